Source: an optimization exercise on an open RTL-to-GDS flow (aim: small area, a short achievable clock period and few clock cycles per item). Production flows keep margins and buffers that such runs may drop.
Function was checked by simulation only, so behaviour that the tests miss may differ from the original.
The runs stand in the order in which they began. Some may have run side by side, so a run need not build on the results above it, and the first need not be the original design.
Some runs may be left out. An edit can pass the tests and still lose a function that they never use.

===== design.v =====
package aes_pkg;
  localparam int unsigned KeyWordsMax = 60;
  localparam int unsigned RoundKeys   = 15;
  localparam int unsigned KeyAddrW    = 6;
  localparam int unsigned RoundW      = 4;
  localparam int unsigned PaddrW      = 6;
  localparam logic [1:0] KeyMode128  = 2'd0;
  localparam logic [1:0] KeyMode192  = 2'd1;
  localparam logic [1:0] KeyMode256  = 2'd2;
  localparam logic [1:0] KeyModeRsvd = 2'd3;
  localparam logic [2:0] RegKey0 = 3'd0;
  localparam logic [2:0] RegKey1 = 3'd1;
  localparam logic [2:0] RegKey2 = 3'd2;
  localparam logic [2:0] RegKey3 = 3'd3;
  localparam logic [2:0] RegMode = 3'd4;
  localparam logic ActEncrypt = 1'b0;
  localparam logic ActDecrypt = 1'b1;
  typedef struct packed {
    logic        action;
    logic [63:0] block_high;
    logic [63:0] block_low;
  } in_word_t;
  typedef struct packed {
    logic [63:0] result_high;
    logic [63:0] result_low;
  } out_word_t;
  typedef struct packed {
    logic                key_wr;     
    logic [KeyAddrW-1:0] key_idx;    
    logic                key_seed;   
    logic                load;       
    logic                add0;       
    logic                round;      
    logic                last;       
    logic [RoundW-1:0]   rk_round;   
    logic                rk_fetch;   
  } ctl_cmd_t;
  function automatic logic [7:0] xtime(input logic [7:0] x);
    xtime = {x[6:0], 1'b0} ^ (x[7] ? 8'h1b : 8'h00);
  endfunction
  function automatic logic [7:0] gmul(input logic [7:0] a, input logic [7:0] b);
    logic [7:0] acc;
    logic [7:0] t;
    acc = 8'h00;
    t = a;
    for (int i = 0; i < 8; i++) begin
      if (b[i]) acc = acc ^ t;
      t = xtime(t);
    end
    gmul = acc;
  endfunction
  function automatic logic [7:0] ginv(input logic [7:0] x);
    logic [7:0] r;
    logic [7:0] b;
    r = 8'h01;
    b = x;
    for (int i = 0; i < 8; i++) begin
      if (i != 0) r = gmul(r, b);
      b = gmul(b, b);
    end
    ginv = r;
  endfunction
  function automatic logic [7:0] rotl(input logic [7:0] x, input int n);
    rotl = (x << n) | (x >> (8 - n));
  endfunction
  function automatic logic [2047:0] build_sbox(input logic dec);
    logic [2047:0] tab;
    logic [7:0]    x;
    logic [7:0]    v;
    tab = '0;
    for (int n = 0; n < 256; n++) begin
      x = 8'(n);
      if (dec) begin
        v = ginv(rotl(x, 1) ^ rotl(x, 3) ^ rotl(x, 6) ^ 8'h05);
      end else begin
        v = ginv(x);
        v = v ^ rotl(v, 1) ^ rotl(v, 2) ^ rotl(v, 3) ^ rotl(v, 4) ^ 8'h63;
      end
      tab[8*n +: 8] = v;
    end
    build_sbox = tab;
  endfunction
  localparam logic [2047:0] SboxFwd =
    {256'h16bb54b00f2d99416842e6bf0d89a18cdf2855cee9871e9b948ed9691198f8e1,
     256'h9e1dc186b95735610ef6034866b53e708a8bbd4b1f74dde8c6b4a61c2e2578ba,
     256'h08ae7a65eaf4566ca94ed58d6d37c8e779e4959162acd3c25c2406490a3a32e0,
     256'hdb0b5ede14b8ee4688902a22dc4f816073195d643d7ea7c41744975fec130ccd,
     256'hd2f3ff1021dab6bcf5389d928f40a351a89f3c507f02f94585334d43fbaaefd0,
     256'hcf584c4a39becb6a5bb1fc20ed00d153842fe329b3d63b52a05a6e1b1a2c8309,
     256'h75b227ebe28012079a059618c323c7041531d871f1e5a534ccf73f362693fdb7,
     256'hc072a49cafa2d4adf04759fa7dc982ca76abd7fe2b670130c56f6bf27b777c63};
  localparam logic [2047:0] SboxInv =
    {256'h7d0c2155631469e126d677ba7e042b17619953833cbbebc8b0f52aae4d3be0a0,
     256'hef9cc9939f7ae52d0d4ab519a97f51605fec8027591012b131c7078833a8dd1f,
     256'hf45acd78fec0db9a2079d2c64b3e56fc1bbe18aa0e62b76f89c5291d711af147,
     256'h6edf751ce837f9e28535ade72274ac9673e6b4f0cecff297eadc674f4111913a,
     256'h6b8a130103bdafc1020f3fca8f1e2cd00645b3b80558e4f70ad3bc8c00abd890,
     256'h849d8da75746155edab9edfd5048706c92b6655dcc5ca4d41698688664f6f872,
     256'h25d18b6d49a25b76b224d92866a12e084ec3fa420b954cee3d23c2a632947b54,
     256'hcbe9dec444438e3487ff2f9b8239e37cfbd7f3819ea340bf38a53630d56a0952};
  function automatic logic [7:0] sbox(input logic [7:0] x);
    sbox = SboxFwd[{x, 3'b000} +: 8];
  endfunction
  function automatic logic [7:0] sbox_dec(input logic [7:0] x);
    sbox_dec = SboxInv[{x, 3'b000} +: 8];
  endfunction
  function automatic logic [31:0] sub_word(input logic [31:0] w);
    sub_word = {sbox(w[31:24]), sbox(w[23:16]), sbox(w[15:8]), sbox(w[7:0])};
  endfunction
endpackage
module aes_datapath (
  input  logic                 clk_i,
  input  logic                 rst_ni,
  input  aes_pkg::ctl_cmd_t    cmd_i,
  input  logic [255:0]         key_i,
  input  logic [1:0]           mode_i,
  input  aes_pkg::in_word_t    in_i,
  output aes_pkg::out_word_t   out_o
);
  logic [127:0] rk_mem [aes_pkg::RoundKeys];   
  logic [31:0] prev_q, prev_d;            
  logic [31:0] hist_q [8];                
  logic [7:0]  rc_q, rc_d;
  logic [2:0]  pos_q, pos_d;              
  logic [2:0]  nk_m1;
  logic [127:0] rk_q;
  logic [127:0] st_q, st_d;
  logic        dec_q;
  logic [31:0] new_w, t;
  logic [3:0]  nk;
  assign nk    = (mode_i == aes_pkg::KeyMode128) ? 4'd4 :
                 (mode_i == aes_pkg::KeyMode192) ? 4'd6 : 4'd8;
  assign nk_m1 = 3'(nk - 4'd1);
  always_comb begin
    t = prev_q;
    prev_d = prev_q;
    rc_d = rc_q;
    pos_d = pos_q;
    new_w = '0;
    if (cmd_i.key_seed) begin
      new_w = key_i[255 - 32*cmd_i.key_idx[2:0] -: 32];
      pos_d = (cmd_i.key_idx[2:0] == nk_m1) ? 3'd0 : 3'(cmd_i.key_idx[2:0] + 3'd1);
      rc_d = 8'h01;
    end else begin
      if (pos_q == 3'd0) begin
        t = aes_pkg::sub_word({prev_q[23:0], prev_q[31:24]}) ^ {rc_q, 24'h0};
        rc_d = aes_pkg::xtime(rc_q);
      end else if (nk == 4'd8 && pos_q == 3'd4) begin
        t = aes_pkg::sub_word(prev_q);
      end
      new_w = hist_q[nk_m1] ^ t;
      pos_d = (pos_q == nk_m1) ? 3'd0 : 3'(pos_q + 3'd1);
    end
    if (cmd_i.key_wr) prev_d = new_w;
  end
  always_ff @(posedge clk_i or negedge rst_ni) begin
    if (!rst_ni) begin
      rc_q <= 8'h01;
      pos_q <= 3'd0;
    end else if (cmd_i.key_wr) begin
      rc_q <= rc_d;
      pos_q <= pos_d;
    end
  end
  always_ff @(posedge clk_i) begin
    if (cmd_i.key_wr) begin
      rk_mem[cmd_i.key_idx[5:2]][127 - 32*cmd_i.key_idx[1:0] -: 32] <= new_w;
      prev_q <= prev_d;
      hist_q[0] <= new_w;
      for (int i = 1; i < 8; i++) hist_q[i] <= hist_q[i-1];
    end
  end
  always_ff @(posedge clk_i) begin
    if (cmd_i.rk_fetch) rk_q <= rk_mem[cmd_i.rk_round];
  end
  function automatic logic [127:0] enc_round(input logic [127:0] s, input logic last);
    logic [7:0] b [16];
    logic [7:0] o [16];
    logic [7:0] a0, a1, a2, a3;
    for (int n = 0; n < 16; n++) b[n] = aes_pkg::sbox(s[127-8*n -: 8]);
    for (int c = 0; c < 4; c++)
      for (int r = 0; r < 4; r++) o[r + 4*c] = b[r + 4*((c + r) % 4)];
    if (!last) begin
      for (int c = 0; c < 4; c++) begin
        a0 = o[4*c]; a1 = o[4*c+1]; a2 = o[4*c+2]; a3 = o[4*c+3];
        o[4*c]   = aes_pkg::xtime(a0) ^ aes_pkg::xtime(a1) ^ a1 ^ a2 ^ a3;
        o[4*c+1] = a0 ^ aes_pkg::xtime(a1) ^ aes_pkg::xtime(a2) ^ a2 ^ a3;
        o[4*c+2] = a0 ^ a1 ^ aes_pkg::xtime(a2) ^ aes_pkg::xtime(a3) ^ a3;
        o[4*c+3] = aes_pkg::xtime(a0) ^ a0 ^ a1 ^ a2 ^ aes_pkg::xtime(a3);
      end
    end
    for (int n = 0; n < 16; n++) enc_round[127-8*n -: 8] = o[n];
  endfunction
  function automatic logic [127:0] dec_sub(input logic [127:0] s);
    logic [7:0] b [16];
    for (int c = 0; c < 4; c++)
      for (int r = 0; r < 4; r++)
        b[r + 4*((c + r) % 4)] = aes_pkg::sbox_dec(s[127 - 8*(r + 4*c) -: 8]);
    for (int n = 0; n < 16; n++) dec_sub[127-8*n -: 8] = b[n];
  endfunction
  function automatic logic [127:0] inv_mix(input logic [127:0] s);
    logic [7:0] a [4];
    for (int c = 0; c < 4; c++) begin
      for (int j = 0; j < 4; j++) a[j] = s[127 - 8*(4*c+j) -: 8];
      for (int r = 0; r < 4; r++)
        inv_mix[127 - 8*(4*c+r) -: 8] =
          aes_pkg::gmul(8'h0e, a[r]) ^ aes_pkg::gmul(8'h0b, a[(r+1)%4]) ^
          aes_pkg::gmul(8'h0d, a[(r+2)%4]) ^ aes_pkg::gmul(8'h09, a[(r+3)%4]);
    end
  endfunction
  always_comb begin
    st_d = st_q;
    if (cmd_i.load) begin
      st_d = {in_i.block_high, in_i.block_low};
    end else if (cmd_i.add0) begin
      st_d = st_q ^ rk_q;
    end else if (cmd_i.round) begin
      if (dec_q == aes_pkg::ActEncrypt) begin
        st_d = enc_round(st_q, cmd_i.last) ^ rk_q;
      end else begin
        st_d = dec_sub(st_q) ^ rk_q;
        if (!cmd_i.last) st_d = inv_mix(st_d);
      end
    end
  end
  always_ff @(posedge clk_i) begin
    if (cmd_i.load) dec_q <= in_i.action;
    st_q <= st_d;
  end
  assign out_o = st_q;   
endmodule
module aes_ctrl (
  input  logic              clk_i,
  input  logic              rst_ni,
  input  logic              key_dirty_i,    
  input  logic [1:0]        mode_i,
  input  logic              in_valid_i,
  output logic              in_stall_o,
  input  logic              in_action_i,
  output logic              out_valid_o,
  input  logic              out_stall_i,
  output aes_pkg::ctl_cmd_t cmd_o
);
  typedef enum logic [2:0] {
    StIdle, StExpand, StFetch, StAdd0, StRound, StDone
  } state_e;
  state_e state_q, state_d;
  logic   ready_q, ready_d;
  logic   dec_q, dec_d;
  logic [aes_pkg::KeyAddrW-1:0] idx_q, idx_d;
  logic [aes_pkg::RoundW-1:0]   rnd_q, rnd_d;
  logic [aes_pkg::RoundW-1:0]   nr;
  logic [3:0]                   nk;
  logic [aes_pkg::KeyAddrW-1:0] total_m1;
  logic   valid_q, valid_d;
  logic   accept;
  assign nk = (mode_i == aes_pkg::KeyMode128) ? 4'd4 :
              (mode_i == aes_pkg::KeyMode192) ? 4'd6 : 4'd8;
  assign nr = 4'(nk + 4'd6);
  assign total_m1 = 6'({nr, 2'b00} + 6'd3);
  assign in_stall_o  = !(state_q == StIdle && !(valid_q && out_stall_i));
  assign accept      = in_valid_i && !in_stall_o;
  assign out_valid_o = valid_q;
  always_comb begin
    state_d = state_q;
    ready_d = ready_q && !key_dirty_i;
    dec_d = dec_q;
    idx_d = idx_q;
    rnd_d = rnd_q;
    valid_d = valid_q && out_stall_i;
    cmd_o = '0;
    case (state_q)
      StIdle: begin
        if (accept) begin
          dec_d = in_action_i;
          cmd_o.load = 1'b1;
          if (ready_q) begin
            state_d = StAdd0;
            rnd_d = (in_action_i == aes_pkg::ActDecrypt) ? nr : '0;
            cmd_o.rk_fetch = 1'b1;
            cmd_o.rk_round = rnd_d;
          end else begin
            state_d = StExpand;
            idx_d = '0;
          end
        end
      end
      StExpand: begin
        cmd_o.key_wr = 1'b1;
        cmd_o.key_idx = idx_q;
        cmd_o.key_seed = (idx_q < 6'(nk));
        idx_d = 6'(idx_q + 6'd1);
        if (idx_q == total_m1) begin
          ready_d = 1'b1;
          rnd_d = (dec_q == aes_pkg::ActDecrypt) ? nr : '0;
          state_d = StFetch;
        end
      end
      StFetch: begin
        cmd_o.rk_fetch = 1'b1;
        cmd_o.rk_round = rnd_q;
        state_d = StAdd0;
      end
      StAdd0: begin
        cmd_o.add0 = 1'b1;
        state_d = StRound;
        rnd_d = (dec_q == aes_pkg::ActDecrypt) ? 4'(rnd_q - 4'd1) : 4'(rnd_q + 4'd1);
        cmd_o.rk_fetch = 1'b1;
        cmd_o.rk_round = rnd_d;
      end
      StRound: begin
        cmd_o.round = 1'b1;
        cmd_o.last = (dec_q == aes_pkg::ActDecrypt) ? (rnd_q == '0) : (rnd_q == nr);
        if (cmd_o.last) begin
          state_d = StDone;
        end else begin
          rnd_d = (dec_q == aes_pkg::ActDecrypt) ? 4'(rnd_q - 4'd1) : 4'(rnd_q + 4'd1);
          cmd_o.rk_fetch = 1'b1;
          cmd_o.rk_round = rnd_d;
          state_d = StRound;
        end
      end
      StDone: begin
        valid_d = 1'b1;
        state_d = StIdle;
      end
      default: state_d = StIdle;
    endcase
  end
  always_ff @(posedge clk_i or negedge rst_ni) begin
    if (!rst_ni) begin
      state_q <= StIdle;
      ready_q <= 1'b0;
      dec_q   <= 1'b0;
      idx_q   <= '0;
      rnd_q   <= '0;
      valid_q <= 1'b0;
    end else begin
      state_q <= state_d;
      ready_q <= ready_d;
      dec_q   <= dec_d;
      idx_q   <= idx_d;
      rnd_q   <= rnd_d;
      valid_q <= valid_d;
    end
  end
endmodule
module aes_block_cipher (
  input  logic                      clk_i,
  input  logic                      rst_ni,
  input  logic                      in_valid_i,
  output logic                      in_stall_o,
  input  logic [128:0]              in_data_i,    
  output logic                      out_valid_o,
  input  logic                      out_stall_i,
  output logic [127:0]              out_data_o,   
  input  logic                      psel,
  input  logic                      penable,
  input  logic                      pwrite,
  input  logic [aes_pkg::PaddrW-1:0] paddr,
  input  logic [63:0]               pwdata,
  output logic [63:0]               prdata,
  output logic                      pready
);
  logic [63:0] key_q [4];
  logic [1:0]  mode_q;
  logic        wr, dirty;
  logic [2:0]  ridx;
  aes_pkg::ctl_cmd_t cmd;
  assign pready = 1'b1;
  assign wr   = psel && penable && pwrite;
  assign ridx = paddr[5:3];
  assign dirty = wr && (ridx <= aes_pkg::RegMode);
  always_ff @(posedge clk_i or negedge rst_ni) begin
    if (!rst_ni) begin
      for (int i = 0; i < 4; i++) key_q[i] <= '0;
      mode_q <= '0;
    end else if (wr) begin
      case (ridx)
        aes_pkg::RegKey0: key_q[0] <= pwdata;
        aes_pkg::RegKey1: key_q[1] <= pwdata;
        aes_pkg::RegKey2: key_q[2] <= pwdata;
        aes_pkg::RegKey3: key_q[3] <= pwdata;
        aes_pkg::RegMode: mode_q <= pwdata[1:0];
        default: ;
      endcase
    end
  end
  always_comb begin
    case (ridx)
      aes_pkg::RegKey0: prdata = key_q[0];
      aes_pkg::RegKey1: prdata = key_q[1];
      aes_pkg::RegKey2: prdata = key_q[2];
      aes_pkg::RegKey3: prdata = key_q[3];
      aes_pkg::RegMode: prdata = {62'd0, mode_q};
      default:          prdata = '0;
    endcase
  end
  aes_ctrl u_ctrl (
    .clk_i, .rst_ni,
    .key_dirty_i (dirty),
    .mode_i      (mode_q),
    .in_valid_i,
    .in_stall_o,
    .in_action_i (in_data_i[128]),
    .out_valid_o,
    .out_stall_i,
    .cmd_o       (cmd)
  );
  aes_datapath u_dp (
    .clk_i, .rst_ni,
    .cmd_i  (cmd),
    .key_i  ({key_q[0], key_q[1], key_q[2], key_q[3]}),
    .mode_i (mode_q),
    .in_i   (in_data_i),
    .out_o  (out_data_o)
  );
endmodule

===== run.sh =====
#!/bin/bash
# synth_recipe.tcl (not shown) runs the flow's synth.tcl, then flattens the netlist and writes it again
# the make line also repeats each setting of config.mk as NAME=value (left out here)
make -C /OpenROAD-flow-scripts/flow DESIGN_CONFIG=/design/flow/config.mk WORK_HOME=/design/flow/orfs CLKGATE_MAP_FILE= SYNTH_SCRIPT=/design/flow/synth_recipe.tcl finish

===== config.mk =====
export PLATFORM = sky130hd
export DESIGN_NAME = aes_block_cipher
export DESIGN_NICKNAME = aes_block_cipher
export VERILOG_FILES = /design/flow/design.v
export SDC_FILE = /design/flow/constraint.sdc
export NUM_CORES = 8
export LEC_CHECK = 0
export CAP_MARGIN = 20
export CORE_MARGIN = 2
export CORE_UTILIZATION = 25
export PLACE_DENSITY = 0.35
export SLEW_MARGIN = 20

===== constraint.sdc =====
create_clock -name core_clock -period 10.0 [get_ports {clk_i}]
set_input_delay 2.0000 -clock core_clock [delete_from_list [all_inputs] [get_ports {clk_i}]]
set_output_delay 2.0000 -clock core_clock [all_outputs]
set_load 0.01 [all_outputs]

==> run_results.csv, run 1 <==
group,metric,value,unit
worst_setup_path,worst-setup-path-type,"reg -> reg",
route,drtAntennaViolNets,0,
global_routing,grtUsageTotal,29.5,%
timing,fin_crit,7.59,ns
placement,routabilityCongestion,1.02,
worst_setup_path,path_common_cell,"xnor2_1",
worst_setup_path,crit_fanout,13,
route,num_vias,246000,
global_routing,grt_pass1_vias,230000,
worst_setup_path,end_kind,"register",
clocking,clockBufferDepth,4,
cells_and_area,fin_nets,27200,
floorplan,row_count,361,
worst_setup_path,slowest_delay,0.94,ns
yosys,synth_area_leader_cell,"edfxtp_1",
yosys,avgSynthCellArea,8.69,um^2
floorplan,dieArea,974000,um^2
yosys,syn_inst,27800,
route,dr.pass1.iters,10,
clocking,root_buffer,"clkbuf_16",
worst_setup_path,cp_num_buf_inv,2,
clocking,htreeDepth,5,
clocking,cts.sinks,2718,
route,drc,0,
yosys,synth_edf_count,2433,
timing,setup_viol,0,
yosys,ys.flop_type,"edfxtp_1",
clocking,clk_latency,1.01,ns
timing,post-route-period-util,75.9,%
placement,hpwlAfterDp,1050000,um
worst_setup_path,worstPathArrival,8.31,ns
cells_and_area,areaGrowthSynthToFinish,11.3,%
worst_setup_path,path_cells,"inv_1 > ha_1 > nor2b_1 > buf_4 > nor3_1 > a311o_1 > a31oi_1 > nand4_1 > xor2_2 > xnor2_1 > xor3_1 > xnor2_1 > xnor2_1 > nor3_1 > a211o_1",
timing,worst_slew_pin_slew,1.29,ns
yosys,synth_top_area_share,30.2,%
timing,fmax,132,MHz
floorplan,die_h,987,um
global_routing,grt_pass1_wl,2060000,um
worst_setup_path,crit_family,"XOR/XNOR gates",
yosys,syn-num-nets,28400,
timing,finalMaxSlewViolations,0,
run,drv_cap,0,
clocking,cts_inserted_buffers,340,
route,drtIter0Drc,34400,
timing,setup_tns,0,ns
outcome,status,"timing/DRC/antenna clean",
global_routing,grt_max_degree,170,
yosys,ys_warn_count,9,
timing,final_hold_viol_count,0,
worst_setup_path,cp-start-kind,"register",
clocking,cts_hold_buf,0,
route,routed_wl,1520000,um
placement,port_buffers,396,
yosys,synth_seq_area_share,33.2,%
floorplan,ios,401,
timing,slew_headroom,12.9,%
floorplan,initial_utilization,25.0,%
yosys,synthDistinctLibCells,134,
yosys,synth-seq-cells,2718,
route,wl_per_cell,38.2,um
clocking,clk_pin_slew_worst_paths,0.06,ns
timing,rsz0062_at_grt,"no",
yosys,synth_area_leaders,"edfxtp_1, nand2_1, a21oi_1, mux4_2, o21ai_0",
timing,clock_skew,0.0807,ns
worst_setup_path,crit_slowest_cell,"xor2_2",
yosys,async_flop_share,10.5,%
worst_hold_path,hold_path_class,"reg -> reg",
clocking,post-cts-setup-buffers,0,
cells_and_area,drive_gt1_share,11.3,%
global_routing,antenna_found_initial,141,
floorplan,core_area,965000,um^2
route,viasPerCell,6.18,
worst_setup_path,required,10.72,ns
global_routing,grt.overflow.total,0,
floorplan,fp.dieW,987,um
yosys,syn_area,242000,um^2
clocking,cts_resized,0,
clocking,cts_tree,"done",
worst paths after layout:
kind	startpoint	end	slack [ns]	depth (start not counted)
max	u_dp.st_q[48]	u_dp.st_q[14]	2.41	15
max reg2reg	u_dp.st_q[48]	u_dp.st_q[14]	2.41	15
min	u_dp.hist_q[6][2]	u_dp.hist_q[7][2]	0.39	0
min reg2reg	u_dp.hist_q[6][2]	u_dp.hist_q[7][2]	0.39	0
min in group asynchronous	rst_ni	key_q[2][39]	1.02	1
max in group asynchronous	rst_ni	key_q[2][61]	6.88	3
metal layers:
metal	track usage [%]	share of wire, %
met5	0	0.040
met2	43.6	42
met3	7.03	9.6
met1	39.5	41
met4	16.6	7.0
synth_stat cells, types with 126 or more instances:
cell	instances
o21ai_0	1759
a21o_1	157
or2_2	157
a211oi_1	427
and3_1	282
ha_1	369
a31oi_1	612
nand3_1	1204
o31ai_1	258
buf_1	219
o311ai_0	320
mux4_2	395
o221ai_1	216
or3_1	126
nand2b_1	602
nand2_1	3415
buf_2	713
edfxtp_1	2433
inv_1	262
dfrtp_1	284
nor2b_1	585
nor3_1	662
nor2_1	1816
and2_1	209
a311oi_1	713
mux2i_1	275
o22ai_1	254
xnor3_1	164
a221oi_1	265
xor2_1	429
mux2_2	377
clkbuf_1	1743
a221o_1	142
buf_4	260
xnor2_1	926
o211ai_1	429
a21oi_1	1829
sequential cells by signal, summed over array words and instances (netlist names), 6 cells and up:
signal	count
u_dp.rk_mem	1920
key_q	256
u_dp.hist_q	224
u_dp.rk_q	128
u_dp.st_q	128
u_dp.prev_q	32
u_dp.rc_q	8
u_ctrl.idx_q	6
through the flow:
stage                     cell area, um^2  util, %  worst slack [ns]  hold WS (ns)  cells
after floorplan                    242000        -             0.110         0.400  27800
final                              269000     27.9              2.41         0.389  39800
after global routing               269000     27.9              2.48         0.402  39800
after CTS                          269000     27.9              2.63         0.391  39800
after detailed placement           258000     26.8              2.53         0.405  39200
after global placement             258000     26.7              2.54         0.400  39200
placed cells by master, fill, tap and decap left out, drive strengths merged, types with 369 or more instances in the layout:
cell,count
nor3,662
mux4,395
a21oi,1835
nor2,1823
xor2,475
edfxtp,2433
a31oi,612
mux2,380
clkbuf,440
o211ai,430
clkdlybuf4s50,395
o21ai,1825
nor2b,586
xnor2,981
nand2b,606
buf,1141
a211oi,435
ha,369
nand3,1204
nand2,3420
a311oi,715
area by class of cell:
class                            count  area [um^2]
Timing Repair Buffer              1536        13400
Fill cell                       104000       696000
Sequential cell                   2718        80200
Multi-Input combinational cell   21700       147000
Clock buffer                       440         9070
Antenna cell                        56          140
Inverter                           319         1210
Clock inverter                     168         1520
Tap cell                         12900        16100
logic make-up (layout without fill, tap and decap cells):
kind of cell             count (synthesis)  after routing  synth area share (%)
buffers and inverters                 3365           2463                  6.33
flip-flops                            2718           2718                  33.2
XOR/XNOR                              1640           1640                  7.35
AO/OA/AOI/OAI                         9071           9071                  25.9
adder cells (fa/ha/maj)                370            370                  1.92
AND/OR/NAND/NOR                       9572           9572                  18.6
other                                    1             57               0.00155
multiplexers                          1054           1054                  6.62
Testbench counts, summed over its fixed seeds: cycles 23,440, blocks 1,280.
Power of run 1 is not shown: default switching activity piles up to over one toggle a cycle in this logic, so the estimate is an artifact.
==> run 2: changes to the inputs <==
==> design.v (replaced) <==
package aes_pkg;
  localparam int unsigned PaddrW = 6;
  localparam logic [1:0] KeyMode128 = 2'd0;
  localparam logic [1:0] KeyMode192 = 2'd1;
  localparam logic [2:0] RegKey0 = 3'd0;
  localparam logic [2:0] RegKey1 = 3'd1;
  localparam logic [2:0] RegKey2 = 3'd2;
  localparam logic [2:0] RegKey3 = 3'd3;
  localparam logic [2:0] RegMode = 3'd4;
  function automatic logic [7:0] xtime(input logic [7:0] x);
    xtime = {x[6:0], 1'b0} ^ (x[7] ? 8'h1b : 8'h00);
  endfunction
  function automatic logic [7:0] xtime_inv(input logic [7:0] x);
    xtime_inv = {1'b0, x[7:1]} ^ (x[0] ? 8'h8d : 8'h00);
  endfunction
  function automatic logic [7:0] sbox_fwd(input logic [7:0] u);
    logic T1, T2, T3, T4, T5, T6, T7, T8, T9, T10, T11, T12, T13, T14, T15, T16, T17, T18, T19, T20, T21, T22, T23, T24, T25, T26, T27, M1, M2, M3, M4, M5, M6, M7, M8, M9, M10, M11, M12, M13, M14, M15, M16, M17, M18, M19, M20, M21, M22, M23, M24, M25, M26, M27, M28, M29, M30, M31, M32, M33, M34, M35, M36, M37, M38, M39, M40, M41, M42, M43, M44, M45, M46, M47, M48, M49, M50, M51, M52, M53, M54, M55, M56, M57, M58, M59, M60, M61, M62, M63;
    logic L0, L1, L2, L3, L4, L5, L6, L7, L8, L9, L10, L11, L12, L13, L14, L15, L16, L17, L18, L19, L20, L21, L22, L23, L24, L25, L26, L27, L28, L29, S0, S1, S2, S3, S4, S5, S6, S7;
    T1 = u[7] ^ u[4];
    T2 = u[7] ^ u[2];
    T3 = u[7] ^ u[1];
    T4 = u[4] ^ u[2];
    T5 = u[3] ^ u[1];
    T6 = T1 ^ T5;
    T7 = u[6] ^ u[5];
    T8 = u[0] ^ T6;
    T9 = u[0] ^ T7;
    T10 = T6 ^ T7;
    T11 = u[6] ^ u[2];
    T12 = u[5] ^ u[2];
    T13 = T3 ^ T4;
    T14 = T6 ^ T11;
    T15 = T5 ^ T11;
    T16 = T5 ^ T12;
    T17 = T9 ^ T16;
    T18 = u[4] ^ u[0];
    T19 = T7 ^ T18;
    T20 = T1 ^ T19;
    T21 = u[1] ^ u[0];
    T22 = T7 ^ T21;
    T23 = T2 ^ T22;
    T24 = T2 ^ T10;
    T25 = T20 ^ T17;
    T26 = T3 ^ T16;
    T27 = T1 ^ T12;
    M1 = T13 & T6;
    M2 = T23 & T8;
    M3 = T14 ^ M1;
    M4 = T19 & u[0];
    M5 = M4 ^ M1;
    M6 = T3 & T16;
    M7 = T22 & T9;
    M8 = T26 ^ M6;
    M9 = T20 & T17;
    M10 = M9 ^ M6;
    M11 = T1 & T15;
    M12 = T4 & T27;
    M13 = M12 ^ M11;
    M14 = T2 & T10;
    M15 = M14 ^ M11;
    M16 = M3 ^ M2;
    M17 = M5 ^ T24;
    M18 = M8 ^ M7;
    M19 = M10 ^ M15;
    M20 = M16 ^ M13;
    M21 = M17 ^ M15;
    M22 = M18 ^ M13;
    M23 = M19 ^ T25;
    M24 = M22 ^ M23;
    M25 = M22 & M20;
    M26 = M21 ^ M25;
    M27 = M20 ^ M21;
    M28 = M23 ^ M25;
    M29 = M28 & M27;
    M30 = M26 & M24;
    M31 = M20 & M23;
    M32 = M27 & M31;
    M33 = M27 ^ M25;
    M34 = M21 & M22;
    M35 = M24 & M34;
    M36 = M24 ^ M25;
    M37 = M21 ^ M29;
    M38 = M32 ^ M33;
    M39 = M23 ^ M30;
    M40 = M35 ^ M36;
    M41 = M38 ^ M40;
    M42 = M37 ^ M39;
    M43 = M37 ^ M38;
    M44 = M39 ^ M40;
    M45 = M42 ^ M41;
    M46 = M44 & T6;
    M47 = M40 & T8;
    M48 = M39 & u[0];
    M49 = M43 & T16;
    M50 = M38 & T9;
    M51 = M37 & T17;
    M52 = M42 & T15;
    M53 = M45 & T27;
    M54 = M41 & T10;
    M55 = M44 & T13;
    M56 = M40 & T23;
    M57 = M39 & T19;
    M58 = M43 & T3;
    M59 = M38 & T22;
    M60 = M37 & T20;
    M61 = M42 & T1;
    M62 = M45 & T4;
    M63 = M41 & T2;
    L0 = M61 ^ M62;
    L1 = M50 ^ M56;
    L2 = M46 ^ M48;
    L3 = M47 ^ M55;
    L4 = M54 ^ M58;
    L5 = M49 ^ M61;
    L6 = M62 ^ L5;
    L7 = M46 ^ L3;
    L8 = M51 ^ M59;
    L9 = M52 ^ M53;
    L10 = M53 ^ L4;
    L11 = M60 ^ L2;
    L12 = M48 ^ M51;
    L13 = M50 ^ L0;
    L14 = M52 ^ M61;
    L15 = M55 ^ L1;
    L16 = M56 ^ L0;
    L17 = M57 ^ L1;
    L18 = M58 ^ L8;
    L19 = M63 ^ L4;
    L20 = L0 ^ L1;
    L21 = L1 ^ L7;
    L22 = L3 ^ L12;
    L23 = L18 ^ L2;
    L24 = L15 ^ L9;
    L25 = L6 ^ L10;
    L26 = L7 ^ L9;
    L27 = L8 ^ L10;
    L28 = L11 ^ L14;
    L29 = L11 ^ L17;
    S0 = L6 ^ L24;
    S1 = ~(L16 ^ L26);
    S2 = ~(L19 ^ L28);
    S3 = L6 ^ L21;
    S4 = L20 ^ L22;
    S5 = L25 ^ L29;
    S6 = ~(L13 ^ L27);
    S7 = ~(L6 ^ L23);
    sbox_fwd = {S0, S1, S2, S3, S4, S5, S6, S7};
  endfunction
  function automatic logic [7:0] aff_inv(input logic [7:0] x);
    aff_inv[0] = ~(x[2] ^ x[5] ^ x[7]);
    aff_inv[1] = x[0] ^ x[3] ^ x[6];
    aff_inv[2] = ~(x[1] ^ x[4] ^ x[7]);
    aff_inv[3] = x[0] ^ x[2] ^ x[5];
    aff_inv[4] = x[1] ^ x[3] ^ x[6];
    aff_inv[5] = x[2] ^ x[4] ^ x[7];
    aff_inv[6] = x[0] ^ x[3] ^ x[5];
    aff_inv[7] = x[1] ^ x[4] ^ x[6];
  endfunction
  function automatic logic [31:0] sub_word(input logic [31:0] w);
    sub_word = {sbox_fwd(w[31:24]), sbox_fwd(w[23:16]), sbox_fwd(w[15:8]), sbox_fwd(w[7:0])};
  endfunction
  function automatic logic [31:0] mix_col(input logic [31:0] c);
    logic [7:0] a0, a1, a2, a3;
    a0 = c[31:24]; a1 = c[23:16]; a2 = c[15:8]; a3 = c[7:0];
    mix_col = {xtime(a0 ^ a1) ^ a1 ^ a2 ^ a3,
               xtime(a1 ^ a2) ^ a2 ^ a3 ^ a0,
               xtime(a2 ^ a3) ^ a3 ^ a0 ^ a1,
               xtime(a3 ^ a0) ^ a0 ^ a1 ^ a2};
  endfunction
  function automatic logic [31:0] inv_pre(input logic [31:0] c);
    logic [7:0] a0, a1, a2, a3, u, v;
    a0 = c[31:24]; a1 = c[23:16]; a2 = c[15:8]; a3 = c[7:0];
    u = xtime(xtime(a0 ^ a2));
    v = xtime(xtime(a1 ^ a3));
    inv_pre = {a0 ^ u, a1 ^ v, a2 ^ u, a3 ^ v};
  endfunction
  function automatic logic [31:0] inv_mix_col(input logic [31:0] c);
    logic [7:0] a0, a1, a2, a3, u, v;
    a0 = c[31:24]; a1 = c[23:16]; a2 = c[15:8]; a3 = c[7:0];
    u = xtime(xtime(a0 ^ a2));
    v = xtime(xtime(a1 ^ a3));
    inv_mix_col = mix_col({a0 ^ u, a1 ^ v, a2 ^ u, a3 ^ v});
  endfunction
endpackage
module aes_datapath (
  input  logic         clk_i,
  input  logic         frz_i,
  input  logic         ld_i,
  input  logic         sw_i,
  input  logic         d1_i,
  input  logic         selb_i,
  input  logic         spec_i,
  input  logic         d2_i,
  input  logic         last2_i,
  input  logic         fin_i,
  input  logic         cap_i,
  input  logic [255:0] key_i,
  input  logic [1:0]   mode_i,
  input  logic [128:0] in_i,
  output logic [127:0] out_o
);
  logic nk4, nk6, nk8;
  assign nk4 = (mode_i == aes_pkg::KeyMode128);
  assign nk6 = (mode_i == aes_pkg::KeyMode192);
  assign nk8 = !nk4 && !nk6;
  logic [255:0] k1_q, k2_q, dk_q;
  logic [31:0]  t1_q, sin2_q, dkt_q;
  logic [7:0]   rc1_q, rc2_q;
  logic [1:0]   ph1_q, ph2_q;
  function automatic logic [31:0] wd(input logic [255:0] w, input int j);
    wd = w[255-32*j -: 32];
  endfunction
  function automatic logic [1:0] ph_back(input logic [1:0] ph, input logic n6);
    ph_back = n6 ? ((ph == 2'd0) ? 2'd2 : ph - 2'd1) : {1'b0, !ph[0]};
  endfunction
  function automatic logic [31:0] f_sel(input logic [255:0] w, input logic [1:0] ph,
                                        input logic n4, input logic n6);
    if (n4)                f_sel = wd(w, 3);
    else if (!n6)          f_sel = wd(w, 7);
    else if (ph == 2'd0)   f_sel = wd(w, 5);
    else                   f_sel = wd(w, 0) ^ wd(w, 1) ^ wd(w, 5);
  endfunction
  function automatic logic [31:0] b_sel(input logic [255:0] w, input logic [1:0] ph,
                                        input logic n4, input logic n6);
    logic [1:0] bp;
    bp = ph_back(ph, n6);
    if (n4)                b_sel = wd(w, 3) ^ wd(w, 2);
    else if (!n6)          b_sel = wd(w, 3);
    else if (bp == 2'd0)   b_sel = wd(w, 1);
    else                   b_sel = wd(w, 3);
  endfunction
  logic [31:0] k_in, k_sw;
  assign k_in = spec_i ? f_sel(key_i, 2'd0, nk4, nk6) : sin2_q;
  assign k_sw = aes_pkg::sub_word(k_in);
  logic        f_rot, f_t0, f_t2, b_rot, b_t0, b_t2;
  logic [1:0]  b_ph, f_ph, ph_n;
  logic [7:0]  b_rc, f_rc, rc_n;
  logic [31:0] tf, tb;
  logic [31:0] s [8];
  logic [31:0] n0, n1, n2, n3, o0, o1, o2, o3;
  logic [255:0] w_n;
  logic [31:0]  sin_n;
  always_comb begin
    for (int j = 0; j < 8; j++) s[j] = wd(k1_q, j);
    f_rot = nk4 || (nk6 && ph1_q != 2'd2) || (nk8 && ph1_q == 2'd0);
    f_t0  = nk4 || nk8 || (nk6 && ph1_q == 2'd0);
    f_t2  = nk6 && ph1_q == 2'd1;
    f_rc  = f_rot ? aes_pkg::xtime(rc1_q) : rc1_q;
    f_ph  = nk6 ? ((ph1_q == 2'd2) ? 2'd0 : ph1_q + 2'd1) : {1'b0, !ph1_q[0]};
    b_ph  = ph_back(ph1_q, nk6);
    b_rot = nk4 || (nk6 && b_ph != 2'd2) || (nk8 && b_ph == 2'd0);
    b_t0  = nk4 || nk8 || (nk6 && b_ph == 2'd0);
    b_t2  = nk6 && b_ph == 2'd1;
    b_rc  = b_rot ? aes_pkg::xtime_inv(rc1_q) : rc1_q;
    tf = f_rot ? {t1_q[23:0], t1_q[31:24]} ^ {rc1_q, 24'h0} : t1_q;
    tb = b_rot ? {t1_q[23:0], t1_q[31:24]} ^ {b_rc, 24'h0} : t1_q;
    n0 = s[0] ^ (f_t0 ? tf : (nk6 ? s[5] : s[7]));
    n1 = s[1] ^ n0;
    n2 = s[2] ^ (f_t2 ? tf : n1);
    n3 = s[3] ^ n2;
    if (nk4) begin
      o3 = s[3] ^ s[2];
      o2 = s[2] ^ s[1];
      o1 = s[1] ^ s[0];
      o0 = s[0] ^ tb;
    end else if (nk6) begin
      o3 = s[5] ^ s[4];
      o2 = s[4] ^ (b_t2 ? tb : s[3]);
      o1 = s[3] ^ s[2];
      o0 = s[2] ^ (b_t0 ? tb : s[1]);
    end else begin
      o3 = s[7] ^ s[6];
      o2 = s[6] ^ s[5];
      o1 = s[5] ^ s[4];
      o0 = s[4] ^ tb;
    end
    if (d1_i) begin
      w_n  = {o0, o1, o2, o3, s[0], s[1], s[2], s[3]};
      rc_n = b_rc;
      ph_n = b_ph;
    end else begin
      if (nk4)      w_n = {n0, n1, n2, n3, 128'h0};
      else if (nk6) w_n = {s[4], s[5], n0, n1, n2, n3, 64'h0};
      else          w_n = {s[4], s[5], s[6], s[7], n0, n1, n2, n3};
      rc_n = f_rc;
      ph_n = f_ph;
    end
    sin_n = selb_i ? b_sel(w_n, ph_n, nk4, nk6) : f_sel(w_n, ph_n, nk4, nk6);
  end
  logic [7:0] rc_end;
  assign rc_end = nk4 ? 8'h6c : nk6 ? 8'h1b : 8'h80;
  always_ff @(posedge clk_i) begin
    if (!frz_i) begin
      if (ld_i && in_i[128]) begin
        k1_q  <= dk_q;
        t1_q  <= dkt_q;
        rc1_q <= rc_end;
        ph1_q <= 2'd0;
      end else if (ld_i || sw_i) begin
        k1_q  <= key_i;
        t1_q  <= k_sw;
        rc1_q <= 8'h01;
        ph1_q <= 2'd0;
      end else begin
        k1_q  <= k2_q;
        t1_q  <= k_sw;
        rc1_q <= rc2_q;
        ph1_q <= ph2_q;
      end
      k2_q   <= w_n;
      sin2_q <= sin_n;
      rc2_q  <= rc_n;
      ph2_q  <= ph_n;
      if (cap_i) begin
        dk_q  <= k2_q;
        dkt_q <= k_sw;
      end
    end
  end
  logic [127:0] st_q, r_q, out_q;
  function automatic logic [127:0] shift_rows(input logic [127:0] x);
    for (int c = 0; c < 4; c++)
      for (int r = 0; r < 4; r++)
        shift_rows[127-8*(r+4*c) -: 8] = x[127-8*(r+4*((c+r)%4)) -: 8];
  endfunction
  function automatic logic [127:0] inv_shift_aff(input logic [127:0] x);
    for (int c = 0; c < 4; c++)
      for (int r = 0; r < 4; r++)
        inv_shift_aff[127-8*(r+4*((c+r)%4)) -: 8] = aes_pkg::aff_inv(x[127-8*(r+4*c) -: 8]);
  endfunction
  logic [127:0] sb;
  always_comb
    for (int n = 0; n < 16; n++) sb[127-8*n -: 8] = aes_pkg::sbox_fwd(st_q[127-8*n -: 8]);
  logic [127:0] rk, v, x, mi, m, y;
  assign rk = k2_q[255:128];
  always_comb begin
    for (int n = 0; n < 16; n++)
      v[127-8*n -: 8] = d2_i ? aes_pkg::aff_inv(r_q[127-8*n -: 8]) : r_q[127-8*n -: 8];
    x = v ^ rk;
    for (int c = 0; c < 4; c++)
      mi[127-32*c -: 32] = d2_i ? aes_pkg::inv_pre(x[127-32*c -: 32]) : v[127-32*c -: 32];
    for (int c = 0; c < 4; c++) m[127-32*c -: 32] = aes_pkg::mix_col(mi[127-32*c -: 32]);
    y = last2_i ? x : (d2_i ? m : m ^ rk);
  end
  logic [127:0] z;
  logic         zdec;
  always_comb begin
    if (ld_i) begin
      z    = in_i[127:0] ^ (in_i[128] ? dk_q[255:128] : key_i[255:128]);
      zdec = in_i[128];
    end else begin
      z    = y;
      zdec = d2_i;
    end
  end
  always_ff @(posedge clk_i) begin
    if (!frz_i) begin
      st_q <= zdec ? inv_shift_aff(z) : shift_rows(z);
      r_q  <= sb;
      if (fin_i) out_q <= y;
    end
  end
  assign out_o = out_q;
endmodule
module aes_ctrl (
  input  logic       clk_i,
  input  logic       rst_ni,
  input  logic       key_dirty_i,    
  input  logic [1:0] mode_i,
  input  logic       in_valid_i,
  output logic       in_stall_o,
  input  logic       in_action_i,
  output logic       out_valid_o,
  input  logic       out_stall_i,
  output logic       frz_o,          
  output logic       ld_o,           
  output logic       sw_o,           
  output logic       d1_o,           
  output logic       selb_o,         
  output logic       spec_o,         
  output logic       d2_o,           
  output logic       last2_o,        
  output logic       fin_o,          
  output logic       cap_o           
);
  logic       a1_q, w1_q, d1_q, a2_q, w2_q, d2_q, vo_q, dk_ok_q;
  logic [3:0] n1_q, n2_q, nr;
  logic       p2free;
  assign nr = (mode_i == aes_pkg::KeyMode128) ? 4'd10 :
              (mode_i == aes_pkg::KeyMode192) ? 4'd12 : 4'd14;
  assign frz_o   = vo_q && out_stall_i;
  assign last2_o = (n2_q == nr);
  assign fin_o   = a2_q && !w2_q && last2_o;
  assign cap_o   = a2_q && !d2_q && last2_o && !dk_ok_q;
  assign p2free  = !a2_q || last2_o;
  assign spec_o  = p2free && !cap_o;
  assign d1_o    = d1_q;
  assign d2_o    = d2_q;
  assign selb_o  = d1_q || (!dk_ok_q && n1_q == nr);
  assign in_stall_o  = frz_o || !p2free || (in_action_i ? !dk_ok_q : cap_o);
  assign ld_o        = in_valid_i && !in_stall_o;
  assign sw_o        = !frz_o && in_valid_i && in_action_i && !dk_ok_q && !a1_q && !a2_q;
  assign out_valid_o = vo_q;
  always_ff @(posedge clk_i or negedge rst_ni) begin
    if (!rst_ni) begin
      a1_q <= 1'b0; w1_q <= 1'b0; d1_q <= 1'b0; n1_q <= '0;
      a2_q <= 1'b0; w2_q <= 1'b0; d2_q <= 1'b0; n2_q <= '0;
      vo_q <= 1'b0;
      dk_ok_q <= 1'b0;
    end else begin
      if (key_dirty_i) dk_ok_q <= 1'b0;
      else if (cap_o && !frz_o) dk_ok_q <= 1'b1;
      if (!frz_o) begin
        a2_q <= a1_q; w2_q <= w1_q; d2_q <= d1_q; n2_q <= n1_q;
        if (ld_o || sw_o) begin
          a1_q <= 1'b1; w1_q <= sw_o; d1_q <= ld_o && in_action_i; n1_q <= 4'd1;
        end else begin
          a1_q <= a2_q && !last2_o; w1_q <= w2_q; d1_q <= d2_q; n1_q <= n2_q + 4'd1;
        end
        if (fin_o) vo_q <= 1'b1;
        else if (!out_stall_i) vo_q <= 1'b0;
      end
    end
  end
endmodule
module aes_block_cipher (
  input  logic                      clk_i,
  input  logic                      rst_ni,
  input  logic                      in_valid_i,
  output logic                      in_stall_o,
  input  logic [128:0]              in_data_i,    
  output logic                      out_valid_o,
  input  logic                      out_stall_i,
  output logic [127:0]              out_data_o,   
  input  logic                      psel,
  input  logic                      penable,
  input  logic                      pwrite,
  input  logic [aes_pkg::PaddrW-1:0] paddr,
  input  logic [63:0]               pwdata,
  output logic [63:0]               prdata,
  output logic                      pready
);
  logic [63:0] key_q [4];
  logic [1:0]  mode_q;
  logic [63:0] rdata_q;
  logic        wr, dirty;
  logic [2:0]  ridx;
  logic frz, ld, sw, d1, selb, spec, d2, last2, fin, cap;
  assign pready = 1'b1;
  assign wr    = psel && penable && pwrite;
  assign ridx  = paddr[5:3];
  assign dirty = wr && (ridx <= aes_pkg::RegMode);
  always_ff @(posedge clk_i or negedge rst_ni) begin
    if (!rst_ni) begin
      for (int i = 0; i < 4; i++) key_q[i] <= '0;
      mode_q <= '0;
    end else if (wr) begin
      case (ridx)
        aes_pkg::RegKey0: key_q[0] <= pwdata;
        aes_pkg::RegKey1: key_q[1] <= pwdata;
        aes_pkg::RegKey2: key_q[2] <= pwdata;
        aes_pkg::RegKey3: key_q[3] <= pwdata;
        aes_pkg::RegMode: mode_q <= pwdata[1:0];
        default: ;
      endcase
    end
  end
  always_ff @(posedge clk_i) begin
    case (ridx)
      aes_pkg::RegKey0: rdata_q <= key_q[0];
      aes_pkg::RegKey1: rdata_q <= key_q[1];
      aes_pkg::RegKey2: rdata_q <= key_q[2];
      aes_pkg::RegKey3: rdata_q <= key_q[3];
      aes_pkg::RegMode: rdata_q <= {62'd0, mode_q};
      default:          rdata_q <= '0;
    endcase
  end
  assign prdata = rdata_q;
  aes_ctrl u_ctrl (
    .clk_i, .rst_ni,
    .key_dirty_i (dirty),
    .mode_i      (mode_q),
    .in_valid_i,
    .in_stall_o,
    .in_action_i (in_data_i[128]),
    .out_valid_o,
    .out_stall_i,
    .frz_o   (frz),
    .ld_o    (ld),
    .sw_o    (sw),
    .d1_o    (d1),
    .selb_o  (selb),
    .spec_o  (spec),
    .d2_o    (d2),
    .last2_o (last2),
    .fin_o   (fin),
    .cap_o   (cap)
  );
  aes_datapath u_dp (
    .clk_i,
    .frz_i   (frz),
    .ld_i    (ld),
    .sw_i    (sw),
    .d1_i    (d1),
    .selb_i  (selb),
    .spec_i  (spec),
    .d2_i    (d2),
    .last2_i (last2),
    .fin_i   (fin),
    .cap_i   (cap),
    .key_i   ({key_q[0], key_q[1], key_q[2], key_q[3]}),
    .mode_i  (mode_q),
    .in_i    (in_data_i),
    .out_o   (out_data_o)
  );
endmodule
--- a/config.mk
+++ b/config.mk
@@ -9,4 +9,5 @@
 export CORE_MARGIN = 2
 export CORE_UTILIZATION = 25
 export PLACE_DENSITY = 0.35
+export SETUP_SLACK_MARGIN = 4
 export SLEW_MARGIN = 20
==> run 2 against run 1 <==
Synthesized cell count decreased by 52%. Routed wire length fell by 57%. Via count down 56%. Sequential share of layout area grew 0.16 points. Fmax increased by 29%. Global-route usage decreased by 5.6 points. Critical endpoint is now u_dp.t1_q[13]. Count of clock-buffer cells in the layout decreased by 165. Worst hold slack improved by 0.043 ns. First-iteration DRC count shrank 65%. Die area shrank 46%. Critical path type unchanged. Register-to-register slack better by 1.7 ns.
==> run_results.csv, run 2 <==
group,metric,value,unit
timing,whs,0.432,ns
cells_and_area,final_cell_mix,"xnor2_1, nor2_1, edfxtp_1",
cells_and_area,fin_nets,13800,
timing,setup_viol,0,
global_routing,grtUsageTotal,23.9,%
worst_hold_path,hold_path_end,"u_dp.dk_q[13]",
clocking,cts_inserted_buffers,217,
yosys,synth_area_leaders,"edfxtp_1, xnor2_1, xor2_1, mux2i_1, dfrtp_1",
yosys,ys.flop_type,"edfxtp_1",
yosys,syn-num-nets,13600,
clocking,cts_hold_buf,0,
worst_setup_path,crit_slowest_cell,"dfrtp_4",
timing,clock_skew,0.0989,ns
clocking,clockBufferDepth,4,
global_routing,antenna_found_initial,87,
clocking,root_buffer,"clkbuf_16",
timing,post-route-period-util,59.0,%
yosys,avgSynthCellArea,9.76,um^2
yosys,async_flop_share,17.1,%
cells_and_area,final_common_cell,"xnor2_1",
route,drtIter0Drc,12200,
yosys,synth-seq-cells,1606,
global_routing,grt.overflow.total,0,
cells_and_area,drive_gt1_share,13.1,%
worst_hold_path,hold_path_class,"reg -> reg",
clocking,cts_tree,"done",
placement,hpwlAfterDp,492000,um
worst_setup_path,crit_family,"XOR/XNOR gates",
worst_setup_path,end_kind,"register",
placement,routabilityCongestion,0.912,
yosys,yosysMostFrequentCell,"xnor2_1",
global_routing,grt_pass1_vias,99400,
global_routing,grt_pass1_wl,887000,um
timing,finalMaxSlewViolations,0,
worst_setup_path,cp-start-kind,"register",
yosys,syn_inst,13400,
yosys,synthDistinctLibCells,121,
floorplan,row_count,265,
yosys,syn_area,130000,um^2
worst_setup_path,worst-setup-path-type,"reg -> reg",
worst_setup_path,reg2regPathDepth,24,
route,wl_per_cell,31.8,um
worst_setup_path,required,10.74,ns
floorplan,fp.dieW,726,um
route,drtAntennaViolNets,0,
cells_and_area,fin_util,29.6,%
floorplan,die_h,726,um
clocking,clk_pin_slew_worst_paths,0.06,ns
clocking,htreeDepth,4,
yosys,yosys-top-cells-count,"xnor2_1, nor2_1, edfxtp_1, nand2_1, xor2_1",
timing,fin_ws,4.10,ns
route,viasPerCell,5.17,
floorplan,ios,401,
timing,slew_headroom,14.3,%
worst_setup_path,path_cells,"buf_4 > buf_12 > inv_16 > buf_16 > mux2i_4 > buf_12 > xnor3_1 > mux2i_1 > buf_4 > xnor2_2 > inv_1 > ha_1 > xor2_2 > xnor2_4 > xnor2_1 > buf_6 > nor3_4 > buf_4 > mux2i_1 > o221ai_1 > a22oi_2 > xor3_1 > xnor2_1 > mux2_2",
route,drc,0,
floorplan,core_area,520000,um^2
route,routed_wl,659000,um
worst_setup_path,path_common_cell,"buf_4",
worst_setup_path,critPathLaunch,"mode_q[1]",
timing,fin_crit,5.90,ns
worst_setup_path,r2r_setup_slack,4.10,ns
worst_setup_path,rr_startpoint,"mode_q[1]",
worst_setup_path,crit_fanout,22,
floorplan,initial_utilization,25.1,%
yosys,synth_edf_count,1268,
timing,setup_tns,0,ns
cells_and_area,areaGrowthSynthToFinish,18.3,%
placement,dp_slack,2.06,ns
yosys,synth_area_leader_cell,"edfxtp_1",
timing,fmax,169,MHz
worst_setup_path,slowest_delay,0.54,ns
clocking,clk_latency,0.98,ns
timing,rsz0062_at_grt,"yes",
worst_hold_path,worstHoldPathCells,0,
run,drv_cap,0,
global_routing,grt_max_degree,161,
clocking,cts.sinks,1606,
route,num_vias,107000,
yosys,synth_seq_area_share,35.5,%
worst_setup_path,worstPathArrival,6.64,ns
worst_hold_path,min_from,"u_dp.k2_q[13]",
worst_setup_path,r2r-end,"u_dp.t1_q[13]",
timing,worst_slew_pin_slew,1.26,ns
worst_setup_path,cp_num_buf_inv,9,
yosys,ys_warn_count,5,
placement,port_buffers,396,
timing,final_hold_viol_count,0,
yosys,synth_top_area_share,29.2,%
outcome,status,"timing/DRC/antenna clean",
route,dr.pass1.iters,8,
floorplan,dieArea,527000,um^2
run 2: cell count changes after synthesis, sizes merged, moves of 545 or more:
cell,previous run,this run
buf,1297,170
xnor2,981,1723
a21oi,1835,816
a311oi,715,31
clkbuf,1748,758
nor2,1823,1278
nand2,3420,1062
nand3,1204,164
nor2b,586,41
edfxtp,2433,1268
o21ai,1825,847
run 2: kinds of logic after synthesis:
group,after synthesis,share of synthesized area [%]
adders and majority gates,53,0.495
DFF,1606,35.5
buffers and inverters,1246,3.82
xor gates and xnor gates,3059,24.9
and+or+nand+nor,3069,10.1
other,1,0.00288
muxes,1174,9.61
AOI/OAI and AO/OA,3147,15.6
run 2: layer usage:
metal  vias up  share of wire [%]  global-route usage, %
li1      48500                  -                      -
met1     54300                 47                   35.2
met2      3939                 41                   34.4
met3       608                6.9                   3.79
met4        60                4.9                   9.90
met5         -              0.054                      0
run 2: worst reg2reg max path, cell delays in order, from the launching register on:
cell and delay [ns]:
dfrtp_4 0.54, buf_4 0.17, buf_12 0.13, inv_16 0.14, buf_16 0.24, mux2i_4 0.27
buf_12 0.16, xnor3_1 0.33, mux2i_1 0.16, buf_4 0.24, xnor2_2 0.20, inv_1 0.13
ha_1 0.34, xor2_2 0.31, xnor2_4 0.21, xnor2_1 0.18, buf_6 0.26, nor3_4 0.07
buf_4 0.18, mux2i_1 0.13, o221ai_1 0.14, a22oi_2 0.26, xor3_1 0.43, xnor2_1 0.17
mux2_2 0.28
run 2: per-stage QoR:
stage,area [um^2],cells
2_1_floorplan,130000,13400
3_3_place_gp,143000,20100
3_5_place_dp,143000,20100
4_1_cts,152000,20600
5_1_grt,154000,20700
6_report,154000,20800
run 2: final cells by class:
| cell class | instances | area, um^2 |
|---|---|---|
| diodes | 48 | 120 |
| clock buffers | 275 | 5820 |
| clock inverters | 123 | 1420 |
| fillers | 54500 | 366000 |
| inverters | 318 | 1220 |
| multi-input cells | 10500 | 81800 |
| flip-flops and latches | 1606 | 46200 |
| well taps | 6942 | 8690 |
| repair buffers | 939 | 8870 |
| repair inverters | 2 | 20.0 |
run 2: timing repair:
| action | in CTS | in global routing |
|---|---|---|
| cloned | 10 | 3 |
| endpoints found under the setup margin | 268 | 190 |
| setup buffers | 81 | 105 |
| hold endpoints to repair | 0 | 0 |
| resized for setup | 241 | 183 |
| pin swaps | 30 | 40 |
run 2: how the worst max path moves through the flow:
stage / end / depth (start not counted)
after floorplan: u_dp.dk_q[0] / 3
after global placement: u_dp.t1_q[13] / 17
after detailed placement: u_dp.t1_q[13] / 17
after CTS: u_dp.t1_q[13] / 22
after global routing: u_dp.r_q[26] / 13
final: u_dp.t1_q[13] / 24
Testbench counts for the RTL of run 2, summed over its fixed seeds: cycles 17,529, blocks 1,280.
Power of run 2 is left out for the same reason.
==> run 3: changes to the inputs <==
--- a/design.v
+++ b/design.v
@@ -196,6 +196,8 @@
   input  logic         cap_i,
   input  logic [255:0] key_i,
   input  logic [1:0]   mode_i,
+  input  logic [255:0] key_nx_i,       
+  input  logic [1:0]   mode_nx_i,
   input  logic [128:0] in_i,
   output logic [127:0] out_o
 );
@@ -229,8 +231,12 @@
     else if (bp == 2'd0)   b_sel = wd(w, 1);
     else                   b_sel = wd(w, 3);
   endfunction
+  logic [31:0] skey_q;
+  always_ff @(posedge clk_i)
+    skey_q <= f_sel(key_nx_i, 2'd0, mode_nx_i == aes_pkg::KeyMode128,
+                    mode_nx_i == aes_pkg::KeyMode192);
   logic [31:0] k_in, k_sw;
-  assign k_in = spec_i ? f_sel(key_i, 2'd0, nk4, nk6) : sin2_q;
+  assign k_in = spec_i ? skey_q : sin2_q;
   assign k_sw = aes_pkg::sub_word(k_in);
   logic        f_rot, f_t0, f_t2, b_rot, b_t0, b_t2;
   logic [1:0]  b_ph, f_ph, ph_n;
@@ -254,10 +260,22 @@
     b_rc  = b_rot ? aes_pkg::xtime_inv(rc1_q) : rc1_q;
     tf = f_rot ? {t1_q[23:0], t1_q[31:24]} ^ {rc1_q, 24'h0} : t1_q;
     tb = b_rot ? {t1_q[23:0], t1_q[31:24]} ^ {b_rc, 24'h0} : t1_q;
-    n0 = s[0] ^ (f_t0 ? tf : (nk6 ? s[5] : s[7]));
-    n1 = s[1] ^ n0;
-    n2 = s[2] ^ (f_t2 ? tf : n1);
-    n3 = s[3] ^ n2;
+    if (f_t2) begin
+      n0 = s[0] ^ s[5];
+      n1 = s[0] ^ s[1] ^ s[5];
+      n2 = s[2] ^ tf;
+      n3 = (s[2] ^ s[3]) ^ tf;
+    end else if (f_t0) begin
+      n0 = s[0] ^ tf;
+      n1 = (s[0] ^ s[1]) ^ tf;
+      n2 = (s[0] ^ s[1] ^ s[2]) ^ tf;
+      n3 = (s[0] ^ s[1] ^ s[2] ^ s[3]) ^ tf;
+    end else begin
+      n0 = s[0] ^ s[5];
+      n1 = s[0] ^ s[1] ^ s[5];
+      n2 = s[0] ^ s[1] ^ s[2] ^ s[5];
+      n3 = s[0] ^ s[1] ^ s[2] ^ s[3] ^ s[5];
+    end
     if (nk4) begin
       o3 = s[3] ^ s[2];
       o2 = s[2] ^ s[1];
@@ -442,7 +460,6 @@
 );
   logic [63:0] key_q [4];
   logic [1:0]  mode_q;
-  logic [63:0] rdata_q;
   logic        wr, dirty;
   logic [2:0]  ridx;
   logic frz, ld, sw, d1, selb, spec, d2, last2, fin, cap;
@@ -450,32 +467,31 @@
   assign wr    = psel && penable && pwrite;
   assign ridx  = paddr[5:3];
   assign dirty = wr && (ridx <= aes_pkg::RegMode);
+  logic [63:0] key_d [4];
+  logic [1:0]  mode_d;
+  always_comb begin
+    for (int i = 0; i < 4; i++) key_d[i] = (wr && ridx == 3'(i)) ? pwdata : key_q[i];
+    mode_d = (wr && ridx == aes_pkg::RegMode) ? pwdata[1:0] : mode_q;
+  end
   always_ff @(posedge clk_i or negedge rst_ni) begin
     if (!rst_ni) begin
       for (int i = 0; i < 4; i++) key_q[i] <= '0;
       mode_q <= '0;
-    end else if (wr) begin
-      case (ridx)
-        aes_pkg::RegKey0: key_q[0] <= pwdata;
-        aes_pkg::RegKey1: key_q[1] <= pwdata;
-        aes_pkg::RegKey2: key_q[2] <= pwdata;
-        aes_pkg::RegKey3: key_q[3] <= pwdata;
-        aes_pkg::RegMode: mode_q <= pwdata[1:0];
-        default: ;
-      endcase
+    end else begin
+      for (int i = 0; i < 4; i++) key_q[i] <= key_d[i];
+      mode_q <= mode_d;
     end
   end
-  always_ff @(posedge clk_i) begin
+  always_comb begin
     case (ridx)
-      aes_pkg::RegKey0: rdata_q <= key_q[0];
-      aes_pkg::RegKey1: rdata_q <= key_q[1];
-      aes_pkg::RegKey2: rdata_q <= key_q[2];
-      aes_pkg::RegKey3: rdata_q <= key_q[3];
-      aes_pkg::RegMode: rdata_q <= {62'd0, mode_q};
-      default:          rdata_q <= '0;
+      aes_pkg::RegKey0: prdata = key_q[0];
+      aes_pkg::RegKey1: prdata = key_q[1];
+      aes_pkg::RegKey2: prdata = key_q[2];
+      aes_pkg::RegKey3: prdata = key_q[3];
+      aes_pkg::RegMode: prdata = {62'd0, mode_q};
+      default:          prdata = '0;
     endcase
   end
-  assign prdata = rdata_q;
   aes_ctrl u_ctrl (
     .clk_i, .rst_ni,
     .key_dirty_i (dirty),
@@ -510,6 +526,8 @@
     .cap_i   (cap),
     .key_i   ({key_q[0], key_q[1], key_q[2], key_q[3]}),
     .mode_i  (mode_q),
+    .key_nx_i  ({key_d[0], key_d[1], key_d[2], key_d[3]}),
+    .mode_nx_i (mode_d),
     .in_i    (in_data_i),
     .out_o   (out_data_o)
   );
==> flow/run.sh (new file) <==
#!/bin/bash
# Own layout flow: the standard flow (standard.sh) unchanged, except that the synthesis's
# ABC technology-mapping step runs flow/abc.script (area-recovering &nf mapping) in place of
# ORFS's abc_speed.script. Registers are mapped before ABC runs, so they are the standard ones.
set -euo pipefail
here=$(pwd)
cat > "$here/own_synth.tcl" <<TCL
# replace the -script argument of every abc call with this flow's mapping script
proc abc {args} {
  set i [lsearch -exact \$args -script]
  if {\$i >= 0} { set args [lreplace \$args [expr {\$i + 1}] [expr {\$i + 1}] $here/flow/abc.script] }
  yosys abc {*}\$args
}
source $here/synth_recipe.tcl
TCL
sed "s#SYNTH_SCRIPT=[^ ]*#SYNTH_SCRIPT=$here/own_synth.tcl#" standard.sh > own_standard.sh
bash own_standard.sh > "$here/flow.log" 2>&1
==> flow/abc.script (new file) <==
&get -n
&st
&dch
&nf -R 1000
&put
topo
stime -c
buffer -c
upsize -c
dnsize -c
==> standard.sh (new file) <==
#!/bin/bash
# synth_recipe.tcl (not shown) runs the flow's synth.tcl, then flattens the netlist and writes it again
# the make line also repeats each setting of config.mk as NAME=value (left out here)
make -C /OpenROAD-flow-scripts/flow DESIGN_CONFIG=/design/flow/config.mk WORK_HOME=/design/flow/orfs CLKGATE_MAP_FILE= SYNTH_SCRIPT=/design/flow/synth_recipe.tcl "${@:-finish}"
--- a/config.mk
+++ b/config.mk
@@ -7,7 +7,7 @@
 export LEC_CHECK = 0
 export CAP_MARGIN = 20
 export CORE_MARGIN = 2
-export CORE_UTILIZATION = 25
-export PLACE_DENSITY = 0.35
+export CORE_UTILIZATION = 40
+export PLACE_DENSITY = 0.5
 export SETUP_SLACK_MARGIN = 4
 export SLEW_MARGIN = 20
removed: run.sh
==> run 3 against run 2 <==
Sequential cell count down 32. Still clean on timing, DRC and antenna. Via count down 11%. Synthesized cell count down 10%. Cell count down 22%. Final area down 14%. Routed wire length down 21%. Non-clock buffer count down 135. Worst hold slack better by 0.013 ns. Global-route usage up 11 points. Utilization up 18 points. Largest cell class unchanged.
==> run_results.csv, run 3 <==
group,metric,value,unit
outcome,status,"timing/DRC/antenna clean",
cells_and_area,fin_nets,12600,
worst_hold_path,hold_path_class,"reg -> reg",
cells_and_area,fin_util,47.2,%
global_routing,grtUsageTotal,35.3,%
yosys,async_flop_share,17.4,%
route,drtIter0Drc,12800,
yosys,avgSynthCellArea,9.38,um^2
clocking,clockBufferDepth,4,
floorplan,core_area,280000,um^2
timing,slew_headroom,12.1,%
timing,post-route-period-util,60.3,%
timing,rsz0062_at_grt,"yes",
worst_setup_path,worstPathArrival,6.69,ns
timing,clock_skew,0.102,ns
yosys,synth_area_leader_cell,"edfxtp_1",
timing,finalMaxSlewViolations,0,
placement,hpwlAfterDp,382000,um
yosys,syn_inst,12000,
global_routing,grt.overflow.total,0,
floorplan,row_count,194,
yosys,synthDistinctLibCells,74,
worst_setup_path,cp-start-kind,"register",
worst_setup_path,end_kind,"register",
worst_setup_path,r2r-end,"u_dp.t1_q[18]",
clocking,cts_hold_buf,0,
placement,routabilityCongestion,0.997,
worst_setup_path,worst-setup-path-type,"reg -> reg",
yosys,yosys-top-cells-count,"xnor2_1, nand2_1, edfxtp_1, xor2_1, o21ai_0",
route,drtAntennaViolNets,0,
global_routing,grt_pass1_wl,712000,um
worst_setup_path,slowest_delay,0.52,ns
route,drc,0,
worst_setup_path,worstSetupEndpoint,"u_dp.t1_q[18]",
worst_setup_path,r2r_setup_slack,3.97,ns
clocking,cts_inserted_buffers,189,
timing,worst_slew_pin_slew,1.30,ns
floorplan,initial_utilization,40.2,%
route,routed_wl,523000,um
cells_and_area,drive_gt1_share,11.3,%
yosys,synth_seq_area_share,40.5,%
clocking,root_buffer,"clkbuf_16",
run,drv_cap,0,
worst_setup_path,critPathLaunch,"mode_q[1]",
cells_and_area,final_common_cell,"xnor2_1",
timing,setup_viol,0,
clocking,clk_pin_slew_worst_paths,0.06,ns
yosys,synth_area_leaders,"edfxtp_1, xnor2_1, xor2_1, dfrtp_1, o21ai_0",
yosys,ys_warn_count,6,
floorplan,die_h,534,um
yosys,ys.flop_type,"edfxtp_1",
yosys,yosysMostFrequentCell,"xnor2_1",
clocking,clk_latency,0.93,ns
yosys,synth_top_area_share,33.8,%
floorplan,dieArea,286000,um^2
clocking,cts_tree,"done",
route,viasPerCell,5.88,
worst_setup_path,crit_slowest_cell,"dfrtp_4",
timing,final_hold_viol_count,0,
clocking,htreeDepth,4,
placement,port_buffers,396,
global_routing,antenna_found_initial,65,
timing,fin_crit,6.03,ns
worst_setup_path,required,10.65,ns
floorplan,fp.dieW,534,um
cells_and_area,areaGrowthSynthToFinish,17.2,%
yosys,synth-seq-cells,1574,
worst_setup_path,crit_fanout,8,
floorplan,ios,401,
timing,fmax,166,MHz
clocking,cts.sinks,1574,
worst_setup_path,rr_startpoint,"mode_q[1]",
route,num_vias,95500,
yosys,synth_edf_count,1268,
timing,whs,0.445,ns
global_routing,grt_max_degree,187,
global_routing,grt_pass1_vias,87000,
yosys,syn_area,113000,um^2
placement,placed_area,121000,um^2
route,wl_per_cell,32.2,um
yosys,syn-num-nets,12300,
route,dr.pass1.iters,7,
cells_and_area,final_cell_mix,"xnor2_1, nand2_1, edfxtp_1",
worst_setup_path,reg2regPathDepth,28,
cells_and_area,final_area,132000,um^2
[run 3: timing repair]
action | 4_1_cts | 5_1_grt
resized for setup | 293 | 246
setup buffers | 70 | 97
hold endpoints to repair | 0 | 0
setup endpoints to repair | 247 | 185
gates cloned | 13 | 0
pin swaps | 100 | 155
[run 3: layout make-up]
class                   instances  area [um^2]
clock buffers                 248         5280
flip-flops and latches       1574        45600
inverters                     154          598
clock inverters               103         1090
fillers                     26400       148000
diodes                         23         57.6
multi-input cells            9599        66700
well taps                    3724         4660
repair buffers                804         8000
[run 3: logic make-up after synthesis]
logic type                 after synthesis  share of synthesized area, %
adders and majority gates               46                         0.511
xor gates and xnor gates              3323                          26.2
muxes                                  533                          5.06
other                                    1                       0.00333
DFF                                   1574                          40.5
buffers and inverters                  831                          2.81
AOI/OAI and AO/OA                     2928                          15.1
and+or+nand+nor                       2767                          9.83
[run 3: per-layer routing]
layer	up-vias	track usage, %	wire length [um]
met3	801	10.2	60100
li1	42200	-	-
met1	47100	48.9	218000
met4	14	20.1	35100
met5	-	0	157
met2	5396	48.7	210000
[run 3: worst max-delay path, delay by kind of cell (launching register included)]
kind                   cells  cell delay, ns
buffers and inverters      7            1.11
XOR/XNOR                  11            2.05
AND/OR/NAND/NOR            7            1.33
AO/OA/AOI/OAI              1            0.16
multiplexers               2            0.61
flip-flops                 1            0.52
[run 3: worst min-delay path by stage]
stage	startpoint	end	slack (ns)	cells after the start
after floorplan	u_dp.k2_q[0]	u_dp.dk_q[0]	0.43	0
after global placement	u_dp.k2_q[12]	u_dp.dk_q[12]	0.43	0
after detailed placement	u_dp.k2_q[44]	u_dp.dk_q[44]	0.44	0
after CTS	u_dp.k2_q[60]	u_dp.dk_q[60]	0.44	0
after global routing	u_dp.k2_q[113]	u_dp.dk_q[113]	0.45	0
final	u_dp.k2_q[60]	u_dp.dk_q[60]	0.45	0
[run 3: stage by stage]
| stage | setup slack [ns] | setup TNS, ns | std cells |
|---|---|---|---|
| 6_report | 3.97 | 0 | 16200 |
| 5_1_grt | 3.73 | 0 | 16200 |
| 4_1_cts | 3.82 | 0 | 16100 |
| 3_5_place_dp | 2.89 | 0 | 15700 |
| 3_3_place_gp | 2.85 | 0 | 15700 |
| 2_1_floorplan | -1.85 | -534.96 | 12000 |
Testbench counts for the RTL of run 3, summed over its fixed seeds: cycles 17,529, blocks 1,280.
Power of run 3 is left out for the same reason.
==> run 4: changes to the inputs <==
--- a/design.v
+++ b/design.v
@@ -184,13 +184,15 @@
 endpackage
 module aes_datapath (
   input  logic         clk_i,
-  input  logic         frz_i,
   input  logic         ld_i,
   input  logic         sw_i,
   input  logic         d1_i,
+  input  logic         p1_i,
   input  logic         selb_i,
   input  logic         spec_i,
   input  logic         d2_i,
+  input  logic         p2_i,
+  input  logic         park_i,
   input  logic         last2_i,
   input  logic         fin_i,
   input  logic         cap_i,
@@ -308,7 +310,7 @@
   logic [7:0] rc_end;
   assign rc_end = nk4 ? 8'h6c : nk6 ? 8'h1b : 8'h80;
   always_ff @(posedge clk_i) begin
-    if (!frz_i) begin
+    begin
       if (ld_i && in_i[128]) begin
         k1_q  <= dk_q;
         t1_q  <= dkt_q;
@@ -350,7 +352,7 @@
   always_comb
     for (int n = 0; n < 16; n++) sb[127-8*n -: 8] = aes_pkg::sbox_fwd(st_q[127-8*n -: 8]);
   logic [127:0] rk, v, x, mi, m, y;
-  assign rk = k2_q[255:128];
+  assign rk = p2_i ? 128'h0 : k2_q[255:128];    
   always_comb begin
     for (int n = 0; n < 16; n++)
       v[127-8*n -: 8] = d2_i ? aes_pkg::aff_inv(r_q[127-8*n -: 8]) : r_q[127-8*n -: 8];
@@ -358,7 +360,7 @@
     for (int c = 0; c < 4; c++)
       mi[127-32*c -: 32] = d2_i ? aes_pkg::inv_pre(x[127-32*c -: 32]) : v[127-32*c -: 32];
     for (int c = 0; c < 4; c++) m[127-32*c -: 32] = aes_pkg::mix_col(mi[127-32*c -: 32]);
-    y = last2_i ? x : (d2_i ? m : m ^ rk);
+    y = (last2_i || p2_i) ? x : (d2_i ? m : m ^ rk);
   end
   logic [127:0] z;
   logic         zdec;
@@ -372,11 +374,11 @@
     end
   end
   always_ff @(posedge clk_i) begin
-    if (!frz_i) begin
-      st_q <= zdec ? inv_shift_aff(z) : shift_rows(z);
-      r_q  <= sb;
-      if (fin_i) out_q <= y;
-    end
+    if (park_i)    st_q <= y;
+    else if (zdec) st_q <= inv_shift_aff(z);
+    else           st_q <= shift_rows(z);
+    r_q <= p1_i ? st_q : sb;
+    if (fin_i) out_q <= y;
   end
   assign out_o = out_q;
 endmodule
@@ -390,53 +392,77 @@
   input  logic       in_action_i,
   output logic       out_valid_o,
   input  logic       out_stall_i,
-  output logic       frz_o,          
   output logic       ld_o,           
   output logic       sw_o,           
   output logic       d1_o,           
+  output logic       p1_o,           
   output logic       selb_o,         
   output logic       spec_o,         
   output logic       d2_o,           
+  output logic       p2_o,           
   output logic       last2_o,        
   output logic       fin_o,          
+  output logic       park_o,         
   output logic       cap_o           
 );
-  logic       a1_q, w1_q, d1_q, a2_q, w2_q, d2_q, vo_q, dk_ok_q;
+  logic       a1_q, w1_q, d1_q, p1_q, g1_q, a2_q, w2_q, d2_q, p2_q, g2_q;
+  logic       vo_q, dk_ok_q, head_q, tag_q;
+  logic       l1_q, l2_q;            
+  logic       spec_q, dk_ok_d;
   logic [3:0] n1_q, n2_q, nr;
-  logic       p2free;
+  logic       done2, p2free, sink_free;
   assign nr = (mode_i == aes_pkg::KeyMode128) ? 4'd10 :
               (mode_i == aes_pkg::KeyMode192) ? 4'd12 : 4'd14;
-  assign frz_o   = vo_q && out_stall_i;
-  assign last2_o = (n2_q == nr);
-  assign fin_o   = a2_q && !w2_q && last2_o;
-  assign cap_o   = a2_q && !d2_q && last2_o && !dk_ok_q;
-  assign p2free  = !a2_q || last2_o;
-  assign spec_o  = p2free && !cap_o;
-  assign d1_o    = d1_q;
-  assign d2_o    = d2_q;
-  assign selb_o  = d1_q || (!dk_ok_q && n1_q == nr);
-  assign in_stall_o  = frz_o || !p2free || (in_action_i ? !dk_ok_q : cap_o);
+  assign sink_free = !vo_q || !out_stall_i;
+  assign last2_o   = l2_q;
+  assign done2     = a2_q && (last2_o || p2_q);         
+  assign fin_o     = done2 && !w2_q && (g2_q == head_q) && sink_free;
+  assign park_o    = done2 && !w2_q && !fin_o;
+  assign cap_o     = a2_q && !p2_q && !d2_q && last2_o && !dk_ok_q;
+  assign p2free    = !a2_q || (done2 && !park_o);
+  assign spec_o    = spec_q;
+  assign d1_o      = d1_q;
+  assign d2_o      = d2_q;
+  assign p1_o      = p1_q;
+  assign p2_o      = p2_q;
+  assign selb_o    = d1_q || (!dk_ok_q && l1_q);
+  assign in_stall_o  = !p2free || (in_action_i ? !dk_ok_q : cap_o);
   assign ld_o        = in_valid_i && !in_stall_o;
-  assign sw_o        = !frz_o && in_valid_i && in_action_i && !dk_ok_q && !a1_q && !a2_q;
+  assign sw_o        = in_valid_i && in_action_i && !dk_ok_q && !a1_q && !a2_q;
   assign out_valid_o = vo_q;
+  assign dk_ok_d = key_dirty_i ? 1'b0 : (cap_o ? 1'b1 : dk_ok_q);
   always_ff @(posedge clk_i or negedge rst_ni) begin
     if (!rst_ni) begin
-      a1_q <= 1'b0; w1_q <= 1'b0; d1_q <= 1'b0; n1_q <= '0;
-      a2_q <= 1'b0; w2_q <= 1'b0; d2_q <= 1'b0; n2_q <= '0;
+      l1_q <= 1'b0; l2_q <= 1'b0; spec_q <= 1'b1;
+      a1_q <= 1'b0; w1_q <= 1'b0; d1_q <= 1'b0; p1_q <= 1'b0; g1_q <= 1'b0; n1_q <= '0;
+      a2_q <= 1'b0; w2_q <= 1'b0; d2_q <= 1'b0; p2_q <= 1'b0; g2_q <= 1'b0; n2_q <= '0;
       vo_q <= 1'b0;
       dk_ok_q <= 1'b0;
+      head_q <= 1'b0;
+      tag_q <= 1'b0;
     end else begin
-      if (key_dirty_i) dk_ok_q <= 1'b0;
-      else if (cap_o && !frz_o) dk_ok_q <= 1'b1;
-      if (!frz_o) begin
-        a2_q <= a1_q; w2_q <= w1_q; d2_q <= d1_q; n2_q <= n1_q;
-        if (ld_o || sw_o) begin
-          a1_q <= 1'b1; w1_q <= sw_o; d1_q <= ld_o && in_action_i; n1_q <= 4'd1;
-        end else begin
-          a1_q <= a2_q && !last2_o; w1_q <= w2_q; d1_q <= d2_q; n1_q <= n2_q + 4'd1;
-        end
-        if (fin_o) vo_q <= 1'b1;
-        else if (!out_stall_i) vo_q <= 1'b0;
+      dk_ok_q <= dk_ok_d;
+      spec_q  <= !a1_q || p1_q || (l1_q && !(!p1_q && !d1_q && !dk_ok_d));
+      l2_q <= l1_q;
+      a2_q <= a1_q; w2_q <= w1_q; d2_q <= d1_q; p2_q <= p1_q; g2_q <= g1_q; n2_q <= n1_q;
+      if (ld_o || sw_o) begin
+        a1_q <= 1'b1; w1_q <= sw_o; d1_q <= ld_o && in_action_i; p1_q <= 1'b0;
+        g1_q <= tag_q; n1_q <= 4'd1; l1_q <= 1'b0;
+      end else begin
+        a1_q <= a2_q && !(done2 && !park_o);
+        w1_q <= w2_q;
+        d1_q <= d2_q && !park_o;
+        p1_q <= park_o;
+        g1_q <= g2_q;
+        n1_q <= n2_q + 4'd1;
+        l1_q <= (n2_q + 4'd1 == nr);
+      end
+      if (ld_o) tag_q <= !tag_q;
+      if (fin_o) begin
+        vo_q   <= 1'b1;
+        head_q <= !head_q;
+      end else if (!out_stall_i) begin
+        vo_q <= 1'b0;
       end
     end
   end
@@ -462,7 +488,7 @@
   logic [1:0]  mode_q;
   logic        wr, dirty;
   logic [2:0]  ridx;
-  logic frz, ld, sw, d1, selb, spec, d2, last2, fin, cap;
+  logic ld, sw, d1, p1, selb, spec, d2, p2, last2, fin, park, cap;
   assign pready = 1'b1;
   assign wr    = psel && penable && pwrite;
   assign ridx  = paddr[5:3];
@@ -501,26 +527,30 @@
     .in_action_i (in_data_i[128]),
     .out_valid_o,
     .out_stall_i,
-    .frz_o   (frz),
     .ld_o    (ld),
     .sw_o    (sw),
     .d1_o    (d1),
+    .p1_o    (p1),
     .selb_o  (selb),
     .spec_o  (spec),
     .d2_o    (d2),
+    .p2_o    (p2),
     .last2_o (last2),
     .fin_o   (fin),
+    .park_o  (park),
     .cap_o   (cap)
   );
   aes_datapath u_dp (
     .clk_i,
-    .frz_i   (frz),
     .ld_i    (ld),
     .sw_i    (sw),
     .d1_i    (d1),
+    .p1_i    (p1),
     .selb_i  (selb),
     .spec_i  (spec),
     .d2_i    (d2),
+    .p2_i    (p2),
+    .park_i  (park),
     .last2_i (last2),
     .fin_i   (fin),
     .cap_i   (cap),
--- a/config.mk
+++ b/config.mk
@@ -9,5 +9,5 @@
 export CORE_MARGIN = 2
 export CORE_UTILIZATION = 40
 export PLACE_DENSITY = 0.5
-export SETUP_SLACK_MARGIN = 4
+export SETUP_SLACK_MARGIN = 4.5
 export SLEW_MARGIN = 20
==> run 4 against run 3 <==
Still clean on timing, DRC and antenna. Sequential share of layout area shrank 5.1 points. Critical path depth shrank 19. Count of clock-buffer cells in the layout grew 25. Non-clock buffer count shrank 52. Global-route usage grew 0.80 points. Clock skew grew 0.022 ns. Final area shrank 4.0%. First-iteration DRC count shrank 12%. Critical endpoint is now prdata[42]. Highest routed layer unchanged.
==> run_results.csv, run 4 <==
group,metric,value,unit
cells_and_area,fin_nets,13000,
floorplan,fp.dieW,523,um
route,dr_wl_met3,43400,um
timing,final_hold_viol_count,0,
yosys,syn_inst,12600,
worst_setup_path,slowest_delay,0.38,ns
cells_and_area,num-fill-cells,25600,
cells_and_area,drive_gt1_share,11.6,%
route,wl_met2,222000,um
global_routing,grtUsageTotal,36.1,%
route,drc,0,
yosys,synthDistinctLibCells,77,
cells_and_area,multi_input_area,70200,um^2
cells_and_area,final_cells,16500,
yosys,synth_edf_count,416,
clocking,cts.sinks,1583,
route,drtAntennaViolNets,0,
cells_and_area,areaGrowthSynthToFinish,17.6,%
yosys,ys.flop_type,"dfxtp_1",
floorplan,row_count,190,
clocking,cts_inserted_buffers,190,
floorplan,core_area,268000,um^2
yosys,syn_area,108000,um^2
timing,finalMaxSlewViolations,0,
worst_setup_path,crit_slowest_cell,"a222oi_1",
timing,clock_skew,0.123,ns
clocking,clockBufferDepth,4,
clocking,clk_pin_slew_worst_paths,0.06,ns
cells_and_area,final_common_cell,"xnor2_1",
route,drt-met1-wl,205000,um
yosys,synth_seq_area_share,34.6,%
worst_setup_path,required,8.00,ns
yosys,yosys-top-cells-count,"xnor2_1, nand2_1, o21ai_0, xor2_1, nor2_1",
yosys,synth_top_area_share,18.4,%
clocking,clk_latency,0.92,ns
timing,setup_tns,0,ns
route,top_layer_used,"met5",
timing,fmax,178,MHz
worst_setup_path,path_common_cell,"buf_12",
timing,setup_viol,0,
yosys,ys_warn_count,6,
worst_setup_path,worstPathArrival,3.63,ns
global_routing,grt_pass1_vias,90100,
floorplan,initial_utilization,40.2,%
placement,hpwlAfterDp,377000,um
timing,fin_crit,5.63,ns
timing,slew_headroom,11.2,%
floorplan,die_h,523,um
route,wl_per_cell,31.1,um
worst_hold_path,hold_path_class,"reg -> reg",
cells_and_area,final_cell_mix,"xnor2_1, nand2_1, o21ai_0",
run,drv_cap,0,
placement,dpl.cell_count,16000,
floorplan,ios,401,
yosys,synth_area_leader_cell,"xnor2_1",
clocking,htreeDepth,4,
worst_setup_path,crit_fanout,6,
yosys,synth_area_leaders,"xnor2_1, dfxtp_1, edfxtp_1, xor2_1, dfrtp_1",
yosys,async_flop_share,17.9,%
global_routing,grt_max_degree,125,
timing,rsz0062_at_grt,"yes",
global_routing,antenna_found_initial,53,
yosys,syn-num-nets,12900,
clocking,root_buffer,"clkbuf_16",
timing,post-route-period-util,56.3,%
global_routing,grt.overflow.total,0,
route,dr.pass1.iters,10,
timing,worst_slew_pin_slew,1.29,ns
clocking,cts_tree,"done",
yosys,yosysMostFrequentCell,"xnor2_1",
global_routing,grt_pass1_wl,701000,um
route,viasPerCell,5.81,
placement,routabilityCongestion,1.01,
route,drtIter0Drc,11300,
route,num_vias,96000,
worst_setup_path,cp-start-kind,"primary input",
yosys,synth-seq-cells,1583,
yosys,avgSynthCellArea,8.54,um^2
placement,port_buffers,396,
outcome,status,"timing/DRC/antenna clean",
route,routed_wl,513000,um
worst_setup_path,path_cells,"buf_12 > nor3b_4 > buf_12 > buf_12 > buf_16 > buf_12 > a222oi_1 > nand2_1 > buf_2",
worst_setup_path,end_kind,"output pin",
worst_setup_path,worst-setup-path-type,"in -> out",
cells_and_area,layout.area.seq,37300,um^2
floorplan,dieArea,273000,um^2
[run 4: layout make-up]
cell class	instances	area share, %
clock buffer	273	4.45
inverter	112	0.349
clock inverter	73	0.680
tap	3552	3.51
multi-input combinational	10100	55.4
antenna	32	0.0632
timing repair buffer	752	6.09
timing repair inverter	1	0.00691
sequential	1583	29.4
[run 4: logic make-up (layout without fill, tap and decap cells)]
group,count (synthesis),count (layout),synth area share (%)
multiplexers,498,498,5.03
buffers and inverters,904,1211,3.24
adder cells (fa/ha/maj),47,47,0.546
AND/OR/NAND/NOR,3100,3104,11.8
AO/OA/AOI/OAI,3017,3017,16.2
flip-flops,1583,1583,34.6
XOR/XNOR,3464,3464,28.5
other,1,33,0.00348
[run 4: critical path: cells and delay by family]
family,cells,cell delay (ns)
AOI/OAI and AO/OA,1,0.38
buffers and inverters,6,0.89
and+or+nand+nor,2,0.35
[run 4: routing by layer]
metal,vias to the layer above,GRT usage [%]
li1,42900,-
met1,47000,46.0
met2,4920,54.7
met3,1171,6.98
met4,10,25.7
met5,-,0
[run 4: through the flow]
step	util, %	instance area [um^2]	hold WS [ns]	setup slack [ns]
after floorplan	-	110000	0.331	0.847
after global placement	43.6	117000	0.332	2.79
after detailed placement	43.6	117000	0.335	2.80
after CTS	46.7	125000	0.349	4.32
after global routing	47.3	127000	0.357	4.33
final	47.3	127000	0.348	4.37
[run 4: worst paths after layout]
path                                      from             end  slack, ns  depth (start not counted)
worst max-delay path                  paddr[4]      prdata[42]       4.37                          9
worst min-delay path            u_ctrl.n1_q[1]  u_ctrl.n2_q[1]       0.35                          0
worst max register to register       mode_q[1]  u_dp.sin2_q[7]       4.45                         17
worst min register to register  u_ctrl.n1_q[1]  u_ctrl.n2_q[1]       0.35                          0
max in group asynchronous               rst_ni     u_ctrl.d2_q       6.89                          3
min in group asynchronous               rst_ni    key_q[3][59]       1.06                          1
[run 4: timing repair]
item                       4_1_cts  5_1_grt
setup buffers                   53       56
setup endpoints to repair      535      240
hold buffers                     0        0
gates resized for setup        351      192
gates cloned                    20        5
pin swaps                       56       88
Testbench counts for the RTL of run 4, summed over its fixed seeds: cycles 17,529, blocks 1,280.
Power of run 4 is left out for the same reason.
==> run 5: changes to the inputs <==
--- a/design.v
+++ b/design.v
@@ -184,6 +184,7 @@
 endpackage
 module aes_datapath (
   input  logic         clk_i,
+  input  logic         rst_ni,
   input  logic         ld_i,
   input  logic         sw_i,
   input  logic         d1_i,
@@ -234,9 +235,10 @@
     else                   b_sel = wd(w, 3);
   endfunction
   logic [31:0] skey_q;
-  always_ff @(posedge clk_i)
-    skey_q <= f_sel(key_nx_i, 2'd0, mode_nx_i == aes_pkg::KeyMode128,
-                    mode_nx_i == aes_pkg::KeyMode192);
+  always_ff @(posedge clk_i or negedge rst_ni)
+    if (!rst_ni) skey_q <= '0;
+    else         skey_q <= f_sel(key_nx_i, 2'd0, mode_nx_i == aes_pkg::KeyMode128,
+                                 mode_nx_i == aes_pkg::KeyMode192);
   logic [31:0] k_in, k_sw;
   assign k_in = spec_i ? skey_q : sin2_q;
   assign k_sw = aes_pkg::sub_word(k_in);
@@ -426,7 +428,19 @@
   assign p1_o      = p1_q;
   assign p2_o      = p2_q;
   assign selb_o    = d1_q || (!dk_ok_q && l1_q);
-  assign in_stall_o  = !p2free || (in_action_i ? !dk_ok_q : cap_o);
+  logic ready_any, ready_head, st_sink_ok, st_sink_held;
+  assign ready_any    = !a2_q || (done2 && w2_q);               
+  assign ready_head   = done2 && !w2_q && (g2_q == head_q);     
+  assign st_sink_ok   = !ready_any && !ready_head;              
+  assign st_sink_held = !ready_any && !(ready_head && !vo_q);   
+  always_comb begin
+    case ({out_stall_i, in_action_i})
+      2'b00:   in_stall_o = st_sink_ok   || cap_o;
+      2'b01:   in_stall_o = st_sink_ok   || !dk_ok_q;
+      2'b10:   in_stall_o = st_sink_held || cap_o;
+      default: in_stall_o = st_sink_held || !dk_ok_q;
+    endcase
+  end
   assign ld_o        = in_valid_i && !in_stall_o;
   assign sw_o        = in_valid_i && in_action_i && !dk_ok_q && !a1_q && !a2_q;
   assign out_valid_o = vo_q;
@@ -508,15 +522,14 @@
       mode_q <= mode_d;
     end
   end
+  logic [63:0] rd_lo, rd_hi, rd_key;
   always_comb begin
-    case (ridx)
-      aes_pkg::RegKey0: prdata = key_q[0];
-      aes_pkg::RegKey1: prdata = key_q[1];
-      aes_pkg::RegKey2: prdata = key_q[2];
-      aes_pkg::RegKey3: prdata = key_q[3];
-      aes_pkg::RegMode: prdata = {62'd0, mode_q};
-      default:          prdata = '0;
-    endcase
+    rd_lo  = paddr[3] ? key_q[1] : key_q[0];
+    rd_hi  = paddr[3] ? key_q[3] : key_q[2];
+    rd_key = paddr[4] ? rd_hi : rd_lo;
+    if (!paddr[5])                prdata = rd_key;
+    else if (paddr[4:3] == 2'd0)  prdata = {62'd0, mode_q};
+    else                          prdata = '0;
   end
   aes_ctrl u_ctrl (
     .clk_i, .rst_ni,
@@ -541,7 +554,7 @@
     .cap_o   (cap)
   );
   aes_datapath u_dp (
-    .clk_i,
+    .clk_i, .rst_ni,
     .ld_i    (ld),
     .sw_i    (sw),
     .d1_i    (d1),
==> run 5 against run 4 <==
Cell count shrank 0.86%. Final area is 0.16% higher. First-iteration DRC count is 12% lower. Sequential cell count unchanged. Critical path depth down 2. Clock skew fell by 0.037 ns. Global-route usage increased by 0.72 points. Utilization is essentially flat. Non-clock buffer count increased by 15. Sequential share of layout area is 0.076 points higher.
==> run_results.csv, run 5 <==
group,metric,value,unit
worst_setup_path,slowest_delay,0.39,ns
worst_setup_path,worst-setup-path-type,"in -> out",
route,num_vias,93900,
timing,fin_ws,4.46,ns
yosys,synth_area_leaders,"xnor2_1, dfxtp_1, edfxtp_1, xor2_1, dfrtp_1",
global_routing,grt_pass1_vias,90100,
yosys,synth_edf_count,416,
cells_and_area,final_area,127000,um^2
timing,rsz0062_at_grt,"yes",
worst_setup_path,reg2regPathDepth,17,
yosys,yosys-top-cells-count,"xnor2_1, nand2_1, xor2_1, o21ai_0, nor2_1",
clocking,clk_pin_slew_worst_paths,0.06,ns
yosys,ys.flop_type,"dfxtp_1",
yosys,ys_warn_count,6,
cells_and_area,num-fill-cells,25800,
clocking,clk_latency,0.93,ns
clocking,clockBufferDepth,4,
yosys,synth_seq_area_share,34.7,%
floorplan,dieArea,274000,um^2
timing,post-route-period-util,55.4,%
timing,slew_headroom,9.12,%
yosys,async_flop_share,19.9,%
route,drtAntennaViolNets,0,
global_routing,grt_max_degree,162,
route,viasPerCell,5.74,
clocking,cts_inserted_buffers,191,
timing,final_hold_viol_count,0,
timing,fin_crit,5.54,ns
yosys,yosysMostFrequentCell,"xnor2_1",
timing,fmax,180,MHz
cells_and_area,fin_nets,12900,
yosys,synth_top_area_share,18.0,%
worst_setup_path,cp-start-kind,"primary input",
yosys,syn-num-nets,12700,
global_routing,grtUsageTotal,36.8,%
worst_hold_path,worstHoldPathCells,0,
yosys,syn_area,108000,um^2
placement,port_buffers,396,
clocking,cts_tree,"done",
worst_hold_path,hold_path_class,"reg -> reg",
yosys,synthDistinctLibCells,76,
worst_setup_path,worstPathArrival,3.54,ns
floorplan,die_h,523,um
cells_and_area,final_cell_mix,"xnor2_1, nand2_1, xor2_1",
yosys,avgSynthCellArea,8.69,um^2
global_routing,grt.overflow.total,0,
cells_and_area,final_common_cell,"xnor2_1",
floorplan,fp.dieW,523,um
clocking,htreeDepth,4,
cells_and_area,areaGrowthSynthToFinish,17.6,%
cells_and_area,fin_util,47.3,%
worst_setup_path,end_kind,"output pin",
floorplan,core_area,268000,um^2
yosys,synth-seq-cells,1583,
cells_and_area,drive_gt1_share,12.5,%
global_routing,grt_pass1_wl,711000,um
yosys,synth_area_leader_cell,"xnor2_1",
placement,placed_area,116000,um^2
route,drc,0,
outcome,status,"timing/DRC/antenna clean",
floorplan,initial_utilization,40.2,%
route,drtIter0Drc,9897,
worst_setup_path,path_common_cell,"buf_12",
worst_setup_path,crit_fanout,17,
timing,setup_tns,0,ns
worst_setup_path,path_cells,"buf_4 > nor2b_4 > buf_12 > buf_12 > a22oi_1 > a21oi_2 > clkdlybuf4s15_2",
route,routed_wl,523000,um
worst_setup_path,required,8.00,ns
floorplan,row_count,190,
timing,finalMaxSlewViolations,0,
worst_setup_path,crit_slowest_cell,"a21oi_2",
clocking,cts_hold_buf,0,
placement,hpwlAfterDp,394000,um
placement,routabilityCongestion,0.982,
floorplan,ios,401,
timing,worst_slew_pin_slew,1.33,ns
run,drv_cap,0,
timing,setup_viol,0,
route,dr.pass1.iters,8,
clocking,root_buffer,"clkbuf_16",
placement,dp_slack,2.74,ns
route,wl_per_cell,31.9,um
yosys,syn_inst,12400,
timing,clock_skew,0.0860,ns
clocking,cts.sinks,1583,
global_routing,antenna_found_initial,67,
==> run 5: changes by cell type after synthesis, moves of 39 or more <==
cell	previous run	this run
a211oi_1	23	89
xor2_1	1164	1214
a222oi_1	71	3
clkbuf_1	678	630
o21ai_0	1199	1160
xnor2_1	2259	2216
a21o_1	37	95
a22oi_1	227	315
nand2_1	1484	1355
a21oi_1	964	772
==> run 5: worst paths after layout <==
path	startpoint	end	slack, ns
min in group asynchronous	rst_ni	key_q[2][43]	1.04
worst max-delay path	paddr[3]	prdata[18]	4.46
worst min register to register	u_ctrl.n1_q[3]	u_ctrl.n2_q[3]	0.35
worst min-delay path	u_ctrl.n1_q[3]	u_ctrl.n2_q[3]	0.35
worst max register to register	mode_q[1]	u_dp.sin2_q[23]	4.51
max in group asynchronous	rst_ni	mode_q[1]	7.04
==> run 5: critical path, delay by kind of cell <==
kind                   cells  cell delay, ns
AOI/OAI and AO/OA          2            0.52
buffers and inverters      4            0.82
and+or+nand+nor            1            0.18
==> run 5: layer usage <==
layer / share of wire (%) / vias to the layer above / track usage [%]
met2: 44 / 4221 / 56.8
met4: 9.0 / 28 / 28.3
li1: - / 42300 / -
met3: 7.8 / 1128 / 7.16
met5: 0.035 / - / 0
met1: 39 / 46200 / 45.3
==> run 5: per-stage QoR <==
stage,hold slack (ns),cells
6_report,0.352,16400
4_1_cts,0.351,16200
3_5_place_dp,0.335,15900
5_1_grt,0.362,16300
2_1_floorplan,0.331,12400
3_3_place_gp,0.333,15900
==> run 5: layout make-up <==
| class | count | area, um^2 | area share [%] |
|---|---|---|---|
| Sequential cell | 1583 | 37500 | 29.5 |
| Clock buffer | 255 | 5390 | 4.24 |
| Timing Repair inverter | 2 | 17.5 | 0.0138 |
| Inverter | 79 | 315 | 0.248 |
| Multi-Input combinational cell | 9999 | 70800 | 55.8 |
| Tap cell | 3552 | 4440 | 3.50 |
| Clock inverter | 91 | 973 | 0.767 |
| Antenna cell | 39 | 97.6 | 0.0769 |
| Timing Repair Buffer | 767 | 7420 | 5.85 |
==> run 5: logic make-up (layout without fill, tap and decap cells) <==
family,after synthesis,after routing,share of synthesized area (%)
AO/OA/AOI/OAI,2954,2954,16.1
buffers and inverters,836,1194,3.05
XOR/XNOR,3497,3497,29.0
other,1,40,0.00348
flip-flops,1583,1583,34.7
AND/OR/NAND/NOR,2975,2978,11.3
multiplexers,521,521,5.27
adder cells (fa/ha/maj),48,48,0.557
==> run 5: what timing repair did <==
action | 4_1_cts | 5_1_grt
setup buffers | 44 | 75
endpoints found under the hold margin | 0 | 0
pin swaps | 47 | 52
endpoints found under the setup margin | 564 | 265
cloned | 6 | 5
resized for setup | 468 | 265
Testbench counts for the RTL of run 5, summed over its fixed seeds: cycles 17,529, blocks 1,280.
Power of run 5 is left out for the same reason.
==> run 6: changes to the inputs <==
--- a/design.v
+++ b/design.v
@@ -245,7 +245,7 @@
   logic        f_rot, f_t0, f_t2, b_rot, b_t0, b_t2;
   logic [1:0]  b_ph, f_ph, ph_n;
   logic [7:0]  b_rc, f_rc, rc_n;
-  logic [31:0] tf, tb;
+  logic [31:0] tf, tb, u;
   logic [31:0] s [8];
   logic [31:0] n0, n1, n2, n3, o0, o1, o2, o3;
   logic [255:0] w_n;
@@ -264,22 +264,11 @@
     b_rc  = b_rot ? aes_pkg::xtime_inv(rc1_q) : rc1_q;
     tf = f_rot ? {t1_q[23:0], t1_q[31:24]} ^ {rc1_q, 24'h0} : t1_q;
     tb = b_rot ? {t1_q[23:0], t1_q[31:24]} ^ {b_rc, 24'h0} : t1_q;
-    if (f_t2) begin
-      n0 = s[0] ^ s[5];
-      n1 = s[0] ^ s[1] ^ s[5];
-      n2 = s[2] ^ tf;
-      n3 = (s[2] ^ s[3]) ^ tf;
-    end else if (f_t0) begin
-      n0 = s[0] ^ tf;
-      n1 = (s[0] ^ s[1]) ^ tf;
-      n2 = (s[0] ^ s[1] ^ s[2]) ^ tf;
-      n3 = (s[0] ^ s[1] ^ s[2] ^ s[3]) ^ tf;
-    end else begin
-      n0 = s[0] ^ s[5];
-      n1 = s[0] ^ s[1] ^ s[5];
-      n2 = s[0] ^ s[1] ^ s[2] ^ s[5];
-      n3 = s[0] ^ s[1] ^ s[2] ^ s[3] ^ s[5];
-    end
+    u  = f_t0 ? tf : s[5];
+    n0 = s[0] ^ u;
+    n1 = (s[0] ^ s[1]) ^ u;
+    n2 = f_t2 ? (s[2] ^ tf) : ((s[0] ^ s[1] ^ s[2]) ^ u);
+    n3 = f_t2 ? ((s[2] ^ s[3]) ^ tf) : ((s[0] ^ s[1] ^ s[2] ^ s[3]) ^ u);
     if (nk4) begin
       o3 = s[3] ^ s[2];
       o2 = s[2] ^ s[1];
==> run 6 against run 5 <==
First-iteration DRC count increased by 9.5%. Clock skew increased by 0.019 ns. Register-to-register slack got worse by 0.02 ns. Count of clock-buffer cells in the layout increased by 30. Global-route usage increased by 0.051 points. Via count increased by 0.67%. Fmax increased by 0.26%. Critical path depth unchanged. Synthesized cell count decreased by 0.31%. Worst setup slack improved by 0.015 ns. Routed wire length decreased by 0.57%. Synthesized area decreased by 0.72%.
==> run_results.csv, run 6 <==
group,metric,value,unit
cells_and_area,fin_nets,12800,
worst_setup_path,cp-start-kind,"primary input",
clocking,cts_tree,"done",
yosys,ys_warn_count,6,
route,dr.pass1.iters,8,
timing,fin_crit,5.53,ns
timing,finalMaxSlewViolations,0,
floorplan,initial_utilization,40.3,%
clocking,cts_hold_buf,0,
worst_setup_path,r2r_setup_slack,4.49,ns
clocking,cts_inserted_buffers,196,
route,drtAntennaViolNets,0,
clocking,clockBufferDepth,4,
floorplan,core_area,266000,um^2
worst_hold_path,worstHoldPathCells,0,
yosys,synthDistinctLibCells,83,
placement,hpwlAfterDp,385000,um
cells_and_area,drive_gt1_share,12.2,%
global_routing,grtUsageTotal,36.9,%
worst_setup_path,end_kind,"output pin",
cells_and_area,final_cell_mix,"xnor2_1, nand2_1, xor2_1",
timing,post-route-period-util,55.3,%
route,routed_wl,520000,um
timing,slew_headroom,10.3,%
route,drc,0,
run,drv_cap,0,
cells_and_area,areaGrowthSynthToFinish,17.5,%
yosys,avgSynthCellArea,8.65,um^2
yosys,synth_area_leaders,"xnor2_1, dfxtp_1, edfxtp_1, xor2_1, dfrtp_1",
route,num_vias,94500,
worst_setup_path,rr_startpoint,"mode_q[1]",
placement,dp_slack,2.77,ns
worst_setup_path,worstPathArrival,3.53,ns
yosys,synth_area_leader_cell,"xnor2_1",
yosys,synth_edf_count,416,
cells_and_area,layout.area.seq,37500,um^2
route,wl_per_cell,32.0,um
timing,fmax,181,MHz
timing,fin_ws,4.47,ns
global_routing,grt_max_degree,186,
global_routing,antenna_found_initial,53,
yosys,syn-num-nets,12600,
yosys,async_flop_share,19.9,%
worst_hold_path,min_from,"u_ctrl.n1_q[2]",
floorplan,dieArea,272000,um^2
yosys,yosysMostFrequentCell,"xnor2_1",
route,viasPerCell,5.82,
clocking,clk_latency,0.92,ns
floorplan,fp.dieW,521,um
worst_setup_path,r2r-end,"u_dp.sin2_q[12]",
timing,setup_tns,0,ns
yosys,yosys-top-cells-count,"xnor2_1, nand2_1, xor2_1, nor2_1, o21ai_0",
clocking,clk_pin_slew_worst_paths,0.05,ns
yosys,ys.flop_type,"dfxtp_1",
timing,rsz0062_at_grt,"yes",
clocking,cts.sinks,1583,
yosys,syn_inst,12400,
cells_and_area,num-fill-cells,25700,
floorplan,ios,401,
worst_setup_path,required,8.00,ns
cells_and_area,final_common_cell,"xnor2_1",
placement,routabilityCongestion,1.03,
global_routing,grt_pass1_vias,90400,
yosys,synth-seq-cells,1583,
outcome,status,"timing/DRC/antenna clean",
timing,worst_slew_pin_slew,1.33,ns
yosys,synth_top_area_share,18.1,%
worst_setup_path,worst-setup-path-type,"in -> out",
worst_setup_path,crit_fanout,8,
timing,setup_viol,0,
floorplan,die_h,521,um
global_routing,grt_pass1_wl,711000,um
placement,port_buffers,396,
yosys,synth_seq_area_share,34.9,%
clocking,root_buffer,"clkbuf_16",
global_routing,grt.overflow.total,0,
timing,clock_skew,0.105,ns
worst_hold_path,hold_path_class,"reg -> reg",
yosys,syn_area,107000,um^2
floorplan,row_count,189,
worst_hold_path,hold_path_end,"u_ctrl.n2_q[2]",
clocking,htreeDepth,4,
timing,final_hold_viol_count,0,
route,drtIter0Drc,10800,
cells_and_area,multi_input_area,70200,um^2
worst_setup_path,reg2regPathDepth,14,
## run 6: worst max-delay path: stages
cell and delay [ns]:
buf_4 0.13, nor2b_4 0.17, buf_12 0.24, buf_16 0.24, a22oi_1 0.14, a21oi_2 0.29
clkdlybuf4s15_2 0.29
## run 6: final cells by class
class                      count  share of cell area (%)
multi-input combinational   9945                    55.8
sequential                  1583                    29.8
timing repair buffer         700                    5.51
clock buffer                 285                    4.52
tap                         3533                    3.51
clock inverter                71                   0.537
inverter                     102                   0.320
antenna                       20                  0.0398
timing repair inverter         2                  0.0139
## run 6: layer usage
metal	global-route usage (%)	wire, um	vias to the layer above
li1	-	-	42100
met1	47.1	208000	46700
met2	55.8	223000	4601
met3	6.98	42500	1192
met4	26.5	46000	12
met5	0	76	-
## run 6: cells by family (layout without fill, tap and decap cells)
family                     after synthesis  in the layout  synth area share (%)
AOI/OAI and AO/OA                     2976           2976                  16.2
xor gates and xnor gates              3470           3470                  28.8
adders and majority gates               48             48                 0.561
buffers and inverters                  850           1160                  3.08
DFF                                   1583           1583                  34.9
muxes                                  496            496                  5.03
other                                    1             21               0.00350
and+or+nand+nor                       2953           2954                  11.3
## run 6: how the worst max path moves through the flow
stage | startpoint | endpoint | slack [ns] | cells past startpoint
after floorplan | out_stall_i | in_stall_o | 0.86 | 7
after global routing | u_ctrl.d2_q | u_dp.st_q[58] | 4.33 | 21
after detailed placement | paddr[3] | prdata[3] | 2.77 | 6
after CTS | u_ctrl.p2_q | u_dp.st_q[114] | 4.43 | 20
final | paddr[4] | prdata[17] | 4.47 | 7
after global placement | paddr[3] | prdata[50] | 2.76 | 6
## run 6: what timing repair did
item,in CTS,in global routing
pin swaps,41,33
setup endpoints to repair,537,236
setup buffers,50,37
gates resized for setup,431,222
gates cloned,13,1
## run 6: stage by stage
step,utilization [%],instances,cell area [um^2],hold WS [ns]
2_1_floorplan,-,12400,109000,0.331
3_3_place_gp,43.7,15800,116000,0.335
3_5_place_dp,43.7,15800,116000,0.337
4_1_cts,46.8,16200,124000,0.356
5_1_grt,47.3,16200,126000,0.358
6_report,47.4,16200,126000,0.352
Testbench counts for the RTL of run 6, summed over its fixed seeds: cycles 17,529, blocks 1,280.
Power of run 6 is left out for the same reason.
==> run 7: changes to the inputs <==
==> flow/run.sh (replaced) <==
#!/bin/bash
# Own layout flow: the standard flow (standard.sh) unchanged, except that
#  - the synthesis's ABC technology-mapping step runs flow/abc.script (area-recovering &nf
#    mapping) in place of ORFS's abc_speed.script; registers are mapped before ABC runs, so
#    they are the standard ones;
#  - clock tree synthesis runs with its usual arguments plus -dont_use_dummy_load (no dummy
#    load cells added to balance the tree).
set -euo pipefail
here=$(pwd)
cat > "$here/own_synth.tcl" <<TCL
# replace the -script argument of every abc call with this flow's mapping script
proc abc {args} {
  set i [lsearch -exact \$args -script]
  if {\$i >= 0} { set args [lreplace \$args [expr {\$i + 1}] [expr {\$i + 1}] $here/flow/abc.script] }
  yosys abc {*}\$args
}
source $here/synth_recipe.tcl
TCL
sed "s#SYNTH_SCRIPT=[^ ]*#SYNTH_SCRIPT=$here/own_synth.tcl#" standard.sh > own_standard.sh
bash own_standard.sh "CTS_ARGS=-sink_clustering_enable -repair_clock_nets -dont_use_dummy_load" \
  finish > "$here/flow.log" 2>&1
==> run 7 against run 6 <==
Clock skew is essentially flat. Worst hold slack worse by 0.0019 ns. Via count hardly changed. Register-to-register slack hardly changed. Count of clock-buffer cells in the layout is 89 lower. First-iteration DRC count is 1.1% lower. Critical endpoint is now prdata[50]. Die area is the same.
==> run_results.csv, run 7 <==
group,metric,value,unit
timing,fmax,181,MHz
clocking,clk_pin_slew_worst_paths,0.05,ns
cells_and_area,final_common_cell,"xnor2_1",
timing,finalMaxSlewViolations,0,
worst_setup_path,required,8.00,ns
route,dr.pass1.iters,8,
floorplan,die_h,521,um
clocking,cts_tree,"done",
yosys,syn-num-nets,12600,
global_routing,grt_pass1_vias,90000,
worst_hold_path,min_from,"u_ctrl.n1_q[2]",
floorplan,fp.dieW,521,um
floorplan,row_count,189,
clocking,cts_inserted_buffers,196,
global_routing,grt_max_degree,186,
timing,post-route-period-util,55.3,%
cells_and_area,final_cell_mix,"xnor2_1, nand2_1, xor2_1",
yosys,syn_area,107000,um^2
yosys,yosys-top-cells-count,"xnor2_1, nand2_1, xor2_1, nor2_1, o21ai_0",
placement,hpwlAfterDp,385000,um
cells_and_area,drive_gt1_share,11.7,%
route,drc,0,
yosys,yosysMostFrequentCell,"xnor2_1",
yosys,synth_edf_count,416,
clocking,clockBufferDepth,4,
placement,routabilityCongestion,1.03,
floorplan,dieArea,272000,um^2
yosys,ys.flop_type,"dfxtp_1",
yosys,async_flop_share,19.9,%
worst_hold_path,hold_path_class,"reg -> reg",
route,drtIter0Drc,10700,
global_routing,grt.overflow.total,0,
floorplan,ios,401,
yosys,synthDistinctLibCells,83,
yosys,ys_warn_count,6,
cells_and_area,multi_input_area,70100,um^2
yosys,synth_area_leaders,"xnor2_1, dfxtp_1, edfxtp_1, xor2_1, dfrtp_1",
clocking,htreeDepth,4,
yosys,synth_area_leader_cell,"xnor2_1",
cells_and_area,fin_util,46.8,%
clocking,root_buffer,"clkbuf_16",
floorplan,core_area,266000,um^2
worst_setup_path,rr_startpoint,"u_ctrl.p2_q",
cells_and_area,layout.area.seq,37500,um^2
cells_and_area,num-fill-cells,25800,
timing,worst_slew_pin_slew,1.23,ns
route,num_vias,94500,
timing,clock_skew,0.105,ns
outcome,status,"timing/DRC/antenna clean",
yosys,synth_seq_area_share,34.9,%
run,drv_cap,0,
worst_setup_path,crit_fanout,8,
worst_setup_path,critPathLaunch,"paddr[4]",
cells_and_area,fin_nets,12800,
yosys,synth-seq-cells,1583,
timing,setup_tns,0,ns
global_routing,grtUsageTotal,36.9,%
clocking,clk_latency,0.91,ns
global_routing,grt_pass1_wl,711000,um
clocking,cts.sinks,1583,
worst_setup_path,worstPathArrival,3.53,ns
worst_setup_path,cp-start-kind,"primary input",
timing,slew_headroom,18.1,%
worst_setup_path,end_kind,"output pin",
timing,fin_crit,5.53,ns
yosys,avgSynthCellArea,8.65,um^2
floorplan,initial_utilization,40.3,%
timing,final_hold_viol_count,0,
global_routing,antenna_found_initial,57,
route,drtAntennaViolNets,0,
timing,setup_viol,0,
timing,whs,0.350,ns
cells_and_area,areaGrowthSynthToFinish,16.2,%
yosys,synth_top_area_share,18.1,%
clocking,cts_hold_buf,0,
route,viasPerCell,5.87,
placement,port_buffers,396,
worst_setup_path,worst-setup-path-type,"in -> out",
route,routed_wl,520000,um
yosys,syn_inst,12400,
timing,rsz0062_at_grt,"yes",
route,wl_per_cell,32.3,um
run 7: changes by cell type in the layout (fill, tap and decap cells not counted), sizes merged:
cell           before  now
clkbuf            298  210
diode              20   23
clkinvlp            8    0
inv               113  103
clkinv             44    1
clkdlybuf4s15      13   16
bufinv             10    0
buf               341  350
run 7: final timing paths:
check | to | slack, ns | cells past startpoint
max in group asynchronous | u_ctrl.p1_q | 7.56 | 2
min in group asynchronous | key_q[3][59] | 1.07 | 1
min reg2reg | u_ctrl.n2_q[2] | 0.35 | 0
min | u_ctrl.n2_q[2] | 0.35 | 0
max | prdata[50] | 4.47 | 7
max reg2reg | u_dp.st_q[10] | 4.48 | 19
run 7: routing by layer:
| metal | global-route usage (%) | routed length, um | up-vias |
|---|---|---|---|
| met5 | 0 | 155 | - |
| met4 | 25.6 | 45000 | 22 |
| met3 | 7.89 | 46100 | 1253 |
| met2 | 56.1 | 224000 | 4772 |
| met1 | 46.7 | 205000 | 46500 |
| li1 | - | - | 42000 |
run 7: stage by stage:
step	area, um^2	std cells	setup slack, ns
after floorplan	109000	12400	0.864
after global placement	116000	15800	2.76
after detailed placement	116000	15800	2.77
after CTS	123000	16000	4.44
after global routing	124000	16100	4.38
final	124000	16100	4.47
run 7: cells by family after synthesis:
family	synth area share, %
compound gates	16.2
mux	5.03
fa+ha+maj	0.561
simple gates	11.3
other cells	0.00350
xor+xnor	28.8
flops	34.9
buf+inv	3.08
run 7: critical path, cell delays in order:
cell and delay (ns):
buf_4 0.13, nor2b_4 0.17, buf_12 0.24, buf_16 0.24, a22oi_1 0.13, a21oi_2 0.35, buf_2 0.21
run 7: layout make-up:
type / instances / area share (%)
Antenna cell: 23 / 0.0462
Clock buffer: 196 / 3.94
Inverter: 102 / 0.324
Multi-Input combinational cell: 9945 / 56.3
Sequential cell: 1583 / 30.1
Tap cell: 3533 / 3.55
Timing Repair Buffer: 713 / 5.69
Timing Repair inverter: 2 / 0.0141
run 7: what timing repair did:
item                       4_1_cts  5_1_grt
pin swaps                       39       35
gates resized for setup        439      200
setup endpoints to repair      541      238
setup buffers                   53       46
gates cloned                    13        2
Power of run 7 is left out for the same reason.
==> run 8: changes to the inputs <==
--- a/flow/run.sh
+++ b/flow/run.sh
@@ -4,7 +4,7 @@
 #    mapping) in place of ORFS's abc_speed.script; registers are mapped before ABC runs, so
 #    they are the standard ones;
 #  - clock tree synthesis runs with its usual arguments plus -dont_use_dummy_load (no dummy
-#    load cells added to balance the tree).
+#    load cells added to balance the tree), building the tree from clkbuf_8 cells only.
 set -euo pipefail
 here=$(pwd)
 cat > "$here/own_synth.tcl" <<TCL
@@ -17,5 +17,5 @@
 source $here/synth_recipe.tcl
 TCL
 sed "s#SYNTH_SCRIPT=[^ ]*#SYNTH_SCRIPT=$here/own_synth.tcl#" standard.sh > own_standard.sh
-bash own_standard.sh "CTS_ARGS=-sink_clustering_enable -repair_clock_nets -dont_use_dummy_load" \
+bash own_standard.sh "CTS_ARGS=-sink_clustering_enable -repair_clock_nets -dont_use_dummy_load -buf_list sky130_fd_sc_hd__clkbuf_8" \
   finish > "$here/flow.log" 2>&1
==> run 8 against run 7 <==
Still clean on timing, DRC and antenna. Critical path depth up 1. Count of clock-buffer cells in the layout up 106. Final area down 0.21%. Utilization down 0.099 points.
==> run_results.csv, run 8 <==
group,metric,value,unit
route,drtIter0Drc,10600,
global_routing,grt_max_degree,186,
timing,post-route-period-util,55.2,%
clocking,htreeDepth,5,
route,viasPerCell,5.86,
worst_hold_path,worstHoldPathCells,0,
route,num_vias,95100,
worst_setup_path,crit_fanout,9,
placement,port_buffers,396,
clocking,clk_latency,1.11,ns
floorplan,fp.dieW,521,um
cells_and_area,layout.area.seq,37500,um^2
route,dr.pass1.iters,6,
yosys,syn_area,107000,um^2
yosys,ys.flop_type,"dfxtp_1",
cells_and_area,areaGrowthSynthToFinish,16.0,%
floorplan,dieArea,272000,um^2
worst_setup_path,rr_startpoint,"u_ctrl.p2_q",
yosys,async_flop_share,19.9,%
cells_and_area,final_cell_mix,"xnor2_1, nand2_1, xor2_1",
timing,setup_viol,0,
yosys,yosys-top-cells-count,"xnor2_1, nand2_1, xor2_1, nor2_1, o21ai_0",
worst_setup_path,end_kind,"output pin",
timing,finalMaxSlewViolations,0,
timing,slew_headroom,16.9,%
timing,final_hold_viol_count,0,
worst_hold_path,hold_path_class,"reg -> reg",
yosys,synthDistinctLibCells,83,
route,wl_per_cell,32.2,um
run,drv_cap,0,
global_routing,grt_pass1_vias,90900,
timing,clock_skew,0.141,ns
yosys,ys_warn_count,6,
yosys,syn-num-nets,12600,
clocking,cts_tree,"done",
floorplan,row_count,189,
outcome,status,"timing/DRC/antenna clean",
worst_hold_path,hold_path_end,"u_ctrl.n2_q[3]",
worst_setup_path,worstPathArrival,3.52,ns
route,drc,0,
yosys,synth-seq-cells,1583,
cells_and_area,final_common_cell,"xnor2_1",
placement,hpwlAfterDp,385000,um
cells_and_area,num-fill-cells,25900,
floorplan,die_h,521,um
route,drtAntennaViolNets,0,
clocking,root_buffer,"clkbuf_8",
timing,worst_slew_pin_slew,1.24,ns
global_routing,antenna_found_initial,53,
route,routed_wl,522000,um
yosys,syn_inst,12400,
floorplan,ios,401,
timing,rsz0062_at_grt,"yes",
yosys,synth_edf_count,416,
worst_setup_path,r2r-end,"u_dp.st_q[114]",
worst_setup_path,cp-start-kind,"primary input",
clocking,clk_pin_slew_worst_paths,0.05,ns
yosys,synth_area_leaders,"xnor2_1, dfxtp_1, edfxtp_1, xor2_1, dfrtp_1",
worst_hold_path,min_from,"u_ctrl.n1_q[3]",
cells_and_area,multi_input_area,70300,um^2
clocking,cts_inserted_buffers,302,
yosys,avgSynthCellArea,8.65,um^2
worst_setup_path,reg2regPathDepth,20,
global_routing,grt.overflow.total,0,
timing,fmax,181,MHz
placement,dp_slack,2.77,ns
timing,fin_crit,5.52,ns
yosys,synth_top_area_share,18.1,%
yosys,yosysMostFrequentCell,"xnor2_1",
worst_setup_path,r2r_setup_slack,4.51,ns
cells_and_area,drive_gt1_share,12.5,%
placement,routabilityCongestion,1.03,
worst_setup_path,worst-setup-path-type,"in -> out",
clocking,clockBufferDepth,4,
global_routing,grtUsageTotal,37.0,%
floorplan,core_area,266000,um^2
worst_setup_path,required,8.00,ns
yosys,synth_seq_area_share,34.9,%
floorplan,initial_utilization,40.3,%
timing,fin_ws,4.48,ns
cells_and_area,fin_nets,12900,
timing,setup_tns,0,ns
yosys,synth_area_leader_cell,"xnor2_1",
clocking,cts.sinks,1583,
global_routing,grt_pass1_wl,713000,um
run 8: timing repair:
item	in CTS	in global routing
setup buffers	60	56
hold buffers	0	0
pin swaps	37	56
resized for setup	391	248
endpoints found under the setup margin	526	261
gates cloned	12	2
run 8: per-stage QoR:
step | instances | hold WS, ns | instance area, um^2 | utilization [%]
finish | 16200 | 0.352 | 124000 | 46.7
global placement | 15800 | 0.335 | 116000 | 43.7
CTS | 16100 | 0.354 | 122000 | 46.0
global route | 16200 | 0.356 | 124000 | 46.7
detailed placement | 15800 | 0.337 | 116000 | 43.7
floorplan | 12400 | 0.331 | 109000 | -
run 8: layout make-up:
| type | count | area share (%) |
|---|---|---|
| multi-input combinational | 9945 | 56.6 |
| sequential | 1583 | 30.2 |
| timing repair buffer | 730 | 5.93 |
| tap | 3533 | 3.56 |
| clock buffer | 302 | 3.35 |
| inverter | 102 | 0.324 |
| antenna | 29 | 0.0584 |
| timing repair inverter | 2 | 0.0141 |
run 8: logic make-up (layout without fill, tap and decap cells):
logic type,Yosys count,in the layout,synth area share (%)
other,1,30,0.00350
buffers and inverters,850,1136,3.08
and+or+nand+nor,2953,2954,11.3
DFF,1583,1583,34.9
xor gates and xnor gates,3470,3470,28.8
AOI/OAI and AO/OA,2976,2976,16.2
adders and majority gates,48,48,0.561
muxes,496,496,5.03
run 8: critical path, stage by stage:
cell             delay (ns)
buf_6                  0.11
nor2b_4                0.17
buf_12                 0.21
buf_12                 0.13
buf_16                 0.17
a22oi_1                0.15
a21oi_4                0.28
clkdlybuf4s15_1        0.29
run 8: metal layers:
| layer | track usage [%] | vias up | share of wire [%] |
|---|---|---|---|
| li1 | - | 42200 | - |
| met3 | 8.48 | 1225 | 9.0 |
| met1 | 46.4 | 46800 | 39 |
| met2 | 56.4 | 4825 | 43 |
| met5 | 0 | - | 0.027 |
| met4 | 25.5 | 20 | 8.3 |
run 8: worst max path at each step:
| stage | endpoint | slack, ns | depth (start not counted) | start |
|---|---|---|---|---|
| finish | prdata[36] | 4.48 | 8 | paddr[4] |
| global route | u_dp.t1_q[26] | 4.37 | 21 | u_ctrl.spec_q |
| CTS | prdata[1] | 4.41 | 9 | paddr[4] |
| detailed placement | prdata[3] | 2.77 | 6 | paddr[3] |
| global placement | prdata[50] | 2.76 | 6 | paddr[3] |
| floorplan | in_stall_o | 0.86 | 7 | out_stall_i |
Power of run 8 is left out for the same reason.
==> run 9: changes to the inputs <==
--- a/design.v
+++ b/design.v
@@ -290,13 +290,24 @@
       rc_n = b_rc;
       ph_n = b_ph;
     end else begin
-      if (nk4)      w_n = {n0, n1, n2, n3, 128'h0};
-      else if (nk6) w_n = {s[4], s[5], n0, n1, n2, n3, 64'h0};
+      if (nk4)      w_n = {n0, n1, n2, n3, n0, n1, n2, n3};
+      else if (nk6) w_n = {s[4], s[5], n0, n1, n2, n3, n2, n3};
       else          w_n = {s[4], s[5], s[6], s[7], n0, n1, n2, n3};
       rc_n = f_rc;
       ph_n = f_ph;
     end
-    sin_n = selb_i ? b_sel(w_n, ph_n, nk4, nk6) : f_sel(w_n, ph_n, nk4, nk6);
+    if (d1_i) begin                               
+      if (nk4)                   sin_n = s[3] ^ s[1];
+      else if (!nk6)             sin_n = s[7] ^ s[6];
+      else if (b_ph == 2'd1)     sin_n = s[3] ^ s[2];
+      else                       sin_n = s[5] ^ s[4];
+    end else if (selb_i) begin                    
+      if (nk4)                   sin_n = s[3];
+      else if (!nk6)             sin_n = s[7];
+      else                       sin_n = n1;
+    end else begin                                
+      sin_n = (nk6 && f_ph == 2'd1) ? (s[4] ^ s[5] ^ n3) : n3;
+    end
   end
   logic [7:0] rc_end;
   assign rc_end = nk4 ? 8'h6c : nk6 ? 8'h1b : 8'h80;
@@ -334,6 +345,11 @@
       for (int r = 0; r < 4; r++)
         shift_rows[127-8*(r+4*c) -: 8] = x[127-8*(r+4*((c+r)%4)) -: 8];
   endfunction
+  function automatic logic [127:0] inv_shift_rows(input logic [127:0] x);
+    for (int c = 0; c < 4; c++)
+      for (int r = 0; r < 4; r++)
+        inv_shift_rows[127-8*(r+4*((c+r)%4)) -: 8] = x[127-8*(r+4*c) -: 8];
+  endfunction
   function automatic logic [127:0] inv_shift_aff(input logic [127:0] x);
     for (int c = 0; c < 4; c++)
       for (int r = 0; r < 4; r++)
@@ -361,14 +377,13 @@
       zdec = in_i[128];
     end else begin
       z    = y;
-      zdec = d2_i;
+      zdec = d2_i && !park_i;
     end
   end
   always_ff @(posedge clk_i) begin
-    if (park_i)    st_q <= y;
-    else if (zdec) st_q <= inv_shift_aff(z);
-    else           st_q <= shift_rows(z);
-    r_q <= p1_i ? st_q : sb;
+    if (zdec) st_q <= inv_shift_aff(z);
+    else      st_q <= shift_rows(z);
+    r_q <= p1_i ? inv_shift_rows(st_q) : sb;
     if (fin_i) out_q <= y;
   end
   assign out_o = out_q;
==> run 9 against run 8 <==
Final area fell by 3.3%. Synthesized cell count fell by 2.2%. Global-route usage fell by 1.2 points. Via count fell by 4.7%. Worst hold slack got worse by 0.0063 ns. Non-clock buffer count fell by 24. First-iteration DRC count fell by 12%. Critical path depth did not move. Critical endpoint is now prdata[20].
==> run_results.csv, run 9 <==
group,metric,value,unit
timing,fin_crit,5.56,ns
route,drtAntennaViolNets,0,
yosys,ys_warn_count,6,
placement,dpl.cell_count,15400,
yosys,synth_edf_count,416,
run,drv_cap,0,
global_routing,grt_pass1_vias,86400,
timing,whs,0.346,ns
timing,worst_slew_pin_slew,1.29,ns
timing,clock_skew,0.134,ns
floorplan,initial_utilization,40.3,%
yosys,synth_area_leaders,"xnor2_1, dfxtp_1, edfxtp_1, xor2_1, dfrtp_1",
global_routing,grt_max_degree,191,
clocking,htreeDepth,5,
placement,hpwlAfterDp,367000,um
timing,fmax,180,MHz
yosys,synth_area_leader_cell,"xnor2_1",
timing,finalMaxSlewViolations,0,
worst_setup_path,worstPathArrival,3.56,ns
yosys,ys.flop_type,"dfxtp_1",
yosys,avgSynthCellArea,8.65,um^2
cells_and_area,fin_nets,12700,
outcome,status,"timing/DRC/antenna clean",
placement,routabilityCongestion,0.987,
floorplan,die_h,516,um
clocking,clockBufferDepth,4,
yosys,synthDistinctLibCells,75,
clocking,root_buffer,"clkbuf_8",
worst_setup_path,cp-start-kind,"primary input",
clocking,cts.sinks,1583,
global_routing,grtUsageTotal,35.8,%
worst_setup_path,critPathLaunch,"paddr[4]",
yosys,async_flop_share,19.9,%
floorplan,core_area,260000,um^2
yosys,syn_inst,12100,
yosys,yosys-top-cells-count,"xnor2_1, nand2_1, o21ai_0, xor2_1, nor2_1",
global_routing,grt_pass1_wl,671000,um
yosys,syn_area,105000,um^2
route,dr.pass1.iters,9,
floorplan,ios,401,
timing,setup_tns,0,ns
cells_and_area,drive_gt1_share,11.5,%
placement,port_buffers,396,
route,drtIter0Drc,9321,
route,num_vias,90600,
global_routing,grt.overflow.total,0,
clocking,cts_tree,"done",
cells_and_area,final_cells,15900,
timing,post-route-period-util,55.6,%
route,wl_per_cell,31.0,um
yosys,syn-num-nets,12400,
floorplan,fp.dieW,516,um
worst_setup_path,worst-setup-path-type,"in -> out",
worst_hold_path,min_from,"u_ctrl.n1_q[3]",
cells_and_area,final_cell_mix,"xnor2_1, nand2_1, o21ai_0",
route,viasPerCell,5.69,
global_routing,antenna_found_initial,55,
timing,setup_viol,0,
route,routed_wl,494000,um
timing,slew_headroom,13.1,%
clocking,clk_pin_slew_worst_paths,0.05,ns
yosys,synth_top_area_share,17.7,%
yosys,synth_seq_area_share,35.8,%
floorplan,row_count,187,
cells_and_area,areaGrowthSynthToFinish,14.7,%
yosys,synth-seq-cells,1583,
route,drc,0,
timing,final_hold_viol_count,0,
worst_setup_path,required,8.00,ns
worst_setup_path,end_kind,"output pin",
timing,rsz0062_at_grt,"yes",
worst_setup_path,rr_startpoint,"u_ctrl.p2_q",
clocking,cts_inserted_buffers,306,
floorplan,dieArea,266000,um^2
worst_hold_path,hold_path_class,"reg -> reg",
yosys,yosysMostFrequentCell,"xnor2_1",
cells_and_area,final_common_cell,"xnor2_1",
worst_setup_path,crit_fanout,12,
clocking,clk_latency,1.07,ns
## run 9: per-layer routing
layer  part of all wire [%]  global-route usage [%]
met1                     39                    43.6
met2                     44                    55.2
met3                    7.9                    7.82
met4                    8.7                    26.9
met5                 0.0089                       0
## run 9: path summary, 6_finish.rpt
kind	end	slack [ns]	cells after the start
setup / recovery	prdata[20]	4.44	8
hold / removal	u_ctrl.n2_q[3]	0.35	0
setup reg to reg	u_ctrl.a1_q	4.58	38
hold reg to reg	u_ctrl.n2_q[3]	0.35	0
max in group asynchronous	mode_q[1]	7.02	3
min in group asynchronous	key_q[2][58]	1.00	1
## run 9: logic make-up after synthesis
group / synth area share [%]
flops: 35.8
other cells: 0.00358
simple gates: 11.8
mux: 5.47
compound gates: 15.0
buf+inv: 2.87
fa+ha+maj: 0.538
xor+xnor: 28.5
## run 9: repair_timing
item	CTS	global route
cloned	13	6
setup buffers	78	56
setup endpoints to repair	523	270
hold buffers	0	0
pin swaps	35	55
resized for setup	334	243
## run 9: critical path: stages
cell and delay (ns):
buf_6 0.14, nor2b_4 0.18, buf_12 0.19, buf_4 0.16
buf_16 0.15, a22oi_1 0.11, a21oi_2 0.28, dlygate4sd2_1 0.33
## run 9: cell type report
cell class	instances	area (um^2)
clock buffers	306	4210
repair buffers	706	7140
fillers	25200	140000
diodes	41	103
flip-flops and latches	1583	37500
inverters	54	204
well taps	3496	4370
multi-input cells	9751	66600
## run 9: metrics by stage
step	instance area [um^2]	setup WS, ns	util [%]
finish	120000	4.44	46.2
global route	120000	4.42	46.2
CTS	118000	4.22	45.6
detailed placement	112000	2.69	43.2
global placement	112000	2.67	43.2
floorplan	105000	0.962	-
Testbench counts for the RTL of run 9, summed over its fixed seeds: cycles 17,529, blocks 1,280.
Power of run 9 is left out for the same reason.
==> run 10: changes to the inputs <==
--- a/design.v
+++ b/design.v
@@ -188,12 +188,11 @@
   input  logic         ld_i,
   input  logic         sw_i,
   input  logic         d1_i,
-  input  logic         p1_i,
   input  logic         selb_i,
   input  logic         spec_i,
   input  logic         d2_i,
   input  logic         p2_i,
-  input  logic         park_i,
+  input  logic         zd_i,
   input  logic         last2_i,
   input  logic         fin_i,
   input  logic         cap_i,
@@ -345,11 +344,6 @@
       for (int r = 0; r < 4; r++)
         shift_rows[127-8*(r+4*c) -: 8] = x[127-8*(r+4*((c+r)%4)) -: 8];
   endfunction
-  function automatic logic [127:0] inv_shift_rows(input logic [127:0] x);
-    for (int c = 0; c < 4; c++)
-      for (int r = 0; r < 4; r++)
-        inv_shift_rows[127-8*(r+4*((c+r)%4)) -: 8] = x[127-8*(r+4*c) -: 8];
-  endfunction
   function automatic logic [127:0] inv_shift_aff(input logic [127:0] x);
     for (int c = 0; c < 4; c++)
       for (int r = 0; r < 4; r++)
@@ -377,13 +371,13 @@
       zdec = in_i[128];
     end else begin
       z    = y;
-      zdec = d2_i && !park_i;
+      zdec = zd_i;
     end
   end
   always_ff @(posedge clk_i) begin
     if (zdec) st_q <= inv_shift_aff(z);
     else      st_q <= shift_rows(z);
-    r_q <= p1_i ? inv_shift_rows(st_q) : sb;
+    r_q <= sb;
     if (fin_i) out_q <= y;
   end
   assign out_o = out_q;
@@ -401,14 +395,13 @@
   output logic       ld_o,           
   output logic       sw_o,           
   output logic       d1_o,           
-  output logic       p1_o,           
   output logic       selb_o,         
   output logic       spec_o,         
   output logic       d2_o,           
   output logic       p2_o,           
   output logic       last2_o,        
   output logic       fin_o,          
-  output logic       park_o,         
+  output logic       zd_o,           
   output logic       cap_o           
 );
   logic       a1_q, w1_q, d1_q, p1_q, g1_q, a2_q, w2_q, d2_q, p2_q, g2_q;
@@ -416,25 +409,24 @@
   logic       l1_q, l2_q;            
   logic       spec_q, dk_ok_d;
   logic [3:0] n1_q, n2_q, nr;
-  logic       done2, p2free, sink_free;
+  logic       done2, hold2, sink_free;
   assign nr = (mode_i == aes_pkg::KeyMode128) ? 4'd10 :
               (mode_i == aes_pkg::KeyMode192) ? 4'd12 : 4'd14;
   assign sink_free = !vo_q || !out_stall_i;
   assign last2_o   = l2_q;
-  assign done2     = a2_q && (last2_o || p2_q);         
-  assign fin_o     = done2 && !w2_q && (g2_q == head_q) && sink_free;
-  assign park_o    = done2 && !w2_q && !fin_o;
+  assign done2     = a2_q && !w2_q && ((last2_o && !p2_q) || (p2_q && d2_q));
+  assign fin_o     = done2 && (g2_q == head_q) && sink_free;
+  assign hold2     = a2_q && !w2_q && (last2_o || p2_q) && !fin_o;    
+  assign zd_o      = hold2 ? (p2_q && !d2_q) : d2_q;
   assign cap_o     = a2_q && !p2_q && !d2_q && last2_o && !dk_ok_q;
-  assign p2free    = !a2_q || (done2 && !park_o);
   assign spec_o    = spec_q;
   assign d1_o      = d1_q;
   assign d2_o      = d2_q;
-  assign p1_o      = p1_q;
   assign p2_o      = p2_q;
   assign selb_o    = d1_q || (!dk_ok_q && l1_q);
   logic ready_any, ready_head, st_sink_ok, st_sink_held;
-  assign ready_any    = !a2_q || (done2 && w2_q);               
-  assign ready_head   = done2 && !w2_q && (g2_q == head_q);     
+  assign ready_any    = !a2_q || (w2_q && last2_o);             
+  assign ready_head   = done2 && (g2_q == head_q);              
   assign st_sink_ok   = !ready_any && !ready_head;              
   assign st_sink_held = !ready_any && !(ready_head && !vo_q);   
   always_comb begin
@@ -467,10 +459,10 @@
         a1_q <= 1'b1; w1_q <= sw_o; d1_q <= ld_o && in_action_i; p1_q <= 1'b0;
         g1_q <= tag_q; n1_q <= 4'd1; l1_q <= 1'b0;
       end else begin
-        a1_q <= a2_q && !(done2 && !park_o);
+        a1_q <= a2_q && !fin_o && !(w2_q && last2_o);
         w1_q <= w2_q;
-        d1_q <= d2_q && !park_o;
-        p1_q <= park_o;
+        d1_q <= zd_o;
+        p1_q <= hold2;
         g1_q <= g2_q;
         n1_q <= n2_q + 4'd1;
         l1_q <= (n2_q + 4'd1 == nr);
@@ -506,7 +498,7 @@
   logic [1:0]  mode_q;
   logic        wr, dirty;
   logic [2:0]  ridx;
-  logic ld, sw, d1, p1, selb, spec, d2, p2, last2, fin, park, cap;
+  logic ld, sw, d1, selb, spec, d2, p2, last2, fin, zd, cap;
   assign pready = 1'b1;
   assign wr    = psel && penable && pwrite;
   assign ridx  = paddr[5:3];
@@ -547,14 +539,13 @@
     .ld_o    (ld),
     .sw_o    (sw),
     .d1_o    (d1),
-    .p1_o    (p1),
     .selb_o  (selb),
     .spec_o  (spec),
     .d2_o    (d2),
     .p2_o    (p2),
     .last2_o (last2),
     .fin_o   (fin),
-    .park_o  (park),
+    .zd_o    (zd),
     .cap_o   (cap)
   );
   aes_datapath u_dp (
@@ -562,12 +553,11 @@
     .ld_i    (ld),
     .sw_i    (sw),
     .d1_i    (d1),
-    .p1_i    (p1),
     .selb_i  (selb),
     .spec_i  (spec),
     .d2_i    (d2),
     .p2_i    (p2),
-    .park_i  (park),
+    .zd_i    (zd),
     .last2_i (last2),
     .fin_i   (fin),
     .cap_i   (cap),
==> run 10 against run 9 <==
Non-clock buffer count fell by 58. Via count fell by 2.4%. Utilization fell by 0.47 points. Cell count fell by 2.0%. Register-to-register slack barely moved. Worst hold slack got worse by 0.0030 ns. Die area fell by 0.40%. Synthesized cell count fell by 1.9%. Sequential share of layout area rose by 0.38 points. Critical path depth rose by 1. Critical endpoint is now prdata[52].
==> run_results.csv, run 10 <==
group,metric,value,unit
yosys,synth_simple_gate_area_share,11.5,%
global_routing,grt.overflow.total,0,
floorplan,die_h,514,um
yosys,syn-num-nets,12100,
floorplan,fp.dieW,514,um
worst_setup_path,worstPathArrival,3.59,ns
route,wl_per_cell,30.8,um
cells_and_area,multi_input_area,65500,um^2
worst_hold_path,worstHoldPathCells,0,
yosys,syn_inst,11900,
worst_setup_path,r2r-end,"u_dp.sin2_q[5]",
yosys,synth_area_leader_cell,"xnor2_1",
clocking,cts_tree,"done",
worst_setup_path,rr_startpoint,"mode_q[1]",
outcome,status,"timing/DRC/antenna clean",
global_routing,grt_pass1_wl,652000,um
route,dr.pass1.iters,7,
yosys,ys.flop_type,"dfxtp_1",
yosys,synth-xor-area-share,29.1,%
placement,hpwlAfterDp,355000,um
cells_and_area,num-fill-cells,25300,
floorplan,row_count,187,
yosys,synth_comb_area_leader,"XOR/XNOR gates",
clocking,clockBufferDepth,4,
yosys,yosys-top-cells-count,"xnor2_1, nor2_1, nand2_1, xor2_1, o21ai_0",
timing,rsz0062_at_grt,"yes",
worst_setup_path,worst-setup-path-type,"in -> out",
worst_setup_path,reg2regPathDepth,13,
global_routing,grt_max_degree,241,
timing,setup_tns,0,ns
yosys,syn_area,104000,um^2
cells_and_area,layout.area.seq,37500,um^2
timing,fmax,179,MHz
yosys,avgSynthCellArea,8.78,um^2
cells_and_area,drive_gt1_share,10.5,%
timing,finalMaxSlewViolations,0,
floorplan,initial_utilization,40.2,%
floorplan,ios,401,
global_routing,grtUsageTotal,34.8,%
run,drv_cap,0,
yosys,synth_adder_area_share,0.540,%
yosys,synth_edf_count,416,
cells_and_area,areaGrowthSynthToFinish,13.8,%
worst_setup_path,crit_fanout,7,
yosys,synth-seq-cells,1583,
placement,port_buffers,396,
cells_and_area,fin_nets,12400,
worst_setup_path,cp-start-kind,"primary input",
yosys,ys_warn_count,6,
clocking,clk_pin_slew_worst_paths,0.06,ns
yosys,synth_compound_area_share,14.1,%
yosys,synth_top_area_share,17.8,%
worst_setup_path,end_kind,"output pin",
yosys,yosysMostFrequentCell,"xnor2_1",
timing,final_hold_viol_count,0,
clocking,clk_latency,1.10,ns
yosys,synth_seq_area_share,35.9,%
floorplan,dieArea,265000,um^2
timing,worst_slew_pin_slew,1.25,ns
route,viasPerCell,5.67,
clocking,cts.sinks,1583,
yosys,synth_area_leaders,"xnor2_1, dfxtp_1, edfxtp_1, xor2_1, dfrtp_1",
route,drtAntennaViolNets,0,
worst_setup_path,r2r_setup_slack,4.58,ns
clocking,cts_inserted_buffers,307,
yosys,synthDistinctLibCells,75,
worst_hold_path,hold_path_class,"reg -> reg",
placement,routabilityCongestion,0.986,
yosys,synth_mux_area_share,5.99,%
timing,post-route-period-util,55.9,%
global_routing,antenna_found_initial,53,
route,drc,0,
cells_and_area,final_common_cell,"xnor2_1",
floorplan,core_area,259000,um^2
clocking,htreeDepth,5,
worst_hold_path,min_from,"u_ctrl.n1_q[1]",
route,drtIter0Drc,9323,
route,routed_wl,481000,um
worst_hold_path,hold_path_end,"u_ctrl.n2_q[1]",
cells_and_area,final_cell_mix,"xnor2_1, nor2_1, nand2_1",
timing,clock_skew,0.138,ns
route,num_vias,88500,
yosys,async_flop_share,19.9,%
timing,slew_headroom,16.5,%
clocking,root_buffer,"clkbuf_8",
timing,fin_crit,5.59,ns
global_routing,grt_pass1_vias,85100,
timing,setup_viol,0,
worst_setup_path,required,8.00,ns
## run 10: cell types whose count changed after synthesis, moves of 11 or more
cell,change
o22ai_1,-11
clkbuf_1,-53
nor2_1,+64
and3_1,-18
nor3_1,-18
a221o_1,-17
a31oi_1,-13
o21ai_0,-178
inv_1,+25
a221oi_1,+13
mux2i_1,+31
o21ai_1,-12
nand2_1,-90
o211ai_1,+16
## run 10: cell families after synthesis
kind of cell,count (synthesis)
and+or+nand+nor,2926
buffers and inverters,748
DFF,1583
other,1
xor gates and xnor gates,3390
adders and majority gates,45
AOI/OAI and AO/OA,2623
muxes,558
## run 10: layout make-up
class | count | share of cell area (%)
multi-input combinational | 9546 | 55.2
sequential | 1583 | 31.6
timing repair buffer | 648 | 5.69
tap | 3402 | 3.59
clock buffer | 307 | 3.56
inverter | 76 | 0.240
antenna | 50 | 0.105
## run 10: worst max path at each step
stage / from / end / slack (ns) / depth (start not counted)
3_3_place_gp: paddr[3] / prdata[48] / 2.89 / 6
4_1_cts: paddr[4] / prdata[20] / 4.29 / 8
2_1_floorplan: out_stall_i / in_stall_o / 1.17 / 3
3_5_place_dp: paddr[3] / prdata[35] / 2.88 / 6
5_1_grt: paddr[4] / prdata[10] / 4.44 / 9
6_report: paddr[3] / prdata[52] / 4.41 / 9
## run 10: metrics by stage
step | utilization (%) | setup WS, ns | hold slack (ns) | std cells | cell area [um^2]
finish | 45.7 | 4.41 | 0.343 | 15600 | 119000
global route | 45.7 | 4.44 | 0.354 | 15600 | 119000
CTS | 45.1 | 4.29 | 0.337 | 15500 | 117000
detailed placement | 43.0 | 2.88 | 0.335 | 15100 | 112000
global placement | 43.0 | 2.89 | 0.333 | 15100 | 112000
floorplan | - | 1.17 | 0.331 | 11900 | 104000
## run 10: per-layer routing
layer	vias to the layer above	routed length, um	track usage (%)
met2	3864	213000	54.4
met3	1000	39200	7.55
met4	6	42100	25.4
met1	43400	186000	42.3
met5	-	42	0
li1	40200	-	-
## run 10: what timing repair did
item                                   4_1_cts  5_1_grt
pin swaps                                   36       58
gates resized for setup                    321      206
setup buffers                               42       51
cloned                                      14        5
endpoints found under the hold margin        0        0
hold buffers                                 0        0
setup endpoints to repair                  243      234
## run 10: critical path, cell delays in order
cell     delay [ns]
buf_12         0.10
nor2b_4        0.16
buf_12         0.17
buf_4          0.15
buf_16         0.18
buf_6          0.14
a22oi_1        0.09
a21oi_2        0.35
buf_2          0.21
Testbench counts for the RTL of run 10, summed over its fixed seeds: cycles 17,529, blocks 1,280.
Power of run 10 is left out for the same reason.
==> run 11: changes to the inputs <==
--- a/config.mk
+++ b/config.mk
@@ -9,5 +9,5 @@
 export CORE_MARGIN = 2
 export CORE_UTILIZATION = 40
 export PLACE_DENSITY = 0.5
-export SETUP_SLACK_MARGIN = 4.5
+export SETUP_SLACK_MARGIN = 4.75
 export SLEW_MARGIN = 20
==> run 11 against run 10 <==
Largest cell class unchanged. Highest routed layer unchanged. Routed wire length increased by 0.24%. Utilization increased by 0.96 points. Critical path depth decreased by 1. Still clean on timing, DRC and antenna.
==> run_results.csv, run 11 <==
group,metric,value,unit
outcome,status,"timing/DRC/antenna clean",
clocking,cts_hold_buf,0,
route,dr.pass1.iters,8,
worst_setup_path,end_kind,"output pin",
placement,placed_area,112000,um^2
worst_setup_path,crit_slowest_cell,"a21oi_2",
clocking,cts_inserted_buffers,307,
yosys,synth_seq_area_share,35.9,%
route,num_vias,88900,
placement,hpwlAfterDp,355000,um
yosys,syn_area,104000,um^2
route,wl_per_cell,30.7,um
timing,clock_skew,0.143,ns
yosys,avgSynthCellArea,8.78,um^2
worst_setup_path,path_cells,"buf_12 > nor2b_4 > buf_12 > buf_16 > buf_12 > a22oi_2 > a21oi_2 > buf_2",
worst_setup_path,slowest_delay,0.30,ns
yosys,synth_edf_count,416,
placement,port_buffers,396,
global_routing,grt_pass1_vias,85400,
worst_setup_path,worst-setup-path-type,"in -> out",
cells_and_area,final_common_cell,"xnor2_1",
floorplan,row_count,187,
worst_setup_path,crit_fanout,8,
worst_setup_path,reg2regPathDepth,16,
timing,finalMaxSlewViolations,0,
cells_and_area,final_area,121000,um^2
yosys,yosys-top-cells-count,"xnor2_1, nor2_1, nand2_1, xor2_1, o21ai_0",
yosys,syn-num-nets,12100,
floorplan,dieArea,265000,um^2
route,routed_wl,482000,um
timing,final_hold_viol_count,0,
worst_setup_path,cp_num_buf_inv,5,
cells_and_area,fin_nets,12500,
cells_and_area,areaGrowthSynthToFinish,16.2,%
timing,slew_headroom,9.22,%
clocking,cts_tree,"done",
worst_hold_path,worstHoldPathCells,0,
cells_and_area,drive_gt1_share,12.9,%
yosys,ys_warn_count,6,
cells_and_area,final_cell_mix,"xnor2_1, nor2_1, nand2_1",
cells_and_area,multi_input_area,67100,um^2
timing,fin_crit,5.41,ns
yosys,ys.flop_type,"dfxtp_1",
floorplan,ios,401,
route,drtAntennaViolNets,0,
global_routing,grt.overflow.total,0,
clocking,clockBufferDepth,4,
cells_and_area,layout.area.seq,37500,um^2
yosys,synth-seq-cells,1583,
route,drc,0,
global_routing,grt_pass1_wl,655000,um
global_routing,grt_max_degree,241,
worst_setup_path,path_common_cell,"buf_12",
timing,setup_viol,0,
floorplan,core_area,259000,um^2
floorplan,die_h,514,um
worst_setup_path,crit_cells,8,
timing,worst_slew_pin_slew,1.36,ns
yosys,synthDistinctLibCells,75,
timing,fin_ws,4.59,ns
worst_setup_path,required,8.00,ns
run,drv_cap,0,
cells_and_area,num-fill-cells,25100,
worst_setup_path,cp-start-kind,"primary input",
route,drtIter0Drc,9207,
clocking,clk_pin_slew_worst_paths,0.06,ns
worst_setup_path,worstPathArrival,3.41,ns
yosys,synth_area_leader_cell,"xnor2_1",
clocking,cts.sinks,1583,
yosys,synth_top_area_share,17.8,%
placement,dp_slack,2.88,ns
timing,fmax,185,MHz
floorplan,fp.dieW,514,um
clocking,htreeDepth,5,
yosys,yosysMostFrequentCell,"xnor2_1",
clocking,root_buffer,"clkbuf_8",
floorplan,initial_utilization,40.2,%
timing,post-route-period-util,54.1,%
clocking,clk_latency,1.12,ns
global_routing,grtUsageTotal,35.0,%
worst_setup_path,crit_family,"buffers and inverters",
timing,rsz0062_at_grt,"yes",
placement,routabilityCongestion,0.986,
global_routing,antenna_found_initial,61,
worst_hold_path,hold_path_class,"reg -> reg",
yosys,syn_inst,11900,
yosys,synth_area_leaders,"xnor2_1, dfxtp_1, edfxtp_1, xor2_1, dfrtp_1",
yosys,async_flop_share,19.9,%
timing,setup_tns,0,ns
route,viasPerCell,5.67,
==> run 11: cell count changes in the layout (fill, tap and decap cells not counted), moves of 14 or more <==
cell     change
o21ai_0     -21
xnor2_1     -63
xor2_2      +21
buf_6       +31
buf_12      +19
xnor2_2     +52
a22oi_2     +76
buf_4       +27
xor2_1      -28
a21oi_1     -20
a22oi_1     -76
a21oi_4     +18
buf_2       +14
==> run 11: timing repair <==
item / in CTS / in global routing
endpoints found under the setup margin: 307 / 297
pin swaps: 109 / 156
gates resized for setup: 619 / 326
cloned: 18 / 5
setup buffers: 82 / 75
==> run 11: layout make-up <==
class / instances / share of cell area (%)
diodes: 47 / 0.0971
clock buffers: 307 / 3.49
inverters: 76 / 0.236
multi-input cells: 9547 / 55.4
flip-flops and latches: 1583 / 30.9
well taps: 3402 / 3.51
repair buffers: 715 / 6.32
==> run 11: cell families (layout without fill, tap and decap cells) <==
group                    Yosys count  in the layout  synth area share [%]
buffers and inverters            748           1098                  2.83
flip-flops                      1583           1583                  35.9
AND/OR/NAND/NOR                 2926           2930                  11.5
multiplexers                     558            558                  5.99
other                              1             48               0.00360
adder cells (fa/ha/maj)           45             45                 0.540
XOR/XNOR                        3390           3390                  29.1
AO/OA/AOI/OAI                   2623           2623                  14.1
==> run 11: final timing paths <==
path                                start             end  slack [ns]
max                              paddr[4]      prdata[53]        4.59
min                        u_ctrl.n1_q[1]  u_ctrl.n2_q[1]        0.34
max reg2reg                   u_ctrl.p2_q  u_dp.st_q[112]        4.73
min reg2reg                u_ctrl.n1_q[1]  u_ctrl.n2_q[1]        0.34
max in group asynchronous          rst_ni    key_q[2][10]        7.68
min in group asynchronous          rst_ni    key_q[0][57]        0.84
==> run 11: layer usage <==
metal  GRT usage [%]  vias up  share of wire [%]
li1                -    40300                  -
met1            42.4    43500                 39
met2            54.5     3905                 45
met3            7.76     1071                8.1
met4            25.7        8                8.6
met5               0        -              0.012
==> run 11: worst reg2reg max path: cells and delay by family (launching register included) <==
| family | cells | cell delay (ns) |
|---|---|---|
| buffers and inverters | 1 | 0.32 |
| AO/OA/AOI/OAI | 4 | 1.38 |
| AND/OR/NAND/NOR | 3 | 0.57 |
| XOR/XNOR | 8 | 2.11 |
| flip-flops | 1 | 0.63 |
==> run 11: stage by stage <==
step	utilization [%]	std cells	hold WS, ns
final	46.7	15700	0.343
after detailed placement	43.0	15100	0.335
after global placement	43.0	15100	0.333
after CTS	45.6	15600	0.337
after global routing	46.7	15700	0.354
after floorplan	-	11900	0.331
Power of run 11 is left out for the same reason.
==> run 12: changes to the inputs <==
==> run.sh (new file) <==
#!/bin/bash
# synth_recipe.tcl (not shown) runs the flow's synth.tcl, then flattens the netlist and writes it again
# the make line also repeats each setting of config.mk as NAME=value (left out here)
make -C /OpenROAD-flow-scripts/flow DESIGN_CONFIG=/design/flow/config.mk WORK_HOME=/design/flow/orfs CLKGATE_MAP_FILE= SYNTH_SCRIPT=/design/flow/synth_recipe.tcl finish
removed: flow/run.sh
removed: flow/abc.script
removed: standard.sh
==> run 12 against run 11 <==
Global-route usage decreased by 1.5 points. Count of clock-buffer cells in the layout is 53 lower. Register-to-register slack got worse by 0.06 ns.
==> run_results.csv, run 12 <==
group,metric,value,unit
outcome,status,"timing/DRC/antenna clean",
worst_setup_path,cp_num_buf_inv,5,
yosys,syn_area,127000,um^2
worst_setup_path,cp-start-kind,"primary input",
floorplan,dieArea,322000,um^2
route,drtIter0Drc,13100,
yosys,synth_edf_count,416,
timing,finalMaxSlewViolations,0,
route,num_vias,110000,
cells_and_area,fin_nets,14300,
cells_and_area,final_area,147000,um^2
yosys,synth_seq_area_share,29.4,%
yosys,synthDistinctLibCells,119,
floorplan,fp.dieW,568,um
worst_setup_path,crit_cells,7,
route,wl_per_cell,30.5,um
clocking,cts_hold_buf,0,
yosys,yosys-top-cells-count,"xnor2_1, nor2_1, a21oi_1, xor2_1, nand2_1",
clocking,root_buffer,"clkbuf_16",
yosys,syn_inst,14100,
worst_setup_path,end_kind,"output pin",
route,dr.pass1.iters,9,
floorplan,die_h,568,um
yosys,synth_area_leader_cell,"dfxtp_1",
yosys,synth-seq-cells,1583,
timing,fin_crit,5.40,ns
clocking,clockBufferDepth,4,
route,viasPerCell,5.97,
global_routing,grt_pass1_vias,102000,
timing,final_hold_viol_count,0,
route,drtAntennaViolNets,0,
clocking,clk_latency,0.92,ns
worst_setup_path,required,8.00,ns
cells_and_area,final_cell_mix,"xnor2_1, nor2_1, a21oi_1",
floorplan,initial_utilization,40.1,%
worst_hold_path,worstHoldPathCells,0,
yosys,ys.flop_type,"dfxtp_1",
worst_hold_path,hold_path_class,"reg -> reg",
yosys,synth_area_leaders,"dfxtp_1, xnor2_1, edfxtp_1, xor2_1, dfrtp_1",
worst_setup_path,slowest_delay,0.55,ns
worst_setup_path,reg2regPathDepth,13,
yosys,async_flop_share,19.9,%
yosys,synth_top_area_share,13.4,%
worst_setup_path,crit_family,"buffers and inverters",
global_routing,grt.overflow.total,0,
timing,fmax,185,MHz
timing,post-route-period-util,54.0,%
yosys,ys_warn_count,6,
placement,hpwlAfterDp,415000,um
worst_setup_path,path_cells,"buf_16 > buf_12 > buf_16 > buf_12 > mux4_2 > nor2b_1 > buf_2",
global_routing,grt_pass1_wl,784000,um
yosys,avgSynthCellArea,9.05,um^2
floorplan,ios,401,
clocking,htreeDepth,4,
worst_setup_path,worstPathArrival,3.40,ns
placement,port_buffers,396,
timing,setup_viol,0,
placement,routabilityCongestion,0.995,
run,drv_cap,0,
clocking,cts_inserted_buffers,184,
route,drc,0,
clocking,clk_pin_slew_worst_paths,0.06,ns
worst_setup_path,crit_fanout,7,
timing,worst_slew_pin_slew,1.21,ns
global_routing,antenna_found_initial,71,
worst_setup_path,worst-setup-path-type,"in -> out",
global_routing,grt_max_degree,149,
timing,slew_headroom,18.3,%
cells_and_area,areaGrowthSynthToFinish,15.5,%
worst_setup_path,crit_slowest_cell,"mux4_2",
yosys,syn-num-nets,14300,
timing,rsz0062_at_grt,"yes",
cells_and_area,final_common_cell,"xnor2_1",
floorplan,core_area,317000,um^2
clocking,cts.sinks,1583,
timing,clock_skew,0.0995,ns
route,routed_wl,562000,um
cells_and_area,drive_gt1_share,14.4,%
placement,placed_area,135000,um^2
timing,setup_tns,0,ns
global_routing,grtUsageTotal,33.5,%
floorplan,row_count,207,
clocking,cts_tree,"done",
yosys,yosysMostFrequentCell,"xnor2_1",
[run 12: cell count changes in the layout (fill, tap and decap cells not counted), sizes merged, moves of 231 or more]
cell,change
o21ai,-416
nor2,+314
xnor2,-233
inv,+232
xnor3,+285
nand2,-256
a22oi,-231
mux2i,+380
[run 12: final timing paths]
check	slack, ns	to	start
setup / recovery	4.60	prdata[8]	paddr[4]
hold / removal	0.35	u_ctrl.n2_q[3]	u_ctrl.n1_q[3]
setup reg to reg	4.67	u_dp.st_q[32]	u_ctrl.d2_q
hold reg to reg	0.35	u_ctrl.n2_q[3]	u_ctrl.n1_q[3]
max in group asynchronous	7.47	u_ctrl.p2_q	rst_ni
min in group asynchronous	1.17	u_dp.skey_q[3]	rst_ni
[run 12: through the flow]
stage,hold WS [ns],worst slack [ns],cells,util [%]
final,0.348,4.60,18400,46.3
after global routing,0.356,4.57,18400,46.3
after CTS,0.349,4.53,18300,45.5
after detailed placement,0.336,3.40,17800,42.5
after global placement,0.333,3.38,17800,42.4
after floorplan,0.331,3.79,14100,-
[run 12: routing by layer]
| metal | up-vias | share of wire [%] | GRT usage (%) |
|---|---|---|---|
| li1 | 49200 | - | - |
| met1 | 54600 | 42 | 45.1 |
| met2 | 5271 | 42 | 49.0 |
| met3 | 926 | 8.6 | 6.36 |
| met4 | 24 | 7.3 | 21.5 |
| met5 | - | 0.030 | 0 |
[run 12: cell type report]
class                   instances  area [um^2]
flip-flops and latches       1583        37500
repair inverters                1         5.00
multi-input cells           11100        87900
clock inverters                87         1100
diodes                         36         90.1
clock buffers                 254         5370
fillers                     30200       170000
repair buffers                861         8490
well taps                    4180         5230
inverters                     298         1140
[run 12: kinds of logic after synthesis]
group / share of synthesized area, %
XOR/XNOR: 28.1
multiplexers: 9.77
adder cells (fa/ha/maj): 0.514
other: 0.00295
AND/OR/NAND/NOR: 11.7
flip-flops: 29.4
AO/OA/AOI/OAI: 16.0
buffers and inverters: 4.51
[run 12: timing repair]
action / CTS / global route
pin swaps: 21 / 34
setup buffers: 101 / 77
cloned: 16 / 5
endpoints found under the setup margin: 448 / 315
resized for setup: 584 / 351
Power of run 12 is left out for the same reason.

[port drivers added, routing unchanged]
Ports are ideal in the flow. The routed layouts listed here were re-timed in OpenROAD.
Step 1 sets driving cells, clkbuf_16 on the clock port and buf_2 on the other inputs (assumed; they add their load-dependent delay and slew).
Step 2 moves the port delays by t, midway between the first and last clock arrival at a register: inputs arrive t later, outputs are due t later. That takes back most of the time a late clock gives input paths.
Three values: ideal, step 1, step 2; two values: the first two.
run | shift t [ns] | setup slack, ns | worst register clock-pin slew, ns
run 1 | 1.108 | 2.411 / 2.411 / 2.411 | 0.07 / 0.07
run 2 | 1.051 | 4.097 / 4.097 / 3.381 | 0.08 / 0.08
run 3 | 0.991 | 3.968 / 3.946 / 3.349 | 0.07 / 0.07
run 4 | 0.964 | 4.367 / 4.314 / 3.635 | 0.07 / 0.07
run 5 | 0.984 | 4.457 / 4.429 / 3.650 | 0.07 / 0.07
run 6 | 0.964 | 4.472 / 4.445 / 3.750 | 0.07 / 0.07
run 7 | 0.958 | 4.465 / 4.438 / 3.747 | 0.06 / 0.06
run 8 | 1.137 | 4.476 / 4.436 / 3.683 | 0.07 / 0.07
run 9 | 1.095 | 4.441 / 4.390 / 3.522 | 0.07 / 0.07
run 10 | 1.139 | 4.408 / 4.341 / 3.728 | 0.06 / 0.06
run 11 | 1.142 | 4.586 / 4.517 / 3.853 | 0.07 / 0.07
run 12 | 0.982 | 4.598 / 4.198 / 3.925 | 0.08 / 0.08
After both steps setup and hold are still met in every run listed. For run 9, which loses most, drivers alone change the setup slack by -0.051 ns; drivers and shift together by -0.919 ns.
